This design comes from an exercise in tuning for small area and a short achievable clock period on the open sky130 flow, not from production work.
At most, simulation tests tie the RTL to the original design; equivalence was not proved.
Runs are listed by start time; runs that overlapped did not see each other's results, and the first one shown may already differ from the original design.
Not every run is shown, and edits may drop behaviour that the tests do not exercise.
The RTL of runs 1, 2, 6, 7, 11, 14 to 16, 28 and 29 was laid out without a check of its function.

===== flow/constraint.sdc =====
create_clock -name core_clock -period 90.0 [get_ports {clk}]
set_input_delay 18.0000 -clock core_clock [delete_from_list [all_inputs] [get_ports {clk}]]
set_output_delay 18.0000 -clock core_clock [all_outputs]
set_load 0.01 [all_outputs]

===== flow/config.mk =====
export PLATFORM = sky130hd
export DESIGN_NAME = mdu_param
export DESIGN_NICKNAME = mdu_param
export VERILOG_FILES = /design/flow/design.v
export SDC_FILE = /design/flow/constraint.sdc
export NUM_CORES = 4
export LEC_CHECK = 0
export CAP_MARGIN = 20
export CORE_MARGIN = 2
export CORE_UTILIZATION = 40
export SLEW_MARGIN = 20

===== flow/design.v =====
module mdu_param #(
    parameter int WIDTH       = 32,
    parameter int MULT_CYCLES = 5,
    parameter int DIV_CYCLES  = 10
) (
    input  logic             clk,
    input  logic             reset,
    input  logic             req,
    input  logic [WIDTH-1:0] in_a,
    input  logic [WIDTH-1:0] in_b,
    input  logic [3:0]       MDUOp,
    input  logic             start,
    output logic [WIDTH-1:0] data_hi,
    output logic [WIDTH-1:0] data_lo,
    output logic             busy
);
    localparam int UW = 36;    
    localparam int NU = 4;     
    localparam logic [3:0] OP_MULT  = 4'd1;
    localparam logic [3:0] OP_MULTU = 4'd2;
    localparam logic [3:0] OP_DIV   = 4'd3;
    localparam logic [3:0] OP_DIVU  = 4'd4;
    localparam logic [3:0] OP_MTHI  = 4'd7;
    localparam logic [3:0] OP_MTLO  = 4'd8;
    localparam logic [3:0] OP_MADD  = 4'd9;
    localparam logic [3:0] OP_MADDU = 4'd10;
    localparam logic [3:0] OP_MSUB  = 4'd11;
    localparam logic [3:0] OP_MSUBU = 4'd12;
    logic [31:0]   hi_q, lo_q;
    logic [3:0]    cnt_q;
    logic          busy_q;
    logic          div_q;      
    logic          sgn_q;      
    logic          msub_q;     
    logic          accum_q;    
    logic          nega_q;     
    logic          negq_q;     
    logic          negb_q;     
    logic [33:0]   a_q;        
    logic [31:0]   q_q;        
    logic          qm1_q;      
    logic [34:0]   acc_q;      
    assign data_hi = hi_q;
    assign data_lo = lo_q;
    assign busy    = busy_q;
    logic op_long, op_div, op_sgn, op_msub, op_accum;
    always_comb begin
        op_long  = 1'b0;
        op_div   = 1'b0;
        op_sgn   = 1'b0;
        op_msub  = 1'b0;
        op_accum = 1'b0;
        case (MDUOp)
            OP_MULT:  begin op_long = 1'b1; op_sgn = 1'b1; end
            OP_MULTU: begin op_long = 1'b1; end
            OP_DIV:   begin op_long = 1'b1; op_div = 1'b1; op_sgn = 1'b1; end
            OP_DIVU:  begin op_long = 1'b1; op_div = 1'b1; end
            OP_MADD:  begin op_long = 1'b1; op_sgn = 1'b1; op_accum = 1'b1; end
            OP_MADDU: begin op_long = 1'b1; op_accum = 1'b1; end
            OP_MSUB:  begin op_long = 1'b1; op_sgn = 1'b1; op_accum = 1'b1; op_msub = 1'b1; end
            OP_MSUBU: begin op_long = 1'b1; op_accum = 1'b1; op_msub = 1'b1; end
            default:  ;
        endcase
    end
    logic accept;
    assign accept = start & op_long & ~busy_q & ~req;
    logic last;         
    logic d_first;      
    logic d_step;       
    logic d_last;       
    logic m_last;       
    assign last    = busy_q & (cnt_q == 4'd1);
    assign d_first = busy_q & div_q & (cnt_q == 4'd10);
    assign d_step  = busy_q & div_q & ~last & ~d_first;
    assign d_last  = div_q & last;
    assign m_last  = ~div_q & last;
    logic        negctl;
    logic [31:0] q_neg;
    logic [31:0] q_or;      
    assign negctl = d_first ? nega_q : negq_q;
    always_comb begin
        q_or[0] = 1'b0;
        for (int i = 1; i < 32; i++) q_or[i] = q_or[i-1] | q_q[i-1];
    end
    assign q_neg = q_q ^ ({32{negctl}} & q_or);
    logic [UW-1:0] ux   [NU];
    logic [UW-1:0] uy   [NU];
    logic          ucin [NU];
    logic [UW-1:0] us   [NU];
    logic          uacc [NU];    
    logic [32:0]   urem [NU];    
    logic          b_one [NU], b_two [NU], b_neg [NU], b_hi [NU];
    always_comb begin
        for (int k = 0; k < NU; k++) begin
            logic b1, b0, bm;
            b1 = q_q[2*k+1];
            b0 = q_q[2*k];
            bm = (k == 0) ? qm1_q : q_q[2*k-1];
            if (k == 0 && m_last) begin
                b1 = sgn_q & qm1_q;
                b0 = sgn_q & qm1_q;
            end
            b_one[k] = b0 ^ bm;
            b_two[k] = (b1 & ~b0 & ~bm) | (~b1 & b0 & bm);
            b_neg[k] = b1 ^ msub_q;
            b_hi[k]  = 1'b0;
            if (m_last && k != 0) begin
                b_one[k] = 1'b0;
                b_two[k] = 1'b0;
                b_neg[k] = 1'b0;
                b_hi[k]  = (k == 1) & accum_q;
            end
            if (div_q) begin
                if (d_last) begin
                    b_one[k] = 1'b0;
                    b_two[k] = 1'b0;
                    b_neg[k] = 1'b0;
                end else begin
                    b_one[k] = 1'b1;
                    b_two[k] = 1'b0;
                    b_neg[k] = ~negb_q ^ nega_q;
                end
            end
        end
    end
    always_comb begin
        for (int k = 0; k < NU; k++) begin
            if (k == 0) begin
                if (div_q & ~last)
                    ux[k] = {{(UW-34){acc_q[32]}}, acc_q[32:0], q_q[31] ^ nega_q};
                else
                    ux[k] = {{(UW-35){acc_q[34]}}, acc_q};
            end else begin
                if (div_q & ~last)
                    ux[k] = {{(UW-34){urem[k-1][32]}}, urem[k-1], q_q[31-k] ^ nega_q};
                else
                    ux[k] = {{2{us[k-1][UW-1]}}, us[k-1][UW-1:2]};
            end
            for (int i = 0; i < UW; i++) begin
                logic a1, a2;
                a1 = a_q[(i > 33) ? 33 : i];
                a2 = (i == 0) ? 1'b0 : a_q[(i - 1 > 33) ? 33 : i - 1];
                uy[k][i] = ((b_one[k] & a1) | (b_two[k] & a2)) ^ b_neg[k];
                if (i < 30) uy[k][i] = uy[k][i] | (b_hi[k] & hi_q[i+2]);
            end
            ucin[k] = b_neg[k] | ((k == 0) & d_last & nega_q);
            us[k]   = ux[k] + uy[k] + {{(UW-1){1'b0}}, ucin[k]};
            uacc[k] = us[k][UW-1] ^ ~nega_q;
            urem[k] = uacc[k] ? us[k][32:0] : ux[k][32:0];
        end
    end
    logic        commit;
    logic        bzero;
    assign bzero  = (a_q == 34'd0);
    assign commit = last & ~(div_q & bzero);
    always_ff @(posedge clk) begin
        if (reset) begin
            hi_q   <= 32'd0;
            lo_q   <= 32'd0;
            cnt_q  <= 4'd0;
            busy_q <= 1'b0;
        end else begin
            if (busy_q) begin
                cnt_q  <= cnt_q - 4'd1;
                busy_q <= (cnt_q != 4'd1);
            end else if (accept) begin
                cnt_q  <= op_div ? 4'd10 : 4'd5;
                busy_q <= 1'b1;
            end
            if (commit) begin
                hi_q <= {us[1][29:0], us[0][1:0]};
                lo_q <= q_neg;
            end else if (~busy_q & ~req & (MDUOp == OP_MTHI)) begin
                hi_q <= in_a;
            end else if (~busy_q & ~req & (MDUOp == OP_MTLO)) begin
                lo_q <= in_a;
            end
        end
    end
    always_ff @(posedge clk) begin
        if (accept) begin
            div_q   <= op_div;
            sgn_q   <= op_sgn;
            msub_q  <= op_msub;
            accum_q <= op_accum;
            nega_q  <= op_div & op_sgn & in_a[31];
            negb_q  <= op_div & op_sgn & in_b[31];
            negq_q  <= op_div & op_sgn & (in_a[31] ^ in_b[31]);
            a_q     <= {{2{op_sgn & in_b[31]}}, in_b};
            q_q     <= in_a;
            qm1_q   <= 1'b0;
            acc_q   <= op_accum ? {1'b0, hi_q[1:0], lo_q} : 35'd0;
        end else if (busy_q) begin
            if (div_q) begin
                if (d_first) begin
                    q_q   <= q_neg;
                    acc_q <= {35{nega_q}};
                end else begin
                    q_q   <= {q_q[27:0], uacc[0], uacc[1], uacc[2], uacc[3]};
                    acc_q <= {{2{urem[3][32]}}, urem[3]};
                end
            end else begin
                q_q   <= {us[3][1:0], us[2][1:0], us[1][1:0], us[0][1:0], q_q[31:8]};
                qm1_q <= q_q[7];
                acc_q <= {us[3][UW-1], us[3][UW-1:2]};
            end
        end
    end
endmodule

===== flow/run.sh =====
#!/bin/bash
# synth_recipe.tcl (not shown) runs the flow's synth.tcl, then flattens the netlist and writes it again
# the make line also repeats each setting of config.mk as NAME=value (left out here)
make -C /OpenROAD-flow-scripts/flow DESIGN_CONFIG=/design/flow/config.mk WORK_HOME=/design/flow/orfs CLKGATE_MAP_FILE= SYNTH_SCRIPT=/design/flow/synth_recipe.tcl finish

==> results of run 1 <==
routing by layer:
metal  GRT usage [%]  up-vias  wire (um)
met2            53.2     1252      43700
met4            21.7        4       7330
met3            5.73      221       9040
met1            47.2    11400      42800
li1                -    10800          -
met5               0        -         24
logic make-up after synthesis:
family	synth area share, %
AND/OR/NAND/NOR	20.5
AO/OA/AOI/OAI	29.1
XOR/XNOR	12.4
buffers and inverters	4.77
flip-flops	20.8
adder cells (fa/ha/maj)	7.99
multiplexers	4.49
Yosys cell counts, types with 70 or more instances:
cell,n,area [sq um]
clkbuf_1,183,687
nor2_1,250,938
dfxtp_1,70,1400
xnor2_1,225,1970
nand2_1,451,1690
a21o_1,79,593
mux2i_1,77,771
a21oi_1,263,1320
xor2_1,87,762
a22oi_1,128,961
edfxtp_1,107,3210
ha_1,132,1650
o21ai_0,160,801
worst paths after layout:
| check | endpoint | cells after the start |
|---|---|---|
| setup reg to reg | acc_q[33]$_DFFE_PP_ | 81 |
| hold reg to reg | hi_q[19]$_SDFFE_PP0P_ | 2 |
| hold / removal | hi_q[19]$_SDFFE_PP0P_ | 2 |
| setup / recovery | acc_q[33]$_DFFE_PP_ | 81 |
registers in the layout, indices dropped and copies added, names as in the netlist, 4 cells and up:
signal / count
q_q: 32
lo_q: 32
acc_q: 35
a_q: 33
hi_q: 32
cnt_q: 4
stage by stage:
stage	setup WS, ns	std cells	cell area [sq um]	hold WS (ns)	util (%)
floorplan	69.52	2981	22200	0.511	-
global placement	69.05	3690	24100	0.484	43.9
detailed placement	68.97	3690	24100	0.492	43.9
CTS	69.48	3722	24800	0.506	45.0
global route	67.68	3723	24800	0.530	45.0
finish	69.00	3725	24800	0.503	45.0
layout make-up:
type,instances,area (sq um),area share [%]
Sequential cell,177,4610,18.6
Timing Repair Buffer,182,1710,6.88
Antenna cell,2,5.00,0.0202
Clock buffer,19,475,1.92
Multi-Input combinational cell,2529,16700,67.3
Clock inverter,13,153,0.616
Inverter,55,206,0.833
Tap cell,748,936,3.78
worst min-delay path, cell delays in order (launching register included):
cell and delay [ns]:
dfxtp_1 0.33, nand2_1 0.06, a311oi_1 0.07
==> flow_summary.ini, run 1 <==
[clock_network]
holdBufCountCts = 0
clk-insertion-delay-late_ns = 0.49
cts.sinks = 177
post_cts_buffers = 0
htree_levels = 4
clockBufferDepth = 2
cts_tree = built
cts_buffers = 17
clkTransAtPathRegs_ns = 0.08
post_cts_resize_count = 0
cts_root_buf = clkbuf_16

[timing]
fin_setup_tns_ns = 0
slew_headroom_pct = 30.3
fmax_mhz = 47.6
fin_crit_ns = 21.00
tightestPinTransition_ns = 1.04
fin_worst_skew_ns = 0.0160
setup_viol = 0
fin_crit_sh_pct = 23.3
slew_violations = 0
rsz0062_at_grt = false
final_hold_viol_count = 0

[setup_path]
cp_top_family = compound AO/OA/AOI/OAI gates
cp.required_ns = 90.21
crit_slowest_cell = nor4bb_4
cp-startpoint = busy_q$_SDFF_PP0_
worstSetupEndpointType = register
r2r-start = busy_q$_SDFF_PP0_
worstPathMaxFanout = 36
cp_slowest_stage_delay_ns = 0.85
critical_path_class = register to register
arrival_ns = 21.21
rrSetupSlack_ns = 69.00
crit_top_cell = a21oi_1
path_buf_inv = 3
start_kind = register

[grt]
grt_max_degree = 109
grtUsageTotal_pct = 35.3
grt_first_pass_wirelength_um = 148000
grt_overflow = 0
first_global_vias = 22100
antenna_found_initial = 6

[synthesis]
netlist_area_sq_um = 22200
synth_fp_nets = 3191
ys_warn_count = 11
async_flop_share_pct = 0
syn_area_per_cell_sq_um = 7.44
synth.distinct_cells = 93
synth_ff_type = edfxtp_1
synth_cells = 2981
yosysSeqAreaShare_pct = 20.8
synth_edf_count = 107
ys_ff_latch = 177

[route]
drc = 0
drt-initial-drc-count = 2969
via_per_inst = 6.36
vias = 23700
first_pass_iters = 6
finalWirelength_um = 103000
routedWlPerCell_um = 27.6
route.antenna.remaining_nets = 0

[floorplan]
die_area_sq_um = 57300
row_count = 86
die_h_um = 239
coreArea_sq_um = 55000
die_x_um = 239
start_util_pct = 40.3
io_pins = 137

[finish]
nNetsFinal = 3172
syn2layout_area_growth_pct = 11.7
final_common_cell = nand2_1
fillers = 5593
final_cell_mix = nand2_1 (449), a21oi_1 (259), nor2_1 (246), xnor2_1 (223), o21ai_0 (160)
drive_above_1_share_pct = 5.34

[place]
hpwl_um = 79300
portBuffers = 136
gp_congestion = 1.02

[outcome]
outcome = finished clean

[worst_hold_path]
holdCritPathClass = register to register
min_from = hi_q[19]$_SDFFE_PP0P_

[run]
cap_violations = 0
Power of run 1 is left out: the tool's default activity adds up to more than one toggle a clock period on the data nets, which glitch-free logic cannot reach.
==> run 2, diff against run 1 <==
--- a/flow/design.v
+++ b/flow/design.v
@@ -64,20 +64,22 @@
     end
     logic accept;
     assign accept = start & op_long & ~busy_q & ~req;
-    logic last;         
-    logic d_first;      
-    logic d_step;       
-    logic d_last;       
-    logic m_last;       
-    assign last    = busy_q & (cnt_q == 4'd1);
-    assign d_first = busy_q & div_q & (cnt_q == 4'd10);
-    assign d_step  = busy_q & div_q & ~last & ~d_first;
-    assign d_last  = div_q & last;
-    assign m_last  = ~div_q & last;
+    logic d_first_q;    
+    logic d_step_q;     
+    logic d_last_q;     
+    logic m_last_q;     
+    logic negctl_q;     
+    logic last;
+    logic d_first, d_step, d_last, m_last;
+    assign d_first = d_first_q;
+    assign d_step  = d_step_q;
+    assign d_last  = d_last_q;
+    assign m_last  = m_last_q;
+    assign last    = d_last_q | m_last_q;
     logic        negctl;
     logic [31:0] q_neg;
     logic [31:0] q_or;      
-    assign negctl = d_first ? nega_q : negq_q;
+    assign negctl = negctl_q;
     always_comb begin
         q_or[0] = 1'b0;
         for (int i = 1; i < 32; i++) q_or[i] = q_or[i-1] | q_q[i-1];
@@ -126,12 +128,12 @@
     always_comb begin
         for (int k = 0; k < NU; k++) begin
             if (k == 0) begin
-                if (div_q & ~last)
+                if (d_step)
                     ux[k] = {{(UW-34){acc_q[32]}}, acc_q[32:0], q_q[31] ^ nega_q};
                 else
                     ux[k] = {{(UW-35){acc_q[34]}}, acc_q};
             end else begin
-                if (div_q & ~last)
+                if (d_step)
                     ux[k] = {{(UW-34){urem[k-1][32]}}, urem[k-1], q_q[31-k] ^ nega_q};
                 else
                     ux[k] = {{2{us[k-1][UW-1]}}, us[k-1][UW-1:2]};
@@ -155,11 +157,19 @@
     assign commit = last & ~(div_q & bzero);
     always_ff @(posedge clk) begin
         if (reset) begin
-            hi_q   <= 32'd0;
-            lo_q   <= 32'd0;
-            cnt_q  <= 4'd0;
-            busy_q <= 1'b0;
+            hi_q      <= 32'd0;
+            lo_q      <= 32'd0;
+            cnt_q     <= 4'd0;
+            busy_q    <= 1'b0;
+            d_first_q <= 1'b0;
+            d_step_q  <= 1'b0;
+            d_last_q  <= 1'b0;
+            m_last_q  <= 1'b0;
         end else begin
+            d_first_q <= accept & op_div;
+            d_step_q  <= busy_q & div_q & (cnt_q >= 4'd3);
+            d_last_q  <= busy_q & div_q & (cnt_q == 4'd2);
+            m_last_q  <= busy_q & ~div_q & (cnt_q == 4'd2);
             if (busy_q) begin
                 cnt_q  <= cnt_q - 4'd1;
                 busy_q <= (cnt_q != 4'd1);
@@ -178,19 +188,21 @@
         end
     end
     always_ff @(posedge clk) begin
-        if (accept) begin
-            div_q   <= op_div;
-            sgn_q   <= op_sgn;
-            msub_q  <= op_msub;
-            accum_q <= op_accum;
-            nega_q  <= op_div & op_sgn & in_a[31];
-            negb_q  <= op_div & op_sgn & in_b[31];
-            negq_q  <= op_div & op_sgn & (in_a[31] ^ in_b[31]);
-            a_q     <= {{2{op_sgn & in_b[31]}}, in_b};
-            q_q     <= in_a;
-            qm1_q   <= 1'b0;
-            acc_q   <= op_accum ? {1'b0, hi_q[1:0], lo_q} : 35'd0;
-        end else if (busy_q) begin
+        if (~busy_q) begin
+            div_q    <= op_div;
+            sgn_q    <= op_sgn;
+            msub_q   <= op_msub;
+            accum_q  <= op_accum;
+            nega_q   <= op_div & op_sgn & in_a[31];
+            negb_q   <= op_div & op_sgn & in_b[31];
+            negq_q   <= op_div & op_sgn & (in_a[31] ^ in_b[31]);
+            negctl_q <= op_div & op_sgn & in_a[31];
+            a_q      <= {{2{op_sgn & in_b[31]}}, in_b};
+            q_q      <= in_a;
+            qm1_q    <= 1'b0;
+            acc_q    <= op_accum ? {1'b0, hi_q[1:0], lo_q} : 35'd0;
+        end else begin
+            negctl_q <= negq_q;
             if (div_q) begin
                 if (d_first) begin
                     q_q   <= q_neg;
==> run 2 against run 1 <==
- fmax is 6.8% higher
- sequential cell count is 5 higher
- first-iteration DRC count is 0.91% higher
- final area is 1.6% lower
- final cell count is 2.8% lower
- non-clock buffer count is 1 higher
- synthesized area is 1.1% lower
- sequential share of layout area is 2.0 points lower
- routed wire length hardly changed
- clock skew is 0.0079 ns higher
- critical endpoint is now acc_q[11]$_DFF_P_
- highest routed layer unchanged
==> flow_summary.ini, run 2 <==
[place]
place_ws_ns = 69.61
gp_congestion = 1.08
portBuffers = 136
hpwl_um = 79900

[clock_network]
cts_tree = built
clockBufferDepth = 2
cts_root_buf = clkbuf_16
cts.sinks = 182
post_cts_buffers = 0
post_cts_resize_count = 0
clkTransAtPathRegs_ns = 0.09
clk-insertion-delay-late_ns = 0.48
cts_buffers = 17
holdBufCountCts = 0
htree_levels = 4

[route]
vias = 23600
via_per_inst = 6.51
finalWirelength_um = 103000
drt-initial-drc-count = 2996
routedWlPerCell_um = 28.4
drc = 0
route.antenna.remaining_nets = 0
first_pass_iters = 6

[floorplan]
io_pins = 137
die_area_sq_um = 56700
row_count = 85
die_x_um = 238
start_util_pct = 40.6
die_h_um = 238
coreArea_sq_um = 54000

[finish]
fillers = 5532
multi_input_area_sq_um = 16800
top_regs = acc_q: 35 flops, a_q: 33 flops
final-seq-area_sq_um = 4060
syn2layout_area_growth_pct = 11.1
final_common_cell = nand2_1
top_register = acc_q
drive_above_1_share_pct = 7.66
final_cell_mix = nand2_1 (327), o21ai_0 (242), nor2_1 (217), xnor2_1 (213), a21oi_1 (212)
largest_reg_flops = 35
nNetsFinal = 3122

[setup_path]
start_kind = primary input
cp.required_ns = 90.30
worstPathMaxFanout = 15
arrival_ns = 19.96
worstSetupEndpointType = register
critical_path_class = primary input to register

[timing]
fin_setup_tns_ns = 0
fin_crit_sh_pct = 21.8
slew_headroom_pct = 18.9
setup_viol = 0
final_hold_viol_count = 0
fin_crit_ns = 19.66
tightestPinTransition_ns = 1.20
rsz0062_at_grt = false
fin_worst_skew_ns = 0.0239
slew_violations = 0
layout_setup_ws_ns = 70.34
fmax_mhz = 50.9

[synthesis]
synth_edf_count = 41
synthMostInstantiatedCell = nand2_1
yosysSeqAreaShare_pct = 18.5
synth_top_cell_by_area = dfxtp_1
syn_area_per_cell_sq_um = 7.48
yosys.area.top_type_share_pct = 12.9
synth_fp_nets = 3142
synth_cells = 2931
synth.distinct_cells = 102
synthTopCellsByArea = dfxtp_1 (13%), xnor2_1 (8.6%), ha_1 (7.6%)
ys_warn_count = 11
synth_ff_type = dfxtp_1
ys_ff_latch = 182
synth_common_cells = nand2_1 (327), o21ai_0 (245), nor2_1 (219)
netlist_area_sq_um = 21900
async_flop_share_pct = 0

[grt]
antenna_found_initial = 6
first_global_vias = 21800
grt_overflow = 0
grt_first_pass_wirelength_um = 147000
grtUsageTotal_pct = 35.1
grt_max_degree = 154

[worst_hold_path]
holdCritPathClass = register to register

[outcome]
outcome = finished clean

[run]
cap_violations = 0
## run 2: cell type report
class                   instances  area share [%]
flip-flops and latches        182            16.7
multi-input cells            2454            69.1
clock buffers                  17            1.75
well taps                     696            3.57
repair buffers                183            7.10
clock inverters                15           0.734
inverters                      73            1.12
diodes                          1          0.0103
## run 2: final timing paths
path	startpoint	endpoint	slack, ns	depth (start not counted)
max	MDUOp[1]	acc_q[11]$_DFF_P_	70.34	7
min	negq_q$_DFFE_PN_	negctl_q$_DFF_P_	0.53	1
max reg2reg	div_q$_DFFE_PN_	q_q[0]$_DFFE_PP_	70.97	78
min reg2reg	negq_q$_DFFE_PN_	negctl_q$_DFF_P_	0.53	1
## run 2: routing by layer
layer	track usage [%]	share of wire, %	up-vias
met1	46.9	41	11200
met4	17.0	5.6	2
met2	52.1	41	1460
li1	-	-	10600
met3	9.12	12	299
met5	0	0.013	-
## run 2: metrics by stage
step / area, sq um / hold WS [ns] / util, % / std cells
4_1_cts: 24300 / 0.524 / 45.1 / 3619
2_1_floorplan: 21900 / 0.450 / - / 2931
3_3_place_gp: 23700 / 0.486 / 43.9 / 3586
5_1_grt: 24400 / 0.542 / 45.1 / 3620
6_report: 24400 / 0.530 / 45.1 / 3621
3_5_place_dp: 23700 / 0.517 / 43.9 / 3587
## run 2: kinds of logic after synthesis
kind of cell	after synthesis	share of synthesized area (%)
fa+ha+maj	139	8.14
flops	182	18.5
compound gates	967	28.8
simple gates	866	18.5
buf+inv	295	5.33
xor+xnor	315	12.6
mux	167	8.16
## run 2: critical path: stages
cell             delay, ns
clkdlybuf4s50_1       0.54
nor2_1                0.09
xnor2_1               0.16
and3_1                0.39
buf_8                 0.25
a21oi_1               0.30
o221ai_1              0.22
Power of run 2 is left out for the same reason.
==> run 3, diff against run 2 <==
--- a/flow/design.v
+++ b/flow/design.v
@@ -113,15 +113,9 @@
                 b_hi[k]  = (k == 1) & accum_q;
             end
             if (div_q) begin
-                if (d_last) begin
-                    b_one[k] = 1'b0;
-                    b_two[k] = 1'b0;
-                    b_neg[k] = 1'b0;
-                end else begin
-                    b_one[k] = 1'b1;
-                    b_two[k] = 1'b0;
-                    b_neg[k] = ~negb_q ^ nega_q;
-                end
+                b_one[k] = ~d_last | ((k == 0) & (acc_q[34] ^ nega_q));
+                b_two[k] = 1'b0;
+                b_neg[k] = d_first ? ~negb_q : (d_last & (k == 0) & acc_q[34] & ~nega_q);
             end
         end
     end
@@ -138,17 +132,20 @@
                 else
                     ux[k] = {{2{us[k-1][UW-1]}}, us[k-1][UW-1:2]};
             end
+            if (d_step)
+                ucin[k] = (k == 0) ? acc_q[34] : us[k-1][UW-1];
+            else
+                ucin[k] = b_neg[k] | ((k == 0) & d_last & nega_q);
             for (int i = 0; i < UW; i++) begin
                 logic a1, a2;
                 a1 = a_q[(i > 33) ? 33 : i];
                 a2 = (i == 0) ? 1'b0 : a_q[(i - 1 > 33) ? 33 : i - 1];
-                uy[k][i] = ((b_one[k] & a1) | (b_two[k] & a2)) ^ b_neg[k];
+                uy[k][i] = ((b_one[k] & a1) | (b_two[k] & a2)) ^ (d_step ? ucin[k] : b_neg[k]);
                 if (i < 30) uy[k][i] = uy[k][i] | (b_hi[k] & hi_q[i+2]);
             end
-            ucin[k] = b_neg[k] | ((k == 0) & d_last & nega_q);
             us[k]   = ux[k] + uy[k] + {{(UW-1){1'b0}}, ucin[k]};
             uacc[k] = us[k][UW-1] ^ ~nega_q;
-            urem[k] = uacc[k] ? us[k][32:0] : ux[k][32:0];
+            urem[k] = us[k][32:0];
         end
     end
     logic        commit;
@@ -205,6 +202,7 @@
             negctl_q <= negq_q;
             if (div_q) begin
                 if (d_first) begin
+                    a_q   <= us[0][33:0];
                     q_q   <= q_neg;
                     acc_q <= {35{nega_q}};
                 end else begin
==> run 3 against run 2 <==
- setup slack worse by 0.18 ns
- via count decreased by 12%
- first-iteration DRC count shrank 29%
- largest cell class unchanged
- still clean
- register-to-register slack gained 1.2 ns
- sequential cell count increased by 1
==> flow_summary.ini, run 3 <==
[clock_network]
cts.sinks = 183
post_cts_resize_count = 0
clockBufferDepth = 2
htree_levels = 4
cts_buffers = 17
cts_tree = built
holdBufCountCts = 0
clk-insertion-delay-late_ns = 0.52
post_cts_buffers = 0
clkTransAtPathRegs_ns = 0.08
cts_root_buf = clkbuf_16

[route]
routedWlPerCell_um = 25.1
drt-initial-drc-count = 2132
route.antenna.remaining_nets = 0
first_pass_iters = 6
via_per_inst = 6.40
drc = 0
vias = 20700
finalWirelength_um = 81400

[finish]
final_util_pct = 45.5
top_regs = acc_q: 35 flops, a_q: 34 flops
final_cell_mix = nand2_1 (184), nor2_1 (179), a21oi_1 (151), xor2_1 (150), ha_1 (140)
largest_reg_flops = 35
nNetsFinal = 2776
final_common_cell = nand2_1
syn2layout_area_growth_pct = 12.0
fin_area_sq_um = 22900
top_register = acc_q
drive_above_1_share_pct = 10.0

[grt]
grt_first_pass_wirelength_um = 122000
grt_overflow = 0
grt_max_degree = 73
grtUsageTotal_pct = 30.2
antenna_found_initial = 3
first_global_vias = 19600

[outcome]
outcome = finished clean

[synthesis]
syn_area_per_cell_sq_um = 8.01
synth_top_cell_by_area = dfxtp_1
async_flop_share_pct = 0
synth_ff_type = dfxtp_1
synthTopCellsByArea = dfxtp_1 (14%), ha_1 (8.6%), mux2_2 (7.0%)
synth.distinct_cells = 78
yosys.area.top_type_share_pct = 13.8
synth_cells = 2556
ys_warn_count = 11
netlist_area_sq_um = 20500
ys_ff_latch = 183
synth_common_cells = nand2_1 (185), nor2_1 (183), a21oi_1 (153)
synthMostInstantiatedCell = nand2_1
synth_edf_count = 42
synth_fp_nets = 2776
yosysSeqAreaShare_pct = 19.9

[setup_path]
arrival_ns = 1.84
cp_num_cells = 1
cp_top_family = flip-flops
worstPathMaxFanout = 33
path_cells = clkdlybuf4s50_1
critical_path_class = register to output port
path_buf_inv = 1
start_kind = register
rr_worst_depth = 54
cp_slowest_stage_delay_ns = 0.68
worstSetupEndpointType = output port
cp.required_ns = 72.00
crit_slowest_cell = dfxtp_4

[floorplan]
die_x_um = 230
die_area_sq_um = 53000
coreArea_sq_um = 50400
io_pins = 137
row_count = 82
start_util_pct = 40.6
die_h_um = 230

[place]
gp_congestion = 0.989
hpwl_um = 61400
portBuffers = 136
placed_cell_area_sq_um = 22300

[timing]
fin_setup_tns_ns = 0
fmax_mhz = 50.4
fin_crit_sh_pct = 22.0
rsz0062_at_grt = false
setup_viol = 0
slew_headroom_pct = 27.0
tightestPinTransition_ns = 1.09
slew_violations = 0
final_hold_viol_count = 0
fin_worst_skew_ns = 0.0224
fin_crit_ns = 19.84

[worst_hold_path]
holdCritPathClass = register to register
min_path_cells = 1

[run]
cap_violations = 0
-- run 3: worst paths after layout --
| kind | slack [ns] | endpoint | startpoint |
|---|---|---|---|
| min | 0.52 | negctl_q$_DFF_P_ | negq_q$_DFFE_PN_ |
| max reg2reg | 72.12 | acc_q[28]$_DFF_P_ | d_step_q$_SDFF_PP0_ |
| max | 70.16 | busy | busy_q$_SDFF_PP0_ |
| min reg2reg | 0.52 | negctl_q$_DFF_P_ | negq_q$_DFFE_PN_ |
-- run 3: routing by layer --
layer  track usage, %  vias up  share of wire, %
li1                 -     9552                 -
met3             5.18      160               8.8
met5                0        -             0.017
met4             13.5        2               4.3
met1             42.1    10100                45
met2             45.4      974                42
-- run 3: through the flow --
| stage | worst slack (ns) | hold slack (ns) | cells |
|---|---|---|---|
| floorplan | 70.19 | 0.449 | 2556 |
| global placement | 69.95 | 0.485 | 3208 |
| detailed placement | 69.87 | 0.511 | 3208 |
| CTS | 70.11 | 0.528 | 3240 |
| global route | 70.09 | 0.540 | 3241 |
| finish | 70.16 | 0.521 | 3243 |
-- run 3: cells by family after synthesis --
kind of cell    Yosys count  synth area share, %
compound gates          867                 28.9
simple gates            640                 15.0
xor+xnor                269                 11.5
buf+inv                 245                 4.62
mux                     204                 10.7
flops                   183                 19.9
fa+ha+maj               148                 9.34
-- run 3: final cells by class --
cell class	count	area, sq um
antenna	2	5.00
clock buffer	19	464
clock inverter	13	130
fill	4983	27400
inverter	48	181
multi-input combinational	2128	15500
sequential	183	4090
tap	672	841
timing repair buffer	178	1680
Power of run 3 is left out for the same reason.
==> run 4, diff against run 3 <==
--- a/flow/design.v
+++ b/flow/design.v
@@ -143,7 +143,12 @@
                 uy[k][i] = ((b_one[k] & a1) | (b_two[k] & a2)) ^ (d_step ? ucin[k] : b_neg[k]);
                 if (i < 30) uy[k][i] = uy[k][i] | (b_hi[k] & hi_q[i+2]);
             end
-            us[k]   = ux[k] + uy[k] + {{(UW-1){1'b0}}, ucin[k]};
+            if (k == 0) begin
+                us[k] = ux[k] + uy[k] + {{(UW-1){1'b0}}, ucin[k]};
+            end else begin
+                us[k][UW-2:0] = ux[k][UW-2:0] + uy[k][UW-2:0] + {{(UW-2){1'b0}}, ucin[k]};
+                us[k][UW-1]   = us[k][UW-2];
+            end
             uacc[k] = us[k][UW-1] ^ ~nega_q;
             urem[k] = us[k][32:0];
         end
@@ -186,18 +191,18 @@
     end
     always_ff @(posedge clk) begin
         if (~busy_q) begin
-            div_q    <= op_div;
-            sgn_q    <= op_sgn;
-            msub_q   <= op_msub;
-            accum_q  <= op_accum;
-            nega_q   <= op_div & op_sgn & in_a[31];
-            negb_q   <= op_div & op_sgn & in_b[31];
-            negq_q   <= op_div & op_sgn & (in_a[31] ^ in_b[31]);
-            negctl_q <= op_div & op_sgn & in_a[31];
-            a_q      <= {{2{op_sgn & in_b[31]}}, in_b};
+            div_q    <= ~MDUOp[3] & (MDUOp[2] | (MDUOp[1] & MDUOp[0]));
+            sgn_q    <= MDUOp[0];
+            msub_q   <= MDUOp[3] & (MDUOp[2] | (MDUOp[1] & MDUOp[0]));
+            accum_q  <= MDUOp[3];
+            nega_q   <= (MDUOp == OP_DIV) & in_a[31];
+            negb_q   <= (MDUOp == OP_DIV) & in_b[31];
+            negq_q   <= (MDUOp == OP_DIV) & (in_a[31] ^ in_b[31]);
+            negctl_q <= (MDUOp == OP_DIV) & in_a[31];
+            a_q      <= {{2{MDUOp[0] & in_b[31]}}, in_b};
             q_q      <= in_a;
             qm1_q    <= 1'b0;
-            acc_q    <= op_accum ? {1'b0, hi_q[1:0], lo_q} : 35'd0;
+            acc_q    <= MDUOp[3] ? {1'b0, hi_q[1:0], lo_q} : 35'd0;
         end else begin
             negctl_q <= negq_q;
             if (div_q) begin
==> run 4 against run 3 <==
- sequential cell count did not move
- global-route usage fell by 0.090 points
- utilization shrank 0.26 points
- largest cell class unchanged
- non-clock buffer count shrank 7
- critical endpoint is now lo_q[29]$_SDFFE_PP0P_
- clock skew down 0.010 ns
- clock-buffer cell count unchanged
- still clean
- register-to-register slack got worse by 1.7 ns
- synthesized cell count fell by 3.1%
- routed wire length shrank 6.2%
==> flow_summary.ini, run 4 <==
[clock_network]
clkTransAtPathRegs_ns = 0.07
cts_tree = built
cts_root_buf = clkbuf_16
post_cts_resize_count = 0
holdBufCountCts = 0
cts_buffers = 17
post_cts_buffers = 0
cts.sinks = 183
clk-insertion-delay-late_ns = 0.51
clockBufferDepth = 2
htree_levels = 4

[synthesis]
synth.distinct_cells = 70
syn_area_per_cell_sq_um = 7.91
synthTopCellsByArea = dfxtp_1 (14%), xnor2_1 (8.8%), ha_1 (8.7%)
netlist_area_sq_um = 19600
synth_common_cells = nand2_1 (298), xnor2_1 (198), nor2_1 (166)
synthMostInstantiatedCell = nand2_1
synth_edf_count = 42
synth_ff_type = dfxtp_1
synth_top_cell_by_area = dfxtp_1
ys_ff_latch = 183
yosys.area.top_type_share_pct = 14.4
synth_fp_nets = 2695
async_flop_share_pct = 0
yosysSeqAreaShare_pct = 20.8
synth_cells = 2478
ys_warn_count = 11

[finish]
syn2layout_area_growth_pct = 12.3
num_antenna_cells = 0
top_regs = acc_q: 35 flops, a_q: 34 flops
nNetsFinal = 2711
final_common_cell = nand2_1
drive_above_1_share_pct = 9.30
multi_input_area_sq_um = 14800
fillers = 4896
largest_reg_flops = 35
final_cell_mix = nand2_1 (296), xnor2_1 (198), nor2_1 (162), a21oi_1 (159), o21ai_0 (157)
top_register = acc_q
final-seq-area_sq_um = 4090

[setup_path]
cp.required_ns = 90.37
worstPathMaxFanout = 45
critical_path_class = primary input to register
worstSetupEndpointType = register
start_kind = primary input
arrival_ns = 20.59

[timing]
fin_crit_sh_pct = 22.5
setup_viol = 0
tightestPinTransition_ns = 1.05
rsz0062_at_grt = false
fin_setup_tns_ns = 0
final_hold_viol_count = 0
slew_violations = 0
fmax_mhz = 49.5
slew_headroom_pct = 29.7
fin_worst_skew_ns = 0.0122
fin_crit_ns = 20.22

[grt]
grt_overflow = 0
first_global_vias = 18700
grt_max_degree = 70
grt_first_pass_wirelength_um = 116000
antenna_found_initial = 0
grtUsageTotal_pct = 30.1

[route]
via_per_inst = 6.24
routedWlPerCell_um = 24.4
first_pass_iters = 6
finalWirelength_um = 76300
route.antenna.remaining_nets = 0
drt-initial-drc-count = 2060
drc = 0
vias = 19500

[floorplan]
die_h_um = 225
die_x_um = 225
coreArea_sq_um = 48600
row_count = 81
io_pins = 137
start_util_pct = 40.3
die_area_sq_um = 50800

[worst_hold_path]
holdCritPathClass = register to register

[place]
gp_congestion = 0.968
portBuffers = 136
hpwl_um = 57600

[outcome]
outcome = finished clean

[run]
cap_violations = 0
-- run 4: final cells by class --
class,count,share of cell area [%]
multi-input combinational,2078,67.3
clock buffer,19,2.01
timing repair buffer,171,7.35
inverter,43,0.733
clock inverter,12,0.534
sequential,183,18.6
tap,622,3.53
-- run 4: final timing paths --
path	startpoint	endpoint	slack, ns	cells after the start
setup / recovery	MDUOp[3]	lo_q[29]$_SDFFE_PP0P_	69.78	8
hold / removal	negq_q$_DFFE_PN_	negctl_q$_DFF_P_	0.48	1
hold reg to reg	negq_q$_DFFE_PN_	negctl_q$_DFF_P_	0.48	1
setup reg to reg	d_step_q$_SDFF_PP0_	acc_q[32]$_DFF_P_	70.41	63
-- run 4: cells by family (layout without fill, tap and decap cells) --
kind of cell,count (synthesis),count (layout),synth area share (%)
adder cells (fa/ha/maj),145,145,9.56
multiplexers,169,169,9.41
AO/OA/AOI/OAI,786,786,26.4
buffers and inverters,217,245,4.20
flip-flops,183,183,20.8
XOR/XNOR,320,320,14.4
AND/OR/NAND/NOR,658,658,15.1
-- run 4: layer usage --
metal  track usage, %  vias up  wire [um]
met5                0        -          0
li1                 -     9068          -
met4             12.5        0       2910
met3             5.80      138       5940
met2             46.3      812      33300
met1             41.2     9493      34200
-- run 4: critical path, cell delays in order --
cell and delay [ns]:
clkdlybuf4s50_1 0.61, nor2b_4 0.18, buf_4 0.44, nand2_1 0.42, buf_4 0.39, mux2_2 0.31, o21ai_0 0.14, a21oi_1 0.06
-- run 4: per-stage QoR --
stage	setup slack, ns	cell area (sq um)	utilization (%)	std cells	hold slack (ns)
6_report	69.78	22000	45.3	3128	0.475
2_1_floorplan	70.20	19600	-	2478	0.449
3_5_place_dp	69.27	21500	44.1	3097	0.465
4_1_cts	69.82	22000	45.3	3128	0.476
5_1_grt	69.46	22000	45.3	3128	0.508
3_3_place_gp	69.34	21500	44.1	3097	0.462
Power of run 4 is left out for the same reason.
==> run 5, diff against run 4 <==
==> flow/flow/run.sh (new file) <==
#!/bin/bash
set -euo pipefail
export BUFFER_PORTS_ARGS="-buffer_cell sky130_fd_sc_hd__buf_2"
export CTS_ARGS="-sink_clustering_enable -repair_clock_nets -buf_list sky130_fd_sc_hd__clkbuf_8 -dont_use_dummy_load"
bash standard.sh > standard.log 2>&1
==> flow/standard.sh (new file) <==
#!/bin/bash
# synth_recipe.tcl (not shown) runs the flow's synth.tcl, then flattens the netlist and writes it again
# the make line also repeats each setting of config.mk as NAME=value (left out here)
make -C /OpenROAD-flow-scripts/flow DESIGN_CONFIG=/design/flow/config.mk WORK_HOME=/design/flow/orfs CLKGATE_MAP_FILE= SYNTH_SCRIPT=/design/flow/synth_recipe.tcl "${@:-finish}"
removed: flow/run.sh
==> run 5 against run 4 <==
- sequential cell count is the same
- fmax up 1.2%
- sequential share of layout area grew 0.87 points
- synthesized area is the same
- first-iteration DRC count fell by 9.7%
- utilization shrank 2.0 points
- via count is 0.34% lower
- clock-buffer cell count is 2 lower
- die area did not move
- still clean on timing, DRC and antenna
- critical path depth increased by 53
==> flow_summary.ini, run 5 <==
[outcome]
outcome = finished clean

[setup_path]
start_kind = register
worstPathMaxFanout = 37
cp.required_ns = 90.44
cp_slowest_stage_delay_ns = 0.70
r2r-end = acc_q[33]$_DFF_P_
critical_path_class = register to register
worstSetupEndpointType = register
rr_worst_depth = 61
arrival_ns = 20.42
r2r-start = d_step_q$_SDFF_PP0_
rrSetupSlack_ns = 70.02
crit_slowest_cell = a21oi_4

[worst_hold_path]
min_path_cells = 1
min_from = negq_q$_DFFE_PN_
holdCritPathClass = register to register
hold_end = negctl_q$_DFF_P_

[clock_network]
clk-insertion-delay-late_ns = 0.59
clkTransAtPathRegs_ns = 0.10
clockBufferDepth = 2
cts_buffers = 17
cts.sinks = 183
post_cts_resize_count = 0
holdBufCountCts = 0
htree_levels = 4
cts_tree = built
cts_root_buf = clkbuf_8
post_cts_buffers = 0

[timing]
final_hold_viol_count = 0
tightestPinTransition_ns = 1.13
slew_violations = 0
fin_crit_ns = 19.98
rsz0062_at_grt = false
fin_crit_sh_pct = 22.2
fin_setup_tns_ns = 0
slew_headroom_pct = 24.4
setup_viol = 0
fin_worst_skew_ns = 0.0357
fmax_mhz = 50.1

[place]
hpwl_um = 58000
gp_congestion = 0.936
portBuffers = 136

[synthesis]
synth_ff_type = dfxtp_1
synth_fp_nets = 2695
synthMostInstantiatedCell = nand2_1
ys_ff_latch = 183
synth_top_cell_by_area = dfxtp_1
synthTopCellsByArea = dfxtp_1 (14%), xnor2_1 (8.8%), ha_1 (8.7%)
synth_cells = 2478
netlist_area_sq_um = 19600
syn_area_per_cell_sq_um = 7.91
async_flop_share_pct = 0
synth.distinct_cells = 70
yosys.area.top_type_share_pct = 14.4
synth_common_cells = nand2_1 (298), xnor2_1 (198), nor2_1 (166)
synth_edf_count = 42
yosysSeqAreaShare_pct = 20.8
ys_warn_count = 11

[finish]
nNetsFinal = 2712
final_common_cell = nand2_1
final_cell_mix = nand2_1 (296), xnor2_1 (198), nor2_1 (162), a21oi_1 (159), o21ai_0 (157)
drive_above_1_share_pct = 14.3
syn2layout_area_growth_pct = 7.31
top_regs = acc_q: 35 flops, a_q: 34 flops
top_register = acc_q
fillers = 4950
largest_reg_flops = 35

[floorplan]
coreArea_sq_um = 48600
die_h_um = 225
start_util_pct = 40.3
die_area_sq_um = 50800
row_count = 81
die_x_um = 225
io_pins = 137

[grt]
first_global_vias = 18300
antenna_found_initial = 2
grt_overflow = 0
grtUsageTotal_pct = 29.5
grt_first_pass_wirelength_um = 113000
grt_max_degree = 61

[run]
cap_violations = 0

[route]
finalWirelength_um = 75800
routedWlPerCell_um = 24.3
route.antenna.remaining_nets = 0
first_pass_iters = 6
via_per_inst = 6.24
vias = 19400
drc = 0
drt-initial-drc-count = 1860
[run 5: cell counts after synthesis]
Identical to the previous run, type by type.
[run 5: cells by family after synthesis]
group,Yosys count,synth area share [%]
xor gates and xnor gates,320,14.4
and+or+nand+nor,658,15.1
AOI/OAI and AO/OA,786,26.4
buffers and inverters,217,4.20
DFF,183,20.8
muxes,169,9.41
adders and majority gates,145,9.56
[run 5: how the worst max path moves through the flow]
stage                                   start                     to  depth (start not counted)
after floorplan                      MDUOp[2]  lo_q[22]$_SDFFE_PP0P_                          6
after global placement               MDUOp[3]  lo_q[29]$_SDFFE_PP0P_                          8
after detailed placement             MDUOp[3]  lo_q[23]$_SDFFE_PP0P_                          8
after CTS                            MDUOp[3]  lo_q[23]$_SDFFE_PP0P_                          8
after global routing      d_step_q$_SDFF_PP0_      acc_q[32]$_DFF_P_                         61
final                     d_step_q$_SDFF_PP0_      acc_q[33]$_DFF_P_                         61
[run 5: area by class of cell]
| cell class | instances | area, sq um | share of cell area [%] |
|---|---|---|---|
| diodes | 2 | 5.00 | 0.0238 |
| clock buffers | 17 | 234 | 1.11 |
| multi-input cells | 2078 | 14800 | 70.4 |
| inverters | 43 | 161 | 0.767 |
| well taps | 622 | 778 | 3.70 |
| flip-flops and latches | 183 | 4090 | 19.4 |
| repair buffers | 172 | 963 | 4.58 |
[run 5: metrics by stage]
step | hold slack (ns) | utilization (%) | std cells | setup slack (ns) | cell area, sq um
after floorplan | 0.449 | - | 2478 | 70.20 | 19600
after global placement | 0.456 | 42.7 | 3095 | 69.76 | 20800
after detailed placement | 0.482 | 42.7 | 3095 | 69.62 | 20800
after CTS | 0.506 | 43.2 | 3112 | 70.30 | 21000
after global routing | 0.524 | 43.2 | 3116 | 69.44 | 21000
final | 0.496 | 43.2 | 3117 | 70.02 | 21000
[run 5: layer usage]
layer | global-route usage (%) | wire length [um]
met5 | 0 | 0
met4 | 12.0 | 2790
met3 | 5.50 | 6640
met2 | 44.5 | 32600
met1 | 41.2 | 33800
[run 5: critical path, delay by kind of cell (launching register included)]
| family | cells | cell delay (ns) |
|---|---|---|
| and+or+nand+nor | 7 | 1.80 |
| buffers and inverters | 6 | 1.93 |
| xor gates and xnor gates | 10 | 2.41 |
| AOI/OAI and AO/OA | 31 | 10.13 |
| DFF | 1 | 0.49 |
| adders and majority gates | 7 | 2.96 |
Power of run 5 is left out for the same reason.
==> run 6, diff against run 5 <==
--- a/flow/design.v
+++ b/flow/design.v
@@ -28,7 +28,8 @@
     localparam logic [3:0] OP_MSUBU = 4'd12;
     logic [31:0]   hi_q, lo_q;
     logic [3:0]    cnt_q;
-    logic          busy_q;
+    logic          busy_q;     
+    logic          idle_q;     
     logic          div_q;      
     logic          sgn_q;      
     logic          msub_q;     
@@ -63,16 +64,15 @@
         endcase
     end
     logic accept;
-    assign accept = start & op_long & ~busy_q & ~req;
+    assign accept = start & op_long & idle_q & ~req;
     logic d_first_q;    
-    logic d_step_q;     
     logic d_last_q;     
     logic m_last_q;     
     logic negctl_q;     
     logic last;
     logic d_first, d_step, d_last, m_last;
     assign d_first = d_first_q;
-    assign d_step  = d_step_q;
+    assign d_step  = ds0_q;
     assign d_last  = d_last_q;
     assign m_last  = m_last_q;
     assign last    = d_last_q | m_last_q;
@@ -92,47 +92,69 @@
     logic          uacc [NU];    
     logic [32:0]   urem [NU];    
     logic          b_one [NU], b_two [NU], b_neg [NU], b_hi [NU];
+    logic bo0_q, bt0_q, bn0_q;
+    logic ds0_q;     
+    logic dsr_q;     
     always_comb begin
         for (int k = 0; k < NU; k++) begin
             logic b1, b0, bm;
             b1 = q_q[2*k+1];
             b0 = q_q[2*k];
             bm = (k == 0) ? qm1_q : q_q[2*k-1];
-            if (k == 0 && m_last) begin
-                b1 = sgn_q & qm1_q;
-                b0 = sgn_q & qm1_q;
-            end
             b_one[k] = b0 ^ bm;
             b_two[k] = (b1 & ~b0 & ~bm) | (~b1 & b0 & bm);
             b_neg[k] = b1 ^ msub_q;
             b_hi[k]  = 1'b0;
-            if (m_last && k != 0) begin
+            if (m_last) begin
                 b_one[k] = 1'b0;
                 b_two[k] = 1'b0;
                 b_neg[k] = 1'b0;
                 b_hi[k]  = (k == 1) & accum_q;
             end
             if (div_q) begin
-                b_one[k] = ~d_last | ((k == 0) & (acc_q[34] ^ nega_q));
+                b_one[k] = ~d_last;
                 b_two[k] = 1'b0;
-                b_neg[k] = d_first ? ~negb_q : (d_last & (k == 0) & acc_q[34] & ~nega_q);
-            end
+                b_neg[k] = 1'b0;
+            end
+            if (k == 0) begin
+                b_one[k] = bo0_q;
+                b_two[k] = bt0_q;
+                b_neg[k] = bn0_q;
+            end
+        end
+    end
+    logic [2:0] c0_d;
+    always_comb begin
+        if (idle_q) begin
+            c0_d = {in_a[0], in_a[1] & ~in_a[0], in_a[1] ^ op_msub};
+            if (op_div)
+                c0_d = {1'b1, 1'b0, ~((MDUOp == OP_DIV) & in_b[31])};
+        end else if (div_q) begin
+            c0_d = 3'b100;
+            if (cnt_q == 4'd2)
+                c0_d = {us[3][UW-1] ^ nega_q, 1'b0, us[3][UW-1] & ~nega_q};
+        end else if (cnt_q == 4'd2) begin
+            c0_d = {~sgn_q & q_q[7], 1'b0, (sgn_q & q_q[7]) ^ msub_q};
+        end else begin
+            c0_d = {q_q[8] ^ q_q[7],
+                    (q_q[9] & ~q_q[8] & ~q_q[7]) | (~q_q[9] & q_q[8] & q_q[7]),
+                    q_q[9] ^ msub_q};
         end
     end
     always_comb begin
         for (int k = 0; k < NU; k++) begin
             if (k == 0) begin
-                if (d_step)
+                if (ds0_q)
                     ux[k] = {{(UW-34){acc_q[32]}}, acc_q[32:0], q_q[31] ^ nega_q};
                 else
                     ux[k] = {{(UW-35){acc_q[34]}}, acc_q};
             end else begin
-                if (d_step)
+                if (dsr_q)
                     ux[k] = {{(UW-34){urem[k-1][32]}}, urem[k-1], q_q[31-k] ^ nega_q};
                 else
                     ux[k] = {{2{us[k-1][UW-1]}}, us[k-1][UW-1:2]};
             end
-            if (d_step)
+            if ((k == 0) ? ds0_q : dsr_q)
                 ucin[k] = (k == 0) ? acc_q[34] : us[k-1][UW-1];
             else
                 ucin[k] = b_neg[k] | ((k == 0) & d_last & nega_q);
@@ -140,7 +162,7 @@
                 logic a1, a2;
                 a1 = a_q[(i > 33) ? 33 : i];
                 a2 = (i == 0) ? 1'b0 : a_q[(i - 1 > 33) ? 33 : i - 1];
-                uy[k][i] = ((b_one[k] & a1) | (b_two[k] & a2)) ^ (d_step ? ucin[k] : b_neg[k]);
+                uy[k][i] = ((b_one[k] & a1) | (b_two[k] & a2)) ^ (((k == 0) ? ds0_q : dsr_q) ? ucin[k] : b_neg[k]);
                 if (i < 30) uy[k][i] = uy[k][i] | (b_hi[k] & hi_q[i+2]);
             end
             if (k == 0) begin
@@ -163,34 +185,40 @@
             lo_q      <= 32'd0;
             cnt_q     <= 4'd0;
             busy_q    <= 1'b0;
+            idle_q    <= 1'b1;
             d_first_q <= 1'b0;
-            d_step_q  <= 1'b0;
             d_last_q  <= 1'b0;
             m_last_q  <= 1'b0;
+            ds0_q     <= 1'b0;
+            dsr_q     <= 1'b0;
         end else begin
+            ds0_q     <= ~idle_q & div_q & (cnt_q >= 4'd3);
+            dsr_q     <= (~idle_q & div_q & (cnt_q >= 4'd3)) | (accept & op_div);
             d_first_q <= accept & op_div;
-            d_step_q  <= busy_q & div_q & (cnt_q >= 4'd3);
-            d_last_q  <= busy_q & div_q & (cnt_q == 4'd2);
-            m_last_q  <= busy_q & ~div_q & (cnt_q == 4'd2);
-            if (busy_q) begin
+            d_last_q  <= ~idle_q & div_q & (cnt_q == 4'd2);
+            m_last_q  <= ~idle_q & ~div_q & (cnt_q == 4'd2);
+            if (~idle_q) begin
                 cnt_q  <= cnt_q - 4'd1;
                 busy_q <= (cnt_q != 4'd1);
+                idle_q <= (cnt_q == 4'd1);
             end else if (accept) begin
                 cnt_q  <= op_div ? 4'd10 : 4'd5;
                 busy_q <= 1'b1;
+                idle_q <= 1'b0;
             end
             if (commit) begin
                 hi_q <= {us[1][29:0], us[0][1:0]};
                 lo_q <= q_neg;
-            end else if (~busy_q & ~req & (MDUOp == OP_MTHI)) begin
+            end else if (idle_q & ~req & (MDUOp == OP_MTHI)) begin
                 hi_q <= in_a;
-            end else if (~busy_q & ~req & (MDUOp == OP_MTLO)) begin
+            end else if (idle_q & ~req & (MDUOp == OP_MTLO)) begin
                 lo_q <= in_a;
             end
         end
     end
     always_ff @(posedge clk) begin
-        if (~busy_q) begin
+        {bo0_q, bt0_q, bn0_q} <= c0_d;
+        if (idle_q) begin
             div_q    <= ~MDUOp[3] & (MDUOp[2] | (MDUOp[1] & MDUOp[0]));
             sgn_q    <= MDUOp[0];
             msub_q   <= MDUOp[3] & (MDUOp[2] | (MDUOp[1] & MDUOp[0]));
==> flow/flow/run.sh (replaced) <==
#!/bin/bash
set -euo pipefail
export BUFFER_PORTS_ARGS="-buffer_cell sky130_fd_sc_hd__buf_1"
export CTS_ARGS="-sink_clustering_enable -repair_clock_nets -buf_list sky130_fd_sc_hd__clkbuf_8 -dont_use_dummy_load"
bash standard.sh > standard.log 2>&1
==> run 6 against run 5 <==
- still clean
- die area increased by 3.9%
- first-iteration DRC count increased by 17%
- sequential cell count up 3
- setup slack better by 0.60 ns
- hold slack lost 0.017 ns
- critical path depth fell by 53
- critical path type is now primary input to register
==> flow_summary.ini, run 6 <==
[synthesis]
synth.distinct_cells = 81
synth_fp_nets = 2871
netlist_area_sq_um = 20400
synth_top_cell_by_area = dfxtp_1
synth_ff_type = dfxtp_1
yosys.area.top_type_share_pct = 14.2
synthTopCellsByArea = dfxtp_1 (14%), ha_1 (8.5%), xnor2_1 (7.7%)
yosysSeqAreaShare_pct = 20.3
syn_area_per_cell_sq_um = 7.68
synth_common_cells = nand2_1 (265), a21oi_1 (207), o21ai_0 (200)
synth_cells = 2653
ys_warn_count = 11
ys_ff_latch = 186
synth_edf_count = 41
async_flop_share_pct = 0
synthMostInstantiatedCell = nand2_1

[timing]
fin_crit_sh_pct = 21.5
setup_viol = 0
fin_worst_skew_ns = 0.0448
slew_headroom_pct = 26.7
final_hold_viol_count = 0
fin_setup_tns_ns = 0
fmax_mhz = 51.6
fin_crit_ns = 19.38
tightestPinTransition_ns = 1.10
rsz0062_at_grt = false
slew_violations = 0

[route]
routedWlPerCell_um = 23.9
route.antenna.remaining_nets = 0
drt-initial-drc-count = 2174
via_per_inst = 6.21
drc = 0
first_pass_iters = 6
vias = 20500
finalWirelength_um = 79200

[setup_path]
worstSetupEndpointType = register
cp.required_ns = 90.49
path_buf_inv = 2
rrSetupSlack_ns = 72.25
worstPathMaxFanout = 42
arrival_ns = 19.86
start_kind = primary input
cp_top_family = buffers and inverters
crit_slowest_cell = buf_4
cp_slowest_stage_delay_ns = 0.65
path_cells = buf_1 -> nand2_1 -> nor3_2 -> buf_4 -> mux2i_1 -> nor3_1 -> nor2_1 -> nand3_1
critical_path_class = primary input to register

[finish]
top_register = acc_q
final_cell_mix = nand2_1 (265), a21oi_1 (205), o21ai_0 (198), nor2_1 (192), xnor2_1 (180)
syn2layout_area_growth_pct = 5.79
top_regs = acc_q: 35 flops, a_q: 34 flops
fillers = 5237
nNetsFinal = 2857
final_util_pct = 42.9
drive_above_1_share_pct = 7.02
largest_reg_flops = 35
final_common_cell = nand2_1

[clock_network]
clk-insertion-delay-late_ns = 0.62
clkTransAtPathRegs_ns = 0.12
cts_tree = built
post_cts_resize_count = 0
htree_levels = 4
cts.sinks = 186
holdBufCountCts = 0
cts_root_buf = clkbuf_8
post_cts_buffers = 0
clockBufferDepth = 2
cts_buffers = 17

[floorplan]
die_h_um = 230
coreArea_sq_um = 50300
row_count = 82
die_x_um = 230
die_area_sq_um = 52800
io_pins = 137
start_util_pct = 40.5

[place]
portBuffers = 136
gp_congestion = 0.984
hpwl_um = 59500

[grt]
grt_first_pass_wirelength_um = 119000
grt_overflow = 0
grt_max_degree = 77
antenna_found_initial = 1
grtUsageTotal_pct = 29.5
first_global_vias = 19600

[outcome]
outcome = finished clean

[worst_hold_path]
holdCritPathClass = register to register

[run]
cap_violations = 0
==> run 6: changes by cell type after synthesis, moves of 20 or more <==
cell and change:
mux2_2 -43, a221oi_1 -29, a21oi_1 +47, mux2i_1 +20, nand3_1 +31, nor2_1 +28, nand2_1 -33, o21ai_0 +43
o22ai_1 -22, clkbuf_1 +21
==> run 6: cells by family (layout without fill, tap and decap cells) <==
logic type / Yosys count / count (layout) / synth area share (%)
other: 0 / 1 / 0
XOR/XNOR: 308 / 308 / 13.3
flip-flops: 186 / 186 / 20.3
buffers and inverters: 265 / 249 / 4.97
AO/OA/AOI/OAI: 903 / 903 / 28.7
AND/OR/NAND/NOR: 699 / 699 / 15.8
multiplexers: 146 / 146 / 7.66
adder cells (fa/ha/maj): 146 / 146 / 9.26
==> run 6: final timing paths <==
kind                         start                    end  depth (start not counted)
setup / recovery          MDUOp[0]  hi_q[31]$_SDFFE_PP0P_                          8
hold / removal    negq_q$_DFFE_PP_       negctl_q$_DFF_P_                          1
setup reg to reg  ds0_q$_SDFF_PP0_       q_q[0]$_DFFE_PP_                         62
hold reg to reg   negq_q$_DFFE_PP_       negctl_q$_DFF_P_                          1
==> run 6: cell type report <==
| cell class | count | area [sq um] | area share [%] |
|---|---|---|---|
| multi-input combinational | 2202 | 15300 | 71.1 |
| antenna | 1 | 2.50 | 0.0116 |
| timing repair buffer | 172 | 782 | 3.63 |
| clock buffer | 17 | 234 | 1.09 |
| tap | 672 | 841 | 3.90 |
| sequential | 186 | 4150 | 19.2 |
| inverter | 60 | 225 | 1.04 |
==> run 6: stage by stage <==
step	setup slack, ns	hold WS (ns)	cell area [sq um]	std cells
after floorplan	70.17	0.449	20400	2653
after global placement	70.10	0.455	21300	3292
after detailed placement	70.04	0.471	21300	3292
after CTS	70.64	0.485	21600	3309
after global routing	70.47	0.492	21600	3309
final	70.62	0.479	21600	3310
==> run 6: per-layer routing <==
layer | wire [um] | global-route usage [%] | up-vias
li1 | - | - | 9602
met1 | 34900 | 40.2 | 9863
met2 | 34700 | 45.4 | 910
met3 | 6110 | 5.02 | 167
met4 | 3550 | 13.6 | 0
met5 | 0 | 0 | -
Power of run 6 is left out for the same reason.
==> run 7, diff against run 6 <==
==> flow/flow/run.sh (replaced) <==
#!/bin/bash
set -euo pipefail
export BUFFER_PORTS_ARGS="-buffer_cell sky130_fd_sc_hd__buf_2"
export CTS_ARGS="-sink_clustering_enable -repair_clock_nets -buf_list sky130_fd_sc_hd__clkbuf_8 -dont_use_dummy_load"
bash standard.sh > standard.log 2>&1
==> run 7 against run 6 <==
- die area stayed put
- critical path depth is 1 lower
- synthesized area stayed put
- clock skew is 0.0051 ns higher
- sequential share of layout area is 0.14 points lower
- setup slack better by 0.043 ns
- final area is 0.75% higher
- via count is 0.81% higher
- highest routed layer unchanged
- routed wire length is 1.2% higher
- still clean
- critical endpoint is now acc_q[31]$_DFF_P_
- final cell count hardly changed
==> flow_summary.ini, run 7 <==
[timing]
slew_violations = 0
fin_worst_skew_ns = 0.0499
tightestPinTransition_ns = 1.10
slew_headroom_pct = 26.5
fin_crit_ns = 19.33
fin_crit_sh_pct = 21.5
fin_setup_tns_ns = 0
final_hold_viol_count = 0
fmax_mhz = 51.7
rsz0062_at_grt = false
setup_viol = 0

[synthesis]
synth_edf_count = 41
async_flop_share_pct = 0
synth_cells = 2653
synthMostInstantiatedCell = nand2_1
ys_ff_latch = 186
synth.distinct_cells = 81
synth_fp_nets = 2871
netlist_area_sq_um = 20400
syn_area_per_cell_sq_um = 7.68
ys_warn_count = 11
synth_ff_type = dfxtp_1
yosys.area.top_type_share_pct = 14.2
synth_top_cell_by_area = dfxtp_1
synthTopCellsByArea = dfxtp_1 (14%), ha_1 (8.5%), xnor2_1 (7.7%)
synth_common_cells = nand2_1 (265), a21oi_1 (207), o21ai_0 (200)
yosysSeqAreaShare_pct = 20.3

[route]
route.antenna.remaining_nets = 0
drt-initial-drc-count = 2185
routedWlPerCell_um = 24.2
first_pass_iters = 5
drc = 0
via_per_inst = 6.26
finalWirelength_um = 80200
vias = 20700

[setup_path]
critical_path_class = primary input to register
endpoint = acc_q[31]$_DFF_P_
worstSetupEndpointType = register
rrSetupSlack_ns = 71.72
start_kind = primary input
cp-startpoint = MDUOp[3]
rr_worst_depth = 62
arrival_ns = 19.83
r2r-start = ds0_q$_SDFF_PP0_
r2r-end = q_q[0]$_DFFE_PP_
cp.required_ns = 90.50
worstPathMaxFanout = 26

[clock_network]
cts.sinks = 186
cts_buffers = 17
clk-insertion-delay-late_ns = 0.60
post_cts_buffers = 0
cts_tree = built
holdBufCountCts = 0
htree_levels = 4
clkTransAtPathRegs_ns = 0.10
post_cts_resize_count = 0
clockBufferDepth = 2
cts_root_buf = clkbuf_8

[finish]
top_regs = acc_q: 35 flops, a_q: 34 flops
drive_above_1_share_pct = 12.1
final_common_cell = nand2_1
nNetsFinal = 2856
fillers = 5223
largest_reg_flops = 35
top_register = acc_q
final-seq-area_sq_um = 4150
final_cell_mix = nand2_1 (265), a21oi_1 (205), o21ai_0 (198), nor2_1 (191), xnor2_1 (180)
num_antenna_cells = 0
syn2layout_area_growth_pct = 6.58
multi_input_area_sq_um = 15300

[run]
cap_violations = 0

[outcome]
outcome = finished clean

[floorplan]
die_x_um = 230
start_util_pct = 40.5
io_pins = 137
row_count = 82
die_area_sq_um = 52800
die_h_um = 230
coreArea_sq_um = 50300

[grt]
antenna_found_initial = 2
grt_overflow = 0
grt_first_pass_wirelength_um = 121000
first_global_vias = 19600
grtUsageTotal_pct = 29.9
grt_max_degree = 77

[place]
hpwl_um = 59700
portBuffers = 136
gp_congestion = 0.962

[worst_hold_path]
holdCritPathClass = register to register
-- run 7: changes by cell type in the layout (fill, tap and decap cells not counted), sizes merged --
cell   change
buf        -1
diode      -1
-- run 7: through the flow --
step           cells  hold WS [ns]  setup WS, ns  utilization [%]  instance area [sq um]
6_report        3308         0.474         70.67             43.2                  21700
3_5_place_dp    3291         0.471         69.76             42.7                  21500
3_3_place_gp    3291         0.454         69.92             42.7                  21500
2_1_floorplan   2653         0.449         70.17                -                  20400
5_1_grt         3308         0.492         70.53             43.2                  21700
4_1_cts         3308         0.477         70.39             43.2                  21700
-- run 7: final cells by class --
type                    instances  share of cell area [%]
clock buffers                  17                    1.08
well taps                     672                    3.87
inverters                      60                    1.04
flip-flops and latches        186                    19.1
repair buffers                171                    4.34
multi-input cells            2202                    70.6
-- run 7: cell families after synthesis --
group | share of synthesized area [%]
flops | 20.3
compound gates | 28.7
xor+xnor | 13.3
buf+inv | 4.97
fa+ha+maj | 9.26
simple gates | 15.8
mux | 7.66
-- run 7: worst min-delay path by stage --
stage,endpoint,cells after the start,slack (ns),startpoint
finish,negctl_q$_DFF_P_,1,0.47,negq_q$_DFFE_PP_
global placement,negctl_q$_DFF_P_,1,0.45,negq_q$_DFFE_PP_
floorplan,negctl_q$_DFF_P_,1,0.45,negq_q$_DFFE_PP_
detailed placement,busy_q$_SDFFE_PP0P_,1,0.47,busy_q$_SDFFE_PP0P_
CTS,negctl_q$_DFF_P_,1,0.48,negq_q$_DFFE_PP_
global route,negctl_q$_DFF_P_,1,0.49,negq_q$_DFFE_PP_
-- run 7: layer usage --
layer	global-route usage [%]	vias to the layer above	routed length, um
li1	-	9600	-
met1	40.5	10100	35200
met2	47.0	921	35800
met3	5.64	122	6690
met4	11.1	0	2540
met5	0	-	0
-- run 7: worst max-delay path, cell delays in order --
cell and delay (ns):
buf_2 0.40, inv_1 0.19, nor2_2 0.65, nand2_1 0.19, o21ai_0 0.13, a31oi_1 0.06
a31oi_1 0.19
Power of run 7 is left out for the same reason.
==> run 8, diff against run 7 <==
==> flow/design.v: back to that of run 4 <==
==> flow/flow/run.sh (replaced) <==
#!/bin/bash
set -euo pipefail
export BUFFER_PORTS_ARGS="-buffer_cell sky130_fd_sc_hd__buf_1"
export CTS_ARGS="-sink_clustering_enable -repair_clock_nets -buf_list sky130_fd_sc_hd__clkbuf_8 -dont_use_dummy_load"
bash standard.sh > standard.log 2>&1
--- a/flow/config.mk
+++ b/flow/config.mk
@@ -5,6 +5,7 @@
 export SDC_FILE = /design/flow/constraint.sdc
 export NUM_CORES = 4
 export LEC_CHECK = 0
+export ABC_AREA = 1
 export CAP_MARGIN = 20
 export CORE_MARGIN = 2
 export CORE_UTILIZATION = 40
==> run 8 against run 7 <==
- still clean
- non-clock buffer count fell by 4
- critical path depth rose by 3
- routed wire length rose by 9.5%
- critical path type unchanged
- synthesized cell count rose by 14%
==> flow_summary.ini, run 8 <==
[outcome]
outcome = finished clean

[clock_network]
cts_tree = built
clk-insertion-delay-late_ns = 0.60
clkTransAtPathRegs_ns = 0.11
cts.sinks = 183
htree_levels = 4
holdBufCountCts = 0
cts_buffers = 17
cts_root_buf = clkbuf_8
clockBufferDepth = 2
post_cts_resize_count = 0
post_cts_buffers = 0

[grt]
antenna_found_initial = 1
grt_max_degree = 65
grt_overflow = 0
grt_first_pass_wirelength_um = 130000
grtUsageTotal_pct = 34.0
first_global_vias = 20800

[place]
hpwl_um = 69200
gp_congestion = 0.982
portBuffers = 136

[floorplan]
row_count = 81
die_x_um = 227
die_h_um = 227
start_util_pct = 40.5
die_area_sq_um = 51400
io_pins = 137
coreArea_sq_um = 49000

[run]
cap_violations = 0

[timing]
slew_headroom_pct = 31.3
rsz0062_at_grt = false
final_hold_viol_count = 0
slew_violations = 0
fin_setup_tns_ns = 0
fin_worst_skew_ns = 0.0294
setup_viol = 0
fmax_mhz = 51.1
fin_crit_ns = 19.58
tightestPinTransition_ns = 1.03
fin_crit_sh_pct = 21.8

[synthesis]
synthTopCellsByArea = nand2_1 (15%), dfxtp_1 (14%), ha_1 (8.6%)
synth.distinct_cells = 68
netlist_area_sq_um = 19800
synth_edf_count = 42
synth_top_cell_by_area = nand2_1
async_flop_share_pct = 0
synth_fp_nets = 3252
ys_ff_latch = 183
syn_area_per_cell_sq_um = 6.53
synth_cells = 3035
yosysSeqAreaShare_pct = 20.6
synth_common_cells = nand2_1 (768), inv_1 (284), o21ai_0 (255)
yosys.area.top_type_share_pct = 14.5
synthMostInstantiatedCell = nand2_1
synth_ff_type = dfxtp_1
ys_warn_count = 11

[setup_path]
start_kind = primary input
rr_worst_depth = 70
critical_path_class = primary input to register
rrSetupSlack_ns = 74.06
arrival_ns = 20.04
r2r-end = acc_q[27]$_DFF_P_
r2r-start = div_q$_DFFE_PN_
worstSetupEndpointType = register
worstPathMaxFanout = 20
cp.required_ns = 90.46

[finish]
top_regs = acc_q: 35 flops, a_q: 34 flops
syn2layout_area_growth_pct = 6.71
top_register = acc_q
final_cell_mix = nand2_1 (766), inv_1 (280), o21ai_0 (254), a21oi_1 (218), o22ai_1 (158)
final_common_cell = nand2_1
largest_reg_flops = 35
nNetsFinal = 3306
fillers = 5310
drive_above_1_share_pct = 4.15

[route]
route.antenna.remaining_nets = 0
first_pass_iters = 6
finalWirelength_um = 87800
drc = 0
vias = 22300
via_per_inst = 5.95
routedWlPerCell_um = 23.4
drt-initial-drc-count = 2460

[worst_hold_path]
holdCritPathClass = register to register
hold_end = negctl_q$_DFF_P_
min_path_cells = 2
min_from = negq_q$_DFFE_PN_
-- run 8: cell count changes after synthesis, moves of 79 or more --
cell,before,now
a211oi_1,82,2
inv_1,59,284
mux2_2,79,0
nand2_1,265,768
o22ai_1,2,158
a22oi_1,139,2
-- run 8: layout make-up --
cell class              count  area (sq um)  area share (%)
clock buffers              17           234            1.11
multi-input cells        2399         14000            66.4
well taps                 664           831            3.93
repair buffers            167           744            3.52
inverters                 321          1210            5.71
diodes                      1          2.50          0.0118
flip-flops and latches    183          4090            19.3
-- run 8: how the worst max path moves through the flow --
stage | start | endpoint | depth (start not counted) | slack, ns
global placement | MDUOp[0] | hi_q[19]$_SDFFE_PP0P_ | 10 | 69.97
finish | MDUOp[0] | hi_q[19]$_SDFFE_PP0P_ | 10 | 70.42
CTS | MDUOp[0] | hi_q[19]$_SDFFE_PP0P_ | 10 | 70.51
detailed placement | MDUOp[0] | hi_q[19]$_SDFFE_PP0P_ | 10 | 69.86
global route | MDUOp[0] | hi_q[20]$_SDFFE_PP0P_ | 10 | 70.29
floorplan | req | hi_q[16]$_SDFFE_PP0P_ | 9 | 70.21
-- run 8: worst max-delay path, cell delays in order --
cell and delay, ns:
buf_1 0.19, nand2_1 0.14, nor4_2 0.30, buf_4 0.30, nor2_2 0.06, buf_4 0.21, inv_1 0.42, nor2_1 0.10
a221oi_1 0.24, nor2_1 0.06
-- run 8: cells by family (layout without fill, tap and decap cells) --
| family | Yosys count | count (layout) | share of synthesized area (%) |
|---|---|---|---|
| mux | 3 | 3 | 0.151 |
| buf+inv | 453 | 505 | 8.87 |
| other cells | 0 | 1 | 0 |
| xor+xnor | 284 | 284 | 12.6 |
| flops | 183 | 183 | 20.6 |
| simple gates | 1146 | 1146 | 24.1 |
| compound gates | 821 | 821 | 24.3 |
| fa+ha+maj | 145 | 145 | 9.46 |
-- run 8: stage by stage --
| step | cell area [sq um] | utilization [%] | instances | hold slack [ns] | setup WS, ns |
|---|---|---|---|---|---|
| 2_1_floorplan | 19800 | - | 3035 | 0.419 | 70.21 |
| 3_3_place_gp | 20900 | 42.7 | 3734 | 0.449 | 69.97 |
| 3_5_place_dp | 20900 | 42.7 | 3734 | 0.460 | 69.86 |
| 4_1_cts | 21200 | 43.2 | 3751 | 0.488 | 70.51 |
| 5_1_grt | 21200 | 43.2 | 3751 | 0.523 | 70.29 |
| 6_report | 21200 | 43.2 | 3752 | 0.489 | 70.42 |
-- run 8: metal layers --
metal	part of all wire, %	routed length [um]	vias up	GRT usage (%)
met3	8.8	7760	177	7.61
met2	43	37700	1058	51.9
li1	-	-	10400	-
met4	4.7	4080	0	16.1
met5	0	0	-	0
met1	44	38200	10700	45.3
Power of run 8 is left out for the same reason.
==> run 9, diff against run 8 <==
--- a/flow/design.v
+++ b/flow/design.v
@@ -28,7 +28,8 @@
     localparam logic [3:0] OP_MSUBU = 4'd12;
     logic [31:0]   hi_q, lo_q;
     logic [3:0]    cnt_q;
-    logic          busy_q;
+    logic          busy_q;     
+    logic          idle_q;     
     logic          div_q;      
     logic          sgn_q;      
     logic          msub_q;     
@@ -63,16 +64,15 @@
         endcase
     end
     logic accept;
-    assign accept = start & op_long & ~busy_q & ~req;
+    assign accept = start & op_long & idle_q & ~req;
     logic d_first_q;    
-    logic d_step_q;     
     logic d_last_q;     
     logic m_last_q;     
     logic negctl_q;     
     logic last;
     logic d_first, d_step, d_last, m_last;
     assign d_first = d_first_q;
-    assign d_step  = d_step_q;
+    assign d_step  = ds0_q;
     assign d_last  = d_last_q;
     assign m_last  = m_last_q;
     assign last    = d_last_q | m_last_q;
@@ -85,6 +85,31 @@
         for (int i = 1; i < 32; i++) q_or[i] = q_or[i-1] | q_q[i-1];
     end
     assign q_neg = q_q ^ ({32{negctl}} & q_or);
+    function automatic logic [UW-1:0] add_pp(input logic [UW-1:0] x, input logic [UW-1:0] y,
+                                            input logic ci);
+        logic [UW:0] g, p, gn, pn;
+        logic [UW-1:0] h;
+        g[0] = ci;
+        p[0] = 1'b0;
+        for (int i = 0; i < UW; i++) begin
+            g[i+1] = x[i] & y[i];
+            p[i+1] = x[i] ^ y[i];
+            h[i]   = x[i] ^ y[i];
+        end
+        for (int d = 1; d <= UW; d = d * 2) begin
+            gn = g;
+            pn = p;
+            for (int k = 0; k <= UW; k++) begin
+                if ((k & d) != 0) begin
+                    gn[k] = g[k] | (p[k] & g[(k / d) * d - 1]);
+                    pn[k] = p[k] & p[(k / d) * d - 1];
+                end
+            end
+            g = gn;
+            p = pn;
+        end
+        for (int i = 0; i < UW; i++) add_pp[i] = h[i] ^ g[i];
+    endfunction
     logic [UW-1:0] ux   [NU];
     logic [UW-1:0] uy   [NU];
     logic          ucin [NU];
@@ -92,47 +117,69 @@
     logic          uacc [NU];    
     logic [32:0]   urem [NU];    
     logic          b_one [NU], b_two [NU], b_neg [NU], b_hi [NU];
+    logic bo0_q, bt0_q, bn0_q;
+    logic ds0_q;     
+    logic dsr_q;     
     always_comb begin
         for (int k = 0; k < NU; k++) begin
             logic b1, b0, bm;
             b1 = q_q[2*k+1];
             b0 = q_q[2*k];
             bm = (k == 0) ? qm1_q : q_q[2*k-1];
-            if (k == 0 && m_last) begin
-                b1 = sgn_q & qm1_q;
-                b0 = sgn_q & qm1_q;
-            end
             b_one[k] = b0 ^ bm;
             b_two[k] = (b1 & ~b0 & ~bm) | (~b1 & b0 & bm);
             b_neg[k] = b1 ^ msub_q;
             b_hi[k]  = 1'b0;
-            if (m_last && k != 0) begin
+            if (m_last) begin
                 b_one[k] = 1'b0;
                 b_two[k] = 1'b0;
                 b_neg[k] = 1'b0;
                 b_hi[k]  = (k == 1) & accum_q;
             end
             if (div_q) begin
-                b_one[k] = ~d_last | ((k == 0) & (acc_q[34] ^ nega_q));
+                b_one[k] = ~d_last;
                 b_two[k] = 1'b0;
-                b_neg[k] = d_first ? ~negb_q : (d_last & (k == 0) & acc_q[34] & ~nega_q);
-            end
+                b_neg[k] = 1'b0;
+            end
+            if (k == 0) begin
+                b_one[k] = bo0_q;
+                b_two[k] = bt0_q;
+                b_neg[k] = bn0_q;
+            end
+        end
+    end
+    logic [2:0] c0_d;
+    always_comb begin
+        if (idle_q) begin
+            c0_d = {in_a[0], in_a[1] & ~in_a[0], in_a[1] ^ op_msub};
+            if (op_div)
+                c0_d = {1'b1, 1'b0, ~((MDUOp == OP_DIV) & in_b[31])};
+        end else if (div_q) begin
+            c0_d = 3'b100;
+            if (cnt_q == 4'd2)
+                c0_d = {us[3][UW-1] ^ nega_q, 1'b0, us[3][UW-1] & ~nega_q};
+        end else if (cnt_q == 4'd2) begin
+            c0_d = {~sgn_q & q_q[7], 1'b0, (sgn_q & q_q[7]) ^ msub_q};
+        end else begin
+            c0_d = {q_q[8] ^ q_q[7],
+                    (q_q[9] & ~q_q[8] & ~q_q[7]) | (~q_q[9] & q_q[8] & q_q[7]),
+                    q_q[9] ^ msub_q};
         end
     end
     always_comb begin
         for (int k = 0; k < NU; k++) begin
             if (k == 0) begin
-                if (d_step)
+                if (ds0_q)
                     ux[k] = {{(UW-34){acc_q[32]}}, acc_q[32:0], q_q[31] ^ nega_q};
                 else
                     ux[k] = {{(UW-35){acc_q[34]}}, acc_q};
             end else begin
-                if (d_step)
+                if (dsr_q)
                     ux[k] = {{(UW-34){urem[k-1][32]}}, urem[k-1], q_q[31-k] ^ nega_q};
                 else
                     ux[k] = {{2{us[k-1][UW-1]}}, us[k-1][UW-1:2]};
             end
-            if (d_step)
+            if ((k == 0) ? ds0_q : dsr_q)
                 ucin[k] = (k == 0) ? acc_q[34] : us[k-1][UW-1];
             else
                 ucin[k] = b_neg[k] | ((k == 0) & d_last & nega_q);
@@ -140,15 +187,11 @@
                 logic a1, a2;
                 a1 = a_q[(i > 33) ? 33 : i];
                 a2 = (i == 0) ? 1'b0 : a_q[(i - 1 > 33) ? 33 : i - 1];
-                uy[k][i] = ((b_one[k] & a1) | (b_two[k] & a2)) ^ (d_step ? ucin[k] : b_neg[k]);
+                uy[k][i] = ((b_one[k] & a1) | (b_two[k] & a2)) ^ (((k == 0) ? ds0_q : dsr_q) ? ucin[k] : b_neg[k]);
                 if (i < 30) uy[k][i] = uy[k][i] | (b_hi[k] & hi_q[i+2]);
             end
-            if (k == 0) begin
-                us[k] = ux[k] + uy[k] + {{(UW-1){1'b0}}, ucin[k]};
-            end else begin
-                us[k][UW-2:0] = ux[k][UW-2:0] + uy[k][UW-2:0] + {{(UW-2){1'b0}}, ucin[k]};
-                us[k][UW-1]   = us[k][UW-2];
-            end
+            us[k] = add_pp(ux[k], uy[k], ucin[k]);
+            if (k != 0) us[k][UW-1] = us[k][UW-2];
             uacc[k] = us[k][UW-1] ^ ~nega_q;
             urem[k] = us[k][32:0];
         end
@@ -163,34 +206,40 @@
             lo_q      <= 32'd0;
             cnt_q     <= 4'd0;
             busy_q    <= 1'b0;
+            idle_q    <= 1'b1;
             d_first_q <= 1'b0;
-            d_step_q  <= 1'b0;
             d_last_q  <= 1'b0;
             m_last_q  <= 1'b0;
+            ds0_q     <= 1'b0;
+            dsr_q     <= 1'b0;
         end else begin
+            ds0_q     <= ~idle_q & div_q & (cnt_q >= 4'd3);
+            dsr_q     <= (~idle_q & div_q & (cnt_q >= 4'd3)) | (accept & op_div);
             d_first_q <= accept & op_div;
-            d_step_q  <= busy_q & div_q & (cnt_q >= 4'd3);
-            d_last_q  <= busy_q & div_q & (cnt_q == 4'd2);
-            m_last_q  <= busy_q & ~div_q & (cnt_q == 4'd2);
-            if (busy_q) begin
+            d_last_q  <= ~idle_q & div_q & (cnt_q == 4'd2);
+            m_last_q  <= ~idle_q & ~div_q & (cnt_q == 4'd2);
+            if (~idle_q) begin
                 cnt_q  <= cnt_q - 4'd1;
                 busy_q <= (cnt_q != 4'd1);
+                idle_q <= (cnt_q == 4'd1);
             end else if (accept) begin
                 cnt_q  <= op_div ? 4'd10 : 4'd5;
                 busy_q <= 1'b1;
+                idle_q <= 1'b0;
             end
             if (commit) begin
                 hi_q <= {us[1][29:0], us[0][1:0]};
                 lo_q <= q_neg;
-            end else if (~busy_q & ~req & (MDUOp == OP_MTHI)) begin
+            end else if (idle_q & ~req & (MDUOp == OP_MTHI)) begin
                 hi_q <= in_a;
-            end else if (~busy_q & ~req & (MDUOp == OP_MTLO)) begin
+            end else if (idle_q & ~req & (MDUOp == OP_MTLO)) begin
                 lo_q <= in_a;
             end
         end
     end
     always_ff @(posedge clk) begin
-        if (~busy_q) begin
+        {bo0_q, bt0_q, bn0_q} <= c0_d;
+        if (idle_q) begin
             div_q    <= ~MDUOp[3] & (MDUOp[2] | (MDUOp[1] & MDUOp[0]));
             sgn_q    <= MDUOp[0];
             msub_q   <= MDUOp[3] & (MDUOp[2] | (MDUOp[1] & MDUOp[0]));
==> flow/flow/run.sh (replaced) <==
#!/bin/bash
set -euo pipefail
export BUFFER_PORTS_ARGS="-buffer_cell sky130_fd_sc_hd__buf_1"
export CTS_ARGS="-sink_clustering_enable -repair_clock_nets -buf_list sky130_fd_sc_hd__clkbuf_8 -sink_clustering_size 10 -dont_use_dummy_load"
bash standard.sh > standard.log 2>&1
==> run 9 against run 8 <==
- still clean on timing, DRC and antenna
- setup slack got worse by 0.0029 ns
- final area shrank 4.4%
- synthesized cell count down 6.7%
- clock-buffer cell count unchanged
- utilization increased by 0.12 points
- global-route usage is 3.2 points lower
- non-clock buffer count decreased by 1
- first-iteration DRC count down 13%
- sequential share of layout area is 1.2 points higher
- critical path type unchanged
- largest cell class unchanged
==> flow_summary.ini, run 9 <==
[finish]
drive_above_1_share_pct = 4.58
final_cell_mix = nand2_1 (736), inv_1 (297), o21ai_0 (262), xor2_1 (202), dfxtp_1 (143)
fillers = 4998
largest_reg_flops = 35
syn2layout_area_growth_pct = 6.88
final_common_cell = nand2_1
nNetsFinal = 3115
multi_input_area_sq_um = 13000
top_regs = acc_q: 35 flops, a_q: 34 flops
top_register = acc_q
final-seq-area_sq_um = 4140

[synthesis]
synthTopCellsByArea = dfxtp_1 (15%), nand2_1 (15%), xor2_1 (9.4%)
ys_ff_latch = 186
synth_fp_nets = 3066
synth.distinct_cells = 54
yosysSeqAreaShare_pct = 21.9
synthMostInstantiatedCell = nand2_1
synth_top_cell_by_area = dfxtp_1
yosys.area.top_type_share_pct = 15.3
netlist_area_sq_um = 18900
synth_ff_type = dfxtp_1
async_flop_share_pct = 0
synth_common_cells = nand2_1 (737), inv_1 (302), o21ai_0 (262)
syn_area_per_cell_sq_um = 6.68
ys_warn_count = 11
synth_edf_count = 41
synth_cells = 2832

[setup_path]
critical_path_class = primary input to register
cp_top_family = buffers and inverters
cp_slowest_stage_delay_ns = 0.82
path_buf_inv = 2
worstPathMaxFanout = 46
worstSetupEndpointType = register
arrival_ns = 20.06
path_cells = clkbuf_2 -> inv_1 -> nand3_1 -> o21ai_0
start_kind = primary input
crit_slowest_cell = clkbuf_2
cp.required_ns = 90.48

[floorplan]
die_h_um = 221
io_pins = 137
row_count = 79
coreArea_sq_um = 46700
start_util_pct = 40.5
die_x_um = 221
die_area_sq_um = 49000

[place]
gp_congestion = 0.968
portBuffers = 136
hpwl_um = 58100
place_ws_ns = 69.87

[grt]
grt_max_degree = 65
grt_first_pass_wirelength_um = 115000
grtUsageTotal_pct = 30.8
grt_overflow = 0
first_global_vias = 19200
antenna_found_initial = 1

[route]
finalWirelength_um = 76500
route.antenna.remaining_nets = 0
drt-initial-drc-count = 2129
drc = 0
met2WireLength_um = 33400
highest_layer = met4
wl_met3_um = 7360
via_per_inst = 5.80
vias = 20200
m1WireLength_um = 32900
routedWlPerCell_um = 21.9
first_pass_iters = 17

[timing]
slew_violations = 0
fin_crit_sh_pct = 21.8
fin_setup_tns_ns = 0
setup_viol = 0
fmax_mhz = 51.1
holdWs_ns = 0.465
slew_headroom_pct = 24.8
tightestPinTransition_ns = 1.13
fin_worst_skew_ns = 0.0423
layout_setup_ws_ns = 70.42
rsz0062_at_grt = false
fin_crit_ns = 19.58
final_hold_viol_count = 0

[outcome]
outcome = finished clean

[clock_network]
clk-insertion-delay-late_ns = 0.59
post_cts_resize_count = 0
htree_levels = 4
clkTransAtPathRegs_ns = 0.11
cts_buffers = 17
post_cts_buffers = 0
cts_tree = built
cts_root_buf = clkbuf_8
clockBufferDepth = 2
holdBufCountCts = 0
cts.sinks = 186

[worst_hold_path]
holdCritPathClass = register to register

[run]
cap_violations = 0
[run 9: worst register-to-register path, delay by kind of cell (launching register included)]
family / cells / cell delay [ns]
and+or+nand+nor: 55 / 6.86
xor gates and xnor gates: 3 / 0.61
buffers and inverters: 6 / 1.41
AOI/OAI and AO/OA: 14 / 2.80
DFF: 1 / 0.33
adders and majority gates: 5 / 2.13
[run 9: stage by stage]
step,cells,utilization [%],area (sq um)
after CTS,3483,43.1,20100
after floorplan,2832,-,18900
final,3488,43.3,20200
after global routing,3486,43.3,20200
after global placement,3466,42.6,19900
after detailed placement,3466,42.6,19900
[run 9: final cells by class]
| cell class | instances | share of cell area, % |
|---|---|---|
| sequential | 186 | 20.5 |
| tap | 607 | 3.76 |
| antenna | 2 | 0.0248 |
| inverter | 345 | 6.41 |
| clock buffer | 17 | 1.16 |
| timing repair buffer | 166 | 3.94 |
| multi-input combinational | 2165 | 64.2 |
[run 9: cells by family (layout without fill, tap and decap cells)]
logic type	Yosys count	count (layout)	share of synthesized area [%]
AOI/OAI and AO/OA	674	674	20.6
xor gates and xnor gates	261	261	12.1
adders and majority gates	162	162	11.7
buffers and inverters	481	528	9.71
DFF	186	186	21.9
muxes	9	9	0.476
other	0	2	0
and+or+nand+nor	1059	1059	23.6
[run 9: final timing paths]
kind	start	cells after the start	endpoint	slack, ns
setup reg to reg	ds0_q$_SDFF_PP0_	83	q_q[0]$_DFFE_PP_	75.64
hold / removal	negq_q$_DFFE_PP_	2	negctl_q$_DFF_P_	0.46
setup / recovery	reset	4	busy_q$_SDFFE_PP0P_	70.42
hold reg to reg	negq_q$_DFFE_PP_	2	negctl_q$_DFF_P_	0.46
[run 9: layer usage]
layer / vias to the layer above / GRT usage (%)
met4: 0 / 12.6
met2: 934 / 47.9
li1: 9521 / -
met3: 137 / 6.59
met5: - / 0
met1: 9634 / 41.4
Power of run 9 is left out for the same reason.
==> run 10, diff against run 9 <==
==> flow/flow/run.sh (replaced) <==
#!/bin/bash
set -euo pipefail
export BUFFER_PORTS_ARGS="-buffer_cell sky130_fd_sc_hd__buf_1"
export CTS_ARGS="-sink_clustering_enable -repair_clock_nets -buf_list sky130_fd_sc_hd__clkbuf_16 -dont_use_dummy_load"
bash standard.sh > standard.log 2>&1
==> run 10 against run 9 <==
- global-route usage is essentially flat
- fmax shrank 0.46%
- critical endpoint unchanged
- clock-buffer cell count did not move
- hold slack got worse by 0.0039 ns
- still clean on timing, DRC and antenna
==> flow_summary.ini, run 10 <==
[outcome]
outcome = finished clean

[run]
cap_violations = 0

[finish]
top_register = acc_q
syn2layout_area_growth_pct = 7.74
final_util_pct = 43.7
fillers = 4969
top_regs = acc_q: 35 flops, a_q: 34 flops
nNetsFinal = 3114
final_cell_mix = nand2_1 (736), inv_1 (297), o21ai_0 (262), xor2_1 (202), dfxtp_1 (143)
drive_above_1_share_pct = 4.59
final_common_cell = nand2_1
largest_reg_flops = 35

[worst_hold_path]
holdCritPathClass = register to register
min_from = negq_q$_DFFE_PP_

[timing]
fin_setup_tns_ns = 0
final_hold_viol_count = 0
slew_violations = 0
tightestPinTransition_ns = 1.13
fmax_mhz = 50.8
rsz0062_at_grt = false
slew_headroom_pct = 24.5
fin_worst_skew_ns = 0.0301
fin_crit_ns = 19.67
setup_viol = 0
fin_crit_sh_pct = 21.9

[setup_path]
worstSetupEndpointType = register
arrival_ns = 20.06
cp-startpoint = reset
cp.required_ns = 90.39
start_kind = primary input
worstPathMaxFanout = 46
r2r-start = ds0_q$_SDFF_PP0_
critical_path_class = primary input to register

[synthesis]
ys_ff_latch = 186
netlist_area_sq_um = 18900
synthMostInstantiatedCell = nand2_1
ys_warn_count = 11
synth_cells = 2832
async_flop_share_pct = 0
synth_common_cells = nand2_1 (737), inv_1 (302), o21ai_0 (262)
syn_area_per_cell_sq_um = 6.68
yosys.area.top_type_share_pct = 15.3
synth_comb_area_leader = simple AND/OR/NAND/NOR gates
yosys.area_share.simple_pct = 23.6
synth_fp_nets = 3066
synthXorXnorAreaFrac_pct = 12.1
synthTopCellsByArea = dfxtp_1 (15%), nand2_1 (15%), xor2_1 (9.4%)
synth_mux_area_share_pct = 0.476
synth_ff_type = dfxtp_1
synth_compound_area_share_pct = 20.6
synth_top_cell_by_area = dfxtp_1
synth.distinct_cells = 54
synth_edf_count = 41
synth_adder_area_share_pct = 11.7
yosysSeqAreaShare_pct = 21.9

[route]
first_pass_iters = 18
drt-initial-drc-count = 2050
vias = 20300
drc = 0
finalWirelength_um = 76700
route.antenna.remaining_nets = 0
via_per_inst = 5.81
routedWlPerCell_um = 22.0

[grt]
first_global_vias = 19200
grt_first_pass_wirelength_um = 115000
grt_overflow = 0
antenna_found_initial = 2
grt_max_degree = 65
grtUsageTotal_pct = 30.8

[floorplan]
row_count = 79
die_x_um = 221
coreArea_sq_um = 46700
die_h_um = 221
start_util_pct = 40.5
die_area_sq_um = 49000
io_pins = 137

[clock_network]
post_cts_resize_count = 0
clkTransAtPathRegs_ns = 0.07
post_cts_buffers = 0
cts_tree = built
holdBufCountCts = 0
clk-insertion-delay-late_ns = 0.51
cts.sinks = 186
clockBufferDepth = 2
htree_levels = 4
cts_root_buf = clkbuf_16
cts_buffers = 17

[place]
portBuffers = 136
hpwl_um = 58100
gp_congestion = 0.968
## run 10: cell counts after synthesis
Identical to the previous run, type by type.
## run 10: critical path, cell delays in order
cell and delay, ns:
clkbuf_2 0.82, inv_1 0.79, nand3_1 0.31, o21ai_0 0.12
## run 10: path summary, 6_finish.rpt
path / to / slack [ns] / depth (start not counted)
setup / recovery: busy_q$_SDFFE_PP0P_ / 70.33 / 4
hold / removal: negctl_q$_DFF_P_ / 0.46 / 2
setup reg to reg: q_q[0]$_DFFE_PP_ / 75.65 / 83
hold reg to reg: negctl_q$_DFF_P_ / 0.46 / 2
## run 10: cell families (layout without fill, tap and decap cells)
group | Yosys count | count (layout)
xor gates and xnor gates | 261 | 261
other | 0 | 2
adders and majority gates | 162 | 162
DFF | 186 | 186
AOI/OAI and AO/OA | 674 | 674
and+or+nand+nor | 1059 | 1059
buffers and inverters | 481 | 527
muxes | 9 | 9
## run 10: per-stage QoR
stage | std cells | hold WS (ns) | setup slack (ns) | cell area, sq um
floorplan | 2832 | 0.422 | 70.18 | 18900
global placement | 3466 | 0.441 | 69.89 | 19900
detailed placement | 3466 | 0.439 | 69.87 | 19900
CTS | 3483 | 0.462 | 70.37 | 20300
global route | 3485 | 0.506 | 70.21 | 20400
finish | 3487 | 0.461 | 70.33 | 20400
## run 10: per-layer routing
metal  wire length [um]  track usage [%]
met1              32500             41.1
met5                  0                0
met3               7820             7.38
met2              33400             47.9
met4               2880             12.3
## run 10: layout make-up
| type | count | area, sq um | area share (%) |
|---|---|---|---|
| antenna | 2 | 5.00 | 0.0246 |
| clock buffer | 17 | 425 | 2.09 |
| inverter | 345 | 1290 | 6.35 |
| multi-input combinational | 2165 | 13000 | 63.7 |
| sequential | 186 | 4140 | 20.3 |
| tap | 607 | 759 | 3.73 |
| timing repair buffer | 165 | 769 | 3.78 |
Power of run 10 is left out for the same reason.
==> run 11, diff against run 10 <==
--- a/flow/design.v
+++ b/flow/design.v
@@ -28,8 +28,7 @@
     localparam logic [3:0] OP_MSUBU = 4'd12;
     logic [31:0]   hi_q, lo_q;
     logic [3:0]    cnt_q;
-    logic          busy_q;     
-    logic          idle_q;     
+    logic          busy_q;
     logic          div_q;      
     logic          sgn_q;      
     logic          msub_q;     
@@ -64,15 +63,16 @@
         endcase
     end
     logic accept;
-    assign accept = start & op_long & idle_q & ~req;
+    assign accept = start & op_long & ~busy_q & ~req;
     logic d_first_q;    
+    logic d_step_q;     
     logic d_last_q;     
     logic m_last_q;     
     logic negctl_q;     
     logic last;
     logic d_first, d_step, d_last, m_last;
     assign d_first = d_first_q;
-    assign d_step  = ds0_q;
+    assign d_step  = d_step_q;
     assign d_last  = d_last_q;
     assign m_last  = m_last_q;
     assign last    = d_last_q | m_last_q;
@@ -117,69 +117,47 @@
     logic          uacc [NU];    
     logic [32:0]   urem [NU];    
     logic          b_one [NU], b_two [NU], b_neg [NU], b_hi [NU];
-    logic bo0_q, bt0_q, bn0_q;
-    logic ds0_q;     
-    logic dsr_q;     
     always_comb begin
         for (int k = 0; k < NU; k++) begin
             logic b1, b0, bm;
             b1 = q_q[2*k+1];
             b0 = q_q[2*k];
             bm = (k == 0) ? qm1_q : q_q[2*k-1];
+            if (k == 0 && m_last) begin
+                b1 = sgn_q & qm1_q;
+                b0 = sgn_q & qm1_q;
+            end
             b_one[k] = b0 ^ bm;
             b_two[k] = (b1 & ~b0 & ~bm) | (~b1 & b0 & bm);
             b_neg[k] = b1 ^ msub_q;
             b_hi[k]  = 1'b0;
-            if (m_last) begin
+            if (m_last && k != 0) begin
                 b_one[k] = 1'b0;
                 b_two[k] = 1'b0;
                 b_neg[k] = 1'b0;
                 b_hi[k]  = (k == 1) & accum_q;
             end
             if (div_q) begin
-                b_one[k] = ~d_last;
+                b_one[k] = ~d_last | ((k == 0) & (acc_q[34] ^ nega_q));
                 b_two[k] = 1'b0;
-                b_neg[k] = 1'b0;
-            end
-            if (k == 0) begin
-                b_one[k] = bo0_q;
-                b_two[k] = bt0_q;
-                b_neg[k] = bn0_q;
-            end
-        end
-    end
-    logic [2:0] c0_d;
-    always_comb begin
-        if (idle_q) begin
-            c0_d = {in_a[0], in_a[1] & ~in_a[0], in_a[1] ^ op_msub};
-            if (op_div)
-                c0_d = {1'b1, 1'b0, ~((MDUOp == OP_DIV) & in_b[31])};
-        end else if (div_q) begin
-            c0_d = 3'b100;
-            if (cnt_q == 4'd2)
-                c0_d = {us[3][UW-1] ^ nega_q, 1'b0, us[3][UW-1] & ~nega_q};
-        end else if (cnt_q == 4'd2) begin
-            c0_d = {~sgn_q & q_q[7], 1'b0, (sgn_q & q_q[7]) ^ msub_q};
-        end else begin
-            c0_d = {q_q[8] ^ q_q[7],
-                    (q_q[9] & ~q_q[8] & ~q_q[7]) | (~q_q[9] & q_q[8] & q_q[7]),
-                    q_q[9] ^ msub_q};
+                b_neg[k] = d_first ? ~negb_q : (d_last & (k == 0) & acc_q[34] & ~nega_q);
+            end
         end
     end
     always_comb begin
         for (int k = 0; k < NU; k++) begin
             if (k == 0) begin
-                if (ds0_q)
+                if (d_step)
                     ux[k] = {{(UW-34){acc_q[32]}}, acc_q[32:0], q_q[31] ^ nega_q};
                 else
                     ux[k] = {{(UW-35){acc_q[34]}}, acc_q};
             end else begin
-                if (dsr_q)
+                if (d_step)
                     ux[k] = {{(UW-34){urem[k-1][32]}}, urem[k-1], q_q[31-k] ^ nega_q};
                 else
                     ux[k] = {{2{us[k-1][UW-1]}}, us[k-1][UW-1:2]};
             end
-            if ((k == 0) ? ds0_q : dsr_q)
+            if (d_step)
                 ucin[k] = (k == 0) ? acc_q[34] : us[k-1][UW-1];
             else
                 ucin[k] = b_neg[k] | ((k == 0) & d_last & nega_q);
@@ -187,7 +165,7 @@
                 logic a1, a2;
                 a1 = a_q[(i > 33) ? 33 : i];
                 a2 = (i == 0) ? 1'b0 : a_q[(i - 1 > 33) ? 33 : i - 1];
-                uy[k][i] = ((b_one[k] & a1) | (b_two[k] & a2)) ^ (((k == 0) ? ds0_q : dsr_q) ? ucin[k] : b_neg[k]);
+                uy[k][i] = ((b_one[k] & a1) | (b_two[k] & a2)) ^ (d_step ? ucin[k] : b_neg[k]);
                 if (i < 30) uy[k][i] = uy[k][i] | (b_hi[k] & hi_q[i+2]);
             end
             us[k] = add_pp(ux[k], uy[k], ucin[k]);
@@ -206,40 +184,34 @@
             lo_q      <= 32'd0;
             cnt_q     <= 4'd0;
             busy_q    <= 1'b0;
-            idle_q    <= 1'b1;
             d_first_q <= 1'b0;
+            d_step_q  <= 1'b0;
             d_last_q  <= 1'b0;
             m_last_q  <= 1'b0;
-            ds0_q     <= 1'b0;
-            dsr_q     <= 1'b0;
         end else begin
-            ds0_q     <= ~idle_q & div_q & (cnt_q >= 4'd3);
-            dsr_q     <= (~idle_q & div_q & (cnt_q >= 4'd3)) | (accept & op_div);
             d_first_q <= accept & op_div;
-            d_last_q  <= ~idle_q & div_q & (cnt_q == 4'd2);
-            m_last_q  <= ~idle_q & ~div_q & (cnt_q == 4'd2);
-            if (~idle_q) begin
+            d_step_q  <= busy_q & div_q & (cnt_q >= 4'd3);
+            d_last_q  <= busy_q & div_q & (cnt_q == 4'd2);
+            m_last_q  <= busy_q & ~div_q & (cnt_q == 4'd2);
+            if (busy_q) begin
                 cnt_q  <= cnt_q - 4'd1;
                 busy_q <= (cnt_q != 4'd1);
-                idle_q <= (cnt_q == 4'd1);
             end else if (accept) begin
                 cnt_q  <= op_div ? 4'd10 : 4'd5;
                 busy_q <= 1'b1;
-                idle_q <= 1'b0;
             end
             if (commit) begin
                 hi_q <= {us[1][29:0], us[0][1:0]};
                 lo_q <= q_neg;
-            end else if (idle_q & ~req & (MDUOp == OP_MTHI)) begin
+            end else if (~busy_q & ~req & (MDUOp == OP_MTHI)) begin
                 hi_q <= in_a;
-            end else if (idle_q & ~req & (MDUOp == OP_MTLO)) begin
+            end else if (~busy_q & ~req & (MDUOp == OP_MTLO)) begin
                 lo_q <= in_a;
             end
         end
     end
     always_ff @(posedge clk) begin
-        {bo0_q, bt0_q, bn0_q} <= c0_d;
-        if (idle_q) begin
+        if (~busy_q) begin
             div_q    <= ~MDUOp[3] & (MDUOp[2] | (MDUOp[1] & MDUOp[0]));
             sgn_q    <= MDUOp[0];
             msub_q   <= MDUOp[3] & (MDUOp[2] | (MDUOp[1] & MDUOp[0]));
==> flow/flow/run.sh (replaced) <==
#!/bin/bash
set -euo pipefail
export BUFFER_PORTS_ARGS="-buffer_cell sky130_fd_sc_hd__buf_1"
export CTS_ARGS="-sink_clustering_enable -repair_clock_nets -buf_list sky130_fd_sc_hd__clkbuf_8 -sink_clustering_size 10 -dont_use_dummy_load"
bash standard.sh > standard.log 2>&1
==> run 11 against run 10 <==
- still clean
- sequential cell count fell by 3
- clock skew rose by 0.0038 ns
- final cell count fell by 1.3%
- synthesized area fell by 1.6%
- die area fell by 1.5%
- utilization fell by 0.69 points
- first-iteration DRC count rose by 2.0%
- highest routed layer is now met5
==> flow_summary.ini, run 11 <==
[timing]
slew_headroom_pct = 22.2
fin_crit_ns = 20.03
setup_viol = 0
final_hold_viol_count = 0
slew_violations = 0
tightestPinTransition_ns = 1.16
rsz0062_at_grt = false
fin_crit_sh_pct = 22.3
fmax_mhz = 49.9
fin_worst_skew_ns = 0.0339
fin_setup_tns_ns = 0

[route]
routedWlPerCell_um = 22.0
drc = 0
vias = 19900
first_pass_iters = 6
route.antenna.remaining_nets = 0
via_per_inst = 5.78
drt-initial-drc-count = 2090
finalWirelength_um = 75700

[setup_path]
cp_slowest_stage_delay_ns = 0.81
crit_top_cell = nor2_1
arrival_ns = 20.49
r2r-start = nega_q$_DFFE_PN_
crit_slowest_cell = nor4_2
path_cells = buf_1 -> nand2_1 -> nor4_2 -> nor2_2 -> buf_4 -> inv_1 -> nor2_1 -> a221oi_1 -> nor2_1
path_buf_inv = 3
cp_top_family = simple AND/OR/NAND/NOR gates
cp.required_ns = 90.46
worstSetupEndpointType = register
start_kind = primary input
critical_path_class = primary input to register
cp-startpoint = MDUOp[0]
worstPathMaxFanout = 27

[finish]
syn2layout_area_growth_pct = 6.81
final_cell_mix = nand2_1 (661), inv_1 (308), o21ai_0 (241), xor2_1 (205), a21oi_1 (164)
top_register = acc_q
nNetsFinal = 3070
final_common_cell = nand2_1
final-seq-area_sq_um = 4090
num_antenna_cells = 0
multi_input_area_sq_um = 12800
largest_reg_flops = 35
drive_above_1_share_pct = 4.66
top_regs = acc_q: 35 flops, a_q: 34 flops
fillers = 4952

[synthesis]
synth_cells = 2783
synth_edf_count = 42
synthXorXnorAreaFrac_pct = 12.3
synth_common_cells = nand2_1 (662), inv_1 (309), o21ai_0 (241)
synthMostInstantiatedCell = nand2_1
synth_top_cell_by_area = dfxtp_1
async_flop_share_pct = 0
syn_area_per_cell_sq_um = 6.69
yosys.area_share.simple_pct = 22.5
yosysSeqAreaShare_pct = 21.9
ys_ff_latch = 183
synth_fp_nets = 3016
synth.distinct_cells = 55
synth_compound_area_share_pct = 20.9
yosys.area.top_type_share_pct = 15.2
synth_comb_area_leader = simple AND/OR/NAND/NOR gates
synthTopCellsByArea = dfxtp_1 (15%), nand2_1 (13%), xor2_1 (9.6%)
synth_adder_area_share_pct = 11.8
synth_ff_type = dfxtp_1
netlist_area_sq_um = 18600
ys_warn_count = 11
synth_mux_area_share_pct = 0.752

[floorplan]
die_h_um = 220
die_x_um = 220
coreArea_sq_um = 46300
io_pins = 137
start_util_pct = 40.3
die_area_sq_um = 48300
row_count = 79

[clock_network]
cts_tree = built
cts_root_buf = clkbuf_8
holdBufCountCts = 0
post_cts_resize_count = 0
clk-insertion-delay-late_ns = 0.60
htree_levels = 4
cts.sinks = 183
clkTransAtPathRegs_ns = 0.10
post_cts_buffers = 0
cts_buffers = 17
clockBufferDepth = 2

[grt]
grt_first_pass_wirelength_um = 113000
grt_max_degree = 85
first_global_vias = 18500
top_usage_layer = met2
grtUsageMet2_pct = 47.3
grtUsageTotal_pct = 31.1
grt_overflow = 0
use_met3_pct = 6.46
grt_use_met1_pct = 43.3
antenna_found_initial = 4

[worst_hold_path]
holdCritPathClass = register to register
min_from = negq_q$_DFFE_PN_

[place]
hpwl_um = 58200
gp_congestion = 0.959
portBuffers = 136

[run]
cap_violations = 0

[outcome]
outcome = finished clean
[run 11: worst paths after layout]
kind,endpoint,slack (ns),cells after the start
min reg2reg,negctl_q$_DFF_P_,0.48,2
max reg2reg,acc_q[32]$_DFF_P_,74.69,83
max,hi_q[13]$_SDFFE_PP0P_,69.97,9
min,negctl_q$_DFF_P_,0.48,2
[run 11: metrics by stage]
| step | worst slack (ns) | cells | hold WS, ns | cell area [sq um] | util [%] |
|---|---|---|---|---|---|
| after floorplan | 70.05 | 2783 | 0.422 | 18600 | - |
| after global placement | 69.49 | 3425 | 0.456 | 19700 | 42.5 |
| after detailed placement | 69.40 | 3425 | 0.464 | 19700 | 42.5 |
| after CTS | 70.03 | 3442 | 0.480 | 19900 | 43.0 |
| after global routing | 69.75 | 3442 | 0.516 | 19900 | 43.0 |
| final | 69.97 | 3442 | 0.480 | 19900 | 43.0 |
[run 11: worst min-delay path, stage by stage, from the launching register on]
cell and delay (ns):
edfxtp_1 0.34, nand2_1 0.05, o21ai_0 0.06
[run 11: layout make-up]
class	count	share of cell area (%)
multi-input cells	2120	64.2
well taps	607	3.82
flip-flops and latches	183	20.6
inverters	350	6.61
clock buffers	17	1.18
repair buffers	165	3.67
[run 11: cell families after synthesis]
logic type | Yosys count
and+or+nand+nor | 1004
xor gates and xnor gates | 261
buffers and inverters | 480
adders and majority gates | 161
muxes | 14
DFF | 183
AOI/OAI and AO/OA | 680
[run 11: metal layers]
metal | share of wire [%] | up-vias | wire length (um)
met5 | 0.048 | - | 36
met4 | 3.6 | 6 | 2700
met3 | 9.8 | 141 | 7400
met2 | 43 | 978 | 32300
met1 | 44 | 9396 | 33300
li1 | - | 9360 | -
Power of run 11 is left out for the same reason.
==> run 12, diff against run 11 <==
==> flow/design.v: back to that of run 9 <==
--- a/flow/config.mk
+++ b/flow/config.mk
@@ -9,4 +9,4 @@
 export CAP_MARGIN = 20
 export CORE_MARGIN = 2
 export CORE_UTILIZATION = 40
-export SLEW_MARGIN = 20
+export SLEW_MARGIN = 80
==> run 12 against run 11 <==
- sequential cell count rose by 3
- routed wire length rose by 2.8%
- non-clock buffer count rose by 52
- synthesized cell count rose by 1.8%
- final area rose by 12%
- first-iteration DRC count rose by 1.5%
- synthesized area rose by 1.6%
- utilization rose by 4.6 points
- final cell count rose by 2.8%
- still clean on timing, DRC and antenna
- fmax rose by 4.0%
- register-to-register slack improved by 2.3 ns
==> flow_summary.ini, run 12 <==
[synthesis]
synth_top_cell_by_area = dfxtp_1
ys_ff_latch = 186
yosys.area.top_type_share_pct = 15.3
syn_area_per_cell_sq_um = 6.68
ys_warn_count = 11
synth_cells = 2832
synth_common_cells = nand2_1 (737), inv_1 (302), o21ai_0 (262)
synth_fp_nets = 3066
async_flop_share_pct = 0
synthTopCellsByArea = dfxtp_1 (15%), nand2_1 (15%), xor2_1 (9.4%)
synth.distinct_cells = 54
netlist_area_sq_um = 18900
synth_edf_count = 41
yosysSeqAreaShare_pct = 21.9
synth_ff_type = dfxtp_1
synthMostInstantiatedCell = nand2_1

[grt]
first_global_vias = 19700
grt_overflow = 0
grt_use_met1_pct = 42.8
antenna_found_initial = 2
grt_max_degree = 43
top_usage_layer = met2
grt_first_pass_wirelength_um = 118000
grtUsageTotal_pct = 31.1
grtUsageMet2_pct = 48.6
use_met3_pct = 4.62

[clock_network]
cts_buffers = 17
post_cts_resize_count = 0
htree_levels = 4
clkTransAtPathRegs_ns = 0.11
clk-insertion-delay-late_ns = 0.54
cts_tree = built
holdBufCountCts = 0
post_cts_buffers = 0
clockBufferDepth = 2
cts_root_buf = clkbuf_8
cts.sinks = 186

[setup_path]
worstSetupEndpointType = output port
cp.required_ns = 72.00
critical_path_class = register to output port
crit_slowest_cell = dfxtp_1
worstPathMaxFanout = 3
rr_worst_depth = 85
cp_top_family = flip-flops
path_buf_inv = 1
cp_slowest_stage_delay_ns = 0.53
start_kind = register
arrival_ns = 1.25
path_cells = buf_1
cp_num_cells = 1

[route]
routedWlPerCell_um = 22.0
first_pass_iters = 17
via_per_inst = 5.82
drc = 0
finalWirelength_um = 77900
vias = 20600
route.antenna.remaining_nets = 0
drt-initial-drc-count = 2121

[finish]
fillers = 4864
top_register = acc_q
nNetsFinal = 3166
drive_above_1_share_pct = 12.5
top_regs = acc_q: 35 flops, a_q: 34 flops
largest_reg_flops = 35
num_antenna_cells = 0
final_common_cell = nand2_1
final_cell_mix = nand2_1 (721), inv_1 (286), o21ai_0 (207), xor2_1 (167), o22ai_1 (140)
syn2layout_area_growth_pct = 17.5

[timing]
final_hold_viol_count = 0
setup_viol = 0
rsz0062_at_grt = false
fmax_mhz = 51.9
tightestPinTransition_ns = 0.320
slew_violations = 0
fin_worst_skew_ns = 0.0349
slew_headroom_pct = 78.5
fin_setup_tns_ns = 0
holdWs_ns = 0.475
fin_crit_ns = 19.25
fin_crit_sh_pct = 21.4

[floorplan]
die_area_sq_um = 49000
die_h_um = 221
io_pins = 137
coreArea_sq_um = 46700
die_x_um = 221
start_util_pct = 40.5
row_count = 79

[outcome]
outcome = finished clean

[worst_hold_path]
holdCritPathClass = register to register
min_path_cells = 2

[place]
gp_congestion = 0.968
portBuffers = 136
hpwl_um = 61200

[run]
cap_violations = 0
## run 12: final timing paths
path / slack, ns / from / end
max: 70.75 / lo_q[5]$_SDFFE_PP0P_ / data_lo[5]
min: 0.47 / negq_q$_DFFE_PP_ / negctl_q$_DFF_P_
max reg2reg: 77.03 / ds0_q$_SDFF_PP0_ / q_q[0]$_DFFE_PP_
min reg2reg: 0.47 / negq_q$_DFFE_PP_ / negctl_q$_DFF_P_
## run 12: cells by family after synthesis
group           Yosys count  synth area share (%)
flops                   186                  21.9
simple gates           1059                  23.6
fa+ha+maj               162                  11.7
xor+xnor                261                  12.1
compound gates          674                  20.6
mux                       9                 0.476
buf+inv                 481                  9.71
## run 12: metrics by stage
stage | area (sq um) | setup slack, ns | cells | utilization [%]
after global routing | 22200 | 70.69 | 3537 | 47.6
final | 22200 | 70.75 | 3537 | 47.6
after global placement | 19900 | 69.89 | 3466 | 42.6
after detailed placement | 21600 | 70.20 | 3514 | 46.4
after CTS | 21900 | 70.75 | 3531 | 46.9
after floorplan | 18900 | 70.18 | 2832 | -
## run 12: area by class of cell
| type | instances | area [sq um] | share of cell area (%) |
|---|---|---|---|
| clock buffer | 17 | 234 | 1.05 |
| inverter | 345 | 1370 | 6.17 |
| multi-input combinational | 2165 | 14000 | 63.1 |
| sequential | 186 | 4150 | 18.7 |
| tap | 607 | 759 | 3.42 |
| timing repair buffer | 217 | 1690 | 7.60 |
## run 12: metal layers
layer | vias to the layer above | wire, um
li1 | 9619 | -
met1 | 9765 | 33200
met2 | 1036 | 34300
met3 | 168 | 7090
met4 | 2 | 3240
met5 | - | 11
## run 12: worst register-to-register path, delay by kind of cell, from the launching register on
family / cells / cell delay, ns
flip-flops: 1 / 0.37
adder cells (fa/ha/maj): 5 / 1.83
AND/OR/NAND/NOR: 49 / 5.08
XOR/XNOR: 3 / 0.54
AO/OA/AOI/OAI: 19 / 3.33
buffers and inverters: 9 / 1.56
Power of run 12 is left out for the same reason.
==> run 13, diff against run 12 <==
--- a/flow/config.mk
+++ b/flow/config.mk
@@ -9,4 +9,4 @@
 export CAP_MARGIN = 20
 export CORE_MARGIN = 2
 export CORE_UTILIZATION = 40
-export SLEW_MARGIN = 80
+export SLEW_MARGIN = 60
==> run 13 against run 12 <==
- clock-buffer cell count unchanged
- clock skew up 0.0099 ns
- final area down 8.3%
- non-clock buffer count down 48
- final cell count down 1.3%
- critical path type is now primary input to register
- fmax down 0.65%
==> flow_summary.ini, run 13 <==
[route]
routedWlPerCell_um = 21.9
via_per_inst = 5.82
first_pass_iters = 16
drt-initial-drc-count = 2002
drc = 0
vias = 20300
route.antenna.remaining_nets = 0
finalWirelength_um = 76400

[timing]
setup_viol = 0
slew_violations = 0
fin_worst_skew_ns = 0.0448
fin_setup_tns_ns = 0
fmax_mhz = 51.6
slew_headroom_pct = 59.8
final_hold_viol_count = 0
fin_crit_ns = 19.38
fin_crit_sh_pct = 21.5
rsz0062_at_grt = false
tightestPinTransition_ns = 0.602

[clock_network]
clkTransAtPathRegs_ns = 0.12
cts_root_buf = clkbuf_8
post_cts_resize_count = 0
cts_buffers = 17
clk-insertion-delay-late_ns = 0.55
post_cts_buffers = 0
htree_levels = 4
cts_tree = built
cts.sinks = 186
holdBufCountCts = 0
clockBufferDepth = 2

[setup_path]
arrival_ns = 19.83
cp_slowest_stage_delay_ns = 0.34
critical_path_class = primary input to register
path_cells = buf_1 -> inv_1 -> nor3_2 -> buf_4 -> nor2_2 -> buf_4 -> inv_1 -> o22ai_1 -> o21ai_0 -> inv_1
cp.required_ns = 90.45
crit_slowest_cell = buf_4
crit_top_cell = inv_1
worstPathMaxFanout = 25
worstSetupEndpointType = register
start_kind = primary input

[finish]
largest_reg_flops = 35
nNetsFinal = 3118
top_register = acc_q
final_common_cell = nand2_1
syn2layout_area_growth_pct = 7.68
top_regs = acc_q: 35 flops, a_q: 34 flops
final_cell_mix = nand2_1 (735), inv_1 (295), o21ai_0 (260), xor2_1 (194)
drive_above_1_share_pct = 5.31
layoutNonFillerInstCount = 3490

[synthesis]
synthTopCellsByArea = dfxtp_1 (15%), nand2_1 (15%), xor2_1 (9.4%)
yosys.area.top_type_share_pct = 15.3
netlist_area_sq_um = 18900
synth_cells = 2832
yosysSeqAreaShare_pct = 21.9
synth_edf_count = 41
async_flop_share_pct = 0
synthMostInstantiatedCell = nand2_1
synth_common_cells = nand2_1 (737), inv_1 (302), o21ai_0 (262)
syn_area_per_cell_sq_um = 6.68
synth_ff_type = dfxtp_1
synth_fp_nets = 3066
ys_warn_count = 11
synth_top_cell_by_area = dfxtp_1
ys_ff_latch = 186
synth.distinct_cells = 54

[floorplan]
row_count = 79
io_pins = 137
die_h_um = 221
coreArea_sq_um = 46700
die_x_um = 221
start_util_pct = 40.5
die_area_sq_um = 49000

[place]
portBuffers = 136
hpwl_um = 58600
dp.cells = 3472
gp_congestion = 0.968

[run]
cap_violations = 0

[grt]
grtUsageTotal_pct = 30.5
first_global_vias = 19300
antenna_found_initial = 0
grt_max_degree = 65
grt_overflow = 0
grt_first_pass_wirelength_um = 115000

[worst_hold_path]
holdCritPathClass = register to register

[outcome]
outcome = finished clean
-- run 13: cell counts after synthesis --
No cell type changed its count.
-- run 13: worst paths after layout --
path	slack, ns	start	endpoint	cells past startpoint
worst max register to register	75.93	ds0_q$_SDFF_PP0_	q_q[0]$_DFFE_PP_	81
worst min register to register	0.49	negq_q$_DFFE_PP_	negctl_q$_DFF_P_	2
worst max-delay path	70.62	MDUOp[3]	lo_q[6]$_SDFFE_PP0P_	10
worst min-delay path	0.49	negq_q$_DFFE_PP_	negctl_q$_DFF_P_	2
-- run 13: cell families (layout without fill, tap and decap cells) --
| kind of cell | Yosys count | after routing | synth area share (%) |
|---|---|---|---|
| AO/OA/AOI/OAI | 674 | 674 | 20.6 |
| XOR/XNOR | 261 | 261 | 12.1 |
| adder cells (fa/ha/maj) | 162 | 162 | 11.7 |
| buffers and inverters | 481 | 531 | 9.71 |
| flip-flops | 186 | 186 | 21.9 |
| multiplexers | 9 | 9 | 0.476 |
| other | 0 | 1 | 0 |
| AND/OR/NAND/NOR | 1059 | 1059 | 23.6 |
-- run 13: critical path, delay by kind of cell --
kind                   cells  cell delay, ns
buffers and inverters      6            1.24
AND/OR/NAND/NOR            2            0.31
AO/OA/AOI/OAI              2            0.24
-- run 13: metal layers --
layer	global-route usage, %	wire length, um
met3	6.72	7550
met4	12.5	2910
met1	40.9	32600
met5	0	0
met2	47.5	33300
-- run 13: layout make-up --
| cell class | count | area (sq um) |
|---|---|---|
| diodes | 1 | 2.50 |
| clock buffers | 17 | 234 |
| fillers | 5017 | 26300 |
| inverters | 345 | 1310 |
| multi-input cells | 2165 | 13100 |
| flip-flops and latches | 186 | 4150 |
| well taps | 607 | 759 |
| repair buffers | 169 | 836 |
-- run 13: stage by stage --
step	worst slack [ns]	instance area, sq um	hold slack, ns	util (%)
after global routing	70.46	20400	0.515	43.7
final	70.62	20400	0.488	43.7
after floorplan	70.18	18900	0.422	-
after global placement	69.89	19900	0.441	42.6
after detailed placement	70.09	20100	0.473	43.1
after CTS	70.67	20300	0.495	43.6
Power of run 13 is left out for the same reason.
==> run 14, diff against run 13 <==
--- a/flow/design.v
+++ b/flow/design.v
@@ -28,8 +28,7 @@
     localparam logic [3:0] OP_MSUBU = 4'd12;
     logic [31:0]   hi_q, lo_q;
     logic [3:0]    cnt_q;
-    logic          busy_q;     
-    logic          idle_q;     
+    logic          busy_q;
     logic          div_q;      
     logic          sgn_q;      
     logic          msub_q;     
@@ -64,15 +63,16 @@
         endcase
     end
     logic accept;
-    assign accept = start & op_long & idle_q & ~req;
+    assign accept = start & op_long & ~busy_q & ~req;
     logic d_first_q;    
+    logic d_step_q;     
     logic d_last_q;     
     logic m_last_q;     
     logic negctl_q;     
     logic last;
     logic d_first, d_step, d_last, m_last;
     assign d_first = d_first_q;
-    assign d_step  = ds0_q;
+    assign d_step  = d_step_q;
     assign d_last  = d_last_q;
     assign m_last  = m_last_q;
     assign last    = d_last_q | m_last_q;
@@ -117,69 +117,47 @@
     logic          uacc [NU];    
     logic [32:0]   urem [NU];    
     logic          b_one [NU], b_two [NU], b_neg [NU], b_hi [NU];
-    logic bo0_q, bt0_q, bn0_q;
-    logic ds0_q;     
-    logic dsr_q;     
     always_comb begin
         for (int k = 0; k < NU; k++) begin
             logic b1, b0, bm;
             b1 = q_q[2*k+1];
             b0 = q_q[2*k];
             bm = (k == 0) ? qm1_q : q_q[2*k-1];
+            if (k == 0 && m_last) begin
+                b1 = sgn_q & qm1_q;
+                b0 = sgn_q & qm1_q;
+            end
             b_one[k] = b0 ^ bm;
             b_two[k] = (b1 & ~b0 & ~bm) | (~b1 & b0 & bm);
             b_neg[k] = b1 ^ msub_q;
             b_hi[k]  = 1'b0;
-            if (m_last) begin
+            if (m_last && k != 0) begin
                 b_one[k] = 1'b0;
                 b_two[k] = 1'b0;
                 b_neg[k] = 1'b0;
                 b_hi[k]  = (k == 1) & accum_q;
             end
             if (div_q) begin
-                b_one[k] = ~d_last;
+                b_one[k] = ~d_last | ((k == 0) & (acc_q[34] ^ nega_q));
                 b_two[k] = 1'b0;
-                b_neg[k] = 1'b0;
-            end
-            if (k == 0) begin
-                b_one[k] = bo0_q;
-                b_two[k] = bt0_q;
-                b_neg[k] = bn0_q;
-            end
-        end
-    end
-    logic [2:0] c0_d;
-    always_comb begin
-        if (idle_q) begin
-            c0_d = {in_a[0], in_a[1] & ~in_a[0], in_a[1] ^ op_msub};
-            if (op_div)
-                c0_d = {1'b1, 1'b0, ~((MDUOp == OP_DIV) & in_b[31])};
-        end else if (div_q) begin
-            c0_d = 3'b100;
-            if (cnt_q == 4'd2)
-                c0_d = {us[3][UW-1] ^ nega_q, 1'b0, us[3][UW-1] & ~nega_q};
-        end else if (cnt_q == 4'd2) begin
-            c0_d = {~sgn_q & q_q[7], 1'b0, (sgn_q & q_q[7]) ^ msub_q};
-        end else begin
-            c0_d = {q_q[8] ^ q_q[7],
-                    (q_q[9] & ~q_q[8] & ~q_q[7]) | (~q_q[9] & q_q[8] & q_q[7]),
-                    q_q[9] ^ msub_q};
+                b_neg[k] = d_first ? ~negb_q : (d_last & (k == 0) & acc_q[34] & ~nega_q);
+            end
         end
     end
     always_comb begin
         for (int k = 0; k < NU; k++) begin
             if (k == 0) begin
-                if (ds0_q)
+                if (d_step)
                     ux[k] = {{(UW-34){acc_q[32]}}, acc_q[32:0], q_q[31] ^ nega_q};
                 else
                     ux[k] = {{(UW-35){acc_q[34]}}, acc_q};
             end else begin
-                if (dsr_q)
+                if (d_step)
                     ux[k] = {{(UW-34){urem[k-1][32]}}, urem[k-1], q_q[31-k] ^ nega_q};
                 else
                     ux[k] = {{2{us[k-1][UW-1]}}, us[k-1][UW-1:2]};
             end
-            if ((k == 0) ? ds0_q : dsr_q)
+            if (d_step)
                 ucin[k] = (k == 0) ? acc_q[34] : us[k-1][UW-1];
             else
                 ucin[k] = b_neg[k] | ((k == 0) & d_last & nega_q);
@@ -187,7 +165,7 @@
                 logic a1, a2;
                 a1 = a_q[(i > 33) ? 33 : i];
                 a2 = (i == 0) ? 1'b0 : a_q[(i - 1 > 33) ? 33 : i - 1];
-                uy[k][i] = ((b_one[k] & a1) | (b_two[k] & a2)) ^ (((k == 0) ? ds0_q : dsr_q) ? ucin[k] : b_neg[k]);
+                uy[k][i] = ((b_one[k] & a1) | (b_two[k] & a2)) ^ (d_step ? ucin[k] : b_neg[k]);
                 if (i < 30) uy[k][i] = uy[k][i] | (b_hi[k] & hi_q[i+2]);
             end
             us[k] = add_pp(ux[k], uy[k], ucin[k]);
@@ -200,46 +178,43 @@
     logic        bzero;
     assign bzero  = (a_q == 34'd0);
     assign commit = last & ~(div_q & bzero);
+    logic wr_hi, wr_lo;
+    assign wr_hi = ~busy_q & ~req & (MDUOp == OP_MTHI);
+    assign wr_lo = ~busy_q & ~req & (MDUOp == OP_MTLO);
     always_ff @(posedge clk) begin
         if (reset) begin
             hi_q      <= 32'd0;
             lo_q      <= 32'd0;
             cnt_q     <= 4'd0;
             busy_q    <= 1'b0;
-            idle_q    <= 1'b1;
             d_first_q <= 1'b0;
+            d_step_q  <= 1'b0;
             d_last_q  <= 1'b0;
             m_last_q  <= 1'b0;
-            ds0_q     <= 1'b0;
-            dsr_q     <= 1'b0;
         end else begin
-            ds0_q     <= ~idle_q & div_q & (cnt_q >= 4'd3);
-            dsr_q     <= (~idle_q & div_q & (cnt_q >= 4'd3)) | (accept & op_div);
             d_first_q <= accept & op_div;
-            d_last_q  <= ~idle_q & div_q & (cnt_q == 4'd2);
-            m_last_q  <= ~idle_q & ~div_q & (cnt_q == 4'd2);
-            if (~idle_q) begin
+            d_step_q  <= busy_q & div_q & (cnt_q >= 4'd3);
+            d_last_q  <= busy_q & div_q & (cnt_q == 4'd2);
+            m_last_q  <= busy_q & ~div_q & (cnt_q == 4'd2);
+            if (busy_q) begin
                 cnt_q  <= cnt_q - 4'd1;
                 busy_q <= (cnt_q != 4'd1);
-                idle_q <= (cnt_q == 4'd1);
             end else if (accept) begin
                 cnt_q  <= op_div ? 4'd10 : 4'd5;
                 busy_q <= 1'b1;
-                idle_q <= 1'b0;
-            end
-            if (commit) begin
+            end
+            if (wr_hi)
+                hi_q <= in_a;
+            else if (commit)
                 hi_q <= {us[1][29:0], us[0][1:0]};
+            if (wr_lo)
+                lo_q <= in_a;
+            else if (commit)
                 lo_q <= q_neg;
-            end else if (idle_q & ~req & (MDUOp == OP_MTHI)) begin
-                hi_q <= in_a;
-            end else if (idle_q & ~req & (MDUOp == OP_MTLO)) begin
-                lo_q <= in_a;
-            end
         end
     end
     always_ff @(posedge clk) begin
-        {bo0_q, bt0_q, bn0_q} <= c0_d;
-        if (idle_q) begin
+        if (~busy_q) begin
             div_q    <= ~MDUOp[3] & (MDUOp[2] | (MDUOp[1] & MDUOp[0]));
             sgn_q    <= MDUOp[0];
             msub_q   <= MDUOp[3] & (MDUOp[2] | (MDUOp[1] & MDUOp[0]));
==> flow/flow/run.sh (replaced) <==
#!/bin/bash
set -euo pipefail
export BUFFER_PORTS_ARGS="-buffer_cell sky130_fd_sc_hd__buf_1"
export CTS_ARGS="-sink_clustering_enable -repair_clock_nets -buf_list sky130_fd_sc_hd__clkbuf_16 -dont_use_dummy_load"
bash standard.sh > standard.log 2>&1
==> run 14 against run 13 <==
- sequential share of layout area hardly changed
- clock-buffer cell count stayed put
- largest cell class unchanged
- clock skew is 0.015 ns lower
- fmax is 3.1% lower
- final area is 1.5% lower
- critical path depth is 1 lower
- die area is 1.7% lower
- non-clock buffer count is 3 lower
==> flow_summary.ini, run 14 <==
[floorplan]
row_count = 78
start_util_pct = 40.8
die_x_um = 220
io_pins = 137
coreArea_sq_um = 45600
die_h_um = 220
die_area_sq_um = 48200

[synthesis]
synth_top_cell_by_area = nand2_1
ys_warn_count = 11
synth_common_cells = nand2_1 (756), inv_1 (254), o21ai_0 (230)
synthTopCellsByArea = nand2_1 (15%), dfxtp_1 (15%), ha_1 (9.2%)
synth_fp_nets = 2985
synth_ff_type = dfxtp_1
synthMostInstantiatedCell = nand2_1
yosysSeqAreaShare_pct = 22.0
synth.distinct_cells = 57
ys_ff_latch = 183
synth_cells = 2752
yosys.area.top_type_share_pct = 15.3
netlist_area_sq_um = 18600
synth_edf_count = 42
syn_area_per_cell_sq_um = 6.75
async_flop_share_pct = 0

[timing]
fin_setup_tns_ns = 0
fmax_mhz = 50.0
setup_viol = 0
rsz0062_at_grt = false
holdWs_ns = 0.485
layout_setup_ws_ns = 70.00
fin_worst_skew_ns = 0.0299
slew_headroom_pct = 60.5
tightestPinTransition_ns = 0.592
slew_violations = 0
fin_crit_ns = 20.00
fin_crit_sh_pct = 22.2
final_hold_viol_count = 0

[place]
gp_congestion = 0.959
hpwl_um = 55000
portBuffers = 136
place_ws_ns = 69.70

[route]
first_pass_iters = 6
drt-initial-drc-count = 1880
vias = 19700
finalWirelength_um = 73100
route.antenna.remaining_nets = 0
routedWlPerCell_um = 21.5
drc = 0
via_per_inst = 5.80

[grt]
grt_overflow = 0
grtUsageTotal_pct = 30.3
antenna_found_initial = 1
grt_first_pass_wirelength_um = 111000
first_global_vias = 18700
grt_max_degree = 73

[outcome]
outcome = finished clean

[finish]
top_register = acc_q
num_antenna_cells = 0
final_cell_mix = nand2_1 (754), inv_1 (251), o21ai_0 (229), xor2_1 (193), a21oi_1 (155)
final_common_cell = nand2_1
largest_reg_flops = 35
nNetsFinal = 3039
top_regs = acc_q: 35 flops, a_q: 34 flops
syn2layout_area_growth_pct = 7.96
drive_above_1_share_pct = 5.46

[clock_network]
holdBufCountCts = 0
clkTransAtPathRegs_ns = 0.08
htree_levels = 4
post_cts_buffers = 0
cts_tree = built
cts_root_buf = clkbuf_16
cts.sinks = 183
clockBufferDepth = 2
cts_buffers = 17
post_cts_resize_count = 0
clk-insertion-delay-late_ns = 0.51

[setup_path]
cp.required_ns = 90.37
start_kind = primary input
critical_path_class = primary input to register
worstPathMaxFanout = 53
worstSetupEndpointType = register
arrival_ns = 20.37

[worst_hold_path]
holdCritPathClass = register to register

[run]
cap_violations = 0
-- run 14: changes by cell type after synthesis, sizes merged, moves of 20 or more --
cell and delta:
nand3 -20, o21ai -32, nor2 -24, a21oi +28, inv -48, nand2 +22
-- run 14: kinds of logic (layout without fill, tap and decap cells) --
group / count (synthesis) / in the layout / share of synthesized area, %
adder cells (fa/ha/maj): 161 / 161 / 11.8
XOR/XNOR: 256 / 256 / 12.1
flip-flops: 183 / 183 / 22.0
multiplexers: 9 / 9 / 0.485
AND/OR/NAND/NOR: 1038 / 1038 / 23.5
buffers and inverters: 435 / 487 / 9.25
AO/OA/AOI/OAI: 670 / 670 / 20.9
-- run 14: path summary, 6_finish.rpt --
kind                            cells past startpoint  slack (ns)                     to              from
worst min-delay path                                2        0.48       negctl_q$_DFF_P_  negq_q$_DFFE_PN_
worst min register to register                      2        0.48       negctl_q$_DFF_P_  negq_q$_DFFE_PN_
worst max register to register                     86       75.10      acc_q[33]$_DFF_P_   div_q$_DFFE_PN_
worst max-delay path                                9       70.00  lo_q[10]$_SDFFE_PP0P_          MDUOp[3]
-- run 14: cell type report --
type                            count  area (sq um)
Sequential cell                   183          4090
Fill cell                        4867         25500
Multi-Input combinational cell   2134         12900
Clock buffer                       17           425
Tap cell                          600           751
Inverter                          304          1160
Timing Repair Buffer              166           767
-- run 14: critical path: stages --
cell and delay, ns:
buf_1 0.18, inv_1 0.15, nor3_4 0.21, buf_4 0.44, inv_1 0.11, nand2_2 0.32, clkinv_2 0.48, a221oi_1 0.37
nor2_1 0.06
-- run 14: per-layer routing --
metal	GRT usage (%)	routed length, um	vias up
met5	0	0	-
met4	10.2	2160	0
met3	5.16	6900	122
met2	46.3	31700	886
met1	43.0	32300	9407
li1	-	-	9317
-- run 14: metrics by stage --
stage / instance area, sq um / util [%] / instances
after global routing: 20100 / 44.0 / 3404
after floorplan: 18600 / - / 2752
after detailed placement: 19600 / 43.1 / 3387
after global placement: 19500 / 42.9 / 3386
after CTS: 20100 / 44.0 / 3404
final: 20100 / 44.0 / 3404
Power of run 14 is left out for the same reason.
==> run 15, diff against run 14 <==
--- a/flow/design.v
+++ b/flow/design.v
@@ -40,6 +40,7 @@
     logic [31:0]   q_q;        
     logic          qm1_q;      
     logic [34:0]   acc_q;      
+    logic          zero0_q;    
     assign data_hi = hi_q;
     assign data_lo = lo_q;
     assign busy    = busy_q;
@@ -150,7 +151,7 @@
                 if (d_step)
                     ux[k] = {{(UW-34){acc_q[32]}}, acc_q[32:0], q_q[31] ^ nega_q};
                 else
-                    ux[k] = {{(UW-35){acc_q[34]}}, acc_q};
+                    ux[k] = zero0_q ? '0 : {{(UW-35){acc_q[34]}}, acc_q};
             end else begin
                 if (d_step)
                     ux[k] = {{(UW-34){urem[k-1][32]}}, urem[k-1], q_q[31-k] ^ nega_q};
@@ -226,9 +227,11 @@
             a_q      <= {{2{MDUOp[0] & in_b[31]}}, in_b};
             q_q      <= in_a;
             qm1_q    <= 1'b0;
-            acc_q    <= MDUOp[3] ? {1'b0, hi_q[1:0], lo_q} : 35'd0;
+            acc_q    <= {1'b0, hi_q[1:0], lo_q};
+            zero0_q  <= ~MDUOp[3];
         end else begin
             negctl_q <= negq_q;
+            zero0_q  <= 1'b0;
             if (div_q) begin
                 if (d_first) begin
                     a_q   <= us[0][33:0];
==> run 15 against run 14 <==
- final cell count shrank 0.91%
- critical path depth unchanged
- final area shrank 0.18%
- clock-buffer cell count stayed put
- synthesized cell count decreased by 1.2%
- sequential share of layout area rose by 0.13 points
- non-clock buffer count up 5
- sequential cell count increased by 1
- global-route usage rose by 0.40 points
==> flow_summary.ini, run 15 <==
[setup_path]
critical_path_class = primary input to register
rrSetupSlack_ns = 74.63
crit_slowest_cell = buf_4
cp_slowest_stage_delay_ns = 0.43
r2r-end = acc_q[31]$_DFF_P_
path_cells = buf_1 -> nand2_1 -> nor4_2 -> buf_4 -> inv_1 -> nand2_1 -> inv_2 -> a221oi_1 -> nor2_1
rr_worst_depth = 85
worstSetupEndpointType = register
worstPathMaxFanout = 38
cp-startpoint = MDUOp[0]
cp.required_ns = 90.35
crit_top_cell = nand2_1
arrival_ns = 20.29
start_kind = primary input
r2r-start = nega_q$_DFFE_PN_

[worst_hold_path]
hold_end = negctl_q$_DFF_P_
holdCritPathClass = register to register
min_path_cells = 2
min_from = negq_q$_DFFE_PN_

[synthesis]
syn_area_per_cell_sq_um = 6.78
synth_comb_area_leader = compound AO/OA/AOI/OAI gates
synthMostInstantiatedCell = nand2_1
synth_ff_type = dfxtp_1
synthTopCellsByArea = dfxtp_1 (15%), nand2_1 (14%), xor2_1 (11%)
synth_edf_count = 42
ys_warn_count = 11
async_flop_share_pct = 0
yosys.area.top_type_share_pct = 15.4
ys_ff_latch = 184
netlist_area_sq_um = 18500
synth_top_cell_by_area = dfxtp_1
yosysSeqAreaShare_pct = 22.2
synth_adder_area_share_pct = 11.9
synth_common_cells = nand2_1 (665), inv_1 (293), xor2_1 (222)
synth_cells = 2720
synthXorXnorAreaFrac_pct = 12.3
synth_mux_area_share_pct = 0.705
yosys.area_share.simple_pct = 21.5
synth.distinct_cells = 55
synth_compound_area_share_pct = 22.0
synth_fp_nets = 2953

[place]
gp_congestion = 0.988
dp.cells = 3356
portBuffers = 136
hpwl_um = 56400
placed_cell_area_sq_um = 19600

[clock_network]
cts.sinks = 184
clockBufferDepth = 2
htree_levels = 4
cts_root_buf = clkbuf_16
clkTransAtPathRegs_ns = 0.06
cts_tree = built
post_cts_buffers = 0
post_cts_resize_count = 0
cts_buffers = 17
clk-insertion-delay-late_ns = 0.50
holdBufCountCts = 0

[floorplan]
coreArea_sq_um = 45500
die_h_um = 219
die_x_um = 219
die_area_sq_um = 47900
start_util_pct = 40.6
io_pins = 137
row_count = 78

[grt]
grtUsageTotal_pct = 30.7
grt_first_pass_wirelength_um = 111000
grt_overflow = 0
grtUsageMet2_pct = 48.0
grt_use_met1_pct = 42.2
top_usage_layer = met2
first_global_vias = 18500
antenna_found_initial = 1
use_met3_pct = 4.89
grt_max_degree = 73

[timing]
fmax_mhz = 50.2
rsz0062_at_grt = false
tightestPinTransition_ns = 0.608
final_hold_viol_count = 0
slew_headroom_pct = 59.4
setup_viol = 0
fin_setup_tns_ns = 0
holdWs_ns = 0.468
fin_worst_skew_ns = 0.0237
fin_crit_ns = 19.94
slew_violations = 0
fin_crit_sh_pct = 22.2

[route]
route.antenna.remaining_nets = 0
routedWlPerCell_um = 21.9
drt-initial-drc-count = 2056
finalWirelength_um = 74000
via_per_inst = 5.83
first_pass_iters = 5
vias = 19700
drc = 0

[finish]
nNetsFinal = 3008
final_cell_mix = nand2_1 (660), inv_1 (288), xor2_1 (222), o21ai_0 (218), o22ai_1 (170)
layoutNonFillerInstCount = 3373
syn2layout_area_growth_pct = 8.56
top_register = acc_q
largest_reg_flops = 35
fin_area_sq_um = 20000
top_regs = acc_q: 35 flops, a_q: 34 flops
num_antenna_cells = 0
final_common_cell = nand2_1
drive_above_1_share_pct = 5.01

[outcome]
outcome = finished clean

[run]
cap_violations = 0
==> run 15: worst max-delay path, delay by kind of cell <==
kind | cells | cell delay (ns)
compound gates | 1 | 0.40
buf+inv | 4 | 1.09
simple gates | 4 | 0.72
==> run 15: cells by family (layout without fill, tap and decap cells) <==
family	after synthesis	after routing
simple gates	957	957
compound gates	690	690
mux	13	13
fa+ha+maj	161	161
xor+xnor	260	260
buf+inv	455	508
flops	184	184
==> run 15: layer usage <==
layer	part of all wire, %	wire [um]
met1	44	32400
met5	0	0
met4	3.7	2720
met2	44	32400
met3	8.7	6460
==> run 15: through the flow <==
step,utilization (%),setup slack (ns)
final,44.0,70.06
after detailed placement,43.1,69.65
after global placement,42.9,69.11
after global routing,44.0,69.92
after CTS,44.0,70.17
after floorplan,-,70.28
==> run 15: area by class of cell <==
class                      count  area, sq um
clock buffer                  17          425
fill                        4821        25400
inverter                     320         1210
multi-input combinational   2081        12700
sequential                   184         4110
tap                          600          751
timing repair buffer         171          808
==> run 15: how the worst max path moves through the flow <==
| stage | to | cells past startpoint |
|---|---|---|
| 2_1_floorplan | lo_q[15]$_SDFFE_PP0P_ | 9 |
| 3_3_place_gp | lo_q[9]$_SDFFE_PP0P_ | 10 |
| 3_5_place_dp | hi_q[15]$_SDFFE_PP0P_ | 9 |
| 4_1_cts | hi_q[15]$_SDFFE_PP0P_ | 9 |
| 5_1_grt | hi_q[14]$_SDFFE_PP0P_ | 9 |
| 6_report | hi_q[15]$_SDFFE_PP0P_ | 9 |
Power of run 15 is left out for the same reason.
==> run 16, diff against run 15 <==
==> flow/flow/run.sh (replaced) <==
#!/bin/bash
set -euo pipefail
export BUFFER_PORTS_ARGS="-buffer_cell sky130_fd_sc_hd__buf_1"
export CTS_ARGS="-sink_clustering_enable -repair_clock_nets -buf_list sky130_fd_sc_hd__clkbuf_8 -sink_buffer_max_cap_derate 0.5 -dont_use_dummy_load"
bash standard.sh > standard.log 2>&1
==> run 16 against run 15 <==
- die area is the same
- sequential cell count unchanged
- utilization is 0.41 points lower
- via count grew 0.23%
- final cell count stayed put
- global-route usage about the same
- routed wire length is essentially flat
- hold slack improved by 0.0036 ns
- sequential share of layout area is 0.19 points higher
- first-iteration DRC count shrank 5.6%
- synthesized cell count did not move
- clock-buffer cell count stayed put
==> flow_summary.ini, run 16 <==
[outcome]
outcome = finished clean

[synthesis]
yosys.area.top_type_share_pct = 15.4
ys_ff_latch = 184
async_flop_share_pct = 0
synth_fp_nets = 2953
netlist_area_sq_um = 18500
synth_ff_type = dfxtp_1
yosysSeqAreaShare_pct = 22.2
synth_edf_count = 42
synth.distinct_cells = 55
synthMostInstantiatedCell = nand2_1
synth_top_cell_by_area = dfxtp_1
synth_cells = 2720
ys_warn_count = 11
synth_common_cells = nand2_1 (665), inv_1 (293), xor2_1 (222)
syn_area_per_cell_sq_um = 6.78
synthTopCellsByArea = dfxtp_1 (15%), nand2_1 (14%), xor2_1 (11%)

[run]
cap_violations = 0

[place]
placed_cell_area_sq_um = 19600
place_ws_ns = 69.65
hpwl_um = 56400
portBuffers = 136
gp_congestion = 0.988

[clock_network]
cts_tree = built
clockBufferDepth = 2
clkTransAtPathRegs_ns = 0.09
post_cts_resize_count = 0
cts.sinks = 184
htree_levels = 4
holdBufCountCts = 0
clk-insertion-delay-late_ns = 0.58
cts_root_buf = clkbuf_8
post_cts_buffers = 0
cts_buffers = 17

[finish]
fin_area_sq_um = 19800
final_common_cell = nand2_1
top_regs = acc_q: 35 flops, a_q: 34 flops
largest_reg_flops = 35
syn2layout_area_growth_pct = 7.55
num_antenna_cells = 0
drive_above_1_share_pct = 5.01
top_register = acc_q
nNetsFinal = 3008
final_cell_mix = nand2_1 (660), inv_1 (288), xor2_1 (222), o21ai_0 (218), o22ai_1 (170)

[timing]
fin_worst_skew_ns = 0.0399
fin_setup_tns_ns = 0
tightestPinTransition_ns = 0.611
fin_crit_ns = 19.88
holdWs_ns = 0.472
slew_violations = 0
slew_headroom_pct = 59.1
fin_crit_sh_pct = 22.1
fmax_mhz = 50.3
setup_viol = 0
final_hold_viol_count = 0
rsz0062_at_grt = false
layout_setup_ws_ns = 70.12

[route]
finalWirelength_um = 74000
drt-initial-drc-count = 1941
routedWlPerCell_um = 21.9
vias = 19700
route.antenna.remaining_nets = 0
first_pass_iters = 6
via_per_inst = 5.85
drc = 0

[worst_hold_path]
holdCritPathClass = register to register

[grt]
grt_overflow = 0
grt_max_degree = 73
antenna_found_initial = 1
grt_first_pass_wirelength_um = 111000
first_global_vias = 18500
grtUsageTotal_pct = 30.7

[floorplan]
die_x_um = 219
die_h_um = 219
coreArea_sq_um = 45500
io_pins = 137
start_util_pct = 40.6
row_count = 78
die_area_sq_um = 47900

[setup_path]
cp.required_ns = 90.43
arrival_ns = 20.31
worstPathMaxFanout = 38
critical_path_class = primary input to register
worstSetupEndpointType = register
start_kind = primary input
-- run 16: area by class of cell --
cell class                      instances  area, sq um
Timing Repair Buffer                  171          808
Sequential cell                       184         4110
Fill cell                            4834        25600
Clock buffer                           17          234
Inverter                              320         1210
Multi-Input combinational cell       2081        12700
Tap cell                              600          751
-- run 16: worst max-delay path: stages --
cell	delay, ns
buf_1	0.15
nand2_1	0.11
nor4_2	0.21
buf_4	0.43
inv_1	0.18
nand2_1	0.34
inv_2	0.35
a221oi_1	0.41
nor2_1	0.07
-- run 16: cells by family after synthesis --
group                      Yosys count  share of synthesized area [%]
DFF                                184                           22.2
muxes                               13                          0.705
xor gates and xnor gates           260                           12.3
AOI/OAI and AO/OA                  690                           22.0
and+or+nand+nor                    957                           21.5
buffers and inverters              455                           9.36
adders and majority gates          161                           11.9
-- run 16: worst paths after layout --
check | startpoint | slack (ns) | cells past startpoint | to
worst max-delay path | MDUOp[0] | 70.12 | 9 | hi_q[15]$_SDFFE_PP0P_
worst min-delay path | negq_q$_DFFE_PN_ | 0.47 | 2 | negctl_q$_DFF_P_
worst max register to register | nega_q$_DFFE_PN_ | 74.70 | 85 | acc_q[31]$_DFF_P_
worst min register to register | negq_q$_DFFE_PN_ | 0.47 | 2 | negctl_q$_DFF_P_
-- run 16: routing by layer --
layer | up-vias | share of wire [%] | routed length [um] | track usage, %
li1 | 9243 | - | - | -
met1 | 9436 | 44 | 32500 | 42.3
met2 | 923 | 44 | 32300 | 47.8
met3 | 121 | 8.6 | 6370 | 4.99
met4 | 0 | 3.8 | 2790 | 12.3
met5 | - | 0 | 0 | 0
-- run 16: stage by stage --
stage               utilization (%)  instances
detailed placement             43.1       3356
finish                         43.6       3373
floorplan                         -       2720
CTS                            43.6       3373
global placement               42.9       3353
global route                   43.6       3373
Power of run 16 is left out for the same reason.
==> run 17, diff against run 16 <==
--- a/flow/design.v
+++ b/flow/design.v
@@ -184,8 +184,6 @@
     assign wr_lo = ~busy_q & ~req & (MDUOp == OP_MTLO);
     always_ff @(posedge clk) begin
         if (reset) begin
-            hi_q      <= 32'd0;
-            lo_q      <= 32'd0;
             cnt_q     <= 4'd0;
             busy_q    <= 1'b0;
             d_first_q <= 1'b0;
@@ -204,15 +202,17 @@
                 cnt_q  <= op_div ? 4'd10 : 4'd5;
                 busy_q <= 1'b1;
             end
-            if (wr_hi)
-                hi_q <= in_a;
-            else if (commit)
-                hi_q <= {us[1][29:0], us[0][1:0]};
-            if (wr_lo)
-                lo_q <= in_a;
-            else if (commit)
-                lo_q <= q_neg;
-        end
+        end
+    end
+    logic        hi_en, lo_en;
+    logic [31:0] hi_nx, lo_nx;
+    assign hi_en = reset | wr_hi | commit;
+    assign lo_en = reset | wr_lo | commit;
+    assign hi_nx = reset ? 32'd0 : (busy_q ? {us[1][29:0], us[0][1:0]} : in_a);
+    assign lo_nx = reset ? 32'd0 : (busy_q ? q_neg : in_a);
+    always_ff @(posedge clk) begin
+        if (hi_en) hi_q <= hi_nx;
+        if (lo_en) lo_q <= lo_nx;
     end
     always_ff @(posedge clk) begin
         if (~busy_q) begin
==> run 17 against run 16 <==
- still clean on timing, DRC and antenna
- final area grew 0.28%
- setup slack improved by 0.63 ns
- non-clock buffer count is 6 lower
- clock-buffer cell count unchanged
- final cell count decreased by 3.9%
- global-route usage shrank 1.3 points
- critical path depth decreased by 8
- register-to-register slack improved by 0.60 ns
- utilization increased by 0.12 points
- via count is 5.4% lower
- critical path type is now register to output port
- largest cell class unchanged
==> flow_summary.ini, run 17 <==
[finish]
top_regs = acc_q: 35 flops, a_q: 34 flops
drive_above_1_share_pct = 5.79
nNetsFinal = 2877
syn2layout_area_growth_pct = 7.62
multi_input_area_sq_um = 12100
largest_reg_flops = 35
final-seq-area_sq_um = 4750
top_register = acc_q
fillers = 4843
final_cell_mix = nand2_1 (573), inv_1 (283), xor2_1 (223), o21ai_0 (208), a21oi_1 (189)
final_common_cell = nand2_1

[timing]
holdWs_ns = 0.527
setup_viol = 0
final_hold_viol_count = 0
fin_crit_sh_pct = 21.4
fmax_mhz = 51.9
slew_violations = 0
fin_setup_tns_ns = 0
slew_headroom_pct = 60.5
rsz0062_at_grt = false
tightestPinTransition_ns = 0.588
fin_worst_skew_ns = 0.0324
fin_crit_ns = 19.25

[clock_network]
cts_root_buf = clkbuf_8
holdBufCountCts = 0
clkTransAtPathRegs_ns = 0.10
htree_levels = 4
cts.sinks = 184
cts_tree = built
post_cts_resize_count = 0
post_cts_buffers = 0
cts_buffers = 17
clockBufferDepth = 2
clk-insertion-delay-late_ns = 0.54

[synthesis]
synth_fp_nets = 2814
synth_edf_count = 106
synthMostInstantiatedCell = nand2_1
synthTopCellsByArea = edfxtp_1 (17%), nand2_1 (12%), xor2_1 (11%)
synth_cells = 2581
synth_top_cell_by_area = edfxtp_1
yosysSeqAreaShare_pct = 25.7
synth_ff_type = edfxtp_1
netlist_area_sq_um = 18500
ys_warn_count = 11
synth.distinct_cells = 59
yosys.area.top_type_share_pct = 17.2
synth_common_cells = nand2_1 (575), inv_1 (287), xor2_1 (225)
async_flop_share_pct = 0
ys_ff_latch = 184
syn_area_per_cell_sq_um = 7.17

[setup_path]
path_cells = buf_1
crit_slowest_cell = edfxtp_1
worstSetupEndpointType = output port
cp.required_ns = 72.00
path_buf_inv = 1
cp_top_family = flip-flops
start_kind = register
arrival_ns = 1.25
worstPathMaxFanout = 2
critical_path_class = register to output port
cp_slowest_stage_delay_ns = 0.54

[route]
vias = 18700
routedWlPerCell_um = 21.7
first_pass_iters = 6
route.antenna.remaining_nets = 0
drt-initial-drc-count = 1848
drc = 0
finalWirelength_um = 70300
via_per_inst = 5.75

[place]
portBuffers = 136
gp_congestion = 0.948
hpwl_um = 52800

[grt]
grt_max_degree = 83
grt_overflow = 0
grt_first_pass_wirelength_um = 107000
antenna_found_initial = 1
grtUsageTotal_pct = 29.4
first_global_vias = 17800

[run]
cap_violations = 0

[floorplan]
io_pins = 137
die_h_um = 219
start_util_pct = 40.7
die_x_um = 219
coreArea_sq_um = 45500
row_count = 78
die_area_sq_um = 48000

[worst_hold_path]
holdCritPathClass = register to register

[outcome]
outcome = finished clean
-- run 17: worst paths after layout --
path	from	to	slack [ns]	cells past startpoint
max	hi_q[19]$_SDFFCE_PP0P_	data_hi[19]	70.75	1
min reg2reg	negq_q$_DFFE_PN_	negctl_q$_DFF_P_	0.53	2
min	negq_q$_DFFE_PN_	negctl_q$_DFF_P_	0.53	2
max reg2reg	d_first_q$_SDFF_PP0_	acc_q[33]$_DFF_P_	75.30	89
-- run 17: stage by stage --
step	area, sq um	utilization [%]	setup WS, ns	instances
final	19900	43.8	70.75	3243
after global placement	19600	43.0	69.98	3224
after CTS	19900	43.8	70.74	3242
after global routing	19900	43.8	70.70	3242
after floorplan	18500	-	69.02	2581
after detailed placement	19700	43.2	70.36	3225
-- run 17: layout make-up --
cell class	instances	area share, %
Multi-Input combinational cell	1945	61.0
Antenna cell	1	0.0126
Clock buffer	17	1.18
Inverter	331	6.32
Tap cell	600	3.77
Sequential cell	184	23.9
Timing Repair Buffer	165	3.85
-- run 17: cells by family (layout without fill, tap and decap cells) --
group                    after synthesis  after routing  share of synthesized area (%)
AO/OA/AOI/OAI                        663            663                           20.5
XOR/XNOR                             264            264                           12.5
adder cells (fa/ha/maj)              161            161                           11.9
buffers and inverters                452            513                           9.27
flip-flops                           184            184                           25.7
multiplexers                          12             12                          0.650
other                                  0              1                              0
AND/OR/NAND/NOR                      845            845                           19.5
-- run 17: routing by layer --
metal  part of all wire, %  vias up  track usage, %
li1                      -     8781               -
met1                    44     8890            41.3
met2                    44      871            45.9
met3                   9.2      109            4.77
met4                   2.8        0            9.75
met5                     0        -               0
Power of run 17 is left out for the same reason.
==> run 18, diff against run 17 <==
--- a/flow/config.mk
+++ b/flow/config.mk
@@ -9,4 +9,4 @@
 export CAP_MARGIN = 20
 export CORE_MARGIN = 2
 export CORE_UTILIZATION = 40
-export SLEW_MARGIN = 60
+export SLEW_MARGIN = 20
==> run 18 against run 17 <==
- still clean
- routed wire length increased by 0.25%
- final area decreased by 0.49%
- via count up 0.26%
- non-clock buffer count decreased by 1
- clock skew is essentially flat
- fmax decreased by 1.5%
- hold slack worse by 0.011 ns
- utilization decreased by 0.21 points
- highest routed layer unchanged
- final cell count about the same
- synthesized cell count stayed put
- setup slack got worse by 0.29 ns
- sequential share of layout area rose by 0.11 points
==> flow_summary.ini, run 18 <==
[outcome]
outcome = finished clean

[setup_path]
r2r-start = d_first_q$_SDFF_PP0_
cp-startpoint = reset
endpoint = hi_q[15]$_SDFFCE_PP0P_
critical_path_class = primary input to register
worstSetupEndpointType = register
start_kind = primary input
r2r-end = acc_q[30]$_DFF_P_
rr_worst_depth = 87
rrSetupSlack_ns = 74.55
worstPathMaxFanout = 73
arrival_ns = 19.75
cp.required_ns = 90.21

[timing]
fin_worst_skew_ns = 0.0321
tightestPinTransition_ns = 1.13
layout_setup_ws_ns = 70.45
fin_crit_ns = 19.55
final_hold_viol_count = 0
setup_viol = 0
holdWs_ns = 0.517
slew_headroom_pct = 24.3
fmax_mhz = 51.2
fin_crit_sh_pct = 21.7
fin_setup_tns_ns = 0
slew_violations = 0
rsz0062_at_grt = false

[grt]
grt_max_degree = 83
grt_overflow = 0
first_global_vias = 17700
grtUsageTotal_pct = 29.2
grt_first_pass_wirelength_um = 106000
antenna_found_initial = 1

[clock_network]
cts_tree = built
holdBufCountCts = 0
htree_levels = 4
post_cts_resize_count = 0
cts.sinks = 184
cts_buffers = 17
post_cts_buffers = 0
clkTransAtPathRegs_ns = 0.09
clk-insertion-delay-late_ns = 0.53
clockBufferDepth = 2
cts_root_buf = clkbuf_8

[synthesis]
async_flop_share_pct = 0
netlist_area_sq_um = 18500
synth_common_cells = nand2_1 (575), inv_1 (287), xor2_1 (225)
synth_adder_area_share_pct = 11.9
ys_ff_latch = 184
synth.distinct_cells = 59
synthMostInstantiatedCell = nand2_1
synth_mux_area_share_pct = 0.649
yosysSeqAreaShare_pct = 25.7
synth_top_cell_by_area = edfxtp_1
synth_ff_type = edfxtp_1
synth_cells = 2581
synthXorXnorAreaFrac_pct = 12.5
synth_edf_count = 106
synthTopCellsByArea = edfxtp_1 (17%), nand2_1 (12%), xor2_1 (11%)
yosys.area.top_type_share_pct = 17.2
synth_compound_area_share_pct = 20.5
ys_warn_count = 11
synth_fp_nets = 2814
syn_area_per_cell_sq_um = 7.17
synth_comb_area_leader = compound AO/OA/AOI/OAI gates
yosys.area_share.simple_pct = 19.5

[route]
route.antenna.remaining_nets = 0
vias = 18700
first_pass_iters = 6
routedWlPerCell_um = 21.7
drt-initial-drc-count = 1941
finalWirelength_um = 70500
drc = 0
via_per_inst = 5.77

[finish]
fillers = 4810
final-seq-area_sq_um = 4750
top_regs = acc_q: 35 flops, a_q: 34 flops
final_cell_mix = nand2_1 (573), inv_1 (285), xor2_1 (225), o21ai_0 (208), a21oi_1 (189)
final_util_pct = 43.5
syn2layout_area_growth_pct = 7.09
nNetsFinal = 2876
drive_above_1_share_pct = 5.41
final_common_cell = nand2_1
top_register = acc_q
largest_reg_flops = 35
multi_input_area_sq_um = 12100

[floorplan]
die_x_um = 219
coreArea_sq_um = 45500
start_util_pct = 40.7
die_area_sq_um = 48000
row_count = 78
die_h_um = 219
io_pins = 137

[place]
hpwl_um = 52700
portBuffers = 136
place_ws_ns = 69.92
gp_congestion = 0.948

[run]
cap_violations = 0

[worst_hold_path]
holdCritPathClass = register to register
min_from = q_q[15]$_DFF_P_
[run 18: cell families after synthesis]
logic type | count (synthesis)
and+or+nand+nor | 845
AOI/OAI and AO/OA | 663
buffers and inverters | 452
xor gates and xnor gates | 264
DFF | 184
adders and majority gates | 161
muxes | 12
[run 18: cell type report]
cell class / instances / area share, %
diodes: 1 / 0.0126
flip-flops and latches: 184 / 24.0
repair buffers: 164 / 3.65
clock buffers: 17 / 1.18
inverters: 331 / 6.30
multi-input cells: 1945 / 61.1
well taps: 600 / 3.79
[run 18: metrics by stage]
step / instances / cell area (sq um)
finish: 3242 / 19800
global route: 3241 / 19800
CTS: 3241 / 19800
detailed placement: 3224 / 19600
global placement: 3224 / 19600
floorplan: 2581 / 18500
[run 18: critical path: stages]
cell and delay (ns):
clkbuf_2 0.07, buf_4 0.67, nor2_1 0.25, o21ai_4 0.31
buf_4 0.41
[run 18: how the worst min path moves through the flow]
stage | endpoint | slack (ns) | cells past startpoint
2_1_floorplan | negctl_q$_DFF_P_ | 0.42 | 2
3_3_place_gp | negctl_q$_DFF_P_ | 0.47 | 2
3_5_place_dp | negctl_q$_DFF_P_ | 0.48 | 2
4_1_cts | negctl_q$_DFF_P_ | 0.51 | 2
5_1_grt | qm1_q$_SDFFE_PN0N_ | 0.55 | 2
6_report | q_q[19]$_DFF_P_ | 0.52 | 2
[run 18: metal layers]
layer | part of all wire (%) | wire, um | track usage, %
met3 | 9.1 | 6410 | 5.18
met1 | 44 | 31000 | 40.7
met4 | 2.4 | 1690 | 8.56
met2 | 45 | 31400 | 46.1
met5 | 0 | 0 | 0
Power of run 18 is left out for the same reason.
==> run 19, diff against run 18 <==
--- a/flow/design.v
+++ b/flow/design.v
@@ -208,8 +208,12 @@
     logic [31:0] hi_nx, lo_nx;
     assign hi_en = reset | wr_hi | commit;
     assign lo_en = reset | wr_lo | commit;
-    assign hi_nx = reset ? 32'd0 : (busy_q ? {us[1][29:0], us[0][1:0]} : in_a);
-    assign lo_nx = reset ? 32'd0 : (busy_q ? q_neg : in_a);
+    logic [31:0] in_a_z;
+    logic        take_r;
+    assign in_a_z = in_a & {32{~reset}};
+    assign take_r = busy_q & ~reset;
+    assign hi_nx  = take_r ? {us[1][29:0], us[0][1:0]} : in_a_z;
+    assign lo_nx  = take_r ? q_neg : in_a_z;
     always_ff @(posedge clk) begin
         if (hi_en) hi_q <= hi_nx;
         if (lo_en) lo_q <= lo_nx;
--- a/flow/config.mk
+++ b/flow/config.mk
@@ -9,4 +9,4 @@
 export CAP_MARGIN = 20
 export CORE_MARGIN = 2
 export CORE_UTILIZATION = 40
-export SLEW_MARGIN = 20
+export SLEW_MARGIN = 60
==> run 19 against run 18 <==
- still clean
- synthesized cell count fell by 4.2%
- sequential cell count unchanged
- synthesized area shrank 1.7%
- die area down 1.7%
- routed wire length is 1.5% higher
- critical path type is now register to output port
- critical endpoint is now data_hi[10]
- highest routed layer unchanged
==> flow_summary.ini, run 19 <==
[clock_network]
cts_root_buf = clkbuf_8
clkTransAtPathRegs_ns = 0.12
cts_buffers = 17
clockBufferDepth = 2
clk-insertion-delay-late_ns = 0.59
htree_levels = 4
cts_tree = built
cts.sinks = 184
post_cts_buffers = 0
holdBufCountCts = 0
post_cts_resize_count = 0

[timing]
rsz0062_at_grt = false
slew_headroom_pct = 56.0
fmax_mhz = 51.7
setup_viol = 0
fin_setup_tns_ns = 0
fin_crit_ns = 19.36
tightestPinTransition_ns = 0.658
slew_violations = 0
holdWs_ns = 0.505
layout_setup_ws_ns = 70.64
fin_crit_sh_pct = 21.5
final_hold_viol_count = 0
fin_worst_skew_ns = 0.0557

[finish]
fillers = 4747
nNetsFinal = 2773
final_common_cell = nand2_1
multi_input_area_sq_um = 12100
largest_reg_flops = 35
drive_above_1_share_pct = 5.32
top_register = acc_q
top_regs = acc_q: 35 flops, a_q: 34 flops
final-seq-area_sq_um = 4750
final_cell_mix = nand2_1 (485), inv_1 (286), o21ai_0 (245), xor2_1 (183), o22ai_1 (170)
syn2layout_area_growth_pct = 8.45

[grt]
grtUsageTotal_pct = 30.1
grt_max_degree = 74
first_global_vias = 17600
grt_overflow = 0
grt_first_pass_wirelength_um = 107000
antenna_found_initial = 4

[route]
finalWirelength_um = 71500
first_pass_iters = 8
via_per_inst = 5.86
route.antenna.remaining_nets = 0
routedWlPerCell_um = 22.7
vias = 18400
drc = 0
drt-initial-drc-count = 1988

[setup_path]
path_buf_inv = 1
crit_slowest_cell = edfxtp_1
cp.required_ns = 72.00
cp-startpoint = hi_q[10]$_DFFE_PP_
r2r-start = d_first_q$_SDFF_PP0_
path_cells = buf_1
start_kind = register
r2r-end = acc_q[32]$_DFF_P_
cp_top_family = flip-flops
cp_slowest_stage_delay_ns = 0.57
endpoint = data_hi[10]
rr_worst_depth = 86
worstPathMaxFanout = 2
cp_num_cells = 1
rrSetupSlack_ns = 75.24
critical_path_class = register to output port
arrival_ns = 1.36
worstSetupEndpointType = output port

[floorplan]
coreArea_sq_um = 45100
die_x_um = 217
die_area_sq_um = 47200
row_count = 78
start_util_pct = 40.3
io_pins = 137
die_h_um = 217

[synthesis]
synth_top_cell_by_area = edfxtp_1
synth_cells = 2473
synthTopCellsByArea = edfxtp_1 (18%), nand2_1 (10%), ha_1 (9.4%)
yosysSeqAreaShare_pct = 26.1
synth_common_cells = nand2_1 (486), inv_1 (291), o21ai_0 (246)
async_flop_share_pct = 0
synth_fp_nets = 2706
ys_ff_latch = 184
syn_area_per_cell_sq_um = 7.35
ys_warn_count = 11
synth.distinct_cells = 57
synth_edf_count = 106
synth_ff_type = edfxtp_1
netlist_area_sq_um = 18200
yosys.area.top_type_share_pct = 17.5
synthMostInstantiatedCell = nand2_1

[place]
portBuffers = 136
hpwl_um = 54500
gp_congestion = 0.954
place_ws_ns = 70.16

[outcome]
outcome = finished clean

[run]
cap_violations = 0

[worst_hold_path]
holdCritPathClass = register to register
[run 19: cells by family after synthesis]
family                     share of synthesized area (%)
AOI/OAI and AO/OA                                   21.3
buffers and inverters                               8.69
xor gates and xnor gates                            12.8
adders and majority gates                           12.1
muxes                                               1.05
and+or+nand+nor                                     18.0
DFF                                                 26.1
[run 19: area by class of cell]
type | count | share of cell area [%]
Inverter | 298 | 5.76
Tap cell | 600 | 3.81
Clock buffer | 17 | 1.19
Timing Repair Buffer | 166 | 3.90
Sequential cell | 184 | 24.1
Multi-Input combinational cell | 1873 | 61.2
Antenna cell | 4 | 0.0508
[run 19: metrics by stage]
| step | cells | utilization, % | cell area (sq um) |
|---|---|---|---|
| 4_1_cts | 3137 | 43.7 | 19700 |
| 5_1_grt | 3139 | 43.7 | 19700 |
| 2_1_floorplan | 2473 | - | 18200 |
| 3_5_place_dp | 3120 | 43.1 | 19500 |
| 3_3_place_gp | 3120 | 42.7 | 19300 |
| 6_report | 3142 | 43.7 | 19700 |
[run 19: worst reg2reg max path, delay by kind of cell, from the launching register on]
kind | cells | cell delay, ns
and+or+nand+nor | 49 | 5.51
DFF | 1 | 0.46
AOI/OAI and AO/OA | 18 | 3.61
xor gates and xnor gates | 4 | 0.91
adders and majority gates | 5 | 1.75
buffers and inverters | 10 | 2.48
[run 19: worst min path at each step]
| stage | start | endpoint | slack (ns) | cells past startpoint |
|---|---|---|---|---|
| after CTS | hi_q[1]$_DFFE_PP_ | acc_q[33]$_DFF_P_ | 0.51 | 2 |
| after global routing | hi_q[1]$_DFFE_PP_ | acc_q[33]$_DFF_P_ | 0.52 | 2 |
| after global placement | negq_q$_DFFE_PN_ | negctl_q$_DFF_P_ | 0.47 | 2 |
| after floorplan | negq_q$_DFFE_PN_ | negctl_q$_DFF_P_ | 0.42 | 2 |
| final | negq_q$_DFFE_PN_ | negctl_q$_DFF_P_ | 0.51 | 2 |
| after detailed placement | negq_q$_DFFE_PN_ | negctl_q$_DFF_P_ | 0.48 | 2 |
[run 19: routing by layer]
metal  routed length, um  track usage, %
met2               30200            45.7
met1               31400            42.7
met4                2420            10.4
met5                   0               0
met3                7430            5.83
Power of run 19 is left out for the same reason.
==> run 20, diff against run 19 <==
==> flow/flow/run.sh (replaced) <==
#!/bin/bash
set -euo pipefail
export BUFFER_PORTS_ARGS="-buffer_cell sky130_fd_sc_hd__buf_1"
export CTS_ARGS="-sink_clustering_enable -repair_clock_nets -buf_list sky130_fd_sc_hd__clkbuf_8 -sink_buffer_max_cap_derate 0.3 -dont_use_dummy_load"
bash standard.sh > standard.log 2>&1
==> run 20 against run 19 <==
- sequential cell count unchanged
- fmax unchanged
- critical endpoint unchanged
- die area unchanged
- global-route usage unchanged
- highest routed layer unchanged
- setup slack unchanged
- non-clock buffer count unchanged
- register-to-register slack about the same
- clock skew unchanged
- first-iteration DRC count unchanged
==> flow_summary.ini, run 20 <==
[clock_network]
cts_tree = built
cts_root_buf = clkbuf_8
clk-insertion-delay-late_ns = 0.59
htree_levels = 4
cts.sinks = 184
post_cts_resize_count = 0
cts_buffers = 17
clkTransAtPathRegs_ns = 0.12
holdBufCountCts = 0
post_cts_buffers = 0
clockBufferDepth = 2

[floorplan]
coreArea_sq_um = 45100
die_h_um = 217
die_x_um = 217
die_area_sq_um = 47200
start_util_pct = 40.3
row_count = 78
io_pins = 137

[setup_path]
path_buf_inv = 1
worstSetupEndpointType = output port
worstPathMaxFanout = 2
critical_path_class = register to output port
crit_slowest_cell = edfxtp_1
cp_slowest_stage_delay_ns = 0.57
path_cells = buf_1
cp.required_ns = 72.00
arrival_ns = 1.36
start_kind = register
cp_top_family = flip-flops

[synthesis]
ys_ff_latch = 184
yosysSeqAreaShare_pct = 26.1
synthTopCellsByArea = edfxtp_1 (18%), nand2_1 (10%), ha_1 (9.4%)
syn_area_per_cell_sq_um = 7.35
synth_common_cells = nand2_1 (486), inv_1 (291), o21ai_0 (246)
synth_ff_type = edfxtp_1
synth_fp_nets = 2706
async_flop_share_pct = 0
synth_edf_count = 106
synth_top_cell_by_area = edfxtp_1
netlist_area_sq_um = 18200
synth.distinct_cells = 57
synthMostInstantiatedCell = nand2_1
yosys.area.top_type_share_pct = 17.5
synth_cells = 2473
ys_warn_count = 11

[place]
hpwl_um = 54500
dp.cells = 3120
portBuffers = 136
gp_congestion = 0.954

[route]
first_pass_iters = 8
finalWirelength_um = 71500
via_per_inst = 5.86
m1WireLength_um = 31400
highest_layer = met4
met2WireLength_um = 30200
drt-initial-drc-count = 1988
drc = 0
vias = 18400
wl_met3_um = 7430
routedWlPerCell_um = 22.7
route.antenna.remaining_nets = 0

[finish]
syn2layout_area_growth_pct = 8.45
top_regs = acc_q: 35 flops, a_q: 34 flops
final_common_cell = nand2_1
layoutNonFillerInstCount = 3142
fillers = 4747
nNetsFinal = 2773
top_register = acc_q
largest_reg_flops = 35
final_cell_mix = nand2_1 (485), inv_1 (286), o21ai_0 (245), xor2_1 (183), o22ai_1 (170)
final_util_pct = 43.7
multi_input_area_sq_um = 12100
final-seq-area_sq_um = 4750
drive_above_1_share_pct = 5.32

[timing]
fin_worst_skew_ns = 0.0557
fin_setup_tns_ns = 0
fmax_mhz = 51.7
tightestPinTransition_ns = 0.658
rsz0062_at_grt = false
final_hold_viol_count = 0
fin_crit_sh_pct = 21.5
fin_crit_ns = 19.36
slew_violations = 0
setup_viol = 0
slew_headroom_pct = 56.0

[grt]
grtUsageTotal_pct = 30.1
antenna_found_initial = 4
grt_overflow = 0
grt_first_pass_wirelength_um = 107000
first_global_vias = 17600
grt_max_degree = 74

[run]
cap_violations = 0

[worst_hold_path]
holdCritPathClass = register to register

[outcome]
outcome = finished clean
run 20: cell counts after synthesis:
No cell type changed its count.
run 20: cell type report:
class                           instances  area share, %
Multi-Input combinational cell       1873           61.2
Clock buffer                           17           1.19
Timing Repair Buffer                  166           3.90
Antenna cell                            4         0.0508
Sequential cell                       184           24.1
Inverter                              298           5.76
Tap cell                              600           3.81
run 20: logic make-up after synthesis:
group / count (synthesis) / share of synthesized area, %
DFF: 184 / 26.1
AOI/OAI and AO/OA: 656 / 21.3
adders and majority gates: 161 / 12.1
muxes: 19 / 1.05
and+or+nand+nor: 771 / 18.0
buffers and inverters: 416 / 8.69
xor gates and xnor gates: 266 / 12.8
run 20: final timing paths:
path                            slack [ns]            startpoint  depth (start not counted)                 to
worst min-delay path                  0.51      negq_q$_DFFE_PN_                          2   negctl_q$_DFF_P_
worst min register to register        0.51      negq_q$_DFFE_PN_                          2   negctl_q$_DFF_P_
worst max-delay path                 70.64    hi_q[10]$_DFFE_PP_                          1        data_hi[10]
worst max register to register       75.24  d_first_q$_SDFF_PP0_                         86  acc_q[32]$_DFF_P_
run 20: layer usage:
layer  vias up  GRT usage, %
met5         -             0
met4         0          10.4
met3       122          5.83
met2       890          45.7
met1      8848          42.7
li1       8566             -
run 20: metrics by stage:
| stage | hold slack [ns] | area (sq um) | setup slack (ns) |
|---|---|---|---|
| global route | 0.522 | 19700 | 70.61 |
| detailed placement | 0.481 | 19500 | 70.16 |
| floorplan | 0.422 | 18200 | 68.01 |
| finish | 0.505 | 19700 | 70.64 |
| global placement | 0.470 | 19300 | 69.96 |
| CTS | 0.506 | 19700 | 70.61 |
Power of run 20 is left out for the same reason.
==> run 21, diff against run 20 <==
==> flow/flow/run.sh (replaced) <==
#!/bin/bash
set -euo pipefail
export BUFFER_PORTS_ARGS="-buffer_cell sky130_fd_sc_hd__buf_1"
export CTS_ARGS='-sink_clustering_enable -repair_clock_nets -buf_list {sky130_fd_sc_hd__clkbuf_8 sky130_fd_sc_hd__clkbuf_16} -dont_use_dummy_load'
bash standard.sh > standard.log 2>&1
==> run 21 against run 20 <==
- clock-buffer cell count unchanged
- clock skew decreased by 0.026 ns
- critical path depth increased by 4
- global-route usage about the same
- final cell count about the same
- hold slack got worse by 0.0089 ns
- critical path type is now primary input to register
- largest cell class unchanged
- highest routed layer unchanged
==> flow_summary.ini, run 21 <==
[clock_network]
clk-insertion-delay-late_ns = 0.50
post_cts_resize_count = 0
cts_tree = built
cts_root_buf = clkbuf_16
post_cts_buffers = 0
cts_buffers = 17
holdBufCountCts = 0
clockBufferDepth = 2
htree_levels = 4
cts.sinks = 184
clkTransAtPathRegs_ns = 0.08

[timing]
rsz0062_at_grt = false
fin_worst_skew_ns = 0.0297
setup_viol = 0
fin_setup_tns_ns = 0
tightestPinTransition_ns = 0.689
fin_crit_ns = 19.35
slew_headroom_pct = 53.9
final_hold_viol_count = 0
fin_crit_sh_pct = 21.5
fmax_mhz = 51.7
slew_violations = 0

[setup_path]
critical_path_class = primary input to register
rrSetupSlack_ns = 75.33
cp_slowest_stage_delay_ns = 0.45
arrival_ns = 19.56
path_cells = buf_2 -> nor2_1 -> inv_1 -> buf_4 -> o21ai_0
r2r-start = d_first_q$_SDFF_PP0_
rr_worst_depth = 86
path_buf_inv = 3
r2r-end = acc_q[32]$_DFF_P_
crit_slowest_cell = buf_4
endpoint = hi_q[26]$_DFFE_PP_
cp.required_ns = 90.22
cp_top_family = buffers and inverters
cp-startpoint = reset
start_kind = primary input
worstSetupEndpointType = register
worstPathMaxFanout = 44
cp_num_cells = 5

[worst_hold_path]
holdCritPathClass = register to register

[synthesis]
synthTopCellsByArea = edfxtp_1 (18%), nand2_1 (10%), ha_1 (9.4%)
synth.distinct_cells = 57
ys_ff_latch = 184
netlist_area_sq_um = 18200
synth_fp_nets = 2706
synth_common_cells = nand2_1 (486), inv_1 (291), o21ai_0 (246)
yosysSeqAreaShare_pct = 26.1
synthMostInstantiatedCell = nand2_1
synth_cells = 2473
yosys.area.top_type_share_pct = 17.5
synth_top_cell_by_area = edfxtp_1
synth_ff_type = edfxtp_1
ys_warn_count = 11
async_flop_share_pct = 0
syn_area_per_cell_sq_um = 7.35
synth_edf_count = 106

[finish]
final-seq-area_sq_um = 4750
nNetsFinal = 2773
drive_above_1_share_pct = 5.32
final_cell_mix = nand2_1 (485), inv_1 (286), o21ai_0 (245), xor2_1 (183), o22ai_1 (170)
top_register = acc_q
largest_reg_flops = 35
final_common_cell = nand2_1
multi_input_area_sq_um = 12100
top_regs = acc_q: 35 flops, a_q: 34 flops
syn2layout_area_growth_pct = 9.46
fillers = 4723

[route]
route.antenna.remaining_nets = 0
finalWirelength_um = 71200
routedWlPerCell_um = 22.7
via_per_inst = 5.87
vias = 18400
drt-initial-drc-count = 1904
drc = 0
first_pass_iters = 7

[floorplan]
start_util_pct = 40.3
die_h_um = 217
coreArea_sq_um = 45100
die_x_um = 217
die_area_sq_um = 47200
io_pins = 137
row_count = 78

[grt]
grt_first_pass_wirelength_um = 107000
grt_overflow = 0
antenna_found_initial = 3
first_global_vias = 17700
grt_max_degree = 74
grtUsageTotal_pct = 30.1

[outcome]
outcome = finished clean

[run]
cap_violations = 0

[place]
portBuffers = 136
hpwl_um = 54500
gp_congestion = 0.954
run 21: metrics by stage:
step                      cells  utilization [%]  cell area, sq um  hold slack, ns  worst slack, ns
after global placement     3120             42.7             19300           0.470            69.96
after global routing       3138             44.1             19900           0.528            70.55
after detailed placement   3120             43.1             19500           0.481            70.16
final                      3139             44.1             19900           0.496            70.65
after CTS                  3137             44.1             19900           0.500            70.68
after floorplan            2473                -             18200           0.422            68.01
run 21: how the worst min path moves through the flow:
stage	from	end	cells past startpoint
after floorplan	negq_q$_DFFE_PN_	negctl_q$_DFF_P_	2
after global placement	negq_q$_DFFE_PN_	negctl_q$_DFF_P_	2
after detailed placement	negq_q$_DFFE_PN_	negctl_q$_DFF_P_	2
after CTS	q_q[19]$_DFF_P_	q_q[23]$_DFF_P_	2
after global routing	negq_q$_DFFE_PN_	negctl_q$_DFF_P_	2
final	negq_q$_DFFE_PN_	negctl_q$_DFF_P_	2
run 21: cell type report:
type,count,area share (%)
timing repair buffer,166,3.87
clock buffer,17,2.14
antenna,1,0.0126
sequential,184,23.9
inverter,298,5.71
multi-input combinational,1873,60.6
tap,600,3.77
run 21: worst min-delay path, stage by stage (launching register included):
cell and delay, ns:
edfxtp_1 0.33, nand2_1 0.05, o21ai_0 0.07
run 21: kinds of logic (layout without fill, tap and decap cells):
| logic type | Yosys count | after routing | synth area share (%) |
|---|---|---|---|
| DFF | 184 | 184 | 26.1 |
| AOI/OAI and AO/OA | 656 | 656 | 21.3 |
| other | 0 | 1 | 0 |
| buffers and inverters | 416 | 481 | 8.69 |
| and+or+nand+nor | 771 | 771 | 18.0 |
| xor gates and xnor gates | 266 | 266 | 12.8 |
| adders and majority gates | 161 | 161 | 12.1 |
| muxes | 19 | 19 | 1.05 |
run 21: routing by layer:
| layer | up-vias | track usage, % | wire length (um) |
|---|---|---|---|
| li1 | 8563 | - | - |
| met1 | 8835 | 42.9 | 31500 |
| met2 | 919 | 45.8 | 30300 |
| met3 | 117 | 5.62 | 7310 |
| met4 | 0 | 9.77 | 2090 |
| met5 | - | 0 | 0 |
Power of run 21 is left out for the same reason.
==> run 22, diff against run 21 <==
==> flow/flow/run.sh (replaced) <==
#!/bin/bash
set -euo pipefail
export BUFFER_PORTS_ARGS="-buffer_cell sky130_fd_sc_hd__buf_1"
export CTS_ARGS='-sink_clustering_enable -repair_clock_nets -buf_list sky130_fd_sc_hd__clkbuf_16 -tree_buf sky130_fd_sc_hd__clkbuf_8 -dont_use_dummy_load'
bash standard.sh > standard.log 2>&1
==> run 22 against run 21 <==
- first-iteration DRC count up 5.0%
- hold slack better by 0.0073 ns
- register-to-register slack worse by 0.06 ns
- clock skew rose by 0.025 ns
- utilization down 0.39 points
==> flow_summary.ini, run 22 <==
[floorplan]
die_h_um = 217
die_x_um = 217
die_area_sq_um = 47200
coreArea_sq_um = 45100
start_util_pct = 40.3
io_pins = 137
row_count = 78

[grt]
grt_max_degree = 74
antenna_found_initial = 4
grt_overflow = 0
grt_first_pass_wirelength_um = 107000
first_global_vias = 17600
grtUsageTotal_pct = 30.1

[finish]
top_register = acc_q
drive_above_1_share_pct = 5.32
nNetsFinal = 2773
final_cell_mix = nand2_1 (485), inv_1 (286), o21ai_0 (245), xor2_1 (183), o22ai_1 (170)
top_regs = acc_q: 35 flops, a_q: 34 flops
fillers = 4743
largest_reg_flops = 35
final_common_cell = nand2_1
syn2layout_area_growth_pct = 8.49

[synthesis]
synth.distinct_cells = 57
ys_ff_latch = 184
synth_ff_type = edfxtp_1
ys_warn_count = 11
synth_top_cell_by_area = edfxtp_1
synth_common_cells = nand2_1 (486), inv_1 (291), o21ai_0 (246)
synthMostInstantiatedCell = nand2_1
netlist_area_sq_um = 18200
syn_area_per_cell_sq_um = 7.35
synth_edf_count = 106
yosys.area.top_type_share_pct = 17.5
synth_fp_nets = 2706
async_flop_share_pct = 0
yosysSeqAreaShare_pct = 26.1
synth_cells = 2473
synthTopCellsByArea = edfxtp_1 (18%), nand2_1 (10%), ha_1 (9.4%)

[timing]
fmax_mhz = 51.5
rsz0062_at_grt = false
fin_worst_skew_ns = 0.0548
slew_violations = 0
fin_setup_tns_ns = 0
slew_headroom_pct = 56.0
final_hold_viol_count = 0
layout_setup_ws_ns = 70.60
tightestPinTransition_ns = 0.658
setup_viol = 0
fin_crit_ns = 19.40
fin_crit_sh_pct = 21.6

[setup_path]
arrival_ns = 19.58
critical_path_class = primary input to register
r2r-start = d_first_q$_SDFF_PP0_
cp.required_ns = 90.18
rr_worst_depth = 86
cp_slowest_stage_delay_ns = 0.46
start_kind = primary input
worstSetupEndpointType = register
crit_slowest_cell = buf_4
path_cells = buf_2 -> nor2_1 -> inv_1 -> buf_4 -> o21ai_0
rrSetupSlack_ns = 75.27
r2r-end = acc_q[32]$_DFF_P_
worstPathMaxFanout = 44

[clock_network]
clkTransAtPathRegs_ns = 0.12
cts_buffers = 17
clk-insertion-delay-late_ns = 0.48
cts_tree = built
post_cts_buffers = 0
cts_root_buf = clkbuf_16
clockBufferDepth = 2
holdBufCountCts = 0
post_cts_resize_count = 0
cts.sinks = 184
htree_levels = 4

[route]
first_pass_iters = 5
drt-initial-drc-count = 1999
route.antenna.remaining_nets = 0
finalWirelength_um = 71500
routedWlPerCell_um = 22.8
via_per_inst = 5.86
vias = 18400
drc = 0

[worst_hold_path]
min_path_cells = 2
holdCritPathClass = register to register
hold_end = negctl_q$_DFF_P_
min_from = negq_q$_DFFE_PN_

[run]
cap_violations = 0

[outcome]
outcome = finished clean

[place]
gp_congestion = 0.954
hpwl_um = 54500
place_ws_ns = 70.16
portBuffers = 136
==> run 22: cell counts after synthesis <==
No cell type changed its count.
==> run 22: logic make-up (layout without fill, tap and decap cells) <==
| group | after synthesis | count (layout) | synth area share [%] |
|---|---|---|---|
| XOR/XNOR | 266 | 266 | 12.8 |
| AO/OA/AOI/OAI | 656 | 656 | 21.3 |
| buffers and inverters | 416 | 481 | 8.69 |
| adder cells (fa/ha/maj) | 161 | 161 | 12.1 |
| AND/OR/NAND/NOR | 771 | 771 | 18.0 |
| flip-flops | 184 | 184 | 26.1 |
| other | 0 | 3 | 0 |
| multiplexers | 19 | 19 | 1.05 |
==> run 22: cell type report <==
class / instances / area, sq um / area share [%]
diodes: 3 / 7.51 / 0.0381
clock buffers: 17 / 245 / 1.24
inverters: 298 / 1140 / 5.76
multi-input cells: 1873 / 12100 / 61.2
flip-flops and latches: 184 / 4750 / 24.1
well taps: 600 / 751 / 3.81
repair buffers: 166 / 769 / 3.90
==> run 22: metal layers <==
layer	global-route usage [%]	routed length (um)	vias up
li1	-	-	8564
met1	42.7	31600	8854
met2	45.7	30400	895
met3	5.83	7270	108
met4	10.4	2220	0
met5	0	0	-
==> run 22: worst max-delay path by stage <==
stage,end,startpoint,depth (start not counted)
after floorplan,hi_q[0]$_DFFE_PP_,req,3
after global placement,hi_q[24]$_DFFE_PP_,reset,5
after detailed placement,hi_q[26]$_DFFE_PP_,reset,5
after CTS,hi_q[26]$_DFFE_PP_,reset,5
after global routing,lo_q[18]$_DFFE_PP_,reset,5
final,hi_q[26]$_DFFE_PP_,reset,5
==> run 22: worst max-delay path: cells and delay by family <==
family                 cells  cell delay (ns)
buffers and inverters      3             1.17
AND/OR/NAND/NOR            1             0.20
AO/OA/AOI/OAI              1             0.18
==> run 22: per-stage QoR <==
| step | utilization, % | instances | hold slack (ns) | instance area (sq um) |
|---|---|---|---|---|
| final | 43.7 | 3141 | 0.504 | 19700 |
| after global routing | 43.7 | 3139 | 0.522 | 19700 |
| after CTS | 43.7 | 3137 | 0.506 | 19700 |
| after detailed placement | 43.1 | 3120 | 0.481 | 19500 |
| after global placement | 42.7 | 3120 | 0.470 | 19300 |
| after floorplan | - | 2473 | 0.422 | 18200 |
Power of run 22 is left out for the same reason.
==> run 23, diff against run 22 <==
==> flow/flow/run.sh (replaced) <==
#!/bin/bash
set -euo pipefail
export BUFFER_PORTS_ARGS="-buffer_cell sky130_fd_sc_hd__buf_1"
export CTS_ARGS='-sink_clustering_enable -repair_clock_nets -buf_list sky130_fd_sc_hd__clkbuf_8 -tree_buf sky130_fd_sc_hd__clkbuf_16 -dont_use_dummy_load'
bash standard.sh > standard.log 2>&1
==> run 23 against run 22 <==
- final area increased by 0.84%
- synthesized area unchanged
- routed wire length decreased by 0.43%
- sequential share of layout area decreased by 0.20 points
- critical endpoint is now data_hi[10]
- largest cell class unchanged
==> flow_summary.ini, run 23 <==
[outcome]
outcome = finished clean

[finish]
final_cell_mix = nand2_1 (485), inv_1 (286), o21ai_0 (245), xor2_1 (183), o22ai_1 (170)
fillers = 4727
final-seq-area_sq_um = 4750
layoutNonFillerInstCount = 3140
final_common_cell = nand2_1
largest_reg_flops = 35
drive_above_1_share_pct = 5.32
nNetsFinal = 2773
top_register = acc_q
top_regs = acc_q: 35 flops, a_q: 34 flops
multi_input_area_sq_um = 12100
syn2layout_area_growth_pct = 9.41
fin_area_sq_um = 19900

[route]
routedWlPerCell_um = 22.7
wl_met3_um = 7360
highest_layer = met4
finalWirelength_um = 71200
drc = 0
m1WireLength_um = 31400
via_per_inst = 5.86
drt-initial-drc-count = 1903
first_pass_iters = 6
met2WireLength_um = 30200
vias = 18400
route.antenna.remaining_nets = 0

[grt]
antenna_found_initial = 3
grtUsageTotal_pct = 30.1
grt_max_degree = 74
grt_overflow = 0
grt_first_pass_wirelength_um = 107000
first_global_vias = 17700

[setup_path]
r2r-end = acc_q[32]$_DFF_P_
start_kind = register
critical_path_class = register to output port
rr_worst_depth = 86
cp.required_ns = 72.00
r2r-start = d_first_q$_SDFF_PP0_
worstPathMaxFanout = 2
path_cells = buf_1
cp_top_family = flip-flops
endpoint = data_hi[10]
arrival_ns = 1.41
cp-startpoint = hi_q[10]$_DFFE_PP_
cp_slowest_stage_delay_ns = 0.56
rrSetupSlack_ns = 75.34
crit_slowest_cell = edfxtp_1
worstSetupEndpointType = output port
cp_num_cells = 1
path_buf_inv = 1

[synthesis]
synth_fp_nets = 2706
netlist_area_sq_um = 18200
synthTopCellsByArea = edfxtp_1 (18%), nand2_1 (10%), ha_1 (9.4%)
synth.distinct_cells = 57
ys_ff_latch = 184
async_flop_share_pct = 0
syn_area_per_cell_sq_um = 7.35
synth_top_cell_by_area = edfxtp_1
synth_ff_type = edfxtp_1
ys_warn_count = 11
synth_edf_count = 106
synth_common_cells = nand2_1 (486), inv_1 (291), o21ai_0 (246)
synthMostInstantiatedCell = nand2_1
synth_cells = 2473
yosysSeqAreaShare_pct = 26.1
yosys.area.top_type_share_pct = 17.5

[floorplan]
coreArea_sq_um = 45100
die_x_um = 217
die_area_sq_um = 47200
io_pins = 137
die_h_um = 217
row_count = 78
start_util_pct = 40.3

[timing]
fin_crit_ns = 19.41
fin_crit_sh_pct = 21.6
rsz0062_at_grt = false
slew_violations = 0
setup_viol = 0
final_hold_viol_count = 0
fmax_mhz = 51.5
fin_worst_skew_ns = 0.0309
slew_headroom_pct = 52.2
fin_setup_tns_ns = 0
tightestPinTransition_ns = 0.715

[place]
gp_congestion = 0.954
placed_cell_area_sq_um = 19500
portBuffers = 136
dp.cells = 3120
hpwl_um = 54500

[clock_network]
cts_tree = built
cts.sinks = 184
post_cts_buffers = 0
post_cts_resize_count = 0
htree_levels = 4
holdBufCountCts = 0
clockBufferDepth = 2
cts_root_buf = clkbuf_8
clkTransAtPathRegs_ns = 0.09
cts_buffers = 17
clk-insertion-delay-late_ns = 0.64

[worst_hold_path]
holdCritPathClass = register to register

[run]
cap_violations = 0
==> run 23: layer usage <==
metal,global-route usage [%],vias to the layer above
li1,-,8569
met1,42.9,8791
met2,45.8,910
met3,5.62,129
met4,9.77,0
met5,0,-
==> run 23: kinds of logic after synthesis <==
logic type      count (synthesis)  synth area share (%)
flops                         184                  26.1
buf+inv                       416                  8.69
fa+ha+maj                     161                  12.1
mux                            19                  1.05
simple gates                  771                  18.0
compound gates                656                  21.3
xor+xnor                      266                  12.8
==> run 23: area by class of cell <==
cell class / instances / share of cell area (%)
inverter: 298 / 5.71
tap: 600 / 3.78
multi-input combinational: 1873 / 60.7
clock buffer: 17 / 2.08
sequential: 184 / 23.9
antenna: 2 / 0.0252
timing repair buffer: 166 / 3.87
==> run 23: per-stage QoR <==
step	hold slack, ns	utilization (%)	setup slack, ns
floorplan	0.422	-	68.01
global placement	0.470	42.7	69.96
finish	0.495	44.1	70.59
global route	0.529	44.1	70.56
detailed placement	0.481	43.1	70.16
CTS	0.501	44.1	70.56
==> run 23: tightest hold or removal path: stages (launching register included) <==
cell	delay, ns
edfxtp_1	0.34
nand2_1	0.05
o21ai_0	0.07
==> run 23: worst min-delay path by stage <==
stage | start | depth (start not counted) | end | slack (ns)
after floorplan | negq_q$_DFFE_PN_ | 2 | negctl_q$_DFF_P_ | 0.42
after global placement | negq_q$_DFFE_PN_ | 2 | negctl_q$_DFF_P_ | 0.47
after detailed placement | negq_q$_DFFE_PN_ | 2 | negctl_q$_DFF_P_ | 0.48
after CTS | q_q[19]$_DFF_P_ | 2 | q_q[23]$_DFF_P_ | 0.50
after global routing | negq_q$_DFFE_PN_ | 2 | negctl_q$_DFF_P_ | 0.53
final | negq_q$_DFFE_PN_ | 2 | negctl_q$_DFF_P_ | 0.49
Power of run 23 is left out for the same reason.
==> run 24, diff against run 23 <==
==> flow/run.sh (new file) <==
#!/bin/bash
# synth_recipe.tcl (not shown) runs the flow's synth.tcl, then flattens the netlist and writes it again
# the make line also repeats each setting of config.mk as NAME=value (left out here)
make -C /OpenROAD-flow-scripts/flow DESIGN_CONFIG=/design/flow/config.mk WORK_HOME=/design/flow/orfs CLKGATE_MAP_FILE= SYNTH_SCRIPT=/design/flow/synth_recipe.tcl finish
--- a/flow/config.mk
+++ b/flow/config.mk
@@ -9,4 +9,5 @@
 export CAP_MARGIN = 20
 export CORE_MARGIN = 2
 export CORE_UTILIZATION = 40
+export CTS_BUF_LIST = sky130_fd_sc_hd__clkbuf_8
 export SLEW_MARGIN = 60
removed: flow/flow/run.sh
removed: flow/standard.sh
==> run 24 against run 23 <==
- hold slack about the same
- global-route usage increased by 0.36 points
- routed wire length increased by 1.6%
- clock skew decreased by 0.0022 ns
- via count increased by 0.51%
- clock-buffer cell count increased by 1
- final area increased by 4.2%
- first-iteration DRC count decreased by 1.2%
- highest routed layer is now met5
- register-to-register slack improved by 0.02 ns
==> flow_summary.ini, run 24 <==
[clock_network]
post_cts_buffers = 0
htree_levels = 4
cts_root_buf = clkbuf_8
clk-insertion-delay-late_ns = 0.55
cts_tree = built
post_cts_resize_count = 0
holdBufCountCts = 0
cts_buffers = 17
clockBufferDepth = 2
cts.sinks = 184
clkTransAtPathRegs_ns = 0.13

[setup_path]
cp_top_family = buffers and inverters
arrival_ns = 1.72
endpoint = data_hi[21]
worstPathMaxFanout = 2
cp.required_ns = 72.00
path_cells = clkdlybuf4s50_1
cp_num_cells = 1
cp_slowest_stage_delay_ns = 0.60
rr_worst_depth = 86
worstSetupEndpointType = output port
start_kind = register
r2r-start = d_first_q$_SDFF_PP0_
critical_path_class = register to output port
rrSetupSlack_ns = 75.36
cp-startpoint = hi_q[21]$_DFFE_PP_
r2r-end = acc_q[32]$_DFF_P_
crit_slowest_cell = clkdlybuf4s50_1
path_buf_inv = 1

[timing]
fin_setup_tns_ns = 0
slew_headroom_pct = 57.4
fin_crit_sh_pct = 21.9
rsz0062_at_grt = false
final_hold_viol_count = 0
holdWs_ns = 0.495
slew_violations = 0
fin_worst_skew_ns = 0.0287
tightestPinTransition_ns = 0.633
setup_viol = 0
fmax_mhz = 50.7
fin_crit_ns = 19.72

[route]
routedWlPerCell_um = 22.9
route.antenna.remaining_nets = 0
via_per_inst = 5.86
vias = 18500
drt-initial-drc-count = 1881
finalWirelength_um = 72300
first_pass_iters = 6
drc = 0

[grt]
grt_first_pass_wirelength_um = 109000
use_met3_pct = 6.71
grt_use_met1_pct = 42.2
grt_max_degree = 73
top_usage_layer = met2
grtUsageTotal_pct = 30.5
first_global_vias = 17800
grtUsageMet2_pct = 46.6
grt_overflow = 0
antenna_found_initial = 6

[run]
cap_violations = 0

[floorplan]
start_util_pct = 40.3
die_area_sq_um = 47200
row_count = 78
coreArea_sq_um = 45100
die_x_um = 217
io_pins = 137
die_h_um = 217

[synthesis]
synth.distinct_cells = 57
synth_ff_type = edfxtp_1
ys_warn_count = 11
synth_common_cells = nand2_1 (486), inv_1 (291), o21ai_0 (246)
synthMostInstantiatedCell = nand2_1
syn_area_per_cell_sq_um = 7.35
netlist_area_sq_um = 18200
yosys.area.top_type_share_pct = 17.5
synth_cells = 2473
synthTopCellsByArea = edfxtp_1 (18%), nand2_1 (10%), ha_1 (9.4%)
yosysSeqAreaShare_pct = 26.1
synth_edf_count = 106
async_flop_share_pct = 0
synth_top_cell_by_area = edfxtp_1
ys_ff_latch = 184
synth_fp_nets = 2706

[finish]
largest_reg_flops = 35
drive_above_1_share_pct = 5.80
final_util_pct = 46.0
syn2layout_area_growth_pct = 14.0
nNetsFinal = 2771
layoutNonFillerInstCount = 3154
final_cell_mix = nand2_1 (485), inv_1 (288), o21ai_0 (245), xor2_1 (184), o22ai_1 (170)
top_regs = acc_q: 35 flops, a_q: 34 flops
final_common_cell = nand2_1
top_register = acc_q

[outcome]
outcome = finished clean

[place]
dp.cells = 3119
gp_congestion = 0.984
hpwl_um = 55200
portBuffers = 136

[worst_hold_path]
holdCritPathClass = register to register
==> run 24: cell counts after synthesis <==
Identical to the previous run, type by type.
==> run 24: area by class of cell <==
cell class / instances / area, sq um
Antenna cell: 3 / 7.51
Clock buffer: 18 / 248
Clock inverter: 14 / 126
Fill cell: 4618 / 24400
Inverter: 298 / 1140
Multi-Input combinational cell: 1873 / 12100
Sequential cell: 184 / 4750
Tap cell: 600 / 751
Timing Repair Buffer: 164 / 1630
==> run 24: worst min path at each step <==
stage                     start                to  slack (ns)  cells past startpoint
4_1_cts        negq_q$_DFFE_PN_  negctl_q$_DFF_P_        0.49                      2
3_5_place_dp   negq_q$_DFFE_PN_  negctl_q$_DFF_P_        0.45                      2
2_1_floorplan  negq_q$_DFFE_PN_  negctl_q$_DFF_P_        0.42                      2
3_3_place_gp   negq_q$_DFFE_PN_  negctl_q$_DFF_P_        0.46                      2
6_report       negq_q$_DFFE_PN_  negctl_q$_DFF_P_        0.49                      2
5_1_grt        negq_q$_DFFE_PN_  negctl_q$_DFF_P_        0.52                      2
==> run 24: layer usage <==
layer | part of all wire, % | vias up
met4 | 3.3 | 6
li1 | - | 8601
met2 | 43 | 864
met5 | 0.055 | -
met1 | 44 | 8887
met3 | 9.8 | 135
==> run 24: kinds of logic after synthesis <==
family / after synthesis / share of synthesized area, %
mux: 19 / 1.05
buf+inv: 416 / 8.69
simple gates: 771 / 18.0
compound gates: 656 / 21.3
fa+ha+maj: 161 / 12.1
flops: 184 / 26.1
xor+xnor: 266 / 12.8
==> run 24: through the flow <==
stage               setup WS, ns  instance area, sq um
finish                     70.28                 20700
global route               70.25                 20700
CTS                        70.27                 20700
detailed placement         70.21                 20300
global placement           69.73                 20100
floorplan                  68.01                 18200
Power of run 24 is left out for the same reason.
==> run 25, diff against run 24 <==
==> flow/flow/run.sh (new file) <==
#!/bin/bash
set -euo pipefail
export BUFFER_PORTS_ARGS="-buffer_cell sky130_fd_sc_hd__buf_1"
export CTS_ARGS='-sink_clustering_enable -repair_clock_nets -buf_list sky130_fd_sc_hd__clkbuf_8 -tree_buf sky130_fd_sc_hd__clkbuf_16 -dont_use_dummy_load'
bash standard.sh > standard.log 2>&1
==> flow/standard.sh (new file) <==
#!/bin/bash
# synth_recipe.tcl (not shown) runs the flow's synth.tcl, then flattens the netlist and writes it again
# the make line also repeats each setting of config.mk as NAME=value (left out here)
make -C /OpenROAD-flow-scripts/flow DESIGN_CONFIG=/design/flow/config.mk WORK_HOME=/design/flow/orfs CLKGATE_MAP_FILE= SYNTH_SCRIPT=/design/flow/synth_recipe.tcl "${@:-finish}"
--- a/flow/config.mk
+++ b/flow/config.mk
@@ -9,5 +9,4 @@
 export CAP_MARGIN = 20
 export CORE_MARGIN = 2
 export CORE_UTILIZATION = 40
-export CTS_BUF_LIST = sky130_fd_sc_hd__clkbuf_8
-export SLEW_MARGIN = 60
+export SLEW_MARGIN = 45
removed: flow/run.sh
==> run 25 against run 24 <==
- setup slack improved by 0.16 ns
- synthesized area unchanged
- hold slack improved by 0.0083 ns
- fmax increased by 0.83%
- sequential share of layout area increased by 1.2 points
- final cell count decreased by 0.48%
- via count decreased by 0.56%
- first-iteration DRC count increased by 3.0%
- non-clock buffer count increased by 1
==> flow_summary.ini, run 25 <==
[timing]
slew_violations = 0
holdWs_ns = 0.503
fmax_mhz = 51.1
slew_headroom_pct = 43.6
fin_crit_ns = 19.56
rsz0062_at_grt = false
tightestPinTransition_ns = 0.843
fin_worst_skew_ns = 0.0397
fin_crit_sh_pct = 21.7
setup_viol = 0
fin_setup_tns_ns = 0
final_hold_viol_count = 0

[clock_network]
clockBufferDepth = 2
htree_levels = 4
cts_root_buf = clkbuf_8
clk-insertion-delay-late_ns = 0.64
cts_tree = built
clkTransAtPathRegs_ns = 0.08
cts_buffers = 17
post_cts_resize_count = 0
post_cts_buffers = 0
cts.sinks = 184
holdBufCountCts = 0

[synthesis]
yosysSeqAreaShare_pct = 26.1
synth_top_cell_by_area = edfxtp_1
syn_area_per_cell_sq_um = 7.35
synth_edf_count = 106
synth_fp_nets = 2706
synthMostInstantiatedCell = nand2_1
synth.distinct_cells = 57
async_flop_share_pct = 0
synth_ff_type = edfxtp_1
ys_warn_count = 11
synth_common_cells = nand2_1 (486), inv_1 (291), o21ai_0 (246)
netlist_area_sq_um = 18200
synth_cells = 2473
yosys.area.top_type_share_pct = 17.5
ys_ff_latch = 184
synthTopCellsByArea = edfxtp_1 (18%), nand2_1 (10%), ha_1 (9.4%)

[grt]
grt_max_degree = 74
antenna_found_initial = 4
first_global_vias = 17900
grt_first_pass_wirelength_um = 107000
grtUsageTotal_pct = 30.3
grt_overflow = 0

[setup_path]
worstSetupEndpointType = register
arrival_ns = 19.91
start_kind = primary input
critical_path_class = primary input to register
cp.required_ns = 90.35
worstPathMaxFanout = 44
rr_worst_depth = 86

[place]
hpwl_um = 54300
gp_congestion = 0.954
portBuffers = 136

[floorplan]
row_count = 78
die_x_um = 217
die_area_sq_um = 47200
coreArea_sq_um = 45100
io_pins = 137
die_h_um = 217
start_util_pct = 40.3

[finish]
top_regs = acc_q: 35 flops, a_q: 34 flops
syn2layout_area_growth_pct = 8.43
final_common_cell = nand2_1
top_register = acc_q
fillers = 4692
largest_reg_flops = 35
final_cell_mix = nand2_1 (485), inv_1 (286), o21ai_0 (245), xor2_1 (191), o22ai_1 (170)
drive_above_1_share_pct = 4.49
nNetsFinal = 2772

[worst_hold_path]
holdCritPathClass = register to register
min_path_cells = 2

[route]
drc = 0
vias = 18400
first_pass_iters = 5
finalWirelength_um = 71200
route.antenna.remaining_nets = 0
via_per_inst = 5.86
routedWlPerCell_um = 22.7
drt-initial-drc-count = 1937

[outcome]
outcome = finished clean

[run]
cap_violations = 0
==> run 25: worst paths after layout <==
kind                                           start                  to  slack (ns)
worst min-delay path                negq_q$_DFFE_PN_    negctl_q$_DFF_P_        0.50
worst max register to register  d_first_q$_SDFF_PP0_   acc_q[32]$_DFF_P_       74.54
worst max-delay path                           reset  hi_q[26]$_DFFE_PP_       70.44
worst min register to register      negq_q$_DFFE_PN_    negctl_q$_DFF_P_        0.50
==> run 25: per-layer routing <==
metal | track usage [%] | up-vias | share of wire [%]
met3 | 6.67 | 147 | 11
met1 | 42.1 | 8733 | 44
li1 | - | 8587 | -
met2 | 45.0 | 923 | 42
met4 | 13.2 | 0 | 4.1
met5 | 0 | - | 0
==> run 25: worst max-delay path, stage by stage <==
cell,delay [ns]
buf_1,0.51
nor2_1,0.29
inv_1,0.46
buf_4,0.45
o21ai_0,0.17
==> run 25: logic make-up (layout without fill, tap and decap cells) <==
kind of cell | after synthesis | count (layout) | synth area share (%)
AO/OA/AOI/OAI | 656 | 656 | 21.3
XOR/XNOR | 266 | 266 | 12.8
adder cells (fa/ha/maj) | 161 | 161 | 12.1
buffers and inverters | 416 | 480 | 8.69
flip-flops | 184 | 184 | 26.1
multiplexers | 19 | 19 | 1.05
other | 0 | 2 | 0
AND/OR/NAND/NOR | 771 | 771 | 18.0
==> run 25: area by class of cell <==
class	count	area, sq um	share of cell area (%)
multi-input cells	1873	11900	60.5
clock buffers	17	414	2.10
repair buffers	165	732	3.71
well taps	600	751	3.81
flip-flops and latches	184	4750	24.1
inverters	298	1130	5.72
diodes	2	5.00	0.0254
==> run 25: metrics by stage <==
step | cells | setup WS (ns) | utilization [%] | area (sq um)
3_5_place_dp | 3120 | 69.81 | 42.8 | 19300
3_3_place_gp | 3120 | 69.96 | 42.7 | 19300
2_1_floorplan | 2473 | 68.01 | - | 18200
6_report | 3139 | 70.44 | 43.7 | 19700
5_1_grt | 3137 | 70.27 | 43.7 | 19700
4_1_cts | 3137 | 70.49 | 43.7 | 19700
Power of run 25 is left out for the same reason.
==> run 26, diff against run 25 <==
--- a/flow/design.v
+++ b/flow/design.v
@@ -204,19 +204,18 @@
             end
         end
     end
-    logic        hi_en, lo_en;
-    logic [31:0] hi_nx, lo_nx;
-    assign hi_en = reset | wr_hi | commit;
-    assign lo_en = reset | wr_lo | commit;
-    logic [31:0] in_a_z;
-    logic        take_r;
-    assign in_a_z = in_a & {32{~reset}};
-    assign take_r = busy_q & ~reset;
-    assign hi_nx  = take_r ? {us[1][29:0], us[0][1:0]} : in_a_z;
-    assign lo_nx  = take_r ? q_neg : in_a_z;
+    logic        ld_hi, ld_lo, ld_r, keep_hi, keep_lo;
+    logic [31:0] hi_d, lo_d;
+    assign ld_hi   = ~reset & wr_hi;
+    assign ld_lo   = ~reset & wr_lo;
+    assign ld_r    = ~reset & commit;
+    assign keep_hi = ~reset & ~wr_hi & ~commit;
+    assign keep_lo = ~reset & ~wr_lo & ~commit;
+    assign hi_d = ({32{ld_hi}} & in_a) | ({32{ld_r}} & {us[1][29:0], us[0][1:0]}) | ({32{keep_hi}} & hi_q);
+    assign lo_d = ({32{ld_lo}} & in_a) | ({32{ld_r}} & q_neg) | ({32{keep_lo}} & lo_q);
     always_ff @(posedge clk) begin
-        if (hi_en) hi_q <= hi_nx;
-        if (lo_en) lo_q <= lo_nx;
+        hi_q <= hi_d;
+        lo_q <= lo_d;
     end
     always_ff @(posedge clk) begin
         if (~busy_q) begin
==> flow/flow/run.sh (replaced) <==
#!/bin/bash
set -euo pipefail
export BUFFER_PORTS_ARGS="-buffer_cell sky130_fd_sc_hd__buf_1"
export CTS_ARGS="-sink_clustering_enable -repair_clock_nets -buf_list sky130_fd_sc_hd__clkbuf_8 -sink_buffer_max_cap_derate 0.5 -dont_use_dummy_load"
bash standard.sh > standard.log 2>&1
--- a/flow/config.mk
+++ b/flow/config.mk
@@ -9,4 +9,4 @@
 export CAP_MARGIN = 20
 export CORE_MARGIN = 2
 export CORE_UTILIZATION = 40
-export SLEW_MARGIN = 45
+export SLEW_MARGIN = 60
==> run 26 against run 25 <==
- synthesized area shrank 1.1%
- first-iteration DRC count grew 0.67%
- critical path depth grew 1
- highest routed layer unchanged
==> flow_summary.ini, run 26 <==
[finish]
top_register = acc_q
top_regs = acc_q: 35 flops, a_q: 34 flops
drive_above_1_share_pct = 4.41
syn2layout_area_growth_pct = 7.82
largest_reg_flops = 35
final_cell_mix = nand2_1 (565), inv_1 (294), xor2_1 (227), o21ai_0 (200), o22ai_1 (175)
final_common_cell = nand2_1
nNetsFinal = 2863
num_antenna_cells = 0

[clock_network]
post_cts_buffers = 0
cts_buffers = 17
cts.sinks = 184
post_cts_resize_count = 0
cts_tree = built
clk-insertion-delay-late_ns = 0.58
holdBufCountCts = 0
clockBufferDepth = 2
htree_levels = 4
cts_root_buf = clkbuf_8
clkTransAtPathRegs_ns = 0.09

[timing]
setup_viol = 0
slew_headroom_pct = 57.8
fin_setup_tns_ns = 0
fin_worst_skew_ns = 0.0482
tightestPinTransition_ns = 0.633
final_hold_viol_count = 0
fin_crit_ns = 19.40
slew_violations = 0
fin_crit_sh_pct = 21.6
rsz0062_at_grt = false
fmax_mhz = 51.5

[synthesis]
synth_cells = 2563
ys_ff_latch = 184
synthMostInstantiatedCell = nand2_1
syn_area_per_cell_sq_um = 7.01
synthTopCellsByArea = dfxtp_1 (16%), nand2_1 (12%), xor2_1 (11%)
synth_edf_count = 42
yosys.area.top_type_share_pct = 15.8
synth_fp_nets = 2796
ys_warn_count = 11
synth_common_cells = nand2_1 (567), inv_1 (301), xor2_1 (227)
synth.distinct_cells = 53
netlist_area_sq_um = 18000
yosysSeqAreaShare_pct = 22.8
synth_top_cell_by_area = dfxtp_1
synth_ff_type = dfxtp_1
async_flop_share_pct = 0

[grt]
grt_overflow = 0
first_global_vias = 18100
grtUsageTotal_pct = 30.5
antenna_found_initial = 0
grt_first_pass_wirelength_um = 108000
grt_max_degree = 82

[setup_path]
cp_top_family = buffers and inverters
arrival_ns = 19.81
start_kind = primary input
worstSetupEndpointType = register
crit_slowest_cell = buf_4
path_buf_inv = 4
critical_path_class = primary input to register
worstPathMaxFanout = 32
path_cells = buf_1 -> nor2_2 -> buf_4 -> inv_1 -> buf_4 -> o221ai_1
crit_top_cell = buf_4
cp_slowest_stage_delay_ns = 0.49
cp.required_ns = 90.41

[route]
first_pass_iters = 6
vias = 18800
finalWirelength_um = 71900
routedWlPerCell_um = 22.3
via_per_inst = 5.84
drt-initial-drc-count = 1950
drc = 0
route.antenna.remaining_nets = 0

[place]
hpwl_um = 54500
gp_congestion = 0.947
portBuffers = 136

[floorplan]
io_pins = 137
die_h_um = 216
die_x_um = 216
row_count = 77
start_util_pct = 40.6
die_area_sq_um = 46700
coreArea_sq_um = 44300

[run]
cap_violations = 0

[worst_hold_path]
holdCritPathClass = register to register

[outcome]
outcome = finished clean
-- run 26: cell types whose count changed in the layout (fill, tap and decap cells not counted), sizes merged, moves of 11 or more --
cell	delta
nand2	+75
dfxtp	+64
edfxtp	-64
o21ai	-47
o211ai	+43
xor2	+37
xnor2	-34
nand3	-29
o221ai	+24
clkinv	+22
inv	+11
nor2	-11
-- run 26: worst paths after layout --
path                        start           endpoint  slack (ns)  cells after the start
min reg2reg      negq_q$_DFFE_PN_   negctl_q$_DFF_P_        0.47                      2
min              negq_q$_DFFE_PN_   negctl_q$_DFF_P_        0.47                      2
max                         reset   lo_q[17]$_DFF_P_       70.60                      6
max reg2reg  d_first_q$_SDFF_PP0_  acc_q[32]$_DFF_P_       75.05                     89
-- run 26: tightest hold or removal path, delay by kind of cell, from the launching register on --
family        cells  cell delay, ns
flops             1            0.34
simple gates      2            0.11
-- run 26: kinds of logic (layout without fill, tap and decap cells) --
logic type | Yosys count | after routing | synth area share, %
flip-flops | 184 | 184 | 22.8
AND/OR/NAND/NOR | 811 | 811 | 18.6
buffers and inverters | 452 | 517 | 9.52
adder cells (fa/ha/maj) | 161 | 161 | 12.2
AO/OA/AOI/OAI | 668 | 668 | 22.7
multiplexers | 18 | 18 | 1.00
XOR/XNOR | 269 | 269 | 13.1
-- run 26: layout make-up --
class	count	area, sq um
Tap cell	592	741
Timing Repair Buffer	169	797
Multi-Input combinational cell	1927	12200
Sequential cell	184	4110
Inverter	331	1250
Clock buffer	17	234
Fill cell	4720	24900
-- run 26: routing by layer --
layer	vias up	global-route usage, %	routed length, um
met2	903	46.7	31000
met1	8941	41.5	31400
met5	-	0	0
met3	137	6.72	6870
li1	8812	-	-
met4	0	12.6	2630
-- run 26: per-stage QoR --
stage / setup WS, ns / util, % / cell area, sq um / hold slack [ns] / instances
floorplan: 70.71 / - / 18000 / 0.419 / 2563
detailed placement: 70.09 / 43.2 / 19100 / 0.452 / 3203
CTS: 70.70 / 43.7 / 19400 / 0.474 / 3220
global placement: 70.14 / 43.0 / 19000 / 0.445 / 3201
finish: 70.60 / 43.7 / 19400 / 0.474 / 3220
global route: 70.53 / 43.7 / 19400 / 0.505 / 3220
Power of run 26 is left out for the same reason.
==> run 27, diff against run 26 <==
==> flow/flow/run.sh (replaced) <==
#!/bin/bash
set -euo pipefail
export BUFFER_PORTS_ARGS="-buffer_cell sky130_fd_sc_hd__buf_1"
export CTS_ARGS='-sink_clustering_enable -repair_clock_nets -buf_list sky130_fd_sc_hd__clkbuf_8 -tree_buf sky130_fd_sc_hd__clkbuf_16 -dont_use_dummy_load'
bash standard.sh > standard.log 2>&1
==> run 27 against run 26 <==
- still clean on timing, DRC and antenna
- via count shrank 0.12%
- synthesized area is the same
- sequential share of layout area shrank 0.22 points
- final area grew 1.1%
- fmax grew 0.45%
- critical path depth shrank 5
- final cell count is essentially flat
- clock-buffer cell count is the same
- routed wire length grew 0.22%
- non-clock buffer count grew 1
- clock skew shrank 0.019 ns
==> flow_summary.ini, run 27 <==
[timing]
setup_viol = 0
fmax_mhz = 51.8
fin_worst_skew_ns = 0.0288
rsz0062_at_grt = false
slew_headroom_pct = 59.4
tightestPinTransition_ns = 0.604
holdWs_ns = 0.465
final_hold_viol_count = 0
fin_crit_ns = 19.31
slew_violations = 0
fin_crit_sh_pct = 21.5
fin_setup_tns_ns = 0

[grt]
grt_max_degree = 82
first_global_vias = 18200
grt_first_pass_wirelength_um = 108000
grtUsageTotal_pct = 30.6
grt_overflow = 0
antenna_found_initial = 0

[clock_network]
clkTransAtPathRegs_ns = 0.08
cts_root_buf = clkbuf_8
clk-insertion-delay-late_ns = 0.65
htree_levels = 4
post_cts_resize_count = 0
cts.sinks = 184
clockBufferDepth = 2
cts_tree = built
holdBufCountCts = 0
post_cts_buffers = 0
cts_buffers = 17

[synthesis]
synth_compound_area_share_pct = 22.7
ys_warn_count = 11
netlist_area_sq_um = 18000
synth_common_cells = nand2_1 (567), inv_1 (301), xor2_1 (227)
yosys.area_share.simple_pct = 18.6
syn_area_per_cell_sq_um = 7.01
ys_ff_latch = 184
synthMostInstantiatedCell = nand2_1
yosys.area.top_type_share_pct = 15.8
synth.distinct_cells = 53
synth_fp_nets = 2796
synthXorXnorAreaFrac_pct = 13.1
synth_ff_type = dfxtp_1
synth_mux_area_share_pct = 1.00
synth_top_cell_by_area = dfxtp_1
synth_adder_area_share_pct = 12.2
synth_comb_area_leader = compound AO/OA/AOI/OAI gates
yosysSeqAreaShare_pct = 22.8
synth_edf_count = 42
synth_cells = 2563
async_flop_share_pct = 0
synthTopCellsByArea = dfxtp_1 (16%), nand2_1 (12%), xor2_1 (11%)

[route]
via_per_inst = 5.83
routedWlPerCell_um = 22.4
first_pass_iters = 5
route.antenna.remaining_nets = 0
drt-initial-drc-count = 2053
drc = 0
finalWirelength_um = 72100
vias = 18800

[setup_path]
worstSetupEndpointType = output port
critical_path_class = register to output port
worstPathMaxFanout = 3
r2r-start = d_first_q$_SDFF_PP0_
path_cells = buf_1
cp-startpoint = lo_q[14]$_DFF_P_
cp_slowest_stage_delay_ns = 0.47
cp_top_family = flip-flops
path_buf_inv = 1
cp.required_ns = 72.00
crit_slowest_cell = dfxtp_1
arrival_ns = 1.31
start_kind = register

[worst_hold_path]
min_from = negq_q$_DFFE_PN_
holdCritPathClass = register to register

[finish]
largest_reg_flops = 35
num_antenna_cells = 0
final_common_cell = nand2_1
nNetsFinal = 2864
top_regs = acc_q: 35 flops, a_q: 34 flops
top_register = acc_q
syn2layout_area_growth_pct = 8.95
final_cell_mix = nand2_1 (565), inv_1 (294), xor2_1 (227), o21ai_0 (200), o22ai_1 (175)
fillers = 4694
drive_above_1_share_pct = 4.45

[floorplan]
coreArea_sq_um = 44300
die_x_um = 216
start_util_pct = 40.6
row_count = 77
die_area_sq_um = 46700
io_pins = 137
die_h_um = 216

[run]
cap_violations = 0

[place]
gp_congestion = 0.947
portBuffers = 136
hpwl_um = 54500

[outcome]
outcome = finished clean
run 27: cell counts after synthesis:
Identical to the previous run, type by type.
run 27: worst reg2reg max path, delay by kind of cell (launching register included):
kind                     cells  cell delay, ns
AO/OA/AOI/OAI               18            3.49
XOR/XNOR                     5            1.07
adder cells (fa/ha/maj)      5            1.92
buffers and inverters       11            2.39
flip-flops                   1            0.52
AND/OR/NAND/NOR             50            5.43
run 27: cell families after synthesis:
kind of cell    after synthesis
flops                       184
compound gates              668
buf+inv                     452
mux                          18
simple gates                811
xor+xnor                    269
fa+ha+maj                   161
run 27: layout make-up:
type	instances	area (sq um)	area share, %
flip-flops and latches	184	4110	21.0
well taps	592	741	3.78
repair buffers	170	821	4.19
multi-input cells	1927	12200	62.5
clock buffers	17	414	2.11
inverters	331	1250	6.40
run 27: per-layer routing:
metal	wire length, um	GRT usage (%)	part of all wire [%]
met4	2890	13.2	4.0
met5	0	0	0
met1	31100	40.9	43
met2	30800	46.7	43
met3	7280	7.63	10
run 27: metrics by stage:
stage | util [%] | std cells | worst slack (ns) | area [sq um]
2_1_floorplan | - | 2563 | 70.71 | 18000
3_3_place_gp | 43.0 | 3201 | 70.14 | 19000
3_5_place_dp | 43.2 | 3203 | 70.09 | 19100
4_1_cts | 44.1 | 3220 | 70.66 | 19500
5_1_grt | 44.2 | 3221 | 70.60 | 19600
6_report | 44.2 | 3221 | 70.69 | 19600
run 27: path summary, 6_finish.rpt:
path                                           to  slack, ns  depth (start not counted)
worst max-delay path                  data_lo[14]      70.69                          1
worst min-delay path             negctl_q$_DFF_P_       0.47                          2
worst max register to register  acc_q[32]$_DFF_P_      75.11                         89
worst min register to register   negctl_q$_DFF_P_       0.47                          2
Power of run 27 is left out for the same reason.
==> run 28, diff against run 27 <==
--- a/flow/design.v
+++ b/flow/design.v
@@ -217,17 +217,26 @@
         hi_q <= hi_d;
         lo_q <= lo_d;
     end
+    logic [6:0]  fl_in;
+    logic [33:0] a_d;
+    assign fl_in = {~MDUOp[3] & (MDUOp[2] | (MDUOp[1] & MDUOp[0])),    
+                    MDUOp[0],                                          
+                    MDUOp[3] & (MDUOp[2] | (MDUOp[1] & MDUOp[0])),     
+                    MDUOp[3],                                          
+                    (MDUOp == OP_DIV) & in_a[31],                      
+                    (MDUOp == OP_DIV) & in_b[31],                      
+                    (MDUOp == OP_DIV) & (in_a[31] ^ in_b[31])};        
+    assign a_d = ({34{~busy_q}} & {{2{MDUOp[0] & in_b[31]}}, in_b})
+               | ({34{d_first_q}} & us[0][33:0])
+               | ({34{busy_q & ~d_first_q}} & a_q);
+    always_ff @(posedge clk) begin
+        {div_q, sgn_q, msub_q, accum_q, nega_q, negb_q, negq_q} <=
+            ({7{~busy_q}} & fl_in) | ({7{busy_q}} & {div_q, sgn_q, msub_q, accum_q, nega_q, negb_q, negq_q});
+        a_q <= a_d;
+    end
     always_ff @(posedge clk) begin
         if (~busy_q) begin
-            div_q    <= ~MDUOp[3] & (MDUOp[2] | (MDUOp[1] & MDUOp[0]));
-            sgn_q    <= MDUOp[0];
-            msub_q   <= MDUOp[3] & (MDUOp[2] | (MDUOp[1] & MDUOp[0]));
-            accum_q  <= MDUOp[3];
-            nega_q   <= (MDUOp == OP_DIV) & in_a[31];
-            negb_q   <= (MDUOp == OP_DIV) & in_b[31];
-            negq_q   <= (MDUOp == OP_DIV) & (in_a[31] ^ in_b[31]);
             negctl_q <= (MDUOp == OP_DIV) & in_a[31];
-            a_q      <= {{2{MDUOp[0] & in_b[31]}}, in_b};
             q_q      <= in_a;
             qm1_q    <= 1'b0;
             acc_q    <= {1'b0, hi_q[1:0], lo_q};
@@ -237,7 +246,6 @@
             zero0_q  <= 1'b0;
             if (div_q) begin
                 if (d_first) begin
-                    a_q   <= us[0][33:0];
                     q_q   <= q_neg;
                     acc_q <= {35{nega_q}};
                 end else begin
==> run 28 against run 27 <==
- hold slack got worse by 0.021 ns
- final area increased by 0.42%
- routed wire length increased by 1.2%
- setup slack got worse by 0.29 ns
- utilization increased by 0.087 points
- clock skew increased by 0.0025 ns
- synthesized area increased by 0.61%
- register-to-register slack improved by 0.17 ns
- non-clock buffer count decreased by 2
- first-iteration DRC count decreased by 2.0%
- sequential cell count unchanged
- still clean on timing, DRC and antenna
- largest cell class unchanged
==> flow_summary.ini, run 28 <==
[finish]
final_cell_mix = nand2_1 (597), inv_1 (277), dfxtp_1 (174), o22ai_1 (173), o21ai_0 (172)
num_antenna_cells = 0
drive_above_1_share_pct = 6.06
top_register = acc_q
fillers = 4654
multi_input_area_sq_um = 12600
final-seq-area_sq_um = 3770
final_util_pct = 44.3
syn2layout_area_growth_pct = 8.74
largest_reg_flops = 35
final_common_cell = nand2_1
nNetsFinal = 2924
top_regs = acc_q: 35 flops, a_q: 34 flops

[timing]
slew_headroom_pct = 58.8
fin_crit_sh_pct = 21.8
final_hold_viol_count = 0
fin_crit_ns = 19.61
tightestPinTransition_ns = 0.613
fin_setup_tns_ns = 0
rsz0062_at_grt = false
layout_setup_ws_ns = 70.39
slew_violations = 0
setup_viol = 0
holdWs_ns = 0.444
fin_worst_skew_ns = 0.0312
fmax_mhz = 51.0

[grt]
grt_first_pass_wirelength_um = 110000
grt_overflow = 0
first_global_vias = 18200
grtUsageTotal_pct = 30.8
antenna_found_initial = 2
grt_max_degree = 72

[synthesis]
synth_common_cells = nand2_1 (602), inv_1 (282), dfxtp_1 (176)
synth_fp_nets = 2864
async_flop_share_pct = 0
synth_ff_type = dfxtp_1
netlist_area_sq_um = 18100
synthTopCellsByArea = dfxtp_1 (19%), nand2_1 (12%), ha_1 (9.5%)
synth_top_cell_by_area = dfxtp_1
yosysSeqAreaShare_pct = 20.8
synth.distinct_cells = 57
synth_edf_count = 8
ys_ff_latch = 184
yosys.area.top_type_share_pct = 19.5
ys_warn_count = 11
synth_cells = 2631
synthMostInstantiatedCell = nand2_1
syn_area_per_cell_sq_um = 6.87

[floorplan]
coreArea_sq_um = 44400
start_util_pct = 40.7
row_count = 77
io_pins = 137
die_x_um = 217
die_h_um = 217
die_area_sq_um = 46900

[route]
finalWirelength_um = 72900
route.antenna.remaining_nets = 0
via_per_inst = 5.86
drt-initial-drc-count = 2011
routedWlPerCell_um = 22.2
vias = 19200
first_pass_iters = 5
drc = 0

[setup_path]
rr_worst_depth = 88
worstPathMaxFanout = 33
critical_path_class = register to output port
endpoint = busy
crit_slowest_cell = buf_4
arrival_ns = 1.61
worstSetupEndpointType = output port
cp_top_family = buffers and inverters
r2r-end = q_q[0]$_DFFE_PP_
cp_slowest_stage_delay_ns = 0.45
path_cells = buf_4 -> buf_1
cp-startpoint = busy_q$_SDFF_PP0_
cp.required_ns = 72.00
start_kind = register
rrSetupSlack_ns = 75.28
cp_num_cells = 2
path_buf_inv = 2

[clock_network]
post_cts_resize_count = 0
post_cts_buffers = 0
cts.sinks = 184
cts_root_buf = clkbuf_8
holdBufCountCts = 0
cts_buffers = 17
clockBufferDepth = 2
clkTransAtPathRegs_ns = 0.07
htree_levels = 4
cts_tree = built
clk-insertion-delay-late_ns = 0.65

[place]
hpwl_um = 55500
gp_congestion = 0.967
portBuffers = 136
place_ws_ns = 69.88

[run]
cap_violations = 0

[worst_hold_path]
holdCritPathClass = register to register

[outcome]
outcome = finished clean
run 28: through the flow:
step | cell area [sq um] | std cells
3_3_place_gp | 19100 | 3259
6_report | 19700 | 3281
4_1_cts | 19700 | 3281
2_1_floorplan | 18100 | 2631
5_1_grt | 19700 | 3281
3_5_place_dp | 19200 | 3264
run 28: layout make-up:
cell class              count  share of cell area, %
multi-input cells        1982                   64.3
clock buffers              17                   2.11
flip-flops and latches    184                   19.2
repair buffers            168                   4.14
inverters                 338                   6.55
well taps                 592                   3.77
run 28: cell families after synthesis:
logic type / count (synthesis) / synth area share, %
xor gates and xnor gates: 263 / 12.7
buffers and inverters: 465 / 9.80
and+or+nand+nor: 890 / 21.1
muxes: 9 / 0.498
DFF: 184 / 20.8
adders and majority gates: 161 / 12.1
AOI/OAI and AO/OA: 659 / 23.0
run 28: routing by layer:
metal  GRT usage, %  share of wire [%]
met4           12.1                3.6
met3           6.39                9.3
met5              0              0.030
met2           47.3                 43
met1           42.1                 44
run 28: how the worst min path moves through the flow:
stage | start | cells after the start | to | slack (ns)
3_5_place_dp | register | 2 | negctl_q$_DFF_P_ | 0.43
5_1_grt | register | 2 | negctl_q$_DFF_P_ | 0.47
2_1_floorplan | register | 2 | negctl_q$_DFF_P_ | 0.42
4_1_cts | register | 2 | negctl_q$_DFF_P_ | 0.45
3_3_place_gp | register | 2 | negctl_q$_DFF_P_ | 0.43
6_report | register | 2 | negctl_q$_DFF_P_ | 0.44
run 28: worst reg2reg max path: cells and delay by family, from the launching register on:
kind	cells	cell delay, ns
AO/OA/AOI/OAI	16	3.18
XOR/XNOR	4	0.97
adder cells (fa/ha/maj)	4	1.38
buffers and inverters	10	2.19
flip-flops	1	0.62
AND/OR/NAND/NOR	54	6.16
Power of run 28 is left out for the same reason.
==> run 29, diff against run 28 <==
--- a/flow/design.v
+++ b/flow/design.v
@@ -35,8 +35,7 @@
     logic          accum_q;    
     logic          nega_q;     
     logic          negq_q;     
-    logic          negb_q;     
-    logic [33:0]   a_q;        
+    logic [32:0]   a_q;        
     logic [31:0]   q_q;        
     logic          qm1_q;      
     logic [34:0]   acc_q;      
@@ -69,7 +68,6 @@
     logic d_step_q;     
     logic d_last_q;     
     logic m_last_q;     
-    logic negctl_q;     
     logic last;
     logic d_first, d_step, d_last, m_last;
     assign d_first = d_first_q;
@@ -80,7 +78,7 @@
     logic        negctl;
     logic [31:0] q_neg;
     logic [31:0] q_or;      
-    assign negctl = negctl_q;
+    assign negctl = d_first ? nega_q : negq_q;
     always_comb begin
         q_or[0] = 1'b0;
         for (int i = 1; i < 32; i++) q_or[i] = q_or[i-1] | q_q[i-1];
@@ -141,7 +139,7 @@
             if (div_q) begin
                 b_one[k] = ~d_last | ((k == 0) & (acc_q[34] ^ nega_q));
                 b_two[k] = 1'b0;
-                b_neg[k] = d_first ? ~negb_q : (d_last & (k == 0) & acc_q[34] & ~nega_q);
+                b_neg[k] = d_first ? ~a_q[32] : (d_last & (k == 0) & acc_q[34] & ~nega_q);
             end
         end
     end
@@ -164,8 +162,8 @@
                 ucin[k] = b_neg[k] | ((k == 0) & d_last & nega_q);
             for (int i = 0; i < UW; i++) begin
                 logic a1, a2;
-                a1 = a_q[(i > 33) ? 33 : i];
-                a2 = (i == 0) ? 1'b0 : a_q[(i - 1 > 33) ? 33 : i - 1];
+                a1 = a_q[(i > 32) ? 32 : i];
+                a2 = (i == 0) ? 1'b0 : a_q[(i - 1 > 32) ? 32 : i - 1];
                 uy[k][i] = ((b_one[k] & a1) | (b_two[k] & a2)) ^ (d_step ? ucin[k] : b_neg[k]);
                 if (i < 30) uy[k][i] = uy[k][i] | (b_hi[k] & hi_q[i+2]);
             end
@@ -177,7 +175,7 @@
     end
     logic        commit;
     logic        bzero;
-    assign bzero  = (a_q == 34'd0);
+    assign bzero  = (a_q == 33'd0);
     assign commit = last & ~(div_q & bzero);
     logic wr_hi, wr_lo;
     assign wr_hi = ~busy_q & ~req & (MDUOp == OP_MTHI);
@@ -217,35 +215,24 @@
         hi_q <= hi_d;
         lo_q <= lo_d;
     end
-    logic [6:0]  fl_in;
-    logic [33:0] a_d;
-    assign fl_in = {~MDUOp[3] & (MDUOp[2] | (MDUOp[1] & MDUOp[0])),    
-                    MDUOp[0],                                          
-                    MDUOp[3] & (MDUOp[2] | (MDUOp[1] & MDUOp[0])),     
-                    MDUOp[3],                                          
-                    (MDUOp == OP_DIV) & in_a[31],                      
-                    (MDUOp == OP_DIV) & in_b[31],                      
-                    (MDUOp == OP_DIV) & (in_a[31] ^ in_b[31])};        
-    assign a_d = ({34{~busy_q}} & {{2{MDUOp[0] & in_b[31]}}, in_b})
-               | ({34{d_first_q}} & us[0][33:0])
-               | ({34{busy_q & ~d_first_q}} & a_q);
-    always_ff @(posedge clk) begin
-        {div_q, sgn_q, msub_q, accum_q, nega_q, negb_q, negq_q} <=
-            ({7{~busy_q}} & fl_in) | ({7{busy_q}} & {div_q, sgn_q, msub_q, accum_q, nega_q, negb_q, negq_q});
-        a_q <= a_d;
-    end
     always_ff @(posedge clk) begin
         if (~busy_q) begin
-            negctl_q <= (MDUOp == OP_DIV) & in_a[31];
+            div_q    <= ~MDUOp[3] & (MDUOp[2] | (MDUOp[1] & MDUOp[0]));
+            sgn_q    <= MDUOp[0];
+            msub_q   <= MDUOp[3] & (MDUOp[2] | (MDUOp[1] & MDUOp[0]));
+            accum_q  <= MDUOp[3];
+            nega_q   <= (MDUOp == OP_DIV) & in_a[31];
+            negq_q   <= (MDUOp == OP_DIV) & (in_a[31] ^ in_b[31]);
+            a_q      <= {MDUOp[0] & in_b[31], in_b};
             q_q      <= in_a;
             qm1_q    <= 1'b0;
             acc_q    <= {1'b0, hi_q[1:0], lo_q};
             zero0_q  <= ~MDUOp[3];
         end else begin
-            negctl_q <= negq_q;
             zero0_q  <= 1'b0;
             if (div_q) begin
                 if (d_first) begin
+                    a_q   <= us[0][32:0];
                     q_q   <= q_neg;
                     acc_q <= {35{nega_q}};
                 end else begin
==> run 29 against run 28 <==
- clock skew decreased by 0.0043 ns
- register-to-register slack got worse by 0.71 ns
- via count up 5.8%
- final area increased by 2.1%
- utilization down 0.95 points
- synthesized area up 3.4%
- sequential cell count shrank 3
- critical endpoint is now hi_q[24]$_DFF_P_
- largest cell class unchanged
- highest routed layer is now met4
==> flow_summary.ini, run 29 <==
[synthesis]
synth_top_cell_by_area = dfxtp_1
synthTopCellsByArea = dfxtp_1 (15%), nand2_1 (15%), ha_1 (9.2%)
async_flop_share_pct = 0
yosys.area.top_type_share_pct = 15.1
synthMostInstantiatedCell = nand2_1
synth_common_cells = nand2_1 (745), inv_1 (307), o21ai_0 (204)
synth_edf_count = 40
syn_area_per_cell_sq_um = 6.63
ys_warn_count = 11
yosysSeqAreaShare_pct = 21.5
synth_cells = 2819
synth_ff_type = dfxtp_1
netlist_area_sq_um = 18700
synth_fp_nets = 3052
synth.distinct_cells = 61
ys_ff_latch = 181

[route]
vias = 20300
drt-initial-drc-count = 2250
finalWirelength_um = 77600
drc = 0
via_per_inst = 5.86
first_pass_iters = 6
routedWlPerCell_um = 22.3
route.antenna.remaining_nets = 0

[clock_network]
post_cts_buffers = 0
post_cts_resize_count = 0
clk-insertion-delay-late_ns = 0.65
clockBufferDepth = 2
cts_tree = built
cts.sinks = 181
cts_buffers = 17
htree_levels = 4
holdBufCountCts = 0
cts_root_buf = clkbuf_8
clkTransAtPathRegs_ns = 0.08

[worst_hold_path]
holdCritPathClass = register to register

[timing]
setup_viol = 0
tightestPinTransition_ns = 0.590
fin_worst_skew_ns = 0.0270
fin_setup_tns_ns = 0
slew_violations = 0
rsz0062_at_grt = false
slew_headroom_pct = 60.7
fin_crit_sh_pct = 21.9
fmax_mhz = 50.6
fin_crit_ns = 19.74
final_hold_viol_count = 0

[finish]
syn2layout_area_growth_pct = 7.46
nNetsFinal = 3101
largest_reg_flops = 35
final_common_cell = nand2_1
top_register = acc_q
final_cell_mix = nand2_1 (745), inv_1 (303), o21ai_0 (203), o22ai_1 (174), nand3_1 (164)
top_regs = acc_q: 35 flops, a_q: 33 flops
drive_above_1_share_pct = 4.95

[grt]
grt_max_degree = 73
antenna_found_initial = 0
grt_first_pass_wirelength_um = 116000
grtUsageTotal_pct = 32.0
grt_overflow = 0
first_global_vias = 19300

[run]
cap_violations = 0

[setup_path]
worstSetupEndpointType = register
worstPathMaxFanout = 17
cp.required_ns = 90.51
critical_path_class = primary input to register
start_kind = primary input
arrival_ns = 20.25

[floorplan]
die_x_um = 220
die_area_sq_um = 48500
die_h_um = 220
coreArea_sq_um = 46400
row_count = 79
io_pins = 137
start_util_pct = 40.3

[place]
gp_congestion = 0.975
hpwl_um = 58500
portBuffers = 136

[outcome]
outcome = finished clean
run 29: changes by cell type after synthesis, moves of 34 or more:
cell	delta
dfxtp_1	-35
nand3_1	+65
xnor2_1	-65
nand2_1	+143
nor2_1	+34
xor2_1	-44
nand3b_1	+63
run 29: critical path, cell delays in order:
cell	delay (ns)
buf_1	0.18
nand2_1	0.12
nor3_1	0.14
nand2_1	0.10
nand3_1	0.39
clkinv_1	0.59
buf_4	0.39
a22o_1	0.19
o21bai_1	0.14
run 29: layout make-up:
type | count | area [sq um]
Fill cell | 4916 | 26300
Inverter | 348 | 1320
Clock buffer | 17 | 414
Multi-Input combinational cell | 2153 | 12800
Timing Repair Buffer | 167 | 778
Antenna cell | 1 | 2.50
Tap cell | 607 | 759
Sequential cell | 181 | 4030
run 29: final timing paths:
check	start	to	depth (start not counted)	slack [ns]
setup / recovery	MDUOp[0]	hi_q[24]$_DFF_P_	9	70.26
setup reg to reg	div_q$_DFFE_PN_	acc_q[32]$_DFF_P_	90	74.57
hold reg to reg	lo_q[0]$_DFF_P_	acc_q[0]$_DFF_P_	2	0.51
hold / removal	lo_q[0]$_DFF_P_	acc_q[0]$_DFF_P_	2	0.51
run 29: cells by family after synthesis:
group | synth area share (%)
DFF | 21.5
and+or+nand+nor | 28.0
xor gates and xnor gates | 7.22
adders and majority gates | 11.7
buffers and inverters | 10.4
muxes | 0.268
AOI/OAI and AO/OA | 20.8
run 29: through the flow:
stage	utilization (%)	instance area, sq um	std cells	setup slack (ns)	hold WS (ns)
floorplan	-	18700	2819	70.73	0.463
global placement	42.2	19600	3455	69.79	0.497
detailed placement	42.4	19600	3456	69.69	0.506
CTS	43.3	20100	3473	70.39	0.501
global route	43.3	20100	3473	70.16	0.540
finish	43.3	20100	3474	70.26	0.509
run 29: metal layers:
metal / vias up / track usage [%] / routed length [um]
met5: - / 0 / 0
met4: 0 / 13.7 / 2920
met3: 156 / 6.38 / 7980
met2: 1051 / 49.5 / 33900
met1: 9515 / 43.2 / 32800
li1: 9619 / - / -
Power of run 29 is left out for the same reason.
==> run 30, diff against run 29 <==
==> flow/design.v: back to that of run 26 <==
==> flow/flow/run.sh (replaced) <==
#!/bin/bash
set -euo pipefail
export BUFFER_PORTS_ARGS="-buffer_cell sky130_fd_sc_hd__buf_1"
export CTS_ARGS='-sink_clustering_enable -repair_clock_nets -buf_list sky130_fd_sc_hd__clkbuf_16 -sink_clustering_size 30 -sink_clustering_max_diameter 100 -dont_use_dummy_load'
bash standard.sh > standard.log 2>&1
==> run 30 against run 29 <==
- register-to-register slack gained 0.52 ns
- setup slack improved by 0.32 ns
- highest routed layer unchanged
- synthesized cell count decreased by 9.1%
- non-clock buffer count increased by 3
- global-route usage down 1.4 points
- clock skew grew 0.0029 ns
- synthesized area is 3.8% lower
- still clean on timing, DRC and antenna
- die area is 3.8% lower
- fmax grew 1.6%
==> flow_summary.ini, run 30 <==
[place]
portBuffers = 136
dp.cells = 3203
gp_congestion = 0.947
placed_cell_area_sq_um = 19100
hpwl_um = 54500

[finish]
syn2layout_area_growth_pct = 9.01
fin_area_sq_um = 19600
final-seq-area_sq_um = 4110
fillers = 4692
layoutNonFillerInstCount = 3221
drive_above_1_share_pct = 4.45
multi_input_area_sq_um = 12200
top_register = acc_q
final_cell_mix = nand2_1 (565), inv_1 (294), xor2_1 (227), o21ai_0 (200), o22ai_1 (175)
num_antenna_cells = 0
largest_reg_flops = 35
top_regs = acc_q: 35 flops, a_q: 34 flops
final_common_cell = nand2_1
nNetsFinal = 2864

[clock_network]
post_cts_buffers = 0
cts.sinks = 184
post_cts_resize_count = 0
clockBufferDepth = 2
cts_buffers = 17
clk-insertion-delay-late_ns = 0.51
holdBufCountCts = 0
cts_root_buf = clkbuf_16
htree_levels = 4
clkTransAtPathRegs_ns = 0.07
cts_tree = built

[outcome]
outcome = finished clean

[route]
routedWlPerCell_um = 22.4
finalWirelength_um = 72100
drt-initial-drc-count = 2035
wl_met3_um = 7470
drc = 0
first_pass_iters = 8
route.antenna.remaining_nets = 0
highest_layer = met4
via_per_inst = 5.83
met2WireLength_um = 30900
m1WireLength_um = 30900
vias = 18800

[synthesis]
ys_warn_count = 11
synth_fp_nets = 2796
synth_cells = 2563
synthTopCellsByArea = dfxtp_1 (16%), nand2_1 (12%), xor2_1 (11%)
netlist_area_sq_um = 18000
synth.distinct_cells = 53
yosys.area.top_type_share_pct = 15.8
synth_edf_count = 42
syn_area_per_cell_sq_um = 7.01
synthMostInstantiatedCell = nand2_1
ys_ff_latch = 184
synth_common_cells = nand2_1 (567), inv_1 (301), xor2_1 (227)
synth_top_cell_by_area = dfxtp_1
yosysSeqAreaShare_pct = 22.8
async_flop_share_pct = 0
synth_ff_type = dfxtp_1

[floorplan]
die_area_sq_um = 46700
die_h_um = 216
io_pins = 137
start_util_pct = 40.6
die_x_um = 216
row_count = 77
coreArea_sq_um = 44300

[timing]
final_hold_viol_count = 0
fin_crit_ns = 19.43
holdWs_ns = 0.466
slew_headroom_pct = 57.5
fmax_mhz = 51.5
slew_violations = 0
fin_crit_sh_pct = 21.6
setup_viol = 0
fin_setup_tns_ns = 0
fin_worst_skew_ns = 0.0298
rsz0062_at_grt = false
tightestPinTransition_ns = 0.632

[setup_path]
start_kind = primary input
worstSetupEndpointType = register
cp.required_ns = 90.34
worstPathMaxFanout = 32
arrival_ns = 19.77
critical_path_class = primary input to register

[grt]
first_global_vias = 18200
grtUsageTotal_pct = 30.6
antenna_found_initial = 0
grt_max_degree = 82
grt_overflow = 0
grt_first_pass_wirelength_um = 109000

[worst_hold_path]
holdCritPathClass = register to register

[run]
cap_violations = 0
==> run 30: changes by cell type after synthesis, moves of 11 or more <==
cell      change
xor2_1      +107
mux2i_1      +13
nand2_1     -178
buf_6        -11
or2_2        -13
nand4_1      -20
nand3_1      -78
nor2_1       -36
o211ai_1     +14
a21oi_1      +13
nand2_2      -12
clkinv_1     -11
nand3b_1     -62
a21o_1       +15
==> run 30: final cells by class <==
type	count	share of cell area [%]
Multi-Input combinational cell	1927	62.5
Sequential cell	184	21.0
Inverter	331	6.40
Timing Repair Buffer	170	4.19
Tap cell	592	3.78
Clock buffer	17	2.17
==> run 30: path summary, 6_finish.rpt <==
kind | start | end | slack (ns) | cells past startpoint
setup / recovery | reset | lo_q[17]$_DFF_P_ | 70.57 | 6
hold / removal | negq_q$_DFFE_PN_ | negctl_q$_DFF_P_ | 0.47 | 2
setup reg to reg | d_first_q$_SDFF_PP0_ | acc_q[32]$_DFF_P_ | 75.09 | 89
hold reg to reg | negq_q$_DFFE_PN_ | negctl_q$_DFF_P_ | 0.47 | 2
==> run 30: stage by stage <==
step / utilization (%) / worst slack, ns
global placement: 43.0 / 70.14
finish: 44.2 / 70.57
floorplan: - / 70.71
detailed placement: 43.2 / 70.09
CTS: 44.1 / 70.61
global route: 44.2 / 70.45
==> run 30: cell families after synthesis <==
family / count (synthesis) / synth area share (%)
buffers and inverters: 452 / 9.52
DFF: 184 / 22.8
and+or+nand+nor: 811 / 18.6
muxes: 18 / 1.00
adders and majority gates: 161 / 12.2
AOI/OAI and AO/OA: 668 / 22.7
xor gates and xnor gates: 269 / 13.1
==> run 30: worst max-delay path: stages <==
cell and delay (ns):
buf_1 0.33, nor2_2 0.07, buf_4 0.23, inv_1 0.41, buf_4 0.50, o221ai_1 0.20
==> run 30: per-layer routing <==
layer | vias to the layer above | global-route usage [%]
li1 | 8821 | -
met2 | 916 | 46.7
met4 | 0 | 13.2
met5 | - | 0
met3 | 145 | 7.63
met1 | 8881 | 40.9
Power of run 30 is left out for the same reason.
==> run 31, diff against run 30 <==
==> flow/flow/run.sh (replaced) <==
#!/bin/bash
set -euo pipefail
export BUFFER_PORTS_ARGS="-buffer_cell sky130_fd_sc_hd__buf_1"
export CTS_ARGS='-sink_clustering_enable -repair_clock_nets -buf_list sky130_fd_sc_hd__clkbuf_8 -tree_buf sky130_fd_sc_hd__clkbuf_16 -sink_clustering_levels 1 -dont_use_dummy_load'
bash standard.sh > standard.log 2>&1
==> run 31 against run 30 <==
- sequential share of layout area is essentially flat
- non-clock buffer count stayed put
- fmax rose by 0.60%
- hold slack got worse by 0.0012 ns
- via count hardly changed
- final cell count did not move
- final area barely moved
- critical endpoint is now data_lo[14]
- largest cell class unchanged
==> flow_summary.ini, run 31 <==
[route]
drc = 0
finalWirelength_um = 72100
routedWlPerCell_um = 22.4
route.antenna.remaining_nets = 0
via_per_inst = 5.83
drt-initial-drc-count = 2053
vias = 18800
first_pass_iters = 5

[clock_network]
clockBufferDepth = 2
htree_levels = 4
cts.sinks = 184
holdBufCountCts = 0
cts_root_buf = clkbuf_8
cts_tree = built
cts_buffers = 17
clkTransAtPathRegs_ns = 0.08
clk-insertion-delay-late_ns = 0.65
post_cts_buffers = 0
post_cts_resize_count = 0

[setup_path]
rrSetupSlack_ns = 75.11
r2r-end = acc_q[32]$_DFF_P_
r2r-start = d_first_q$_SDFF_PP0_
cp_top_family = flip-flops
start_kind = register
cp-startpoint = lo_q[14]$_DFF_P_
worstSetupEndpointType = output port
cp_slowest_stage_delay_ns = 0.47
endpoint = data_lo[14]
worstPathMaxFanout = 3
cp_num_cells = 1
arrival_ns = 1.31
path_buf_inv = 1
path_cells = buf_1
cp.required_ns = 72.00
rr_worst_depth = 89
crit_slowest_cell = dfxtp_1
critical_path_class = register to output port

[timing]
slew_violations = 0
fin_crit_ns = 19.31
fmax_mhz = 51.8
fin_worst_skew_ns = 0.0288
slew_headroom_pct = 59.4
setup_viol = 0
tightestPinTransition_ns = 0.604
final_hold_viol_count = 0
rsz0062_at_grt = false
fin_setup_tns_ns = 0
holdWs_ns = 0.465
fin_crit_sh_pct = 21.5

[floorplan]
io_pins = 137
start_util_pct = 40.6
die_x_um = 216
coreArea_sq_um = 44300
die_area_sq_um = 46700
row_count = 77
die_h_um = 216

[synthesis]
synth_fp_nets = 2796
synth_ff_type = dfxtp_1
netlist_area_sq_um = 18000
synth.distinct_cells = 53
synth_cells = 2563
ys_ff_latch = 184
syn_area_per_cell_sq_um = 7.01
synthTopCellsByArea = dfxtp_1 (16%), nand2_1 (12%), xor2_1 (11%)
synth_common_cells = nand2_1 (567), inv_1 (301), xor2_1 (227)
yosysSeqAreaShare_pct = 22.8
async_flop_share_pct = 0
synthMostInstantiatedCell = nand2_1
synth_top_cell_by_area = dfxtp_1
yosys.area.top_type_share_pct = 15.8
ys_warn_count = 11
synth_edf_count = 42

[finish]
final_common_cell = nand2_1
top_register = acc_q
drive_above_1_share_pct = 4.45
num_antenna_cells = 0
final_cell_mix = nand2_1 (565), inv_1 (294), xor2_1 (227), o21ai_0 (200), o22ai_1 (175)
nNetsFinal = 2864
largest_reg_flops = 35
fillers = 4694
syn2layout_area_growth_pct = 8.95
top_regs = acc_q: 35 flops, a_q: 34 flops

[grt]
first_global_vias = 18200
grt_first_pass_wirelength_um = 108000
grt_max_degree = 82
grtUsageTotal_pct = 30.6
grt_overflow = 0
antenna_found_initial = 0

[outcome]
outcome = finished clean

[run]
cap_violations = 0

[place]
hpwl_um = 54500
portBuffers = 136
gp_congestion = 0.947

[worst_hold_path]
holdCritPathClass = register to register
-- run 31: cell count changes in the layout (fill, tap and decap cells not counted) --
| cell | before | now |
|---|---|---|
| clkbuf_8 | 0 | 1 |
| clkbuf_16 | 17 | 16 |
-- run 31: layout make-up --
class	count	area, sq um	area share, %
Multi-Input combinational cell	1927	12200	62.5
Inverter	331	1250	6.40
Clock buffer	17	414	2.11
Timing Repair Buffer	170	821	4.19
Sequential cell	184	4110	21.0
Tap cell	592	741	3.78
-- run 31: metrics by stage --
stage | worst slack, ns | cells | cell area (sq um) | util [%]
3_3_place_gp | 70.14 | 3201 | 19000 | 43.0
6_report | 70.69 | 3221 | 19600 | 44.2
2_1_floorplan | 70.71 | 2563 | 18000 | -
5_1_grt | 70.60 | 3221 | 19600 | 44.2
3_5_place_dp | 70.09 | 3203 | 19100 | 43.2
4_1_cts | 70.66 | 3220 | 19500 | 44.1
-- run 31: worst min-delay path by stage --
stage | startpoint | end | cells after the start
after floorplan | negq_q$_DFFE_PN_ | negctl_q$_DFF_P_ | 2
after global placement | negq_q$_DFFE_PN_ | negctl_q$_DFF_P_ | 2
after detailed placement | negq_q$_DFFE_PN_ | negctl_q$_DFF_P_ | 2
after CTS | negq_q$_DFFE_PN_ | negctl_q$_DFF_P_ | 2
after global routing | negq_q$_DFFE_PN_ | negctl_q$_DFF_P_ | 2
final | negq_q$_DFFE_PN_ | negctl_q$_DFF_P_ | 2
-- run 31: per-layer routing --
layer | global-route usage, % | part of all wire, % | wire (um)
met5 | 0 | 0 | 0
met4 | 13.2 | 4.0 | 2890
met3 | 7.63 | 10 | 7280
met2 | 46.7 | 43 | 30800
met1 | 40.9 | 43 | 31100
-- run 31: cells by family (layout without fill, tap and decap cells) --
family                   count (synthesis)  after routing  share of synthesized area [%]
adder cells (fa/ha/maj)                161            161                           12.2
XOR/XNOR                               269            269                           13.1
multiplexers                            18             18                           1.00
AND/OR/NAND/NOR                        811            811                           18.6
flip-flops                             184            184                           22.8
AO/OA/AOI/OAI                          668            668                           22.7
buffers and inverters                  452            518                           9.52
-- run 31: tightest hold or removal path, delay by kind of cell, from the launching register on --
| family | cells | cell delay (ns) |
|---|---|---|
| and+or+nand+nor | 2 | 0.10 |
| DFF | 1 | 0.33 |
Power of run 31 is left out for the same reason.
==> run 32, diff against run 31 <==
==> flow/flow/run.sh (replaced) <==
#!/bin/bash
set -euo pipefail
export BUFFER_PORTS_ARGS="-buffer_cell sky130_fd_sc_hd__buf_1"
export CTS_ARGS='-sink_clustering_enable -repair_clock_nets -buf_list sky130_fd_sc_hd__clkbuf_8 -tree_buf sky130_fd_sc_hd__clkbuf_16 -dont_use_dummy_load'
bash standard.sh > standard.log 2>&1
==> run 32 against run 31 <==
- via count unchanged
- critical path depth unchanged
- fmax unchanged
- clock-buffer cell count unchanged
- final cell count unchanged
- synthesized area unchanged
- critical path type unchanged
- setup slack unchanged
- register-to-register slack about the same
- synthesized cell count unchanged
- hold slack unchanged
- global-route usage unchanged
==> flow_summary.ini, run 32 <==
[synthesis]
synthTopCellsByArea = dfxtp_1 (16%), nand2_1 (12%), xor2_1 (11%)
synth_cells = 2563
synth_adder_area_share_pct = 12.2
synth_top_cell_by_area = dfxtp_1
synthMostInstantiatedCell = nand2_1
synth_mux_area_share_pct = 1.00
synth_comb_area_leader = compound AO/OA/AOI/OAI gates
yosys.area_share.simple_pct = 18.6
ys_ff_latch = 184
yosys.area.top_type_share_pct = 15.8
synth_edf_count = 42
yosysSeqAreaShare_pct = 22.8
synth_ff_type = dfxtp_1
synth_fp_nets = 2796
syn_area_per_cell_sq_um = 7.01
synth_compound_area_share_pct = 22.7
synth_common_cells = nand2_1 (567), inv_1 (301), xor2_1 (227)
ys_warn_count = 11
synthXorXnorAreaFrac_pct = 13.1
netlist_area_sq_um = 18000
synth.distinct_cells = 53
async_flop_share_pct = 0

[setup_path]
cp.required_ns = 72.00
path_cells = buf_1
cp_top_family = flip-flops
worstSetupEndpointType = output port
path_buf_inv = 1
arrival_ns = 1.31
start_kind = register
critical_path_class = register to output port
worstPathMaxFanout = 3
crit_slowest_cell = dfxtp_1
rrSetupSlack_ns = 75.11
cp_slowest_stage_delay_ns = 0.47

[place]
hpwl_um = 54500
portBuffers = 136
gp_congestion = 0.947

[clock_network]
htree_levels = 4
holdBufCountCts = 0
clkTransAtPathRegs_ns = 0.08
cts_buffers = 17
cts_root_buf = clkbuf_8
cts.sinks = 184
post_cts_resize_count = 0
clockBufferDepth = 2
clk-insertion-delay-late_ns = 0.65
post_cts_buffers = 0
cts_tree = built

[finish]
drive_above_1_share_pct = 4.45
top_regs = acc_q: 35 flops, a_q: 34 flops
nNetsFinal = 2864
syn2layout_area_growth_pct = 8.95
top_register = acc_q
final_common_cell = nand2_1
largest_reg_flops = 35
num_antenna_cells = 0
final_cell_mix = nand2_1 (565), inv_1 (294), xor2_1 (227), o21ai_0 (200), o22ai_1 (175)

[route]
drc = 0
finalWirelength_um = 72100
route.antenna.remaining_nets = 0
first_pass_iters = 5
via_per_inst = 5.83
vias = 18800
routedWlPerCell_um = 22.4
drt-initial-drc-count = 2053

[grt]
grt_max_degree = 82
grt_first_pass_wirelength_um = 108000
grt_overflow = 0
antenna_found_initial = 0
first_global_vias = 18200
grtUsageTotal_pct = 30.6

[floorplan]
die_h_um = 216
die_x_um = 216
coreArea_sq_um = 44300
start_util_pct = 40.6
io_pins = 137
die_area_sq_um = 46700
row_count = 77

[timing]
fmax_mhz = 51.8
slew_headroom_pct = 59.4
fin_worst_skew_ns = 0.0288
rsz0062_at_grt = false
setup_viol = 0
fin_setup_tns_ns = 0
tightestPinTransition_ns = 0.604
fin_crit_ns = 19.31
final_hold_viol_count = 0
fin_crit_sh_pct = 21.5
slew_violations = 0

[worst_hold_path]
holdCritPathClass = register to register

[run]
cap_violations = 0

[outcome]
outcome = finished clean
## run 32: metal layers
layer  track usage [%]  vias to the layer above  part of all wire, %
met2              46.7                      905                   43
li1                  -                     8830                    -
met1              40.9                     8881                   43
met5                 0                        -                    0
met4              13.2                        0                  4.0
met3              7.63                      154                   10
## run 32: layout make-up
class | instances | area [sq um]
fillers | 4694 | 24700
multi-input cells | 1927 | 12200
clock buffers | 17 | 414
well taps | 592 | 741
repair buffers | 170 | 821
flip-flops and latches | 184 | 4110
inverters | 331 | 1250
## run 32: path summary, 6_finish.rpt
kind / from / to / cells after the start
setup / recovery: lo_q[14]$_DFF_P_ / data_lo[14] / 1
hold / removal: negq_q$_DFFE_PN_ / negctl_q$_DFF_P_ / 2
setup reg to reg: d_first_q$_SDFF_PP0_ / acc_q[32]$_DFF_P_ / 89
hold reg to reg: negq_q$_DFFE_PN_ / negctl_q$_DFF_P_ / 2
## run 32: cell families after synthesis
kind of cell / count (synthesis)
and+or+nand+nor: 811
adders and majority gates: 161
DFF: 184
AOI/OAI and AO/OA: 668
muxes: 18
buffers and inverters: 452
xor gates and xnor gates: 269
## run 32: per-stage QoR
stage,util [%],setup WS [ns],area (sq um),std cells,hold WS [ns]
after floorplan,-,70.71,18000,2563,0.419
after global placement,43.0,70.14,19000,3201,0.445
after detailed placement,43.2,70.09,19100,3203,0.452
after CTS,44.1,70.66,19500,3220,0.469
after global routing,44.2,70.60,19600,3221,0.499
final,44.2,70.69,19600,3221,0.465
Power of run 32 is left out for the same reason.
==> run 33, diff against run 32 <==
==> flow/flow/run.sh (replaced) <==
#!/bin/bash
set -euo pipefail
export BUFFER_PORTS_ARGS="-buffer_cell sky130_fd_sc_hd__buf_1"
export CTS_ARGS="-sink_clustering_enable -repair_clock_nets -buf_list sky130_fd_sc_hd__clkbuf_8 -sink_buffer_max_cap_derate 0.5 -dont_use_dummy_load"
bash standard.sh > standard.log 2>&1
--- a/flow/config.mk
+++ b/flow/config.mk
@@ -8,5 +8,6 @@
 export ABC_AREA = 1
 export CAP_MARGIN = 20
 export CORE_MARGIN = 2
-export CORE_UTILIZATION = 40
+export CORE_UTILIZATION = 60
+export PLACE_DENSITY = 0.75
 export SLEW_MARGIN = 60
==> run 33 against run 32 <==
- synthesized cell count unchanged
- critical path depth increased by 5
- via count increased by 4.0%
- die area decreased by 33%
- sequential cell count unchanged
- setup slack got worse by 0.090 ns
- clock skew increased by 0.0099 ns
- still clean
- fmax decreased by 0.46%
- non-clock buffer count decreased by 2
- clock-buffer cell count unchanged
- global-route usage increased by 11 points
- first-iteration DRC count increased by 16%
==> flow_summary.ini, run 33 <==
[outcome]
outcome = finished clean

[clock_network]
clk-insertion-delay-late_ns = 0.51
cts_tree = built
clkTransAtPathRegs_ns = 0.10
cts.sinks = 184
post_cts_resize_count = 0
htree_levels = 4
holdBufCountCts = 0
cts_root_buf = clkbuf_8
post_cts_buffers = 0
cts_buffers = 17
clockBufferDepth = 2

[synthesis]
synth_edf_count = 42
netlist_area_sq_um = 18000
yosys.area.top_type_share_pct = 15.8
synth.distinct_cells = 53
ys_ff_latch = 184
synth_common_cells = nand2_1 (567), inv_1 (301), xor2_1 (227)
ys_warn_count = 11
synth_ff_type = dfxtp_1
synth_top_cell_by_area = dfxtp_1
syn_area_per_cell_sq_um = 7.01
yosysSeqAreaShare_pct = 22.8
synth_cells = 2563
synth_fp_nets = 2796
synthMostInstantiatedCell = nand2_1
async_flop_share_pct = 0
synthTopCellsByArea = dfxtp_1 (16%), nand2_1 (12%), xor2_1 (11%)

[route]
drt-initial-drc-count = 2387
route.antenna.remaining_nets = 0
met2WireLength_um = 28100
m1WireLength_um = 25400
wl_met3_um = 9470
finalWirelength_um = 66200
routedWlPerCell_um = 22.0
via_per_inst = 6.47
highest_layer = met5
drc = 0
first_pass_iters = 6
vias = 19500

[grt]
antenna_found_initial = 2
grt_overflow = 0
grt_max_degree = 69
grt_first_pass_wirelength_um = 101000
first_global_vias = 18200
grtUsageTotal_pct = 41.9

[setup_path]
worstSetupEndpointType = register
worstPathMaxFanout = 25
cp-startpoint = reset
rrSetupSlack_ns = 75.07
r2r-start = div_q$_DFFE_PN_
endpoint = hi_q[9]$_DFF_P_
r2r-end = acc_q[32]$_DFF_P_
arrival_ns = 19.78
start_kind = primary input
critical_path_class = primary input to register
cp.required_ns = 90.38
rr_worst_depth = 88

[timing]
fmax_mhz = 51.5
fin_crit_sh_pct = 21.6
final_hold_viol_count = 0
fin_crit_ns = 19.40
rsz0062_at_grt = false
slew_violations = 0
fin_worst_skew_ns = 0.0387
fin_setup_tns_ns = 0
slew_headroom_pct = 60.7
setup_viol = 0
tightestPinTransition_ns = 0.584

[place]
gp_congestion = 1.03
hpwl_um = 49400
portBuffers = 136

[finish]
fillers = 2719
final_cell_mix = nand2_1 (565), inv_1 (292), xor2_1 (227), o21ai_0 (199), o22ai_1 (175)
syn2layout_area_growth_pct = 6.51
nNetsFinal = 2862
final_common_cell = nand2_1
final-seq-area_sq_um = 4110
top_regs = acc_q: 35 flops, a_q: 34 flops
drive_above_1_share_pct = 4.49
top_register = acc_q
largest_reg_flops = 35
multi_input_area_sq_um = 12300

[floorplan]
die_x_um = 177
die_area_sq_um = 31400
die_h_um = 177
start_util_pct = 60.8
coreArea_sq_um = 29600
io_pins = 137
row_count = 63

[run]
cap_violations = 0

[worst_hold_path]
holdCritPathClass = register to register
run 33: stage by stage:
stage | utilization, % | hold WS, ns | std cells | worst slack (ns) | instance area (sq um)
5_1_grt | 64.8 | 0.493 | 3017 | 70.60 | 19100
4_1_cts | 64.6 | 0.471 | 3015 | 70.75 | 19100
2_1_floorplan | - | 0.419 | 2563 | 70.71 | 18000
3_5_place_dp | 63.8 | 0.444 | 2998 | 70.20 | 18900
6_report | 64.8 | 0.478 | 3018 | 70.60 | 19100
3_3_place_gp | 63.5 | 0.457 | 2995 | 69.71 | 18800
run 33: cells by family (layout without fill, tap and decap cells):
logic type | after synthesis | after routing | share of synthesized area (%)
simple gates | 811 | 811 | 18.6
compound gates | 668 | 668 | 22.7
buf+inv | 452 | 516 | 9.52
xor+xnor | 269 | 269 | 13.1
flops | 184 | 184 | 22.8
fa+ha+maj | 161 | 161 | 12.2
mux | 18 | 18 | 1.00
other cells | 0 | 1 | 0
run 33: cell type report:
| cell class | count | share of cell area (%) |
|---|---|---|
| timing repair buffer | 168 | 4.21 |
| clock buffer | 17 | 1.22 |
| tap | 390 | 2.55 |
| inverter | 331 | 6.55 |
| multi-input combinational | 1927 | 64.0 |
| antenna | 1 | 0.0131 |
| sequential | 184 | 21.5 |
run 33: worst min path at each step:
stage                     startpoint          endpoint  slack [ns]  cells past startpoint
floorplan           negq_q$_DFFE_PN_  negctl_q$_DFF_P_        0.42                      2
global placement    negq_q$_DFFE_PN_  negctl_q$_DFF_P_        0.46                      2
detailed placement  negq_q$_DFFE_PN_  negctl_q$_DFF_P_        0.44                      2
CTS                 negq_q$_DFFE_PN_  negctl_q$_DFF_P_        0.47                      2
global route        negq_q$_DFFE_PN_  negctl_q$_DFF_P_        0.49                      2
finish              negq_q$_DFFE_PN_  negctl_q$_DFF_P_        0.48                      2
run 33: layer usage:
| layer | global-route usage, % | vias to the layer above |
|---|---|---|
| li1 | - | 8808 |
| met4 | 19.6 | 2 |
| met1 | 55.1 | 9082 |
| met2 | 63.6 | 1391 |
| met3 | 11.6 | 243 |
| met5 | 0 | - |
run 33: critical path, cell delays in order:
cell,delay [ns]
buf_1,0.39
inv_1,0.23
nand3_1,0.48
inv_2,0.37
nand2_1,0.17
o221ai_1,0.12
Power of run 33 is left out for the same reason.
==> run 34, diff against run 33 <==
==> flow/flow/run.sh (replaced) <==
#!/bin/bash
set -euo pipefail
export BUFFER_PORTS_ARGS="-buffer_cell sky130_fd_sc_hd__buf_1"
export CTS_ARGS='-sink_clustering_enable -repair_clock_nets -buf_list sky130_fd_sc_hd__clkbuf_8 -tree_buf sky130_fd_sc_hd__clkbuf_16 -dont_use_dummy_load'
bash standard.sh > standard.log 2>&1
==> run 34 against run 33 <==
- sequential cell count stayed put
- clock skew shrank 0.0083 ns
- clock-buffer cell count is the same
- setup slack improved by 0.069 ns
- first-iteration DRC count shrank 8.0%
- utilization rose by 0.55 points
- highest routed layer is now met4
- still clean
==> flow_summary.ini, run 34 <==
[timing]
slew_headroom_pct = 58.0
fin_setup_tns_ns = 0
rsz0062_at_grt = false
holdWs_ns = 0.464
layout_setup_ws_ns = 70.67
setup_viol = 0
fmax_mhz = 51.7
fin_crit_ns = 19.33
final_hold_viol_count = 0
slew_violations = 0
tightestPinTransition_ns = 0.624
fin_crit_sh_pct = 21.5
fin_worst_skew_ns = 0.0304

[finish]
fin_area_sq_um = 19300
multi_input_area_sq_um = 12300
top_register = acc_q
syn2layout_area_growth_pct = 7.41
nNetsFinal = 2861
final-seq-area_sq_um = 4110
top_regs = acc_q: 35 flops, a_q: 34 flops
largest_reg_flops = 35
final_cell_mix = nand2_1 (565), inv_1 (292), xor2_1 (227), o21ai_0 (199), o22ai_1 (175)
final_common_cell = nand2_1
drive_above_1_share_pct = 4.46
fillers = 2694

[route]
first_pass_iters = 9
via_per_inst = 6.46
finalWirelength_um = 66500
vias = 19500
drc = 0
drt-initial-drc-count = 2196
routedWlPerCell_um = 22.0
route.antenna.remaining_nets = 0

[synthesis]
synth_edf_count = 42
synth_ff_type = dfxtp_1
netlist_area_sq_um = 18000
synth.distinct_cells = 53
synth_cells = 2563
ys_warn_count = 11
synthMostInstantiatedCell = nand2_1
syn_area_per_cell_sq_um = 7.01
ys_ff_latch = 184
yosysSeqAreaShare_pct = 22.8
yosys.area.top_type_share_pct = 15.8
synthTopCellsByArea = dfxtp_1 (16%), nand2_1 (12%), xor2_1 (11%)
synth_common_cells = nand2_1 (567), inv_1 (301), xor2_1 (227)
async_flop_share_pct = 0
synth_top_cell_by_area = dfxtp_1
synth_fp_nets = 2796

[clock_network]
cts_root_buf = clkbuf_8
holdBufCountCts = 0
cts.sinks = 184
clk-insertion-delay-late_ns = 0.58
post_cts_buffers = 0
cts_tree = built
cts_buffers = 17
clkTransAtPathRegs_ns = 0.07
htree_levels = 4
clockBufferDepth = 2
post_cts_resize_count = 0

[setup_path]
worstSetupEndpointType = register
arrival_ns = 19.77
rrSetupSlack_ns = 75.09
critical_path_class = primary input to register
start_kind = primary input
rr_worst_depth = 88
cp.required_ns = 90.44
worstPathMaxFanout = 25

[grt]
grt_use_met1_pct = 55.1
grtUsageTotal_pct = 42.1
grtUsageMet2_pct = 64.6
antenna_found_initial = 2
top_usage_layer = met2
grt_overflow = 0
use_met3_pct = 11.5
first_global_vias = 18300
grt_max_degree = 69
grt_first_pass_wirelength_um = 102000

[place]
gp_congestion = 1.03
portBuffers = 136
place_ws_ns = 70.20
hpwl_um = 49400
placed_cell_area_sq_um = 18900

[floorplan]
row_count = 63
io_pins = 137
coreArea_sq_um = 29600
die_h_um = 177
die_area_sq_um = 31400
start_util_pct = 60.8
die_x_um = 177

[worst_hold_path]
min_path_cells = 2
holdCritPathClass = register to register

[run]
cap_violations = 0

[outcome]
outcome = finished clean
## run 34: cell counts after synthesis
No cell type changed its count.
## run 34: critical path, stage by stage
cell,delay [ns]
buf_1,0.38
inv_1,0.22
nand3_1,0.50
inv_2,0.38
nand2_1,0.15
o221ai_1,0.13
## run 34: final timing paths
check / start / to
worst min register to register: negq_q$_DFFE_PN_ / negctl_q$_DFF_P_
worst max register to register: div_q$_DFFE_PN_ / acc_q[32]$_DFF_P_
worst min-delay path: negq_q$_DFFE_PN_ / negctl_q$_DFF_P_
worst max-delay path: reset / hi_q[1]$_DFF_P_
## run 34: per-stage QoR
step           cells  util [%]
3_3_place_gp    2995      63.5
5_1_grt         3016      65.3
3_5_place_dp    2998      63.8
2_1_floorplan   2563         -
6_report        3018      65.3
4_1_cts         3015      65.2
## run 34: cells by family (layout without fill, tap and decap cells)
logic type / Yosys count / count (layout) / synth area share (%)
compound gates: 668 / 668 / 22.7
other cells: 0 / 2 / 0
flops: 184 / 184 / 22.8
simple gates: 811 / 811 / 18.6
fa+ha+maj: 161 / 161 / 12.2
buf+inv: 452 / 515 / 9.52
xor+xnor: 269 / 269 / 13.1
mux: 18 / 18 / 1.00
## run 34: layer usage
layer	part of all wire [%]	routed length, um	vias up
li1	-	-	8817
met1	39	25700	9068
met2	43	28300	1346
met3	14	9180	255
met4	4.9	3270	0
met5	0	0	-
## run 34: final cells by class
class	count	area share, %
clock buffer	17	2.14
antenna	2	0.0259
inverter	331	6.49
multi-input combinational	1927	63.5
sequential	184	21.3
timing repair buffer	167	4.07
tap	390	2.53
Power of run 34 is left out for the same reason.

separate check: timing with driven ports:
Ports are ideal in the flow. The routed layouts listed here were re-timed in OpenROAD.
Step 1 assumes that a clkbuf_16 drives the clock port and a buf_2 every other input.
Step 2 moves the port delays by t, midway between the first and last clock arrival at a register: inputs arrive t later, outputs are due t later. That takes back most of the time a late clock gives input paths.
Slacks: ideal ports / drivers / drivers and shift; pairs: ideal ports / drivers.
run | t, ns | setup slack, ns | clock arrival spread, ns | slew at the worst register clock pin (ns)
run 1 | 0.537 | 69.004 / 69.004 / 68.944 | 0.016 / 0.016 | 0.08 / 0.08
run 2 | 0.526 | 70.337 / 70.292 / 69.845 | 0.024 / 0.025 | 0.09 / 0.09
run 3 | 0.572 | 70.161 / 70.098 / 69.848 | 0.023 / 0.022 | 0.09 / 0.09
run 4 | 0.562 | 69.780 / 69.805 / 69.243 | 0.012 / 0.012 | 0.08 / 0.08
run 5 | 0.629 | 70.020 / 70.020 / 69.612 | 0.036 / 0.036 | 0.11 / 0.11
run 6 | 0.653 | 70.624 / 70.643 / 70.003 | 0.045 / 0.045 | 0.12 / 0.12
run 7 | 0.627 | 70.667 / 70.663 / 70.067 | 0.050 / 0.050 | 0.12 / 0.12
run 8 | 0.637 | 70.422 / 70.450 / 69.813 | 0.030 / 0.030 | 0.11 / 0.11
run 9 | 0.625 | 70.419 / 70.449 / 69.824 | 0.043 / 0.043 | 0.11 / 0.11
run 10 | 0.555 | 70.328 / 70.365 / 69.810 | 0.030 / 0.031 | 0.07 / 0.07
run 11 | 0.637 | 69.972 / 70.004 / 69.367 | 0.034 / 0.034 | 0.12 / 0.12
run 12 | 0.574 | 70.747 / 70.696 / 70.272 | 0.035 / 0.034 | 0.11 / 0.11
run 13 | 0.577 | 70.622 / 70.652 / 70.076 | 0.045 / 0.045 | 0.12 / 0.12
run 14 | 0.546 | 70.002 / 70.032 / 69.486 | 0.030 / 0.030 | 0.08 / 0.08
run 15 | 0.542 | 70.063 / 70.098 / 69.556 | 0.024 / 0.024 | 0.08 / 0.08
run 16 | 0.612 | 70.118 / 70.150 / 69.538 | 0.040 / 0.040 | 0.11 / 0.11
run 17 | 0.578 | 70.748 / 70.694 / 70.339 | 0.032 / 0.033 | 0.11 / 0.11
run 18 | 0.572 | 70.454 / 70.486 / 69.914 | 0.033 / 0.033 | 0.11 / 0.11
run 19 | 0.615 | 70.642 / 70.587 / 70.134 | 0.056 / 0.055 | 0.12 / 0.12
run 20 | 0.615 | 70.642 / 70.587 / 70.134 | 0.056 / 0.055 | 0.12 / 0.12
run 21 | 0.538 | 70.654 / 70.672 / 70.152 | 0.030 / 0.029 | 0.08 / 0.08
run 22 | 0.507 | 70.599 / 70.637 / 70.130 | 0.054 / 0.054 | 0.12 / 0.12
run 23 | 0.674 | 70.593 / 70.539 / 70.157 | 0.031 / 0.031 | 0.09 / 0.09
run 24 | 0.595 | 70.280 / 70.223 / 70.196 | 0.029 / 0.029 | 0.13 / 0.13
run 25 | 0.670 | 70.442 / 70.471 / 69.800 | 0.040 / 0.039 | 0.09 / 0.09
run 26 | 0.613 | 70.600 / 70.627 / 70.014 | 0.048 / 0.049 | 0.12 / 0.12
run 27 | 0.683 | 70.687 / 70.635 / 70.040 | 0.028 / 0.029 | 0.08 / 0.08
run 28 | 0.683 | 70.393 / 70.341 / 70.058 | 0.032 / 0.031 | 0.08 / 0.08
run 29 | 0.691 | 70.256 / 70.289 / 69.599 | 0.027 / 0.027 | 0.08 / 0.08
run 30 | 0.549 | 70.571 / 70.599 / 70.050 | 0.030 / 0.030 | 0.08 / 0.08
run 31 | 0.683 | 70.687 / 70.635 / 70.040 | 0.028 / 0.029 | 0.08 / 0.08
run 32 | 0.683 | 70.687 / 70.635 / 70.040 | 0.028 / 0.029 | 0.08 / 0.08
run 33 | 0.544 | 70.598 / 70.626 / 70.082 | 0.039 / 0.038 | 0.11 / 0.11
run 34 | 0.618 | 70.667 / 70.671 / 70.078 | 0.031 / 0.030 | 0.08 / 0.08
After both steps setup and hold are still met in every run listed. The setup slack of run 29, which loses most, moves by +0.033 ns with the drivers and by -0.657 ns with both steps.
